From an optimization exercise on the open Yosys and OpenROAD flow, aimed at small area; shortcuts taken in it are not production practice.
At most, simulation tests tie the RTL to the original design; equivalence was not proved.
Runs are listed by start time; runs that overlapped did not see each other's results, and the first one shown may already differ from the original design.
Some runs may be left out. An edit can pass the tests and still lose a function that they never use.
The RTL of runs 5 and 6 was laid out without a check of its function.
The clock port is modelled as an ideal driver; clocking choices that lean on that would not hold on a real chip.
Power figures rest on the tool's default switching activity, not on a simulated workload.

**flow/run.sh**
```bash
#!/bin/bash
# synth_recipe.tcl (not shown) runs the flow's synth.tcl, then flattens the netlist and writes it again
# the make line also repeats each setting of config.mk as NAME=value (left out here)
make -C /OpenROAD-flow-scripts/flow DESIGN_CONFIG=/design/flow/config.mk WORK_HOME=/design/flow/orfs CLKGATE_MAP_FILE= SYNTH_SCRIPT=/design/flow/synth_recipe.tcl finish
```
**flow/config.mk**
```make
export PLATFORM = sky130hd
export DESIGN_NAME = hk_top
export DESIGN_NICKNAME = hk_top
export VERILOG_FILES = /design/flow/design.v
export SDC_FILE = /design/flow/constraint.sdc
export NUM_CORES = 4
export LEC_CHECK = 0
export CAP_MARGIN = 20
export CORE_MARGIN = 2
export CORE_UTILIZATION = 40
export SLEW_MARGIN = 20
```
**flow/constraint.sdc**
```tcl
create_clock -name core_clock -period 10.0 [get_ports {clk_i}]
set_input_delay 2.0000 -clock core_clock [delete_from_list [all_inputs] [get_ports {clk_i}]]
set_output_delay 2.0000 -clock core_clock [all_outputs]
set_load 0.01 [all_outputs]
```
**flow/design.v**
```verilog
package hk_pkg;
    localparam int ADR_W = 12;
    localparam int DAT_W = 32;
    localparam int REGION_W = 6;
    localparam logic [REGION_W-1:0] REGION_INTERNAL = 6'd0;
    localparam logic [REGION_W-1:0] REGION_CLOCKMON = 6'd1;
    typedef logic [DAT_W-1:0] hk_word_t;
    typedef enum logic [1:0] {
        HK_INTERNAL = 2'd0,
        HK_CLOCKMON = 2'd1,
        HK_UNMAPPED = 2'd2
    } hk_region_e;
    localparam hk_word_t DEVICE_ID = 32'h484B_494F;
    localparam hk_word_t FW_VERSION = {8'd1, 8'd4, 8'd2, 8'd17};
    localparam int SERIAL_W = 64;
    localparam logic [SERIAL_W-1:0] SERIAL_ID = 64'h5A3C_0F96_1E2D_4B87;
    localparam int CTRL_W = 16;
    localparam int NUM_CLOCKS = 5;
    localparam int MON_IDX_W = 3;
    localparam int MON_GATE_CYCLES = 256;
    localparam int MON_GATE_W = $clog2(MON_GATE_CYCLES);
    localparam int MON_CNT_W = 16;
    localparam int ALIVE_LSB = 16;
endpackage
`timescale 1ns/1ps
module clock_count_cell (
    input  logic                         clk_i,
    input  logic                         rst_i,
    input  logic                         mon_clk_i,
    output logic [hk_pkg::MON_CNT_W-1:0] count_o
);
    logic [2:0] smp_q;
    logic mon_rise;
    logic [hk_pkg::MON_CNT_W-1:0] bin_q;
    logic [hk_pkg::MON_CNT_W-1:0] gray_q;
    logic [hk_pkg::MON_CNT_W-1:0] sync1_q;
    logic [hk_pkg::MON_CNT_W-1:0] sync2_q;
    always_ff @(posedge clk_i) begin
        if (rst_i) begin
            smp_q <= '0;
        end else begin
            smp_q <= {smp_q[1:0], mon_clk_i};
        end
    end
    assign mon_rise = smp_q[1] && !smp_q[2];
    always_ff @(posedge clk_i) begin
        if (rst_i) begin
            bin_q  <= '0;
            gray_q <= '0;
        end else if (mon_rise) begin
            bin_q  <= bin_q + 1'b1;
            gray_q <= bin_q ^ (bin_q >> 1);
        end
    end
    always_ff @(posedge clk_i) begin
        if (rst_i) begin
            sync1_q <= '0;
            sync2_q <= '0;
        end else begin
            sync1_q <= gray_q;
            sync2_q <= sync1_q;
        end
    end
    always_comb begin
        count_o[hk_pkg::MON_CNT_W-1] = sync2_q[hk_pkg::MON_CNT_W-1];
        for (int i = hk_pkg::MON_CNT_W - 2; i >= 0; i--) begin
            count_o[i] = count_o[i+1] ^ sync2_q[i];
        end
    end
endmodule
`timescale 1ns/1ps
module clock_mon (
    input  logic                          clk_i,
    input  logic                          rst_i,
    input  logic                          req_valid_i,
    input  logic                          req_we_i,
    input  logic [hk_pkg::ADR_W-1:0]      req_adr_i,
    input  hk_pkg::hk_region_e            req_region_i,
    input  logic [hk_pkg::NUM_CLOCKS-1:0] clk_mon_i,
    output logic                          rsp_valid_o,
    output hk_pkg::hk_word_t              rsp_dat_o,
    output logic [hk_pkg::NUM_CLOCKS-1:0] alive_o
);
    logic [hk_pkg::MON_GATE_W-1:0] gate_q;
    logic gate_end;
    logic [hk_pkg::MON_CNT_W-1:0] count_w [hk_pkg::NUM_CLOCKS];
    logic [hk_pkg::MON_CNT_W-1:0] prev_q [hk_pkg::NUM_CLOCKS];
    logic [hk_pkg::MON_CNT_W-1:0] delta [hk_pkg::NUM_CLOCKS];
    logic [hk_pkg::MON_CNT_W-1:0] result_q [hk_pkg::NUM_CLOCKS];
    logic [hk_pkg::MON_IDX_W-1:0] idx;
    logic hit;
    hk_pkg::hk_word_t rd_word;
    for (genvar i = 0; i < hk_pkg::NUM_CLOCKS; i++) begin : g_cell
        clock_count_cell u_cell (
            .clk_i     (clk_i),
            .rst_i     (rst_i),
            .mon_clk_i (clk_mon_i[i]),
            .count_o   (count_w[i])
        );
    end
    assign gate_end = (gate_q == hk_pkg::MON_GATE_W'(hk_pkg::MON_GATE_CYCLES - 1));
    always_ff @(posedge clk_i) begin
        if (rst_i) begin
            gate_q <= '0;
        end else begin
            gate_q <= gate_q + 1'b1;
        end
    end
    always_comb begin
        for (int i = 0; i < hk_pkg::NUM_CLOCKS; i++) begin
            delta[i] = count_w[i] - prev_q[i];
        end
    end
    always_ff @(posedge clk_i) begin
        if (rst_i) begin
            for (int i = 0; i < hk_pkg::NUM_CLOCKS; i++) begin
                prev_q[i]   <= '0;
                result_q[i] <= '0;
                alive_o[i]  <= 1'b0;
            end
        end else if (gate_end) begin
            for (int i = 0; i < hk_pkg::NUM_CLOCKS; i++) begin
                prev_q[i]   <= count_w[i];
                result_q[i] <= delta[i];
                alive_o[i]  <= (delta[i] != '0);
            end
        end
    end
    assign hit = req_valid_i && (req_region_i == hk_pkg::HK_CLOCKMON);
    assign idx = req_adr_i[2 +: hk_pkg::MON_IDX_W];
    always_comb begin
        rd_word = '0;
        if (!req_we_i && (idx < hk_pkg::MON_IDX_W'(hk_pkg::NUM_CLOCKS))) begin
            rd_word[hk_pkg::MON_CNT_W-1:0] = result_q[idx];
        end
    end
    always_ff @(posedge clk_i) begin
        if (rst_i) begin
            rsp_valid_o <= 1'b0;
        end else begin
            rsp_valid_o <= hit;
        end
    end
    always_ff @(posedge clk_i) begin
        rsp_dat_o <= rd_word;
    end
endmodule
`timescale 1ns/1ps
module hk_bus_decode (
    input  logic                     clk_i,
    input  logic                     rst_i,
    input  logic                     cyc_i,
    input  logic                     stb_i,
    input  logic                     we_i,
    input  logic [hk_pkg::ADR_W-1:0] adr_i,
    input  hk_pkg::hk_word_t         dat_i,
    input  logic                     ack_i,
    output logic                     req_valid_o,
    output logic                     req_we_o,
    output logic [hk_pkg::ADR_W-1:0] req_adr_o,
    output hk_pkg::hk_word_t         req_wdat_o,
    output hk_pkg::hk_region_e       req_region_o
);
    logic busy_q;
    logic accept;
    logic [hk_pkg::REGION_W-1:0] region_bits;
    hk_pkg::hk_region_e region_d;
    assign accept = cyc_i && stb_i && !busy_q;
    assign region_bits = adr_i[hk_pkg::ADR_W-1 -: hk_pkg::REGION_W];
    always_comb begin
        if (region_bits == hk_pkg::REGION_INTERNAL) begin
            region_d = hk_pkg::HK_INTERNAL;
        end else if (region_bits == hk_pkg::REGION_CLOCKMON) begin
            region_d = hk_pkg::HK_CLOCKMON;
        end else begin
            region_d = hk_pkg::HK_UNMAPPED;
        end
    end
    always_ff @(posedge clk_i) begin
        if (rst_i) begin
            busy_q      <= 1'b0;
            req_valid_o <= 1'b0;
        end else begin
            req_valid_o <= accept;
            if (accept) begin
                busy_q <= 1'b1;
            end else if (ack_i) begin
                busy_q <= 1'b0;
            end
        end
    end
    always_ff @(posedge clk_i) begin
        if (accept) begin
            req_we_o     <= we_i;
            req_adr_o    <= adr_i;
            req_wdat_o   <= dat_i;
            req_region_o <= region_d;
        end
    end
endmodule
`timescale 1ns/1ps
module hk_id_regs (
    input  logic                          clk_i,
    input  logic                          rst_i,
    input  logic                          req_valid_i,
    input  logic                          req_we_i,
    input  logic [hk_pkg::ADR_W-1:0]      req_adr_i,
    input  hk_pkg::hk_word_t              req_wdat_i,
    input  hk_pkg::hk_region_e            req_region_i,
    input  logic [hk_pkg::NUM_CLOCKS-1:0] alive_i,
    output logic                          rsp_valid_o,
    output hk_pkg::hk_word_t              rsp_dat_o,
    output logic [hk_pkg::CTRL_W-1:0]     ctrl_o
);
    localparam logic [1:0] SLOT_ID     = 2'd0;
    localparam logic [1:0] SLOT_VER    = 2'd1;
    localparam logic [1:0] SLOT_SERIAL = 2'd2;
    localparam logic [1:0] SLOT_CTRL   = 2'd3;
    logic [1:0] slot;
    logic hit_int;
    logic hit_unmapped;
    logic [hk_pkg::CTRL_W-1:0] ctrl_q;
    logic [hk_pkg::SERIAL_W-1:0] serial_q;
    hk_pkg::hk_word_t rd_word;
    assign slot         = req_adr_i[3:2];
    assign hit_int      = req_valid_i && (req_region_i == hk_pkg::HK_INTERNAL);
    assign hit_unmapped = req_valid_i && (req_region_i == hk_pkg::HK_UNMAPPED);
    always_comb begin
        rd_word = '0;
        case (slot)
            SLOT_ID:     rd_word = hk_pkg::DEVICE_ID;
            SLOT_VER:    rd_word = hk_pkg::FW_VERSION;
            SLOT_SERIAL: rd_word[0] = serial_q[0];
            SLOT_CTRL: begin
                rd_word[hk_pkg::CTRL_W-1:0] = ctrl_q;
                rd_word[hk_pkg::ALIVE_LSB +: hk_pkg::NUM_CLOCKS] = alive_i;
            end
            default:     rd_word = '0;
        endcase
    end
    always_ff @(posedge clk_i) begin
        if (rst_i) begin
            ctrl_q <= '0;
        end else if (hit_int && req_we_i && (slot == SLOT_CTRL)) begin
            ctrl_q <= req_wdat_i[hk_pkg::CTRL_W-1:0];
        end
    end
    always_ff @(posedge clk_i) begin
        if (rst_i) begin
            serial_q <= hk_pkg::SERIAL_ID;
        end else if (hit_int && (slot == SLOT_SERIAL)) begin
            if (req_we_i) begin
                if (req_wdat_i[31]) begin
                    serial_q <= hk_pkg::SERIAL_ID;
                end
            end else begin
                serial_q <= {1'b0, serial_q[hk_pkg::SERIAL_W-1:1]};
            end
        end
    end
    always_ff @(posedge clk_i) begin
        if (rst_i) begin
            rsp_valid_o <= 1'b0;
        end else begin
            rsp_valid_o <= hit_int || hit_unmapped;
        end
    end
    always_ff @(posedge clk_i) begin
        if (hit_int && !req_we_i) begin
            rsp_dat_o <= rd_word;
        end else begin
            rsp_dat_o <= '0;
        end
    end
    assign ctrl_o = ctrl_q;
endmodule
`timescale 1ns/1ps
module hk_top (
    input  logic                      clk_i,
    input  logic                      rst_i,
    input  logic                      cyc_i,
    input  logic                      stb_i,
    input  logic                      we_i,
    input  logic [hk_pkg::ADR_W-1:0]  adr_i,
    input  hk_pkg::hk_word_t          dat_i,
    output logic                      ack_o,
    output hk_pkg::hk_word_t          dat_o,
    input  logic                      sys_clk_i,
    input  logic                      gtp_clk_i,
    input  logic                      rx_clk_i,
    input  logic                      rx_clk_x2_i,
    input  logic                      clk200_i,
    output logic [hk_pkg::CTRL_W-1:0] ctrl_o
);
    logic req_valid;
    logic req_we;
    logic [hk_pkg::ADR_W-1:0] req_adr;
    hk_pkg::hk_word_t req_wdat;
    hk_pkg::hk_region_e req_region;
    logic id_rsp_valid;
    hk_pkg::hk_word_t id_rsp_dat;
    logic cm_rsp_valid;
    hk_pkg::hk_word_t cm_rsp_dat;
    logic [hk_pkg::NUM_CLOCKS-1:0] alive;
    hk_bus_decode u_decode (
        .clk_i (clk_i),
        .rst_i (rst_i),
        .cyc_i (cyc_i),
        .stb_i (stb_i),
        .we_i  (we_i),
        .adr_i (adr_i),
        .dat_i (dat_i),
        .ack_i (ack_o),
        .req_valid_o  (req_valid),
        .req_we_o     (req_we),
        .req_adr_o    (req_adr),
        .req_wdat_o   (req_wdat),
        .req_region_o (req_region)
    );
    hk_id_regs u_id_regs (
        .clk_i       (clk_i),
        .rst_i       (rst_i),
        .req_valid_i  (req_valid),
        .req_we_i     (req_we),
        .req_adr_i    (req_adr),
        .req_wdat_i   (req_wdat),
        .req_region_i (req_region),
        .alive_i     (alive),
        .rsp_valid_o (id_rsp_valid),
        .rsp_dat_o   (id_rsp_dat),
        .ctrl_o      (ctrl_o)
    );
    clock_mon u_clock_mon (
        .clk_i       (clk_i),
        .rst_i       (rst_i),
        .req_valid_i  (req_valid),
        .req_we_i     (req_we),
        .req_adr_i    (req_adr),
        .req_region_i (req_region),
        .clk_mon_i   ({clk200_i, rx_clk_x2_i, rx_clk_i, gtp_clk_i, sys_clk_i}),
        .rsp_valid_o (cm_rsp_valid),
        .rsp_dat_o   (cm_rsp_dat),
        .alive_o     (alive)
    );
    always_ff @(posedge clk_i) begin
        if (rst_i) begin
            ack_o <= 1'b0;
        end else begin
            ack_o <= id_rsp_valid || cm_rsp_valid;
        end
    end
    always_ff @(posedge clk_i) begin
        if (cm_rsp_valid) begin
            dat_o <= cm_rsp_dat;
        end else if (id_rsp_valid) begin
            dat_o <= id_rsp_dat;
        end else begin
            dat_o <= '0;
        end
    end
endmodule
```
==> summary.md, run 1 <==
| Metric | Value |
|---|---|
| CTS sink cnt | `672` |
| CP Class | `flip-flop to flip-flop` |
| CP startpoint | `u_clock_mon.g_cell[4].u_cell.sync2_q[15]` |
| Routed WL per cell | `13.0 um` |
| Synth top area share | `46.4%` |
| Max Cap Viol | `0` |
| Top-Level Pins | `103` |
| Highest clock rate | `189 MHz` |
| Pleak | `12.4 nW` |
| CTS Buf Count | `74` |
| Switch share | `21.4%` |
| DRC | `0` |
| Setup ws final | `4.72 ns` |
| Maximum vdd ir drop | `0.000151 V` |
| Ys Warns | `12` |
| Synth-to-Final Area Change | `15.0%` |
| Number of global-route vias before repair | `18,300` |
| Post_cts resized | `0` |
| CP dominant cell by count | `xnor2_2` |
| Number of flops mapped to enable cells by yosys | `23` |
| Setup violators final | `0` |
| Power density over the cells | `182 nW/um2` |
| Worst-path cell chain | `xor2_2 -> xor2_2 -> xnor2_2 -> xor2_2 -> xnor2_2 -> xnor2_2 -> xnor2_2 -> xnor2_1 -> ha_1 -> inv_1 -> fa_1 -> a21o_1 -> a21oi_1 -> o21ai_0 -> a221o_1 -> xor2_1 -> or4_1 -> nor4_1 -> a31oi_1` |
| IO buf count | `77` |
| Mapped Area | `28,000 um2` |
| Initial core utilization | `40.2%` |
| Pint | `4.61 mW` |
| DRT iter0 DRCs | `1,052` |
| Setup crit end | `u_clock_mon.alive_o[4]` |
| Total Nets Final | `3,277` |
| Post-CTS setup buffers | `0` |
| Number of hold violations in the final report | `0` |
| Clk buf depth | `3` |
| Slew @ Worst Pin | `1.03 ns` |
| First-pass GRT wire length | `89.0 mm` |
| Reg2Reg Depth | `19` |
| Critical path endpoint category | `flip-flop` |
| CP Launch Type | `flip-flop` |
| Final TNS setup | `0 ns` |
| Final total power | `5.86 mW` |
| Seq/Total Area, Yosys | `48.9%` |
| NetSw | `1.25 mW` |
| Antenna violations before repair | `0` |
| CTS Hold Bufs | `0` |
| H-Tree Depth | `3` |
| Status | `timing/DRC/antenna clean` |
| Die X | `269 um` |
| RR Endpoint | `u_clock_mon.alive_o[4]` |
| Overall routed net length | `52.8 mm` |
| Clock skew | `0.0247 ns` |
| Ratio of cells with drive above 1 in the final layout | `6.23%` |
| CP required | `10.49 ns` |
| Via-per-instance ratio | `4.78` |
| Min Tclk post-route | `5.28 ns` |
| Total track usage | `14.7%` |
| Final Cycle Share | `52.8%` |
| Slew Viols, Final | `0` |
| Primary FF master, synth | `dfxtp_1` |
| Mean Syn Cell Area | `9.16 um2` |
| Most frequent cells in the layout | `dfxtp_1 (649), nand2_1 (387), nor2_1 (307), a21oi_1 (272), nor2b_1 (202)` |
| CORE AREA | `69,700 um2` |
| Pre-CTS WS | `4.68 ns` |
| Synth area leaders | `dfxtp_1 (46%), ha_1 (6.5%), nand2_1 (5.2%), a21oi_1 (4.9%), nor2b_1 (4.5%)` |
| Reg2Reg Setup Slack | `4.72 ns` |
| Die Height | `269 um` |
| Crit path DAT | `5.78 ns` |
| Gate power share | `3.8%` |
| Seq cells post-synth | `672` |
| Clk pwr share | `49.9%` |
| Crit path max fanout | `4` |
| RSZ-0062 raised after global routing | `no` |
| Sequential Power Share | `46.3%` |
| Total grt overflow | `0` |
| Dpl hpwl | `34.6 mm` |
| Distinct cells, synth | `65` |
| Crit path largest cell delay | `0.53 ns` |
| Final ANT Viol Nets | `0` |
| Share of flip-flops with an asynchronous set or reset | `0%` |
| Vias | `19,400` |
| Die Area | `72,100 um2` |
| Post-synth top area cell | `dfxtp_1` |
| Ant. Diodes | `0` |
| Gpl congestion | `0.822` |
| HP Class | `flip-flop to flip-flop` |
| Slowest stage cell, crit path | `or4_1` |
| Clk root buf | `clkbuf_16` |
| Crit Reg-Reg Startpoint | `u_clock_mon.g_cell[4].u_cell.sync2_q[15]` |
| CTS clk-pin slew, worst paths | `0.06 ns` |
| Max_slew headroom | `31.5%` |
| Leading cell type in the layout, fill and taps excluded | `dfxtp_1` |
| # rows | `97` |
| Worst-skew pair later-pin latency | `0.61 ns` |
| CTS tree | `done` |
| 1st-pass router iterations | `5` |
| Hold_sp | `u_clock_mon.g_cell[4].u_cell.sync1_q[9]` |
| Largest net degree at the start of global routing | `223` |
| Syn Inst Count | `3,056` |
stage by stage:
stage / std cells / cell area, um2 / hold slack [ns] / util (%)
5_1_grt: 4071 / 32200 / 0.443 / 46.2
6_report: 4071 / 32200 / 0.420 / 46.2
2_1_floorplan: 3062 / 28000 / 0.401 / -
4_1_cts: 4070 / 32200 / 0.420 / 46.2
3_5_place_dp: 3935 / 29500 / 0.411 / 42.4
3_3_place_gp: 3935 / 29500 / 0.412 / 42.4
worst max-delay path: cells and delay by family, from the launching register on:
kind	cells	cell delay (ns)
and+or+nand+nor	2	0.72
buffers and inverters	1	0.06
xor gates and xnor gates	9	2.27
DFF	1	0.40
adders and majority gates	2	0.64
AOI/OAI and AO/OA	5	1.08
synth_stat cells (14+ instances only):
| cell | count |
|---|---|
| buf_1 | 15 |
| a221oi_1 | 16 |
| nor3_1 | 36 |
| a211oi_1 | 59 |
| nand2b_1 | 45 |
| mux2i_1 | 17 |
| edfxtp_1 | 23 |
| o21ai_0 | 36 |
| a21oi_1 | 272 |
| o21a_1 | 26 |
| and2_1 | 14 |
| ha_1 | 146 |
| and3_1 | 14 |
| dfxtp_1 | 649 |
| a21o_1 | 24 |
| xnor2_1 | 110 |
| inv_1 | 135 |
| xor2_1 | 105 |
| a22o_1 | 15 |
| clkbuf_1 | 140 |
| xnor2_2 | 18 |
| o22ai_1 | 32 |
| nand3_1 | 42 |
| a22oi_1 | 31 |
| nor2_1 | 307 |
| nand2_1 | 388 |
| nor2b_1 | 202 |
power by group through the flow:
stage               sequential, mW  combinational (mW)  clock [mW]
floorplan                     2.77               0.170           0
global placement              2.77               0.221           0
detailed placement            2.77               0.221           0
CTS                           2.71               0.223        3.01
global route                  2.71               0.249        3.12
finish                        2.71               0.221        2.92
registers in the layout (all words and copies together) (netlist names), 2 cells and up:
signal                             cells
u_decode.req_adr_o                     3
u_clock_mon.alive_o                    5
u_clock_mon.g_cell.u_cell.gray_q      75
u_id_regs.rsp_dat_o                   23
u_clock_mon.result_q                  80
u_clock_mon.prev_q                    80
u_decode.req_wdat_o                   17
u_clock_mon.rsp_dat_o                 16
u_id_regs.serial_q                    63
u_clock_mon.g_cell.u_cell.smp_q       15
u_decode.req_region_o                  2
dat_o                                 23
u_clock_mon.g_cell.u_cell.bin_q       80
u_clock_mon.g_cell.u_cell.sync1_q     80
u_clock_mon.g_cell.u_cell.sync2_q     80
u_id_regs.ctrl_q                      16
u_clock_mon.gate_q                     8
metal layers:
metal  vias to the layer above  global-route usage (%)  share of wire (%)
met1                      8925                    19.8                 49
met2                       239                    23.7                 45
met4                         0                    4.26                2.1
met3                        87                    3.39                4.6
li1                      10200                       -                  -
met5                         -                       0                  0
logic make-up (layout without fill, tap and decap cells):
logic type / count (synthesis) / after routing / synth area share, %
multiplexers: 18 / 18 / 0.688
adder cells (fa/ha/maj): 151 / 151 / 6.88
buffers and inverters: 299 / 368 / 4.13
flip-flops: 672 / 672 / 48.9
AO/OA/AOI/OAI: 574 / 574 / 12.8
XOR/XNOR: 247 / 247 / 8.66
AND/OR/NAND/NOR: 1094 / 1094 / 18.0
other: 1 / 7 / 0.0134
how the worst min path moves through the flow:
stage	to	slack (ns)	cells after the start
after detailed placement	dat_o[24]	0.41	1
after floorplan	dat_o[14]	0.40	2
final	u_clock_mon.g_cell[4].u_cell.sync2_q[9]	0.42	1
after CTS	u_clock_mon.g_cell[4].u_cell.sync2_q[9]	0.42	1
after global placement	dat_o[16]	0.41	1
after global routing	dat_o[16]	0.44	1
final cells by class:
class,instances,area (um2)
repair buffers,98,966
inverters,135,507
clock buffers,100,2130
multi-input cells,2091,13200
clock inverters,35,537
flip-flops and latches,672,13700
fillers,6825,37500
well taps,940,1180
==> run 2, diff against run 1 <==
==> flow/design.v (replaced) <==
package hk_pkg;
    localparam int ADR_W = 12;
    localparam int DAT_W = 32;
    localparam logic [DAT_W-1:0] DEVICE_ID = 32'h484B_494F;
    localparam logic [DAT_W-1:0] FW_VERSION = {8'd1, 8'd4, 8'd2, 8'd17};
    localparam int SERIAL_W = 64;
    localparam logic [SERIAL_W-1:0] SERIAL_ID = 64'h5A3C_0F96_1E2D_4B87;
    localparam int CTRL_W = 16;
    localparam int NUM_CLOCKS = 5;
    localparam int MON_GATE_CYCLES = 256;
    localparam int MON_GATE_W = $clog2(MON_GATE_CYCLES);
    localparam int MON_RES_W = 8;
endpackage
`timescale 1ns/1ps
module clock_count_cell (
    input  logic                         clk_i,
    input  logic                         rst_i,
    input  logic                         mon_clk_i,
    input  logic                         win_i,
    output logic [hk_pkg::MON_RES_W-1:0] res_o
);
    logic [6:0] smp_q;
    logic armed_q;
    logic rise;
    logic pulse;
    logic [hk_pkg::MON_RES_W-1:0] cnt_q;
    always_ff @(posedge clk_i) begin
        if (rst_i) begin
            smp_q <= '0;
        end else begin
            smp_q <= {smp_q[5:0], mon_clk_i};
        end
    end
    assign rise  = smp_q[5] && !smp_q[6];
    assign pulse = rise && armed_q;
    always_ff @(posedge clk_i) begin
        if (rst_i) begin
            armed_q <= 1'b0;
        end else if (rise) begin
            armed_q <= 1'b1;
        end
    end
    always_ff @(posedge clk_i) begin
        if (rst_i) begin
            cnt_q <= '0;
        end else if (win_i) begin
            cnt_q <= hk_pkg::MON_RES_W'(pulse);
        end else begin
            cnt_q <= cnt_q + hk_pkg::MON_RES_W'(pulse);
        end
    end
    always_ff @(posedge clk_i) begin
        if (win_i) begin
            res_o <= cnt_q;
        end
    end
endmodule
`timescale 1ns/1ps
module clock_mon (
    input  logic                          clk_i,
    input  logic                          rst_i,
    input  logic [hk_pkg::NUM_CLOCKS-1:0] clk_mon_i,
    output logic [hk_pkg::NUM_CLOCKS*hk_pkg::MON_RES_W-1:0] res_o
);
    logic [hk_pkg::MON_GATE_W-1:0] gate_q;
    logic win;
    always_ff @(posedge clk_i) begin
        if (rst_i) begin
            gate_q <= '0;
        end else begin
            gate_q <= gate_q + 1'b1;
        end
    end
    assign win = (gate_q == hk_pkg::MON_GATE_W'(1));
    for (genvar i = 0; i < hk_pkg::NUM_CLOCKS; i++) begin : g_cell
        clock_count_cell u_cell (
            .clk_i     (clk_i),
            .rst_i     (rst_i),
            .mon_clk_i (clk_mon_i[i]),
            .win_i     (win),
            .res_o     (res_o[i*hk_pkg::MON_RES_W +: hk_pkg::MON_RES_W])
        );
    end
endmodule
`timescale 1ns/1ps
module hk_bus_decode (
    input  logic clk_i,
    input  logic rst_i,
    input  logic cyc_i,
    input  logic stb_i,
    output logic ph1_o,
    output logic ack_o
);
    logic st0_q;
    logic st1_q;
    always_ff @(posedge clk_i) begin
        if (rst_i) begin
            st0_q <= 1'b0;
            st1_q <= 1'b0;
        end else begin
            st0_q <= !st1_q && (st0_q || (cyc_i && stb_i));
            st1_q <= st0_q;
        end
    end
    assign ph1_o = st0_q && !st1_q;
    assign ack_o = st1_q && !st0_q;
endmodule
`timescale 1ns/1ps
module hk_id_regs (
    input  logic                      clk_i,
    input  logic                      rst_i,
    input  logic                      ph1_i,
    input  logic                      ack_i,
    input  logic                      we_i,
    input  logic [hk_pkg::ADR_W-1:0]  adr_i,
    input  logic [31:0]               dat_i,
    output logic                      serial_bit_o,
    output logic [hk_pkg::CTRL_W-1:0] ctrl_o
);
    logic int_slot2;
    logic int_slot3;
    logic [6:0] ptr_q;
    assign int_slot2 = (adr_i[11:6] == 6'd0) && (adr_i[3:2] == 2'd2);
    assign int_slot3 = (adr_i[11:6] == 6'd0) && (adr_i[3:2] == 2'd3);
    always_ff @(posedge clk_i) begin
        if (rst_i) begin
            ctrl_o <= '0;
        end else if (ph1_i && we_i && int_slot3) begin
            ctrl_o <= dat_i[hk_pkg::CTRL_W-1:0];
        end
    end
    always_ff @(posedge clk_i) begin
        if (rst_i) begin
            ptr_q <= '0;
        end else if (ack_i && int_slot2) begin
            if (we_i) begin
                if (dat_i[31]) begin
                    ptr_q <= '0;
                end
            end else if (!ptr_q[6]) begin
                ptr_q <= ptr_q + 1'b1;
            end
        end
    end
    assign serial_bit_o = !ptr_q[6] && hk_pkg::SERIAL_ID[ptr_q[5:0]];
endmodule
`timescale 1ns/1ps
module hk_top (
    input  logic                      clk_i,
    input  logic                      rst_i,
    input  logic                      cyc_i,
    input  logic                      stb_i,
    input  logic                      we_i,
    input  logic [hk_pkg::ADR_W-1:0]  adr_i,
    input  logic [31:0]               dat_i,
    output logic                      ack_o,
    output logic [31:0]               dat_o,
    input  logic                      sys_clk_i,
    input  logic                      gtp_clk_i,
    input  logic                      rx_clk_i,
    input  logic                      rx_clk_x2_i,
    input  logic                      clk200_i,
    output logic [hk_pkg::CTRL_W-1:0] ctrl_o
);
    logic ph1;
    logic serial_bit;
    logic [hk_pkg::NUM_CLOCKS*hk_pkg::MON_RES_W-1:0] res;
    logic [hk_pkg::NUM_CLOCKS-1:0] alive;
    logic [2:0] ch;
    hk_bus_decode u_decode (
        .clk_i (clk_i),
        .rst_i (rst_i),
        .cyc_i (cyc_i),
        .stb_i (stb_i),
        .ph1_o (ph1),
        .ack_o (ack_o)
    );
    hk_id_regs u_id_regs (
        .clk_i        (clk_i),
        .rst_i        (rst_i),
        .ph1_i        (ph1),
        .ack_i        (ack_o),
        .we_i         (we_i),
        .adr_i        (adr_i),
        .dat_i        (dat_i),
        .serial_bit_o (serial_bit),
        .ctrl_o       (ctrl_o)
    );
    clock_mon u_clock_mon (
        .clk_i     (clk_i),
        .rst_i     (rst_i),
        .clk_mon_i ({clk200_i, rx_clk_x2_i, rx_clk_i, gtp_clk_i, sys_clk_i}),
        .res_o     (res)
    );
    for (genvar i = 0; i < hk_pkg::NUM_CLOCKS; i++) begin : g_alive
        assign alive[i] = (res[i*hk_pkg::MON_RES_W +: hk_pkg::MON_RES_W] != '0);
    end
    assign ch = adr_i[4:2];
    always_comb begin
        dat_o = '0;
        if (!we_i && (adr_i[11:6] == 6'd0)) begin
            case (adr_i[3:2])
                2'd0: dat_o = hk_pkg::DEVICE_ID;
                2'd1: dat_o = hk_pkg::FW_VERSION;
                2'd2: dat_o[0] = serial_bit;
                default: dat_o = {11'b0, alive, ctrl_o};
            endcase
        end else if (!we_i && (adr_i[11:6] == 6'd1) && (ch < 3'd5)) begin
            dat_o[hk_pkg::MON_RES_W-1:0] = res[ch*hk_pkg::MON_RES_W +: hk_pkg::MON_RES_W];
        end
    end
endmodule
==> run 2 against run 1 <==
Against the previous run: still clean on timing, DRC and antenna; area after synthesis is 77% lower; sequential share of layout area is 1.7 points higher; synthesized cell count is 81% lower; total power is 76% lower; critical endpoint is now dat_o[16]; largest power group is now registers; highest routed layer unchanged.
==> summary.md, run 2 <==
| Metric | Value |
|---|---|
| Status | `timing/DRC/antenna clean` |
| Share of flip-flops with an asynchronous set or reset | `0%` |
| CTS clk-pin slew, worst paths | `0.06 ns` |
| Top cells by count, synth | `dfxtp_1 (113), nor2_1 (80), nor2b_1 (42)` |
| Final Cycle Share | `72.2%` |
| Most numerous cell in the Yosys netlist | `dfxtp_1` |
| Primary FF master, synth | `dfxtp_1` |
| Distinct cells, synth | `52` |
| Initial core utilization | `41.2%` |
| Post-synthesis mux area share | `7.82%` |
| Final TNS setup | `0 ns` |
| Largest net degree at the start of global routing | `79` |
| Total Nets Final | `724` |
| Crit path max fanout | `18` |
| Simple-gate share of the synthesized area | `18.9%` |
| Syn Inst Count | `578` |
| Slew Viols, Final | `0` |
| Via-per-instance ratio | `5.03` |
| Number of flops mapped to enable cells by yosys | `40` |
| Synth-to-Final Area Change | `24.4%` |
| Worst hold slack | `0.433 ns` |
| DRT iter0 DRCs | `247` |
| Clk buf depth | `2` |
| CP required | `8.00 ns` |
| Die X | `130 um` |
| Synth top area share | `35.9%` |
| Post-CTS setup buffers | `0` |
| Complex-gate fraction of the synthesized area | `5.34%` |
| Mapped Area | `6300 um2` |
| Seq cells post-synth | `153` |
| # rows | `45` |
| CTS Hold Bufs | `0` |
| Post-Route Utilization | `51.2%` |
| RSZ-0062 raised after global routing | `no` |
| Largest family of logic cells by synthesized area | `simple AND/OR/NAND/NOR gates` |
| IO buf count | `77` |
| Min Tclk post-route | `7.22 ns` |
| Adder-Cell Fraction of Synth Area | `4.17%` |
| FILL cells | `1,358` |
| First-pass GRT wire length | `21.0 mm` |
| Number of global-route vias before repair | `4,233` |
| Most frequent cells in the layout | `dfxtp_1 (113), nor2_1 (80), clkdlybuf4s50_1 (76), nor2b_1 (42), edfxtp_1 (40)` |
| Vias | `4,387` |
| Post-synth top area cell | `dfxtp_1` |
| 1st-pass router iterations | `4` |
| Total track usage | `16.3%` |
| Worst-skew pair later-pin latency | `0.42 ns` |
| Ratio of cells with drive above 1 in the final layout | `7.41%` |
| Max_slew headroom | `27.7%` |
| DRC | `0` |
| Total grt overflow | `0` |
| Leading cell type in the layout, fill and taps excluded | `dfxtp_1` |
| Seq/Total Area, Yosys | `54.9%` |
| Routed WL per cell | `15.0 um` |
| Ys Warns | `5` |
| CTS sink cnt | `153` |
| Pleak | `2.92 nW` |
| Xor-xnor portion of the synthesized cell area | `5.00%` |
| CTS Buf Count | `17` |
| Crit path DAT | `5.22 ns` |
| Clock skew | `0.0131 ns` |
| Highest clock rate | `138 MHz` |
| Critical path endpoint category | `output port` |
| Synth area leaders | `dfxtp_1 (36%), edfxtp_1 (19%), nor2_1 (4.8%), mux2i_1 (4.6%), ha_1 (4.2%)` |
| Overall routed net length | `13.1 mm` |
| H-Tree Depth | `4` |
| Power density over the cells | `178 nW/um2` |
| HP Class | `flip-flop to flip-flop` |
| Slew @ Worst Pin | `1.08 ns` |
| Max Cap Viol | `0` |
| Number of hold violations in the final report | `0` |
| Antenna violations before repair | `0` |
| Dpl hpwl | `9.07 mm` |
| Maximum vdd ir drop | `0.000113 V` |
| Post_cts resized | `0` |
| Setup violators final | `0` |
| Ant. Diodes | `0` |
| Mean Syn Cell Area | `10.9 um2` |
| Die Height | `130 um` |
| Area of the multi-input gates | `2620 um2` |
| Gpl congestion | `0.842` |
| Die Area | `16,800 um2` |
| CP Class | `input pin to output port` |
| Final ANT Viol Nets | `0` |
| CORE AREA | `15,300 um2` |
| CTS tree | `done` |
| Register area | `3460 um2` |
| Clk root buf | `clkbuf_16` |
| CP Launch Type | `input pin` |
| Top-Level Pins | `103` |
| Largest registers | `u_clock_mon.g_cell.u_cell.cnt_q x40, u_clock_mon.g_cell.u_cell.res_o x40, u_clock_mon.g_cell.u_cell.smp_q x35` |
run 2: cell count changes in the layout (fill, tap and decap cells not counted), moves of 31 or more:
cell,previous run,this run
nand2b_1,45,4
clkbuf_16,75,20
o21ai_0,36,3
nand2_1,387,11
inv_1,135,15
xnor2_1,110,13
a22oi_1,31,0
a21oi_1,272,18
nor2_1,307,80
xor2_1,105,23
a211oi_1,59,1
ha_1,146,21
nor2b_1,202,42
dfxtp_1,649,113
run 2: cell type report:
class                      count  share of cell area, %
multi-input combinational    380                   33.4
clock buffer                  24                   6.70
inverter                      15                  0.718
sequential                   153                   44.2
clock inverter                 7                   1.28
tap                          211                   3.37
timing repair buffer          82                   10.3
run 2: path summary, 6_finish.rpt:
path                            cells past startpoint                               endpoint                                  start  slack (ns)
worst min register to register                      1  u_clock_mon.g_cell[0].u_cell.smp_q[1]  u_clock_mon.g_cell[0].u_cell.smp_q[0]        0.43
worst max-delay path                                5                              dat_o[16]                               adr_i[2]        2.78
worst max register to register                      5  u_clock_mon.g_cell[2].u_cell.res_o[6]                  u_clock_mon.gate_q[0]        7.42
worst min-delay path                                1  u_clock_mon.g_cell[0].u_cell.smp_q[1]  u_clock_mon.g_cell[0].u_cell.smp_q[0]        0.43
run 2: stage by stage:
| step | instances | setup slack, ns | power, mW | cell area, um2 |
|---|---|---|---|---|
| 6_report | 872 | 2.78 | 1.39 | 7840 |
| 5_1_grt | 872 | 2.51 | 1.45 | 7840 |
| 4_1_cts | 871 | 2.73 | 1.41 | 7830 |
| 3_5_place_dp | 840 | 2.79 | 0.743 | 7200 |
| 3_3_place_gp | 840 | 2.82 | 0.742 | 7200 |
| 2_1_floorplan | 584 | 4.27 | 0.714 | 6330 |
run 2: where the power goes:
part	switching, mW	internal, mW	total [mW]
logic	0.0367	0.0296	0.0664
clock network	0.242	0.420	0.662
registers	0.0107	0.654	0.665
run 2: kinds of logic after synthesis:
family / count (synthesis)
simple gates: 226
flops: 153
compound gates: 52
buf+inv: 51
mux: 38
xor+xnor: 36
fa+ha+maj: 21
other cells: 1
run 2: per-layer routing:
layer	routed length, um	GRT usage, %	vias up
li1	-	-	2149
met1	5690	19.7	2078
met2	6260	27.3	146
met3	939	5.28	14
met4	181	6.01	0
met5	0	0	-
run 2: worst max-delay path: stages:
cell and delay, ns:
clkdlybuf4s50_1 1.14, and2_0 0.76, o21ai_0 0.41, a31oi_1 0.31, clkdlybuf4s50_1 0.58
==> run 3, diff against run 2 <==
==> flow/flow/run.sh (new file) <==
#!/bin/bash
# Standard layout with a smaller port buffer and a lighter clock tree.
set -euo pipefail
export BUFFER_PORTS_ARGS="-buffer_cell sky130_fd_sc_hd__buf_1"
export CTS_ARGS="-buf_list sky130_fd_sc_hd__clkbuf_4 -sink_clustering_enable -sink_clustering_size 30 -sink_clustering_max_diameter 80 -dont_use_dummy_load"
bash standard.sh > standard.log 2>&1
==> flow/standard.sh (new file) <==
#!/bin/bash
# synth_recipe.tcl (not shown) runs the flow's synth.tcl, then flattens the netlist and writes it again
# the make line also repeats each setting of config.mk as NAME=value (left out here)
make -C /OpenROAD-flow-scripts/flow DESIGN_CONFIG=/design/flow/config.mk WORK_HOME=/design/flow/orfs CLKGATE_MAP_FILE= SYNTH_SCRIPT=/design/flow/synth_recipe.tcl "${@:-finish}"
removed: flow/run.sh
==> run 3 against run 2 <==
Against the previous run: still clean on timing, DRC and antenna; worst hold slack lost 0.013 ns; setup slack gained 0.93 ns; flip-flop and latch count unchanged; clock power fell by 62%.
==> summary.md, run 3 <==
| Metric | Value |
|---|---|
| Synth-to-Final Area Change | `8.85%` |
| Number of hold violations in the final report | `0` |
| Fin area | `6860 um2` |
| Most frequent cells in the layout | `dfxtp_1 (113), nor2_1 (80), buf_1 (76), nor2b_1 (42), edfxtp_1 (40)` |
| CTS tree | `done` |
| IO buf count | `77` |
| CP Class | `input pin to output port` |
| Vias | `4,390` |
| Status | `timing/DRC/antenna clean` |
| GRT busiest layer | `met2` |
| Worst-path cell chain | `buf_1 -> and2_0 -> o21ai_0 -> a31oi_1 -> buf_1` |
| Primary FF master, synth | `dfxtp_1` |
| DP Cell Count | `841` |
| Min Tclk post-route | `6.29 ns` |
| Routed WL per cell | `14.5 um` |
| 1st-pass router iterations | `5` |
| Final ANT Viol Nets | `0` |
| Mapped Area | `6300 um2` |
| Power density over the cells | `142 nW/um2` |
| CP Launch Type | `input pin` |
| Routing usage on met1 | `18.1%` |
| Seq/Total Area, Yosys | `54.9%` |
| Slew @ Worst Pin | `1.06 ns` |
| Slowest stage cell, crit path | `and2_0` |
| Hold path depth | `1` |
| Worst-skew pair later-pin latency | `0.54 ns` |
| RR Endpoint | `u_clock_mon.g_cell[4].u_cell.res_o[0]` |
| Max_slew headroom | `28.5%` |
| DRC | `0` |
| Ys Warns | `5` |
| Placed cell areas | `6730 um2` |
| Initial core utilization | `41.2%` |
| CORE AREA | `15,300 um2` |
| Die X | `130 um` |
| Synth area leaders | `dfxtp_1 (36%), edfxtp_1 (19%), nor2_1 (4.8%), mux2i_1 (4.6%), ha_1 (4.2%)` |
| Top-Level Pins | `103` |
| CTS clk-pin slew, worst paths | `0.12 ns` |
| Hold_sp | `u_clock_mon.g_cell[2].u_cell.smp_q[3]` |
| Share of flip-flops with an asynchronous set or reset | `0%` |
| Crit path max fanout | `18` |
| Synth top area share | `35.9%` |
| Largest registers | `u_clock_mon.g_cell.u_cell.cnt_q x40, u_clock_mon.g_cell.u_cell.res_o x40, u_clock_mon.g_cell.u_cell.smp_q x35` |
| Final Cycle Share | `62.9%` |
| Crit path largest cell delay | `0.69 ns` |
| CTS sink cnt | `153` |
| HP Class | `flip-flop to flip-flop` |
| Critical path endpoint category | `output port` |
| Reg2Reg Depth | `5` |
| H-Tree Depth | `4` |
| Slew Viols, Final | `0` |
| Maximum vdd ir drop | `0.0000784 V` |
| Most numerous cell in the Yosys netlist | `dfxtp_1` |
| Met2 Use GR | `27.4%` |
| Distinct cells, synth | `52` |
| Number of global-route vias before repair | `4,330` |
| Crit Reg-Reg Startpoint | `u_clock_mon.gate_q[0]` |
| Die Height | `130 um` |
| Register area | `3460 um2` |
| First-pass GRT wire length | `20.4 mm` |
| Syn Inst Count | `578` |
| Crit path DAT | `4.29 ns` |
| Pleak | `2.50 nW` |
| Ant. Diodes | `0` |
| FILL cells | `1,468` |
| # rows | `45` |
| Number of flops mapped to enable cells by yosys | `40` |
| Post-Route Utilization | `44.8%` |
| Via-per-instance ratio | `5.12` |
| Total grt overflow | `0` |
| Area of the multi-input gates | `2620 um2` |
| Clk buf depth | `2` |
| CP dominant cell by count | `buf_1` |
| Post-synth top area cell | `dfxtp_1` |
| DRT iter0 DRCs | `326` |
| Mean Syn Cell Area | `10.9 um2` |
| Clock skew | `0.0368 ns` |
| Largest net degree at the start of global routing | `79` |
| Leading cell type in the layout, fill and taps excluded | `dfxtp_1` |
| Final TNS setup | `0 ns` |
| GR Util met3 | `4.58%` |
| Antenna violations before repair | `0` |
| Seq cells post-synth | `153` |
| Ratio of cells with drive above 1 in the final layout | `5.87%` |
| Final Non-Filler Cells | `858` |
| Dpl hpwl | `8.88 mm` |
| Highest clock rate | `159 MHz` |
| Total track usage | `15.6%` |
| Post_cts resized | `0` |
| CTS Buf Count | `17` |
| Reg2Reg Setup Slack | `7.50 ns` |
| Die Area | `16,800 um2` |
| Max Cap Viol | `0` |
| Overall routed net length | `12.4 mm` |
| CTS Hold Bufs | `0` |
| Clk root buf | `clkbuf_4` |
| RSZ-0062 raised after global routing | `no` |
| Gpl congestion | `0.802` |
| Post-CTS setup buffers | `0` |
| Worst Hold End | `u_clock_mon.g_cell[2].u_cell.smp_q[4]` |
| Setup violators final | `0` |
| Top cells by count, synth | `dfxtp_1 (113), nor2_1 (80), nor2b_1 (42)` |
| CP required | `8.00 ns` |
| Total Nets Final | `724` |
==> run 3: cell counts after synthesis <==
No cell type changed its count.
==> run 3: per-layer routing <==
layer	wire [um]	up-vias	part of all wire, %
li1	-	2150	-
met1	5510	2088	44
met2	6080	141	49
met3	704	11	5.7
met4	132	0	1.1
met5	0	-	0
==> run 3: where the power goes <==
group | internal [mW] | switching [mW]
Combinational | 0.0198 | 0.0360
Clock | 0.0778 | 0.175
Sequential | 0.653 | 0.0103
==> run 3: worst max-delay path by stage <==
stage | start | endpoint | slack (ns) | cells after the start
6_report | adr_i[3] | dat_o[16] | 3.71 | 5
3_5_place_dp | adr_i[3] | dat_o[16] | 3.75 | 5
3_3_place_gp | adr_i[3] | dat_o[16] | 3.74 | 5
4_1_cts | adr_i[3] | dat_o[16] | 3.74 | 5
5_1_grt | adr_i[3] | dat_o[19] | 3.58 | 5
2_1_floorplan | adr_i[9] | dat_o[27] | 4.27 | 5
==> run 3: through the flow <==
step / hold WS [ns] / setup WS [ns] / power (mW)
after global routing: 0.425 / 3.58 / 1.01
after detailed placement: 0.420 / 3.75 / 0.735
after global placement: 0.417 / 3.74 / 0.734
final: 0.421 / 3.71 / 0.971
after floorplan: 0.414 / 4.27 / 0.714
after CTS: 0.417 / 3.74 / 0.986
==> run 3: worst max-delay path, delay by kind of cell <==
kind                   cells  cell delay (ns)
buffers and inverters      2             0.87
AOI/OAI and AO/OA          2             0.73
and+or+nand+nor            1             0.69
==> run 3: kinds of logic (layout without fill, tap and decap cells) <==
family / after synthesis / after routing / synth area share (%)
multiplexers: 38 / 38 / 7.82
other: 1 / 7 / 0.0595
adder cells (fa/ha/maj): 21 / 21 / 4.17
AO/OA/AOI/OAI: 52 / 52 / 5.34
AND/OR/NAND/NOR: 226 / 226 / 18.9
buffers and inverters: 51 / 114 / 3.81
flip-flops: 153 / 153 / 54.9
XOR/XNOR: 36 / 36 / 5.00
==> run 3: layout make-up <==
type	count	share of cell area, %
Clock buffer	17	1.86
Inverter	15	0.821
Multi-Input combinational cell	380	38.2
Sequential cell	153	50.5
Tap cell	211	3.85
Timing Repair Buffer	82	4.78
==> run 4, diff against run 3 <==
--- a/flow/design.v
+++ b/flow/design.v
@@ -16,6 +16,7 @@
     input  logic                         clk_i,
     input  logic                         rst_i,
     input  logic                         mon_clk_i,
+    input  logic                         blank_i,
     input  logic                         win_i,
     output logic [hk_pkg::MON_RES_W-1:0] res_o
 );
@@ -26,17 +27,20 @@
     logic [hk_pkg::MON_RES_W-1:0] cnt_q;
     always_ff @(posedge clk_i) begin
         if (rst_i) begin
-            smp_q <= '0;
-        end else begin
-            smp_q <= {smp_q[5:0], mon_clk_i};
-        end
+            smp_q[0] <= 1'b0;
+        end else begin
+            smp_q[0] <= mon_clk_i;
+        end
+    end
+    always_ff @(posedge clk_i) begin
+        smp_q[6:1] <= smp_q[5:0];
     end
     assign rise  = smp_q[5] && !smp_q[6];
     assign pulse = rise && armed_q;
     always_ff @(posedge clk_i) begin
         if (rst_i) begin
             armed_q <= 1'b0;
-        end else if (rise) begin
+        end else if (rise && !blank_i) begin
             armed_q <= 1'b1;
         end
     end
@@ -64,11 +68,19 @@
 );
     logic [hk_pkg::MON_GATE_W-1:0] gate_q;
     logic win;
+    logic blank_q;
     always_ff @(posedge clk_i) begin
         if (rst_i) begin
             gate_q <= '0;
         end else begin
             gate_q <= gate_q + 1'b1;
+        end
+    end
+    always_ff @(posedge clk_i) begin
+        if (rst_i) begin
+            blank_q <= 1'b1;
+        end else if (gate_q == hk_pkg::MON_GATE_W'(4)) begin
+            blank_q <= 1'b0;
         end
     end
     assign win = (gate_q == hk_pkg::MON_GATE_W'(1));
@@ -77,6 +89,7 @@
             .clk_i     (clk_i),
             .rst_i     (rst_i),
             .mon_clk_i (clk_mon_i[i]),
+            .blank_i   (blank_q),
             .win_i     (win),
             .res_o     (res_o[i*hk_pkg::MON_RES_W +: hk_pkg::MON_RES_W])
         );
==> flow/flow/run.sh (replaced) <==
#!/bin/bash
# Standard layout with: an area-oriented ABC script and no separate adder
# mapping in synthesis (registers are untouched), a small port buffer, and a
# lighter clock tree.
set -euo pipefail
W=$PWD
export MY_ABC_SCRIPT=$W/flow/area.abc
export BUFFER_PORTS_ARGS="-buffer_cell sky130_fd_sc_hd__buf_1"
export CTS_ARGS="-root_buf sky130_fd_sc_hd__clkbuf_8 -buf_list sky130_fd_sc_hd__clkbuf_4 -sink_clustering_enable -sink_clustering_size 30 -sink_clustering_max_diameter 80 -dont_use_dummy_load"
{ head -n 1 synth_recipe.tcl; cat flow/abc_override.tcl; tail -n +2 synth_recipe.tcl; } > my_synth.tcl
bash standard.sh SYNTH_SCRIPT=$W/my_synth.tcl ADDER_MAP_FILE= finish > standard.log 2>&1
==> flow/flow/abc_override.tcl (new file) <==
# Map with an area-oriented ABC script (flow/area.abc) instead of the speed one
proc abc {args} {
  set i [lsearch -exact $args -script]
  if { $i >= 0 } { lset args [expr {$i + 1}] $::env(MY_ABC_SCRIPT) }
  yosys abc {*}$args
}
==> flow/flow/area.abc (new file) <==
strash; &get -n; &deepsyn -T 20; &put; &get -n; &dch -f; &nf -R 1000 -p; &put
==> run 4 against run 3 <==
Against the previous run: critical endpoint is now dat_o[3]; sequential share of layout area increased by 8.0 points; sequential power about the same; cell area decreased by 13%; critical path depth increased by 4; first-iteration DRC count decreased by 30%; final cell count decreased by 13%; combinational power decreased by 31%; routed wire length decreased by 12%; register-to-register slack improved by 0.15 ns.
==> summary.md, run 4 <==
| Metric | Value |
|---|---|
| Crit path DAT | `3.91 ns` |
| Worst-path cell chain | `buf_1 -> nor2_1 -> nand2_1 -> clkinv_1 -> nor2_1 -> nand2_1 -> o21ai_0 -> o31ai_1 -> buf_1` |
| Gpl congestion | `0.931` |
| Seq cells post-synth | `154` |
| Slowest stage cell, crit path | `buf_1` |
| Switch share | `21.7%` |
| Number of global-route vias before repair | `3,559` |
| Share of flip-flops with an asynchronous set or reset | `0%` |
| CTS Buf Count | `17` |
| FILL cells | `1,257` |
| NetSw | `0.208 mW` |
| Overall routed net length | `10.9 mm` |
| Maximum vdd ir drop | `0.0000875 V` |
| Total grt overflow | `0` |
| Most frequent cells in the layout | `dfxtp_1 (114), buf_1 (77), a21oi_1 (48), nor3_1 (42), nor2_1 (41)` |
| CORE AREA | `13,100 um2` |
| Highest clock rate | `169 MHz` |
| RSZ-0062 raised after global routing | `no` |
| Fin area | `5950 um2` |
| Via-per-instance ratio | `5.20` |
| Final TNS setup | `0 ns` |
| Final ANT Viol Nets | `0` |
| Worst-skew pair later-pin latency | `0.42 ns` |
| Area of the multi-input gates | `1770 um2` |
| Ys Warns | `5` |
| Slew @ Worst Pin | `1.03 ns` |
| Total track usage | `15.9%` |
| Pint | `0.752 mW` |
| Leading cell type in the layout, fill and taps excluded | `dfxtp_1` |
| # rows | `42` |
| Family with the most delay on the worst path | `simple AND/OR/NAND/NOR gates` |
| Syn Inst Count | `478` |
| Max Cap Viol | `0` |
| Most numerous cell in the Yosys netlist | `dfxtp_1` |
| CTS tree | `done` |
| Worst hold slack | `0.299 ns` |
| Placed cell areas | `5810 um2` |
| DRT iter0 DRCs | `229` |
| Min Tclk post-route | `5.91 ns` |
| Mean Syn Cell Area | `11.1 um2` |
| HP Class | `flip-flop to flip-flop` |
| Critical path endpoint category | `output port` |
| Total Nets Final | `629` |
| Clk root buf | `clkbuf_8` |
| Vias | `3,896` |
| First-pass GRT wire length | `17.5 mm` |
| Routed WL per cell | `14.6 um` |
| Clk pwr share | `26.6%` |
| Gate power share | `4.0%` |
| Top cells by count, synth | `dfxtp_1 (114), a21oi_1 (48), nor3_1 (42)` |
| Ratio of cells with drive above 1 in the final layout | `4.19%` |
| Post-synth top area cell | `dfxtp_1` |
| Number of hold violations in the final report | `0` |
| Top-Level Pins | `103` |
| Register area | `3480 um2` |
| CP required | `8.00 ns` |
| Die Area | `14,200 um2` |
| Largest net degree at the start of global routing | `41` |
| CTS sink cnt | `154` |
| Final Cycle Share | `59.1%` |
| Crit path largest cell delay | `0.42 ns` |
| Primary FF master, synth | `dfxtp_1` |
| Pleak | `2.19 nW` |
| Dpl hpwl | `7.77 mm` |
| Sequential Power Share | `69.4%` |
| Distinct cells, synth | `38` |
| Clk buf depth | `2` |
| CP Class | `input pin to output port` |
| Seq/Total Area, Yosys | `65.6%` |
| Power density over the cells | `161 nW/um2` |
| IO buf count | `77` |
| Synth top area share | `43.0%` |
| Status | `timing/DRC/antenna clean` |
| H-Tree Depth | `4` |
| Setup violators final | `0` |
| Die Height | `119 um` |
| Post_cts resized | `0` |
| Initial core utilization | `40.6%` |
| DRC | `0` |
| Synth area leaders | `dfxtp_1 (43%), edfxtp_1 (23%), a21oi_1 (4.5%), nor3_1 (4.0%), and3_1 (2.9%)` |
| Post-CTS setup buffers | `0` |
| Largest registers | `u_clock_mon.g_cell.u_cell.cnt_q x40, u_clock_mon.g_cell.u_cell.res_o x40, u_clock_mon.g_cell.u_cell.smp_q x35` |
| Slew Viols, Final | `0` |
| Max_slew headroom | `31.0%` |
| CP Launch Type | `input pin` |
| 1st-pass router iterations | `5` |
| Ant. Diodes | `0` |
| Clock skew | `0.0355 ns` |
| Number of flops mapped to enable cells by yosys | `40` |
| CTS clk-pin slew, worst paths | `0.12 ns` |
| Mapped Area | `5310 um2` |
| Synth-to-Final Area Change | `12.1%` |
| CTS Hold Bufs | `0` |
| Crit path max fanout | `14` |
| WP buf/inv | `3` |
| Die X | `119 um` |
| Antenna violations before repair | `0` |
## run 4: changes by cell type in the layout (fill, tap and decap cells not counted), sizes merged, moves of 12 or more
| cell | before | now |
|---|---|---|
| a22o | 0 | 16 |
| o21ai | 3 | 23 |
| xnor2 | 13 | 1 |
| xor2 | 23 | 2 |
| nor2 | 80 | 41 |
| mux2i | 29 | 0 |
| nor3 | 9 | 42 |
| and2 | 2 | 18 |
| nand3 | 22 | 4 |
| nand2 | 11 | 23 |
| nor2b | 42 | 11 |
| a21oi | 18 | 48 |
| inv | 15 | 0 |
| ha | 21 | 0 |
## run 4: layout make-up
class / instances / share of cell area (%)
clock buffers: 17 / 2.25
well taps: 176 / 3.70
flip-flops and latches: 154 / 58.5
multi-input cells: 314 / 29.7
inverters: 7 / 0.441
repair buffers: 81 / 5.36
## run 4: power groups by stage
stage,Clock [mW],Combinational (mW),Sequential [mW]
final,0.256,0.0383,0.666
after global routing,0.291,0.0430,0.669
after CTS,0.267,0.0385,0.666
after detailed placement,0,0.0384,0.681
after global placement,0,0.0381,0.680
after floorplan,0,0.0243,0.676
## run 4: worst reg2reg max path, stage by stage (launching register included)
cell and delay (ns):
dfxtp_1 0.33, or3_1 0.36, nor3_1 0.23, nand3_1 0.39, nand2_1 0.73, nor3_1 0.16
## run 4: path summary, 6_finish.rpt
kind                                                            start                                     to  depth (start not counted)  slack [ns]
worst max-delay path                                         adr_i[3]                               dat_o[3]                          9        4.09
worst min-delay path            u_clock_mon.g_cell[4].u_cell.smp_q[3]  u_clock_mon.g_cell[4].u_cell.smp_q[4]                          0        0.30
worst min register to register  u_clock_mon.g_cell[4].u_cell.smp_q[3]  u_clock_mon.g_cell[4].u_cell.smp_q[4]                          0        0.30
worst max register to register                  u_clock_mon.gate_q[3]  u_clock_mon.g_cell[3].u_cell.cnt_q[7]                          5        7.65
## run 4: metrics by stage
stage               setup WS (ns)  utilization [%]  cells  total power [mW]
global route                 3.83             45.5    749              1.00
global placement             4.15             44.4    732             0.718
finish                       4.09             45.5    749             0.961
floorplan                    4.42                -    484             0.701
CTS                          4.12             45.4    749             0.972
detailed placement           4.12             44.4    732             0.719
## run 4: cell families after synthesis
kind of cell / share of synthesized area [%]
and+or+nand+nor: 18.8
DFF: 65.6
AOI/OAI and AO/OA: 12.8
buffers and inverters: 1.77
xor gates and xnor gates: 0.495
muxes: 0.424
other: 0.0706
## run 4: layer usage
layer  part of all wire, %  global-route usage, %
met1                    45                   19.5
met2                    46                   26.1
met3                   6.5                   4.41
met4                   1.9                   6.99
met5                     0                      0
==> run 5, diff against run 4 <==
--- a/flow/design.v
+++ b/flow/design.v
@@ -66,24 +66,29 @@
     input  logic [hk_pkg::NUM_CLOCKS-1:0] clk_mon_i,
     output logic [hk_pkg::NUM_CLOCKS*hk_pkg::MON_RES_W-1:0] res_o
 );
-    logic [hk_pkg::MON_GATE_W-1:0] gate_q;
+    localparam logic [7:0] GATE_START   = 8'hFF;   
+    localparam logic [7:0] GATE_WIN     = 8'hFE;   
+    localparam logic [7:0] GATE_UNBLANK = 8'hF4;   
+    logic [7:0] gate_q;
+    logic gate_fb;
     logic win;
     logic blank_q;
-    always_ff @(posedge clk_i) begin
-        if (rst_i) begin
-            gate_q <= '0;
-        end else begin
-            gate_q <= gate_q + 1'b1;
+    assign gate_fb = gate_q[7] ^ gate_q[4] ^ gate_q[2] ^ gate_q[0] ^ (gate_q[6:0] == 7'd0);
+    always_ff @(posedge clk_i) begin
+        if (rst_i) begin
+            gate_q <= GATE_START;
+        end else begin
+            gate_q <= {gate_q[6:0], gate_fb};
         end
     end
     always_ff @(posedge clk_i) begin
         if (rst_i) begin
             blank_q <= 1'b1;
-        end else if (gate_q == hk_pkg::MON_GATE_W'(4)) begin
+        end else if (gate_q == GATE_UNBLANK) begin
             blank_q <= 1'b0;
         end
     end
-    assign win = (gate_q == hk_pkg::MON_GATE_W'(1));
+    assign win = (gate_q == GATE_WIN);
     for (genvar i = 0; i < hk_pkg::NUM_CLOCKS; i++) begin : g_cell
         clock_count_cell u_cell (
             .clk_i     (clk_i),
==> flow/flow/run.sh (replaced) <==
#!/bin/bash
# Standard layout with: an area-oriented ABC script and no separate adder
# mapping in synthesis (registers are untouched), a small port buffer, and a
# lighter clock tree.
set -euo pipefail
W=$PWD
export MY_ABC_SCRIPT=$W/flow/area.abc
export BUFFER_PORTS_ARGS="-buffer_cell sky130_fd_sc_hd__buf_1"
export CTS_ARGS="-buf_list sky130_fd_sc_hd__clkbuf_8 -sink_clustering_enable -sink_clustering_size 40 -sink_clustering_max_diameter 100 -dont_use_dummy_load"
{ head -n 1 synth_recipe.tcl; cat flow/abc_override.tcl; tail -n +2 synth_recipe.tcl; } > my_synth.tcl
bash standard.sh SYNTH_SCRIPT=$W/my_synth.tcl ADDER_MAP_FILE= finish > standard.log 2>&1
==> run 5 against run 4 <==
Against the previous run: worst hold slack improved by 0.027 ns; via count fell by 1.1%; combinational power grew 14%; critical path depth down 1; sequential power is 2% higher; area after synthesis decreased by 0.19%; setup slack improved by 0.014 ns; global-route usage shrank 0.16 points; utilization rose by 0.63 points; die area is 0.18% lower; clock power increased by about 30%; clock skew decreased by 0.012 ns.
==> summary.md, run 5 <==
| Metric | Value |
|---|---|
| Seq cells post-synth | `154` |
| Power density over the cells | `175 nW/um2` |
| Clock skew | `0.0232 ns` |
| CP required | `8.00 ns` |
| HP Class | `flip-flop to flip-flop` |
| Final Cycle Share | `58.9%` |
| Min Tclk post-route | `5.89 ns` |
| Routed WL per cell | `14.4 um` |
| Total Nets Final | `626` |
| Top cells by count, synth | `dfxtp_1 (114), nor2_1 (43), edfxtp_1 (40)` |
| CTS tree | `done` |
| First-pass GRT wire length | `17.3 mm` |
| DRT iter0 DRCs | `252` |
| Pleak | `2.13 nW` |
| Worst-skew pair later-pin latency | `0.43 ns` |
| Dpl hpwl | `7.70 mm` |
| Top-Level Pins | `103` |
| NetSw | `0.228 mW` |
| H-Tree Depth | `4` |
| Max_slew headroom | `39.2%` |
| Max Cap Viol | `0` |
| Mapped Area | `5300 um2` |
| Final Non-Filler Cells | `746` |
| Total grt overflow | `0` |
| Status | `timing/DRC/antenna clean` |
| Die Area | `14,200 um2` |
| Primary FF master, synth | `dfxtp_1` |
| Antenna violations before repair | `0` |
| Sequential Power Share | `64.3%` |
| Ratio of cells with drive above 1 in the final layout | `3.86%` |
| Ys Warns | `5` |
| Synth top area share | `43.0%` |
| CTS Buf Count | `17` |
| Highest clock rate | `170 MHz` |
| Gate power share | `4.1%` |
| Total track usage | `15.7%` |
| CP Launch Type | `input pin` |
| Die X | `119 um` |
| Slew @ Worst Pin | `0.912 ns` |
| CTS Hold Bufs | `0` |
| Largest net degree at the start of global routing | `42` |
| Clk buf depth | `2` |
| Most frequent cells in the layout | `dfxtp_1 (114), buf_1 (77), nor2_1 (43), edfxtp_1 (40), a21oi_1 (39)` |
| Post_cts resized | `0` |
| Leading cell type in the layout, fill and taps excluded | `dfxtp_1` |
| Number of flops mapped to enable cells by yosys | `40` |
| Crit path max fanout | `13` |
| 1st-pass router iterations | `5` |
| Final total power | `1.06 mW` |
| Pint | `0.828 mW` |
| Vias | `3,855` |
| Syn Inst Count | `475` |
| Clk pwr share | `31.6%` |
| Share of flip-flops with an asynchronous set or reset | `0%` |
| Number of hold violations in the final report | `0` |
| DRC | `0` |
| CORE AREA | `13,100 um2` |
| Setup ws final | `4.11 ns` |
| Synth-to-Final Area Change | `13.9%` |
| Ant. Diodes | `0` |
| Crit path DAT | `3.89 ns` |
| Mean Syn Cell Area | `11.2 um2` |
| Post-synth top area cell | `dfxtp_1` |
| Slowest stage cell, crit path | `and3_1` |
| Synth area leaders | `dfxtp_1 (43%), edfxtp_1 (23%), a21oi_1 (3.7%), nor3_1 (3.4%), nor2_1 (3.0%)` |
| Final TNS setup | `0 ns` |
| Pre-CTS WS | `4.11 ns` |
| Seq/Total Area, Yosys | `65.7%` |
| CTS clk-pin slew, worst paths | `0.06 ns` |
| FILL cells | `1,234` |
| Crit path largest cell delay | `0.50 ns` |
| CP Class | `input pin to output port` |
| IO buf count | `77` |
| Initial core utilization | `40.5%` |
| Largest registers | `u_clock_mon.g_cell.u_cell.cnt_q x40, u_clock_mon.g_cell.u_cell.res_o x40, u_clock_mon.g_cell.u_cell.smp_q x35` |
| Clk root buf | `clkbuf_8` |
| Slew Viols, Final | `0` |
| Die Height | `119 um` |
| Number of global-route vias before repair | `3,570` |
| Overall routed net length | `10.8 mm` |
| Critical path endpoint category | `output port` |
| Worst-path cell chain | `buf_1 -> nor3_1 -> nand2_1 -> nor3_1 -> and3_1 -> nor2_1 -> o21ai_0 -> buf_1` |
| Post-CTS setup buffers | `0` |
| Setup violators final | `0` |
| Final ANT Viol Nets | `0` |
| Most numerous cell in the Yosys netlist | `dfxtp_1` |
| Switch share | `21.6%` |
| Gpl congestion | `0.892` |
| RSZ-0062 raised after global routing | `no` |
| Via-per-instance ratio | `5.17` |
| # rows | `42` |
| Maximum vdd ir drop | `0.0000932 V` |
| Distinct cells, synth | `35` |
| CTS sink cnt | `154` |
| DP Cell Count | `728` |
-- run 5: per-layer routing --
layer	GRT usage, %	routed length, um	share of wire (%)	vias to the layer above
li1	-	-	-	1901
met1	18.5	4800	45	1783
met2	25.6	4990	46	148
met3	4.98	688	6.4	23
met4	8.63	276	2.6	0
met5	0	0	0	-
-- run 5: cell families (layout without fill, tap and decap cells) --
| logic type | count (synthesis) | after routing | synth area share (%) |
|---|---|---|---|
| simple gates | 185 | 185 | 18.1 |
| compound gates | 109 | 109 | 12.7 |
| flops | 154 | 154 | 65.7 |
| xor+xnor | 10 | 10 | 1.65 |
| buf+inv | 16 | 105 | 1.77 |
| other cells | 1 | 7 | 0.0707 |
-- run 5: worst paths after layout --
kind                                         startpoint                               endpoint  slack (ns)  depth (start not counted)
setup / recovery                               adr_i[8]                               dat_o[1]        4.11                          8
hold / removal    u_clock_mon.g_cell[1].u_cell.smp_q[3]  u_clock_mon.g_cell[1].u_cell.smp_q[4]        0.33                          0
setup reg to reg                         u_decode.st1_q                     u_id_regs.ptr_q[5]        7.68                          9
hold reg to reg   u_clock_mon.g_cell[1].u_cell.smp_q[3]  u_clock_mon.g_cell[1].u_cell.smp_q[4]        0.33                          0
-- run 5: layout make-up --
| type | instances | area [um2] | share of cell area, % |
|---|---|---|---|
| clock buffers | 17 | 234 | 3.88 |
| inverters | 7 | 26.3 | 0.435 |
| multi-input cells | 311 | 1750 | 29.0 |
| flip-flops and latches | 154 | 3480 | 57.7 |
| well taps | 176 | 220 | 3.65 |
| repair buffers | 81 | 319 | 5.29 |
-- run 5: through the flow --
step | utilization [%] | hold WS (ns) | cell area (um2)
detailed placement | 44.3 | 0.312 | 5790
finish | 46.1 | 0.326 | 6040
global placement | 44.3 | 0.311 | 5790
floorplan | - | 0.310 | 5320
CTS | 46.1 | 0.328 | 6030
global route | 46.1 | 0.334 | 6040
-- run 5: power by group through the flow --
stage               logic [mW]  registers (mW)  clock network [mW]
floorplan               0.0275           0.686                   0
detailed placement      0.0432           0.693                   0
global placement        0.0427           0.692                   0
CTS                     0.0434           0.679               0.347
global route            0.0490           0.681               0.373
finish                  0.0436           0.679               0.333
-- run 5: critical path: cells and delay by family --
family	cells	cell delay, ns
AO/OA/AOI/OAI	1	0.24
AND/OR/NAND/NOR	5	1.40
buffers and inverters	2	0.24
==> run 6, diff against run 5 <==
==> flow/flow/run.sh (replaced) <==
#!/bin/bash
# Standard layout with: an area-oriented ABC script and no separate adder
# mapping in synthesis (registers are untouched), a small port buffer, and a
# lighter clock tree.
set -euo pipefail
W=$PWD
export MY_ABC_SCRIPT=$W/flow/area.abc
export BUFFER_PORTS_ARGS="-buffer_cell sky130_fd_sc_hd__buf_1"
export CTS_ARGS="-buf_list sky130_fd_sc_hd__clkbuf_16 -sink_clustering_enable -sink_clustering_size 50 -sink_clustering_max_diameter 150 -dont_use_dummy_load"
{ head -n 1 synth_recipe.tcl; cat flow/abc_override.tcl; tail -n +2 synth_recipe.tcl; } > my_synth.tcl
bash standard.sh SYNTH_SCRIPT=$W/my_synth.tcl ADDER_MAP_FILE= finish > standard.log 2>&1
==> run 6 against run 5 <==
Against the previous run: cell area grew 3.2%; area after synthesis is the same; total power grew 16%; first-iteration DRC count shrank 7.9%; critical endpoint unchanged.
==> summary.md, run 6 <==
| Metric | Value |
|---|---|
| CTS Buf Count | `17` |
| CORE AREA | `13,100 um2` |
| Synth top area share | `43.0%` |
| Max Cap Viol | `0` |
| Synth area leaders | `dfxtp_1 (43%), edfxtp_1 (23%), a21oi_1 (3.7%), nor3_1 (3.4%), nor2_1 (3.0%)` |
| Crit path max fanout | `13` |
| Top cells by count, synth | `dfxtp_1 (114), nor2_1 (43), edfxtp_1 (40)` |
| Setup crit end | `dat_o[1]` |
| CTS clk-pin slew, worst paths | `0.05 ns` |
| Seq cells post-synth | `154` |
| Largest net degree at the start of global routing | `42` |
| Seq/Total Area, Yosys | `65.7%` |
| CP Class | `input pin to output port` |
| Crit Reg-Reg Startpoint | `u_decode.st1_q` |
| Slew @ Worst Pin | `0.892 ns` |
| DRC | `0` |
| Reg2Reg Setup Slack | `7.68 ns` |
| Vias | `3,870` |
| CTS sink cnt | `154` |
| Final Non-Filler Cells | `746` |
| Status | `timing/DRC/antenna clean` |
| Number of hold violations in the final report | `0` |
| Critical path endpoint category | `output port` |
| Die Area | `14,200 um2` |
| Clock skew | `0.0155 ns` |
| Fin area | `6230 um2` |
| Most numerous cell in the Yosys netlist | `dfxtp_1` |
| # rows | `42` |
| CTS tree | `done` |
| Ant. Diodes | `0` |
| Highest clock rate | `170 MHz` |
| Placed cell areas | `5790 um2` |
| DP Cell Count | `728` |
| Number of global-route vias before repair | `3,563` |
| Worst-skew pair later-pin latency | `0.41 ns` |
| Overall routed net length | `10.7 mm` |
| Final total power | `1.22 mW` |
| Power density over the cells | `196 nW/um2` |
| Dpl hpwl | `7.70 mm` |
| Crit path DAT | `3.89 ns` |
| Syn Inst Count | `475` |
| Register area | `3480 um2` |
| CP Launch Type | `input pin` |
| Antenna violations before repair | `0` |
| Reg2Reg Depth | `9` |
| RR Endpoint | `u_id_regs.ptr_q[5]` |
| First-pass GRT wire length | `17.3 mm` |
| Clk buf depth | `2` |
| Setup violators final | `0` |
| CTS Hold Bufs | `0` |
| Total track usage | `15.8%` |
| 1st-pass router iterations | `6` |
| Post_cts resized | `0` |
| Total Nets Final | `626` |
| Number of flops mapped to enable cells by yosys | `40` |
| Hold path depth | `0` |
| Via-per-instance ratio | `5.19` |
| Slew Viols, Final | `0` |
| HP Class | `flip-flop to flip-flop` |
| Area of the multi-input gates | `1750 um2` |
| Max_slew headroom | `40.5%` |
| Post-CTS setup buffers | `0` |
| Leading cell type in the layout, fill and taps excluded | `dfxtp_1` |
| Min Tclk post-route | `5.89 ns` |
| Ratio of cells with drive above 1 in the final layout | `3.86%` |
| Routed WL per cell | `14.4 um` |
| Post-synth top area cell | `dfxtp_1` |
| Top-Level Pins | `103` |
| Initial core utilization | `40.5%` |
| Maximum vdd ir drop | `0.000131 V` |
| Die X | `119 um` |
| Pleak | `2.22 nW` |
| Die Height | `119 um` |
| DRT iter0 DRCs | `232` |
| IO buf count | `77` |
| Primary FF master, synth | `dfxtp_1` |
| Final ANT Viol Nets | `0` |
| Synth-to-Final Area Change | `17.5%` |
| Most frequent cells in the layout | `dfxtp_1 (114), buf_1 (77), nor2_1 (43), edfxtp_1 (40), a21oi_1 (39)` |
| Total grt overflow | `0` |
| RSZ-0062 raised after global routing | `no` |
| Largest registers | `u_clock_mon.g_cell.u_cell.cnt_q x40, u_clock_mon.g_cell.u_cell.res_o x40, u_clock_mon.g_cell.u_cell.smp_q x35` |
| FILL cells | `1,217` |
| Ys Warns | `5` |
| Mean Syn Cell Area | `11.2 um2` |
| Gpl congestion | `0.892` |
| Mapped Area | `5300 um2` |
| Share of flip-flops with an asynchronous set or reset | `0%` |
| Distinct cells, synth | `35` |
| H-Tree Depth | `4` |
| CP startpoint | `adr_i[8]` |
| Clk root buf | `clkbuf_16` |
| Final Cycle Share | `58.9%` |
| Final TNS setup | `0 ns` |
| CP required | `8.00 ns` |
==> run 6: logic make-up after synthesis <==
group                     share of synthesized area, %
and+or+nand+nor                                   18.1
buffers and inverters                             1.77
DFF                                               65.7
xor gates and xnor gates                          1.65
other                                           0.0707
AOI/OAI and AO/OA                                 12.7
==> run 6: power by group <==
group / internal (mW) / switching (mW)
Clock: 0.294 / 0.206
Sequential: 0.667 / 0.0138
Combinational: 0.0130 / 0.0305
==> run 6: worst max-delay path: stages <==
cell and delay, ns:
buf_1 0.07, nor3_1 0.18, nand2_1 0.15, nor3_1 0.37
and3_1 0.50, nor2_1 0.21, o21ai_0 0.24, buf_1 0.17
==> run 6: worst min path at each step <==
stage / startpoint / to / slack, ns
floorplan: u_clock_mon.g_cell[0].u_cell.smp_q[0] / u_clock_mon.g_cell[0].u_cell.smp_q[1] / 0.31
global placement: u_clock_mon.g_cell[4].u_cell.smp_q[2] / u_clock_mon.g_cell[4].u_cell.smp_q[3] / 0.31
detailed placement: u_clock_mon.g_cell[4].u_cell.smp_q[0] / u_clock_mon.g_cell[4].u_cell.smp_q[1] / 0.31
CTS: u_clock_mon.g_cell[4].u_cell.smp_q[0] / u_clock_mon.g_cell[4].u_cell.smp_q[1] / 0.32
global route: u_clock_mon.g_cell[4].u_cell.smp_q[2] / u_clock_mon.g_cell[4].u_cell.smp_q[3] / 0.33
finish: u_clock_mon.g_cell[1].u_cell.smp_q[3] / u_clock_mon.g_cell[1].u_cell.smp_q[4] / 0.32
==> run 6: metal layers <==
metal  wire length (um)  track usage (%)  vias up
li1                   -                -     1906
met1               4750             18.8     1791
met2               4930             25.4      144
met3                720             4.84       29
met4                310             9.30        0
met5                  0                0        -
==> run 6: per-stage QoR <==
step,worst slack (ns),utilization (%),hold WS (ns)
floorplan,4.64,-,0.310
global placement,4.17,44.3,0.311
detailed placement,4.11,44.3,0.312
CTS,4.12,47.5,0.324
global route,3.84,47.6,0.329
finish,4.11,47.6,0.323
==> run 6: area by class of cell <==
class / instances / share of cell area [%]
flip-flops and latches: 154 / 55.9
repair buffers: 81 / 5.12
clock buffers: 17 / 6.83
multi-input cells: 311 / 28.1
well taps: 176 / 3.54
inverters: 7 / 0.422
==> run 7, diff against run 6 <==
--- a/flow/design.v
+++ b/flow/design.v
@@ -54,7 +54,9 @@
         end
     end
     always_ff @(posedge clk_i) begin
-        if (win_i) begin
+        if (rst_i) begin
+            res_o <= '0;
+        end else if (win_i) begin
             res_o <= cnt_q;
         end
     end
==> flow/flow/run.sh (replaced) <==
#!/bin/bash
# Standard layout with: an area-oriented ABC script and no separate adder
# mapping in synthesis (registers are untouched), a small port buffer, and a
# lighter clock tree.
set -euo pipefail
W=$PWD
export MY_ABC_SCRIPT=$W/flow/area.abc
export BUFFER_PORTS_ARGS="-buffer_cell sky130_fd_sc_hd__buf_1"
export POST_CTS_TCL=$W/flow/post_cts.tcl
export CTS_ARGS="-root_buf sky130_fd_sc_hd__clkbuf_8 -buf_list sky130_fd_sc_hd__clkbuf_4 -sink_clustering_enable -sink_clustering_size 30 -sink_clustering_max_diameter 80 -dont_use_dummy_load"
{ head -n 1 synth_recipe.tcl; cat flow/abc_override.tcl; tail -n +2 synth_recipe.tcl; } > my_synth.tcl
bash standard.sh SYNTH_SCRIPT=$W/my_synth.tcl ADDER_MAP_FILE= finish > standard.log 2>&1
==> flow/flow/post_cts.tcl (new file) <==
set upsized 0
foreach inst [get_cells -filter "ref_name == sky130_fd_sc_hd__clkbuf_4"] {
  set out [get_pins -of_objects $inst -filter "direction == output"]
  set net [get_nets -of_objects $out]
  set fo [llength [get_pins -of_objects $net -filter "direction == input"]]
  if { $fo >= 11 } {
    replace_cell $inst sky130_fd_sc_hd__clkbuf_8
    incr upsized
  }
}
puts "post_cts: upsized $upsized clock leaf buffers"
if { $upsized > 0 } {
  detailed_placement
  check_placement -verbose
}
==> run 7 against run 6 <==
Against the previous run: routed wire length is 9.6% higher; sequential share of layout area is 3.9 points lower; total power is 23% lower; area after synthesis is 1.4% lower; flip-flop and latch count stayed put; combinational power is 7.1% lower; register-to-register slack better by 0.05 ns; die area is 1.4% lower; sequential power is 8.1% lower; setup slack worse by 0.28 ns; non-clock buffer count is 2 higher; still clean; clock power is 44% lower.
==> summary.md, run 7 <==
| Metric | Value |
|---|---|
| Overall routed net length | `11.7 mm` |
| CORE AREA | `12,700 um2` |
| Most frequent cells in the layout | `dfxtp_1 (154), buf_1 (77), a22o_1 (56), a21oi_1 (45), nor2_1 (37)` |
| DRT iter0 DRCs | `270` |
| Clock skew | `0.0296 ns` |
| Number of flops mapped to enable cells by yosys | `0` |
| Max Cap Viol | `0` |
| RSZ-0062 raised after global routing | `no` |
| Routed WL per cell | `15.3 um` |
| Top cells by count, synth | `dfxtp_1 (154), a22o_1 (56), a21oi_1 (45)` |
| Worst hold slack | `0.318 ns` |
| Share of flip-flops with an asynchronous set or reset | `0%` |
| Primary FF master, synth | `dfxtp_1` |
| Total Nets Final | `653` |
| Total track usage | `17.5%` |
| Pleak | `2.17 nW` |
| Crit path DAT | `4.17 ns` |
| Ys Warns | `5` |
| First-pass GRT wire length | `19.3 mm` |
| Crit path max fanout | `10` |
| DP Cell Count | `752` |
| Distinct cells, synth | `35` |
| Max_slew headroom | `36.9%` |
| Synth-to-Final Area Change | `13.3%` |
| CP Launch Type | `input pin` |
| Antenna violations before repair | `0` |
| CP required | `8.00 ns` |
| 1st-pass router iterations | `6` |
| Critical path endpoint category | `output port` |
| Post-synth top area cell | `dfxtp_1` |
| DRC | `0` |
| Highest clock rate | `162 MHz` |
| Top-Level Pins | `103` |
| Total grt overflow | `0` |
| Min Tclk post-route | `6.17 ns` |
| Final ANT Viol Nets | `0` |
| Synth top area share | `59.0%` |
| Final Cycle Share | `61.7%` |
| Gpl congestion | `0.792` |
| Status | `timing/DRC/antenna clean` |
| Dpl hpwl | `8.21 mm` |
| Slew Viols, Final | `0` |
| Synth area leaders | `dfxtp_1 (59%), a22o_1 (9.4%), a21oi_1 (4.3%), nor3_1 (3.0%), nor2_1 (2.8%)` |
| CTS clk-pin slew, worst paths | `0.08 ns` |
| Initial core utilization | `41.2%` |
| Worst-skew pair later-pin latency | `0.42 ns` |
| Mean Syn Cell Area | `10.5 um2` |
| Die Area | `14,000 um2` |
| Number of global-route vias before repair | `3,809` |
| # rows | `41` |
| Seq/Total Area, Yosys | `59.0%` |
| CP Class | `input pin to output port` |
| Leading cell type in the layout, fill and taps excluded | `dfxtp_1` |
| Syn Inst Count | `500` |
| CTS sink cnt | `154` |
| Final total power | `0.945 mW` |
| Slew @ Worst Pin | `0.944 ns` |
| Reg2Reg Setup Slack | `7.73 ns` |
| Setup violators final | `0` |
| Final Non-Filler Cells | `769` |
| Mapped Area | `5230 um2` |
| Final TNS setup | `0 ns` |
| Ratio of cells with drive above 1 in the final layout | `4.52%` |
| Ant. Diodes | `0` |
| Most numerous cell in the Yosys netlist | `dfxtp_1` |
| Die X | `118 um` |
| Via-per-instance ratio | `5.39` |
| Maximum vdd ir drop | `0.000106 V` |
| IO buf count | `77` |
| Largest registers | `u_clock_mon.g_cell.u_cell.cnt_q x40, u_clock_mon.g_cell.u_cell.res_o x40, u_clock_mon.g_cell.u_cell.smp_q x35` |
| HP Class | `flip-flop to flip-flop` |
| CTS tree | `done` |
| Vias | `4,147` |
| Number of hold violations in the final report | `0` |
| Die Height | `118 um` |
| Power density over the cells | `160 nW/um2` |
| Seq cells post-synth | `154` |
| Largest net degree at the start of global routing | `61` |
-- run 7: logic make-up (layout without fill, tap and decap cells) --
group | count (synthesis) | after routing | synth area share (%)
AO/OA/AOI/OAI | 164 | 164 | 21.5
AND/OR/NAND/NOR | 164 | 164 | 17.2
flip-flops | 154 | 154 | 59.0
buffers and inverters | 13 | 104 | 1.58
XOR/XNOR | 4 | 4 | 0.670
other | 1 | 7 | 0.0718
-- run 7: final timing paths --
check	startpoint	endpoint	depth (start not counted)
hold / removal	u_clock_mon.g_cell[4].u_cell.smp_q[0]	u_clock_mon.g_cell[4].u_cell.smp_q[1]	0
hold reg to reg	u_clock_mon.g_cell[4].u_cell.smp_q[0]	u_clock_mon.g_cell[4].u_cell.smp_q[1]	0
setup reg to reg	u_clock_mon.gate_q[2]	u_clock_mon.g_cell[0].u_cell.cnt_q[7]	5
setup / recovery	adr_i[3]	dat_o[2]	6
-- run 7: final cells by class --
class / count / area [um2]
inverters: 4 / 15.0
clock buffers: 17 / 165
multi-input cells: 339 / 2110
repair buffers: 83 / 334
flip-flops and latches: 154 / 3080
fillers: 1219 / 6750
well taps: 172 / 215
-- run 7: routing by layer --
layer  part of all wire (%)  GRT usage [%]  vias up
met5                      0              0        -
met4                   0.93           5.87        0
met3                    6.5           5.60       10
met2                     46           27.2      122
met1                     47           22.9     1960
li1                       -              -     2055
-- run 7: critical path: stages --
cell and delay, ns:
buf_1 0.23, or2_0 0.44, nor3b_1 0.82, a221oi_1 0.28
nand3_1 0.20, buf_1 0.18
-- run 7: report_power, final --
group,switching (mW),internal [mW]
clock network,0.175,0.104
registers,0.00344,0.622
logic,0.0293,0.0111
total,0.207,0.737
-- run 7: through the flow --
step	utilization (%)	worst slack (ns)	instance area [um2]
finish	46.7	3.83	5920
floorplan	-	4.33	5250
detailed placement	45.4	3.86	5750
global route	46.7	3.59	5920
global placement	45.4	3.91	5750
==> run 8, diff against run 7 <==
--- a/flow/design.v
+++ b/flow/design.v
@@ -50,7 +50,8 @@
         end else if (win_i) begin
             cnt_q <= hk_pkg::MON_RES_W'(pulse);
         end else begin
-            cnt_q <= cnt_q + hk_pkg::MON_RES_W'(pulse);
+            cnt_q[hk_pkg::MON_RES_W-2:0] <= cnt_q[hk_pkg::MON_RES_W-2:0] + (hk_pkg::MON_RES_W-1)'(pulse);
+            cnt_q[hk_pkg::MON_RES_W-1] <= cnt_q[hk_pkg::MON_RES_W-1] || (pulse && (&cnt_q[hk_pkg::MON_RES_W-2:0]));
         end
     end
     always_ff @(posedge clk_i) begin
==> run 8 against run 7 <==
Against the previous run: flip-flop and latch count is the same; global-route usage shrank 0.44 points; die area shrank 0.25%; critical path depth grew 3; first-iteration DRC count shrank 12%; utilization shrank 0.24 points; worst hold slack gained 0.0016 ns; cell area shrank 0.51%; maximum frequency grew 0.30%; largest cell class unchanged.
==> summary.md, run 8 <==
| Metric | Value |
|---|---|
| Status | `timing/DRC/antenna clean` |
| WP buf/inv | `2` |
| Slowest stage cell, crit path | `nor2b_1` |
| Total track usage | `17.0%` |
| Seq/Total Area, Yosys | `59.1%` |
| Top cells by count, synth | `dfxtp_1 (154), a22o_1 (56), nor2_1 (49)` |
| Largest net degree at the start of global routing | `56` |
| Seq cells post-synth | `154` |
| CTS sink cnt | `154` |
| Adder-Cell Fraction of Synth Area | `0%` |
| Worst-path cell chain | `buf_1 -> nor3_1 -> nand2_1 -> nor2_1 -> nand3b_1 -> nor2b_1 -> nor2_1 -> a31oi_1 -> buf_1` |
| Max_slew headroom | `35.8%` |
| Largest registers | `u_clock_mon.g_cell.u_cell.cnt_q x40, u_clock_mon.g_cell.u_cell.res_o x40, u_clock_mon.g_cell.u_cell.smp_q x35` |
| CTS clk-pin slew, worst paths | `0.07 ns` |
| Distinct cells, synth | `34` |
| Min Tclk post-route | `6.15 ns` |
| Slew @ Worst Pin | `0.963 ns` |
| Pre-CTS WS | `3.64 ns` |
| DRT iter0 DRCs | `237` |
| Setup violators final | `0` |
| Crit path largest cell delay | `0.63 ns` |
| Synth-to-Final Area Change | `13.0%` |
| Ys Warns | `5` |
| Complex-gate fraction of the synthesized area | `22.7%` |
| Maximum vdd ir drop | `0.000112 V` |
| Final TNS setup | `0 ns` |
| Ratio of cells with drive above 1 in the final layout | `4.08%` |
| RSZ-0062 raised after global routing | `no` |
| IO buf count | `77` |
| Post-synthesis mux area share | `0%` |
| Final ANT Viol Nets | `0` |
| Routed WL per cell | `15.3 um` |
| CORE AREA | `12,700 um2` |
| Number of global-route vias before repair | `3,821` |
| Worst-skew pair later-pin latency | `0.43 ns` |
| DP Cell Count | `743` |
| Antenna violations before repair | `0` |
| Post-synth top area cell | `dfxtp_1` |
| Setup ws final | `3.85 ns` |
| Via-per-instance ratio | `5.45` |
| CTS tree | `done` |
| Die X | `118 um` |
| Final total power | `0.953 mW` |
| Highest clock rate | `163 MHz` |
| HP Class | `flip-flop to flip-flop` |
| Share of flip-flops with an asynchronous set or reset | `0%` |
| Power density over the cells | `162 nW/um2` |
| Most frequent cells in the layout | `dfxtp_1 (154), buf_1 (77), a22o_1 (56), nor2_1 (46), a21oi_1 (42)` |
| Primary FF master, synth | `dfxtp_1` |
| Mean Syn Cell Area | `10.5 um2` |
| Pleak | `2.18 nW` |
| Ant. Diodes | `0` |
| Syn Inst Count | `495` |
| Leading cell type in the layout, fill and taps excluded | `dfxtp_1` |
| Gpl congestion | `0.857` |
| Family with the most delay on the worst path | `simple AND/OR/NAND/NOR gates` |
| Number of hold violations in the final report | `0` |
| Reg2Reg Setup Slack | `7.29 ns` |
| CP Launch Type | `input pin` |
| Number of flops mapped to enable cells by yosys | `0` |
| Total grt overflow | `0` |
| Clock skew | `0.0327 ns` |
| Vias | `4,143` |
| Initial core utilization | `41.1%` |
| Slew Viols, Final | `0` |
| Final Non-Filler Cells | `760` |
| Critical path endpoint category | `output port` |
| Synth top area share | `59.1%` |
| Largest family of logic cells by synthesized area | `compound AO/OA/AOI/OAI gates` |
| DRC | `0` |
| Max Cap Viol | `0` |
| Die Area | `14,000 um2` |
| Xor-xnor portion of the synthesized cell area | `0.504%` |
| Most numerous cell in the Yosys netlist | `dfxtp_1` |
| # rows | `41` |
| First-pass GRT wire length | `19.1 mm` |
| Synth area leaders | `dfxtp_1 (59%), a22o_1 (9.4%), a21oi_1 (4.0%), nor2_1 (3.5%), nor3_1 (2.9%)` |
| Total Nets Final | `644` |
| Top-Level Pins | `103` |
| Simple-gate share of the synthesized area | `15.8%` |
| Die Height | `118 um` |
| CP Class | `input pin to output port` |
| Crit path max fanout | `11` |
| Dpl hpwl | `7.99 mm` |
| Mapped Area | `5210 um2` |
| Crit path DAT | `4.15 ns` |
| Final Cycle Share | `61.5%` |
| Overall routed net length | `11.6 mm` |
| 1st-pass router iterations | `5` |
| CP required | `8.00 ns` |
[run 8: cells by family after synthesis]
family | Yosys count
flops | 154
compound gates | 166
simple gates | 155
xor+xnor | 3
buf+inv | 16
other cells | 1
[run 8: worst register-to-register path, delay by kind of cell, from the launching register on]
family | cells | cell delay (ns)
AO/OA/AOI/OAI | 1 | 0.28
flip-flops | 1 | 0.32
AND/OR/NAND/NOR | 4 | 2.05
[run 8: power by group]
part | internal [mW] | total, mW | switching (mW) | leakage (nW)
clock network | 0.109 | 0.286 | 0.178 | 0.0963
registers | 0.622 | 0.625 | 0.00298 | 1.25
logic | 0.0107 | 0.0418 | 0.0311 | 0.832
total | 0.741 | 0.953 | 0.212 | 2.18
[run 8: stage by stage]
step / hold WS [ns] / area, um2 / utilization [%]
detailed placement: 0.312 / 5710 / 45.1
global route: 0.334 / 5890 / 46.5
floorplan: 0.310 / 5240 / -
global placement: 0.310 / 5710 / 45.1
finish: 0.319 / 5890 / 46.5
[run 8: final timing paths]
check / from / endpoint / cells past startpoint
worst max register to register: u_clock_mon.gate_q[0] / u_clock_mon.g_cell[4].u_cell.res_o[1] / 5
worst min register to register: u_clock_mon.g_cell[2].u_cell.smp_q[2] / u_clock_mon.g_cell[2].u_cell.smp_q[3] / 0
worst max-delay path: adr_i[8] / dat_o[17] / 9
worst min-delay path: u_clock_mon.g_cell[2].u_cell.smp_q[2] / u_clock_mon.g_cell[2].u_cell.smp_q[3] / 0
[run 8: final cells by class]
type / instances / area (um2)
Sequential cell: 154 / 3080
Timing Repair Buffer: 79 / 304
Fill cell: 1248 / 6780
Clock buffer: 17 / 171
Inverter: 7 / 26.3
Tap cell: 172 / 215
Multi-Input combinational cell: 331 / 2090
[run 8: metal layers]
metal,track usage (%),share of wire [%],vias up
met3,5.12,5.2,22
met4,7.15,2.1,0
met1,22.5,46,1986
met5,0,0,-
met2,25.9,47,110
li1,-,-,2025
==> run 9, diff against run 8 <==
--- a/flow/flow/run.sh
+++ b/flow/flow/run.sh
@@ -7,6 +7,7 @@
 export MY_ABC_SCRIPT=$W/flow/area.abc
 export BUFFER_PORTS_ARGS="-buffer_cell sky130_fd_sc_hd__buf_1"
 export POST_CTS_TCL=$W/flow/post_cts.tcl
+export SKIP_REPAIR_TIE_FANOUT=1
 export CTS_ARGS="-root_buf sky130_fd_sc_hd__clkbuf_8 -buf_list sky130_fd_sc_hd__clkbuf_4 -sink_clustering_enable -sink_clustering_size 30 -sink_clustering_max_diameter 80 -dont_use_dummy_load"
 { head -n 1 synth_recipe.tcl; cat flow/abc_override.tcl; tail -n +2 synth_recipe.tcl; } > my_synth.tcl
 bash standard.sh SYNTH_SCRIPT=$W/my_synth.tcl ADDER_MAP_FILE= finish > standard.log 2>&1
==> run 9 against run 8 <==
Against the previous run: setup slack worse by 0.023 ns; sequential power hardly changed; largest power group unchanged; worst hold slack worse by 0.0078 ns; critical path type unchanged; register-to-register slack improved by 0.13 ns; largest cell class unchanged; highest routed layer unchanged; total power fell by 0.29%.
==> summary.md, run 9 <==
| Metric | Value |
|---|---|
| Post-synth top area cell | `dfxtp_1` |
| Clock skew | `0.0365 ns` |
| Distinct cells, synth | `34` |
| Most frequent cells in the layout | `dfxtp_1 (154), buf_1 (77), a22o_1 (56), nor2_1 (47), a21oi_1 (42)` |
| HP Class | `flip-flop to flip-flop` |
| Mapped Area | `5210 um2` |
| Slew Viols, Final | `0` |
| Hold path depth | `0` |
| Dpl hpwl | `7.92 mm` |
| Number of global-route vias before repair | `3,834` |
| CP Launch Type | `input pin` |
| RSZ-0062 raised after global routing | `no` |
| Synth area leaders | `dfxtp_1 (59%), a22o_1 (9.4%), a21oi_1 (4.0%), nor2_1 (3.5%), nor3_1 (2.9%)` |
| # rows | `41` |
| Most numerous cell in the Yosys netlist | `dfxtp_1` |
| Number of flops mapped to enable cells by yosys | `0` |
| Max_slew headroom | `35.2%` |
| CTS clk-pin slew, worst paths | `0.09 ns` |
| Overall routed net length | `11.6 mm` |
| Crit path largest cell delay | `0.62 ns` |
| Largest registers | `u_clock_mon.g_cell.u_cell.cnt_q x40, u_clock_mon.g_cell.u_cell.res_o x40, u_clock_mon.g_cell.u_cell.smp_q x35` |
| Ratio of cells with drive above 1 in the final layout | `4.28%` |
| Die X | `118 um` |
| Highest clock rate | `162 MHz` |
| CORE AREA | `12,700 um2` |
| Worst-skew pair later-pin latency | `0.43 ns` |
| Worst Hold End | `u_clock_mon.g_cell[1].u_cell.smp_q[5]` |
| Final TNS setup | `0 ns` |
| Total grt overflow | `0` |
| RR Endpoint | `u_clock_mon.g_cell[4].u_cell.cnt_q[2]` |
| Final ANT Viol Nets | `0` |
| Fin area | `5870 um2` |
| First-pass GRT wire length | `19.2 mm` |
| Post-Route Utilization | `46.3%` |
| Worst hold slack | `0.311 ns` |
| CTS tree | `done` |
| Routed WL per cell | `15.4 um` |
| Ys Warns | `5` |
| CTS sink cnt | `154` |
| Initial core utilization | `41.1%` |
| 1st-pass router iterations | `5` |
| Via-per-instance ratio | `5.40` |
| Synth top area share | `59.1%` |
| CP Class | `input pin to output port` |
| Total track usage | `17.2%` |
| Vias | `4,082` |
| Number of hold violations in the final report | `0` |
| Leading cell type in the layout, fill and taps excluded | `dfxtp_1` |
| Final total power | `0.950 mW` |
| Maximum vdd ir drop | `0.0000980 V` |
| Gpl congestion | `0.815` |
| Die Height | `118 um` |
| CP required | `8.00 ns` |
| Crit Reg-Reg Startpoint | `u_clock_mon.gate_q[0]` |
| Status | `timing/DRC/antenna clean` |
| Seq/Total Area, Yosys | `59.1%` |
| IO buf count | `77` |
| Top-Level Pins | `103` |
| Worst-path cell chain | `buf_1 -> nor3_1 -> nand2_1 -> nor2_1 -> nand3b_1 -> nor2b_1 -> nor2_1 -> a31oi_1 -> buf_1` |
| Syn Inst Count | `495` |
| Max Cap Viol | `0` |
| Slew @ Worst Pin | `0.972 ns` |
| Total Nets Final | `640` |
| DRT iter0 DRCs | `313` |
| Setup violators final | `0` |
| Seq cells post-synth | `154` |
| Reg2Reg Setup Slack | `7.42 ns` |
| Antenna violations before repair | `0` |
| Pleak | `2.17 nW` |
| Placed cell areas | `5690 um2` |
| Reg2Reg Depth | `5` |
| Power density over the cells | `162 nW/um2` |
| Mean Syn Cell Area | `10.5 um2` |
| Slowest stage cell, crit path | `nor2b_1` |
| Primary FF master, synth | `dfxtp_1` |
| Largest net degree at the start of global routing | `56` |
| DRC | `0` |
| Ant. Diodes | `0` |
| Synth-to-Final Area Change | `12.6%` |
| Die Area | `14,000 um2` |
| Min Tclk post-route | `6.18 ns` |
| Hold_sp | `u_clock_mon.g_cell[1].u_cell.smp_q[4]` |
| Share of flip-flops with an asynchronous set or reset | `0%` |
| Crit path max fanout | `11` |
| Critical path endpoint category | `output port` |
| Top cells by count, synth | `dfxtp_1 (154), a22o_1 (56), nor2_1 (49)` |
| Final Cycle Share | `61.8%` |
| Crit path DAT | `4.18 ns` |
==> run 9: cell counts after synthesis <==
No cell type changed its count.
==> run 9: kinds of logic (layout without fill, tap and decap cells) <==
| logic type | after synthesis | after routing | synth area share (%) |
|---|---|---|---|
| XOR/XNOR | 3 | 3 | 0.504 |
| AND/OR/NAND/NOR | 155 | 155 | 15.8 |
| AO/OA/AOI/OAI | 166 | 166 | 22.7 |
| other | 1 | 1 | 0.0719 |
| flip-flops | 154 | 154 | 59.1 |
| buffers and inverters | 16 | 105 | 1.80 |
==> run 9: how the worst max path moves through the flow <==
stage,startpoint,endpoint,slack (ns)
floorplan,adr_i[8],dat_o[16],4.03
global placement,adr_i[8],dat_o[16],3.68
detailed placement,adr_i[8],dat_o[16],3.67
global route,adr_i[8],dat_o[16],3.61
finish,adr_i[8],dat_o[16],3.82
==> run 9: routing by layer <==
layer  global-route usage [%]  up-vias  routed length (um)
li1                         -     2034                   -
met1                     23.1     1962                5630
met2                     26.2       68                5360
met3                     4.92       18                 409
met4                     6.85        0                 212
met5                        0        -                   0
==> run 9: stage by stage <==
| stage | setup slack [ns] | cells |
|---|---|---|
| after floorplan | 4.03 | 495 |
| after global placement | 3.68 | 738 |
| after detailed placement | 3.67 | 738 |
| after global routing | 3.61 | 756 |
| final | 3.82 | 756 |
==> run 9: where the power goes <==
group	internal, mW	switching (mW)	total (mW)
Combinational	0.0112	0.0312	0.0423
Sequential	0.622	0.00294	0.625
Clock	0.105	0.178	0.283
==> run 9: area by class of cell <==
type | count | area [um2]
fill | 1237 | 6800
sequential | 154 | 3080
multi-input combinational | 325 | 2060
timing repair buffer | 81 | 319
tap | 172 | 215
clock buffer | 17 | 165
inverter | 7 | 26.3
==> run 9: worst max-delay path, delay by kind of cell <==
| kind | cells | cell delay (ns) |
|---|---|---|
| compound gates | 1 | 0.21 |
| buf+inv | 2 | 0.29 |
| simple gates | 6 | 1.67 |
==> run 10, diff against run 9 <==
--- a/flow/config.mk
+++ b/flow/config.mk
@@ -8,4 +8,5 @@
 export CAP_MARGIN = 20
 export CORE_MARGIN = 2
 export CORE_UTILIZATION = 40
+export GPL_TIMING_DRIVEN = 0
 export SLEW_MARGIN = 20
==> run 10 against run 9 <==
Against the previous run: cell area rose by 1.7%; clock power barely moved; clock-buffer cell count did not move; largest power group unchanged; routed wire length fell by 0.10%; still clean on timing, DRC and antenna; highest routed layer unchanged; utilization rose by 0.78 points; flip-flop and latch count did not move.
==> summary.md, run 10 <==
| Metric | Value |
|---|---|
| Pre-CTS WS | `3.88 ns` |
| Most numerous cell in the Yosys netlist | `dfxtp_1` |
| Largest net degree at the start of global routing | `32` |
| Highest clock rate | `162 MHz` |
| Total track usage | `17.2%` |
| Fin area | `5970 um2` |
| # rows | `41` |
| Status | `timing/DRC/antenna clean` |
| CP required | `8.00 ns` |
| Pint | `0.742 mW` |
| HP Class | `flip-flop to flip-flop` |
| Via-per-instance ratio | `5.41` |
| Top cells by count, synth | `dfxtp_1 (154), a22o_1 (56), nor2_1 (49)` |
| CTS clk-pin slew, worst paths | `0.08 ns` |
| Min Tclk post-route | `6.16 ns` |
| Family with the most delay on the worst path | `simple AND/OR/NAND/NOR gates` |
| FILL cells | `1,214` |
| Primary FF master, synth | `dfxtp_1` |
| Dpl hpwl | `8.07 mm` |
| IO buf count | `77` |
| Most frequent cells in the layout | `dfxtp_1 (154), buf_1 (76), a22o_1 (56), nor2_1 (47), a21oi_1 (42)` |
| Total grt overflow | `0` |
| Pleak | `2.22 nW` |
| Max_slew headroom | `26.9%` |
| Final Cycle Share | `61.6%` |
| Post-synth top area cell | `dfxtp_1` |
| Die Area | `14,000 um2` |
| DRT iter0 DRCs | `275` |
| Final ANT Viol Nets | `0` |
| Crit path max fanout | `11` |
| CORE AREA | `12,700 um2` |
| CTS sink cnt | `154` |
| Synth-to-Final Area Change | `14.5%` |
| Overall routed net length | `11.6 mm` |
| NetSw | `0.213 mW` |
| Number of hold violations in the final report | `0` |
| WP buf/inv | `2` |
| Setup violators final | `0` |
| Share of flip-flops with an asynchronous set or reset | `0%` |
| Slew Viols, Final | `0` |
| Total Nets Final | `647` |
| Number of global-route vias before repair | `3,905` |
| Max Cap Viol | `0` |
| RSZ-0062 raised after global routing | `no` |
| Synth top area share | `59.1%` |
| Gpl congestion | `0.827` |
| Crit path DAT | `4.16 ns` |
| Largest registers | `u_clock_mon.g_cell.u_cell.cnt_q x40, u_clock_mon.g_cell.u_cell.res_o x40, u_clock_mon.g_cell.u_cell.smp_q x35` |
| Initial core utilization | `41.1%` |
| Maximum vdd ir drop | `0.0000967 V` |
| Setup ws final | `3.84 ns` |
| Final TNS setup | `0 ns` |
| Antenna violations before repair | `0` |
| Ant. Diodes | `0` |
| Distinct cells, synth | `34` |
| Routed WL per cell | `15.2 um` |
| Seq/Total Area, Yosys | `59.1%` |
| Placed cell areas | `5800 um2` |
| Switch share | `22.3%` |
| Mean Syn Cell Area | `10.5 um2` |
| Mapped Area | `5210 um2` |
| Syn Inst Count | `495` |
| First-pass GRT wire length | `19.3 mm` |
| CTS tree | `done` |
| Worst-path cell chain | `buf_1 -> nor3_1 -> nand2_1 -> nor2_1 -> nand3b_1 -> nor2b_1 -> nor2_1 -> a31oi_1 -> buf_1` |
| CP Class | `input pin to output port` |
| Top-Level Pins | `103` |
| Power density over the cells | `160 nW/um2` |
| Clock skew | `0.0266 ns` |
| Clk pwr share | `29.5%` |
| Die X | `118 um` |
| Seq cells post-synth | `154` |
| 1st-pass router iterations | `5` |
| Crit path largest cell delay | `0.62 ns` |
| Slowest stage cell, crit path | `nor2b_1` |
| CP Launch Type | `input pin` |
| Slew @ Worst Pin | `1.09 ns` |
| DRC | `0` |
| Ys Warns | `5` |
| Sequential Power Share | `65.5%` |
| Synth area leaders | `dfxtp_1 (59%), a22o_1 (9.4%), a21oi_1 (4.0%), nor2_1 (3.5%), nor3_1 (2.9%)` |
| Critical path endpoint category | `output port` |
| Number of flops mapped to enable cells by yosys | `0` |
| Leading cell type in the layout, fill and taps excluded | `dfxtp_1` |
| Ratio of cells with drive above 1 in the final layout | `5.58%` |
| Vias | `4,125` |
| Worst-skew pair later-pin latency | `0.43 ns` |
| Gate power share | `5.0%` |
| Die Height | `118 um` |
run 10: cell counts after synthesis:
No cell type changed its count.
run 10: area by class of cell:
type / instances / area [um2] / share of cell area, %
Sequential cell: 154 / 3080 / 51.6
Multi-Input combinational cell: 325 / 2070 / 34.6
Timing Repair Buffer: 79 / 345 / 5.78
Tap cell: 172 / 215 / 3.61
Clock buffer: 17 / 165 / 2.77
Buffer: 9 / 67.6 / 1.13
Inverter: 7 / 26.3 / 0.440
run 10: path summary, 6_finish.rpt:
path,start,endpoint,slack (ns),cells after the start
max,adr_i[8],dat_o[16],3.84,9
min,u_clock_mon.g_cell[2].u_cell.smp_q[2],u_clock_mon.g_cell[2].u_cell.smp_q[3],0.32,0
max reg2reg,u_clock_mon.gate_q[0],u_clock_mon.g_cell[3].u_cell.cnt_q[2],7.29,5
min reg2reg,u_clock_mon.g_cell[2].u_cell.smp_q[2],u_clock_mon.g_cell[2].u_cell.smp_q[3],0.32,0
run 10: cell families after synthesis:
family | count (synthesis) | share of synthesized area, %
AND/OR/NAND/NOR | 155 | 15.8
buffers and inverters | 16 | 1.80
other | 1 | 0.0719
flip-flops | 154 | 59.1
AO/OA/AOI/OAI | 166 | 22.7
XOR/XNOR | 3 | 0.504
run 10: power by group through the flow:
stage	Clock [mW]	Combinational [mW]	Sequential, mW
6_report	0.282	0.0476	0.625
2_1_floorplan	0	0.0242	0.638
3_3_place_gp	0	0.0412	0.639
3_5_place_dp	0	0.0480	0.639
5_1_grt	0.319	0.0527	0.626
run 10: per-stage QoR:
step | util (%) | cells | hold WS (ns) | total power [mW]
floorplan | - | 495 | 0.310 | 0.662
global placement | 45.1 | 744 | 0.311 | 0.680
detailed placement | 45.8 | 746 | 0.312 | 0.687
global route | 47.1 | 763 | 0.323 | 0.998
finish | 47.1 | 763 | 0.323 | 0.955
run 10: per-layer routing:
metal,up-vias,routed length [um],global-route usage (%)
met2,83,5480,26.6
met4,0,157,6.78
met1,1973,5510,22.8
met3,13,459,4.78
li1,2056,-,-
met5,-,0,0
run 10: worst register-to-register path: cells and delay by family, from the launching register on:
| kind | cells | cell delay, ns |
|---|---|---|
| flip-flops | 1 | 0.32 |
| AND/OR/NAND/NOR | 5 | 2.21 |
==> run 11, diff against run 10 <==
--- a/flow/config.mk
+++ b/flow/config.mk
@@ -7,6 +7,6 @@
 export LEC_CHECK = 0
 export CAP_MARGIN = 20
 export CORE_MARGIN = 2
-export CORE_UTILIZATION = 40
-export GPL_TIMING_DRIVEN = 0
+export CORE_UTILIZATION = 60
+export PLACE_DENSITY = 0.75
 export SLEW_MARGIN = 20
==> run 11 against run 10 <==
Against the previous run: non-clock buffer count fell by 8; area after synthesis did not move; cell area fell by 3.1%; clock power fell by 4%; sequential power barely moved; total power fell by 1.7%; maximum frequency fell by 0.75%; global-route usage rose by 6.3 points; worst hold slack got worse by 0.025 ns; final cell count fell by 9.4%; via count fell by 0.70%; routed wire length fell by 6.2%.
==> summary.md, run 11 <==
| Metric | Value |
|---|---|
| Die Height | `97.2 um` |
| FILL cells | `704` |
| Number of hold violations in the final report | `0` |
| HP Class | `flip-flop to flip-flop` |
| Mapped Area | `5210 um2` |
| CTS tree | `done` |
| Max_slew headroom | `32.4%` |
| Ant. Diodes | `0` |
| Final TNS setup | `0 ns` |
| Crit path largest cell delay | `0.62 ns` |
| DRC | `0` |
| Family with the most delay on the worst path | `simple AND/OR/NAND/NOR gates` |
| Post-Route Utilization | `67.6%` |
| Number of flops mapped to enable cells by yosys | `0` |
| Slew Viols, Final | `0` |
| Area of the multi-input gates | `2070 um2` |
| Most frequent cells in the layout | `dfxtp_1 (154), buf_1 (77), a22o_1 (56), nor2_1 (47), a21oi_1 (42)` |
| Synth-to-Final Area Change | `10.9%` |
| WP buf/inv | `2` |
| Distinct cells, synth | `34` |
| Initial core utilization | `61.0%` |
| Final ANT Viol Nets | `0` |
| Antenna violations before repair | `0` |
| Reg2Reg Depth | `5` |
| CTS sink cnt | `154` |
| Maximum vdd ir drop | `0.000155 V` |
| Met2 WL post-DR | `5.20 mm` |
| Highest clock rate | `161 MHz` |
| Dpl hpwl | `7.52 mm` |
| Power density over the cells | `162 nW/um2` |
| Die X | `97.2 um` |
| Clock skew | `0.0301 ns` |
| CP Launch Type | `input pin` |
| Synth area leaders | `dfxtp_1 (59%), a22o_1 (9.4%), a21oi_1 (4.0%), nor2_1 (3.5%), nor3_1 (2.9%)` |
| 1st-pass router iterations | `6` |
| Register area | `3080 um2` |
| Worst-skew pair later-pin latency | `0.41 ns` |
| Number of global-route vias before repair | `3,848` |
| RSZ-0062 raised after global routing | `no` |
| DRT met1 WL | `4.90 mm` |
| CTS clk-pin slew, worst paths | `0.09 ns` |
| Seq/Total Area, Yosys | `59.1%` |
| Post-synth top area cell | `dfxtp_1` |
| Crit path max fanout | `11` |
| Slew @ Worst Pin | `1.01 ns` |
| CP Class | `input pin to output port` |
| Total track usage | `23.5%` |
| Most numerous cell in the Yosys netlist | `dfxtp_1` |
| Leading cell type in the layout, fill and taps excluded | `dfxtp_1` |
| Primary FF master, synth | `dfxtp_1` |
| Highest Signal Layer | `met4` |
| Vias | `4,096` |
| First-pass GRT wire length | `17.9 mm` |
| Routed WL per cell | `15.8 um` |
| Die Area | `9450 um2` |
| Largest net degree at the start of global routing | `56` |
| Critical path endpoint category | `output port` |
| Slowest stage cell, crit path | `nor2b_1` |
| # rows | `34` |
| Setup violators final | `0` |
| Final Cycle Share | `62.0%` |
| CP required | `8.00 ns` |
| Gpl congestion | `0.876` |
| Via-per-instance ratio | `5.93` |
| Top cells by count, synth | `dfxtp_1 (154), a22o_1 (56), nor2_1 (49)` |
| Ratio of cells with drive above 1 in the final layout | `4.12%` |
| Ys Warns | `5` |
| CORE AREA | `8550 um2` |
| Synth top area share | `59.1%` |
| Syn Inst Count | `495` |
| Placed cell areas | `5610 um2` |
| Overall routed net length | `10.9 mm` |
| Seq cells post-synth | `154` |
| Largest registers | `u_clock_mon.g_cell.u_cell.cnt_q x40, u_clock_mon.g_cell.u_cell.res_o x40, u_clock_mon.g_cell.u_cell.smp_q x35` |
| Max Cap Viol | `0` |
| Fin area | `5780 um2` |
| Crit path depth | `9` |
| Crit path DAT | `4.20 ns` |
| Metal3 WL | `531 um` |
| Mean Syn Cell Area | `10.5 um2` |
| Status | `timing/DRC/antenna clean` |
| Final total power | `0.938 mW` |
| Pleak | `2.16 nW` |
| Hold path depth | `0` |
| DRT iter0 DRCs | `216` |
| Share of flip-flops with an asynchronous set or reset | `0%` |
| Worst-path cell chain | `buf_1 -> nor3_1 -> nand2_1 -> nor2_1 -> nand3b_1 -> nor2b_1 -> nor2_1 -> a31oi_1 -> buf_1` |
| Min Tclk post-route | `6.20 ns` |
| Total Nets Final | `639` |
| Total grt overflow | `0` |
| Top-Level Pins | `103` |
| IO buf count | `77` |
==> run 11: cell counts after synthesis <==
No cell type changed its count.
==> run 11: cells by family (layout without fill, tap and decap cells) <==
| family | count (synthesis) | in the layout | share of synthesized area (%) |
|---|---|---|---|
| compound gates | 166 | 166 | 22.7 |
| simple gates | 155 | 155 | 15.8 |
| flops | 154 | 154 | 59.1 |
| buf+inv | 16 | 104 | 1.80 |
| xor+xnor | 3 | 3 | 0.504 |
| other cells | 1 | 1 | 0.0719 |
==> run 11: final cells by class <==
| type | instances | share of cell area [%] |
|---|---|---|
| Clock buffer | 17 | 2.75 |
| Tap cell | 108 | 2.34 |
| Timing Repair Buffer | 80 | 5.39 |
| Multi-Input combinational cell | 325 | 35.7 |
| Sequential cell | 154 | 53.3 |
| Inverter | 7 | 0.454 |
==> run 11: path summary, 6_finish.rpt <==
kind	startpoint	slack [ns]	end
worst max-delay path	adr_i[8]	3.80	dat_o[19]
worst min-delay path	u_clock_mon.g_cell[1].u_cell.smp_q[4]	0.30	u_clock_mon.g_cell[1].u_cell.smp_q[5]
worst max register to register	u_clock_mon.gate_q[0]	7.33	u_clock_mon.g_cell[0].u_cell.cnt_q[1]
worst min register to register	u_clock_mon.g_cell[1].u_cell.smp_q[4]	0.30	u_clock_mon.g_cell[1].u_cell.smp_q[5]
==> run 11: stage by stage <==
step / setup slack, ns / std cells / hold WS, ns
after detailed placement: 3.63 / 673 / 0.312
after global placement: 3.66 / 673 / 0.310
final: 3.80 / 691 / 0.298
after floorplan: 4.03 / 495 / 0.310
after global routing: 3.50 / 691 / 0.296
==> run 11: where the power goes <==
part           internal, mW  switching, mW  leakage (nW)
Sequential            0.622        0.00315          1.25
Combinational        0.0109         0.0308         0.817
Clock                 0.100          0.171        0.0912
Total                 0.733          0.205          2.16
==> run 11: metal layers <==
metal | vias to the layer above | global-route usage, %
li1 | 2025 | -
met1 | 1921 | 31.1
met2 | 127 | 36.6
met3 | 23 | 5.97
met4 | 0 | 10.5
met5 | - | 0
==> run 12, diff against run 11 <==
--- a/flow/config.mk
+++ b/flow/config.mk
@@ -7,6 +7,6 @@
 export LEC_CHECK = 0
 export CAP_MARGIN = 20
 export CORE_MARGIN = 2
-export CORE_UTILIZATION = 60
-export PLACE_DENSITY = 0.75
+export CORE_UTILIZATION = 75
+export PLACE_DENSITY = 0.85
 export SLEW_MARGIN = 20
==> run 12 against run 11 <==
Against the previous run: clock skew shrank 0.00053 ns; maximum frequency grew 1.8%; clock-buffer cell count is the same; global-route usage grew 7.9 points; routed wire length grew 6.2%; via count grew 4.2%; largest cell class unchanged; highest routed layer unchanged; area after synthesis is the same; critical endpoint unchanged; setup slack gained 0.11 ns; total power grew 0.27%; non-clock buffer count is the same; worst hold slack gained 0.020 ns; still clean on timing, DRC and antenna; register-to-register slack is essentially flat.
==> summary.md, run 12 <==
| Metric | Value |
|---|---|
| Status | `timing/DRC/antenna clean` |
| First-pass GRT wire length | `18.6 mm` |
| CTS sink cnt | `154` |
| Initial core utilization | `77.1%` |
| Seq cells post-synth | `154` |
| Largest net degree at the start of global routing | `56` |
| Routed WL per cell | `17.4 um` |
| Max_slew headroom | `28.7%` |
| Maximum vdd ir drop | `0.000145 V` |
| Highest clock rate | `164 MHz` |
| Final Non-Filler Cells | `663` |
| Max Cap Viol | `0` |
| WP buf/inv | `2` |
| Via-per-instance ratio | `6.44` |
| Gpl congestion | `0.862` |
| Ant. Diodes | `0` |
| CP required | `8.00 ns` |
| Final Cycle Share | `60.9%` |
| Fin area | `5740 um2` |
| Crit path max fanout | `11` |
| Largest registers | `u_clock_mon.g_cell.u_cell.cnt_q x40, u_clock_mon.g_cell.u_cell.res_o x40, u_clock_mon.g_cell.u_cell.smp_q x35` |
| Power density over the cells | `164 nW/um2` |
| RSZ-0062 raised after global routing | `no` |
| Top cells by count, synth | `dfxtp_1 (154), a22o_1 (56), nor2_1 (49)` |
| Synth top area share | `59.1%` |
| Register area | `3080 um2` |
| Die Area | `7630 um2` |
| Clk pwr share | `29.1%` |
| Number of flops mapped to enable cells by yosys | `0` |
| Total grt overflow | `0` |
| Antenna violations before repair | `0` |
| Final ANT Viol Nets | `0` |
| Distinct cells, synth | `34` |
| GRT busiest layer | `met2` |
| Share of flip-flops with an asynchronous set or reset | `0%` |
| CTS tree | `done` |
| Crit path DAT | `4.09 ns` |
| Total Nets Final | `639` |
| Mapped Area | `5210 um2` |
| Top-Level Pins | `103` |
| Pint | `0.733 mW` |
| # rows | `30` |
| Die Height | `87.4 um` |
| Pleak | `2.16 nW` |
| Sequential Power Share | `66.5%` |
| Seq/Total Area, Yosys | `59.1%` |
| DRC | `0` |
| HP Class | `flip-flop to flip-flop` |
| Family with the most delay on the worst path | `simple AND/OR/NAND/NOR gates` |
| DRT iter0 DRCs | `475` |
| DP Cell Count | `646` |
| NetSw | `0.208 mW` |
| Die X | `87.4 um` |
| Routing usage on met1 | `40.7%` |
| Gate power share | `4.4%` |
| Setup violators final | `0` |
| GR Util met3 | `8.44%` |
| Ratio of cells with drive above 1 in the final layout | `3.77%` |
| CTS clk-pin slew, worst paths | `0.10 ns` |
| Reg2Reg Depth | `5` |
| Hold path depth | `0` |
| Met2 Use GR | `50.3%` |
| Slew Viols, Final | `0` |
| Critical path endpoint category | `output port` |
| Ys Warns | `5` |
| Mean Syn Cell Area | `10.5 um2` |
| Clock skew | `0.0296 ns` |
| Synth-to-Final Area Change | `10.1%` |
| Worst-path cell chain | `buf_1 -> nor3_1 -> nand2_1 -> nor2_1 -> nand3b_1 -> nor2b_1 -> nor2_1 -> a31oi_1 -> buf_1` |
| Area of the multi-input gates | `2060 um2` |
| Leading cell type in the layout, fill and taps excluded | `dfxtp_1` |
| Switch share | `22.1%` |
| FILL cells | `381` |
| Crit path depth | `9` |
| Syn Inst Count | `495` |
| Post-synth top area cell | `dfxtp_1` |
| Placed cell areas | `5580 um2` |
| CP Launch Type | `input pin` |
| CP Class | `input pin to output port` |
| Slowest stage cell, crit path | `nor2b_1` |
| Slew @ Worst Pin | `1.07 ns` |
| Min Tclk post-route | `6.09 ns` |
| Number of global-route vias before repair | `3,909` |
| Final TNS setup | `0 ns` |
| Total track usage | `31.4%` |
| Final total power | `0.941 mW` |
| Number of hold violations in the final report | `0` |
| Most frequent cells in the layout | `dfxtp_1 (154), buf_1 (77), a22o_1 (56), nor2_1 (48), a21oi_1 (42)` |
| Overall routed net length | `11.6 mm` |
| 1st-pass router iterations | `6` |
| CORE AREA | `6760 um2` |
| Worst-skew pair later-pin latency | `0.42 ns` |
| Most numerous cell in the Yosys netlist | `dfxtp_1` |
| IO buf count | `77` |
| Primary FF master, synth | `dfxtp_1` |
| Crit path largest cell delay | `0.63 ns` |
| Synth area leaders | `dfxtp_1 (59%), a22o_1 (9.4%), a21oi_1 (4.0%), nor2_1 (3.5%), nor3_1 (2.9%)` |
| Vias | `4,267` |
| Dpl hpwl | `7.93 mm` |
==> run 12: worst register-to-register path, stage by stage (launching register included) <==
cell      delay, ns
dfxtp_1        0.32
nand2b_1       0.16
nor3_1         0.44
nand3_1        0.52
nor2_4         0.89
a22o_1         0.28
==> run 12: final timing paths <==
path                                                             from  slack, ns                                    end
worst max-delay path                                         adr_i[8]       3.91                              dat_o[19]
worst min-delay path            u_clock_mon.g_cell[4].u_cell.smp_q[2]       0.32  u_clock_mon.g_cell[4].u_cell.smp_q[3]
worst min register to register  u_clock_mon.g_cell[4].u_cell.smp_q[2]       0.32  u_clock_mon.g_cell[4].u_cell.smp_q[3]
worst max register to register                  u_clock_mon.gate_q[0]       7.33  u_clock_mon.g_cell[1].u_cell.res_o[4]
==> run 12: metrics by stage <==
step	hold WS, ns	utilization (%)	worst slack [ns]
2_1_floorplan	0.310	-	4.03
3_3_place_gp	0.313	82.6	3.95
3_5_place_dp	0.312	82.6	3.91
5_1_grt	0.323	84.9	3.67
6_report	0.318	84.9	3.91
==> run 12: area by class of cell <==
cell class / count / share of cell area (%)
Timing Repair Buffer: 80 / 5.43
Sequential cell: 154 / 53.7
Clock buffer: 17 / 2.77
Tap cell: 80 / 1.74
Multi-Input combinational cell: 325 / 35.9
Inverter: 7 / 0.458
==> run 12: power by group through the flow <==
stage | logic (mW) | clock network (mW) | registers, mW
2_1_floorplan | 0.0242 | 0 | 0.638
3_3_place_gp | 0.0393 | 0 | 0.639
3_5_place_dp | 0.0410 | 0 | 0.640
5_1_grt | 0.0458 | 0.302 | 0.627
6_report | 0.0418 | 0.273 | 0.626
==> run 12: kinds of logic after synthesis <==
group | Yosys count | synth area share (%)
AO/OA/AOI/OAI | 166 | 22.7
AND/OR/NAND/NOR | 155 | 15.8
flip-flops | 154 | 59.1
buffers and inverters | 16 | 1.80
XOR/XNOR | 3 | 0.504
other | 1 | 0.0719
==> run 12: layer usage <==
| metal | vias to the layer above | wire (um) | part of all wire (%) |
|---|---|---|---|
| met4 | 0 | 287 | 2.5 |
| met5 | - | 0 | 0 |
| met3 | 31 | 793 | 6.9 |
| met1 | 2020 | 4860 | 42 |
| met2 | 180 | 5620 | 49 |
| li1 | 2036 | - | - |
==> run 13, diff against run 12 <==
--- a/flow/flow/run.sh
+++ b/flow/flow/run.sh
@@ -5,6 +5,8 @@
 set -euo pipefail
 W=$PWD
 export MY_ABC_SCRIPT=$W/flow/area.abc
+export MY_ABC_DIR=$W/abc_tries
+export MY_ABC_SEEDS="1 2 3 4 5 6"
 export BUFFER_PORTS_ARGS="-buffer_cell sky130_fd_sc_hd__buf_1"
 export POST_CTS_TCL=$W/flow/post_cts.tcl
 export SKIP_REPAIR_TIE_FANOUT=1
==> flow/flow/abc_override.tcl (replaced) <==
# Map with an area-oriented ABC script (flow/area.abc) instead of the speed
# one. The script's synthesis is randomised by a seed (@SEED@), so it runs once
# per seed in MY_ABC_SEEDS and the smallest mapping is kept (multi-start).
proc abc {args} {
  set i [lsearch -exact $args -script]
  set l [lsearch -exact $args -liberty]
  if { $i < 0 || $l < 0 } {
    yosys abc {*}$args
    return
  }
  set lib [lindex $args [expr {$l + 1}]]
  set dir $::env(MY_ABC_DIR)
  file mkdir $dir
  set fh [open $::env(MY_ABC_SCRIPT) r]
  set template [read $fh]
  close $fh
  yosys design -save pre_abc
  set best_area 1e18
  set best_seed -1
  foreach seed $::env(MY_ABC_SEEDS) {
    yosys design -load pre_abc
    set script $dir/area_$seed.abc
    set fh [open $script w]
    puts $fh [string map [list @SEED@ $seed] $template]
    close $fh
    lset args [expr {$i + 1}] $script
    yosys abc {*}$args
    yosys tee -q -o $dir/stat_$seed.txt stat -liberty $lib
    set fh [open $dir/stat_$seed.txt r]
    set stat [read $fh]
    close $fh
    if { [regexp {Chip area for module '[^']*': ([0-9.eE+]+)} $stat -> area] } {
      puts "abc seed $seed area $area"
      if { $area < $best_area } {
        set best_area $area
        set best_seed $seed
        yosys design -save best_abc
      }
    }
  }
  if { $best_seed < 0 } {
    error "no ABC mapping succeeded"
  }
  yosys design -load best_abc
  puts "abc kept seed $best_seed area $best_area"
}
==> flow/flow/area.abc (replaced) <==
strash; &get -n; &deepsyn -T 20 -S @SEED@; &put; &get -n; &dch -f; &nf -R 1000 -p; &put; strash; &get -n; &deepsyn -T 20 -S @SEED@; &put; &get -n; &dch -f; &nf -R 1000 -p; &put
==> run 13 against run 12 <==
Against the previous run: still clean on timing, DRC and antenna; register-to-register slack worse by 0.14 ns; synthesized cell count down 1.8%; setup slack worse by 0.096 ns; utilization about the same; clock power up 5%; clock skew up 0.0047 ns; critical endpoint is now dat_o[0].
==> summary.md, run 13 <==
| Metric | Value |
|---|---|
| CTS sink cnt | `154` |
| WP buf/inv | `2` |
| Seq/Total Area, Yosys | `59.9%` |
| Largest net degree at the start of global routing | `61` |
| Mapped Area | `5150 um2` |
| Clock skew | `0.0343 ns` |
| Complex-gate fraction of the synthesized area | `22.7%` |
| Final TNS setup | `0 ns` |
| Number of flops mapped to enable cells by yosys | `0` |
| First-pass GRT wire length | `18.7 mm` |
| Ratio of cells with drive above 1 in the final layout | `4.34%` |
| CTS clk-pin slew, worst paths | `0.08 ns` |
| Maximum vdd ir drop | `0.000146 V` |
| Post-synth top area cell | `dfxtp_1` |
| Critical path endpoint category | `output port` |
| # rows | `30` |
| Min Tclk post-route | `6.19 ns` |
| IO buf count | `77` |
| Vias | `4,334` |
| RSZ-0062 raised after global routing | `no` |
| Syn Inst Count | `486` |
| Total track usage | `32.4%` |
| Max_slew headroom | `25.7%` |
| Initial core utilization | `76.6%` |
| Simple-gate share of the synthesized area | `14.6%` |
| Ys Warns | `5` |
| Total Nets Final | `632` |
| Xor-xnor portion of the synthesized cell area | `0.510%` |
| Total grt overflow | `0` |
| Final Cycle Share | `61.9%` |
| Mean Syn Cell Area | `10.6 um2` |
| Die X | `86.8 um` |
| CTS tree | `done` |
| Largest registers | `u_clock_mon.g_cell.u_cell.cnt_q x40, u_clock_mon.g_cell.u_cell.res_o x40, u_clock_mon.g_cell.u_cell.smp_q x35` |
| Slew Viols, Final | `0` |
| Die Height | `86.8 um` |
| Worst-skew pair later-pin latency | `0.44 ns` |
| Slowest stage cell, crit path | `nor3_1` |
| Top cells by count, synth | `dfxtp_1 (154), a22o_1 (56), a21oi_1 (42)` |
| 1st-pass router iterations | `5` |
| CP Launch Type | `input pin` |
| Post-synthesis mux area share | `0%` |
| Ant. Diodes | `0` |
| Routed WL per cell | `18.3 um` |
| HP Class | `flip-flop to flip-flop` |
| Synth-to-Final Area Change | `10.9%` |
| Seq cells post-synth | `154` |
| Status | `timing/DRC/antenna clean` |
| Distinct cells, synth | `35` |
| Final ANT Viol Nets | `0` |
| Slew @ Worst Pin | `1.11 ns` |
| Leading cell type in the layout, fill and taps excluded | `dfxtp_1` |
| Antenna violations before repair | `0` |
| Primary FF master, synth | `dfxtp_1` |
| Crit path max fanout | `8` |
| Number of hold violations in the final report | `0` |
| Via-per-instance ratio | `6.61` |
| Crit path DAT | `4.19 ns` |
| Top-Level Pins | `103` |
| Most frequent cells in the layout | `dfxtp_1 (154), buf_1 (77), a22o_1 (56), a21oi_1 (42), nor2_1 (33)` |
| Most numerous cell in the Yosys netlist | `dfxtp_1` |
| Max Cap Viol | `0` |
| Number of global-route vias before repair | `4,000` |
| Dpl hpwl | `8.05 mm` |
| CP Class | `input pin to output port` |
| Synth area leaders | `dfxtp_1 (60%), a22o_1 (9.5%), a21oi_1 (4.1%), nor3_1 (2.6%), nor2_1 (2.5%)` |
| CP required | `8.00 ns` |
| CORE AREA | `6720 um2` |
| DRC | `0` |
| Overall routed net length | `12.0 mm` |
| Family with the most delay on the worst path | `simple AND/OR/NAND/NOR gates` |
| DRT iter0 DRCs | `363` |
| Adder-Cell Fraction of Synth Area | `0%` |
| Largest family of logic cells by synthesized area | `compound AO/OA/AOI/OAI gates` |
| Gpl congestion | `0.845` |
| Highest clock rate | `162 MHz` |
| Setup violators final | `0` |
| Die Area | `7540 um2` |
| Setup ws final | `3.81 ns` |
| Worst-path cell chain | `buf_1 -> nor3_1 -> nand2_1 -> nor3b_1 -> nand2_1 -> nor3_1 -> a22oi_1 -> nand4_1 -> buf_1` |
| Pre-CTS WS | `3.95 ns` |
| Pleak | `2.12 nW` |
| Synth top area share | `59.9%` |
| Share of flip-flops with an asynchronous set or reset | `0%` |
| Power density over the cells | `167 nW/um2` |
| Crit path largest cell delay | `0.85 ns` |
## run 13: cell types whose count changed in the layout (fill, tap and decap cells not counted), sizes merged, moves of 5 or more
cell,before,now
a211oi,0,5
a221oi,0,5
a22oi,14,3
a31oi,10,4
a32o,0,5
a32oi,0,5
a41o,5,0
and3,8,13
clkinv,7,13
nand2,5,16
nand3,1,6
nor2,49,34
nor2b,15,7
## run 13: report_power, final
part / internal, mW / total (mW) / switching, mW
registers: 0.622 / 0.626 / 0.00436
clock network: 0.109 / 0.287 / 0.178
logic: 0.00922 / 0.0385 / 0.0293
## run 13: logic make-up after synthesis
group,Yosys count
XOR/XNOR,3
other,1
buffers and inverters,22
AND/OR/NAND/NOR,143
AO/OA/AOI/OAI,163
flip-flops,154
## run 13: metrics by stage
step	cells	hold slack, ns	total power, mW	instance area [um2]	utilization [%]
finish	656	0.325	0.951	5710	84.9
global route	656	0.321	0.982	5710	84.9
detailed placement	639	0.312	0.678	5540	82.4
global placement	639	0.310	0.675	5540	82.4
floorplan	486	0.310	0.660	5150	-
## run 13: layer usage
layer	vias up	global-route usage [%]	part of all wire, %
met3	37	9.81	8.4
met4	0	13.2	2.6
met5	-	0	0
met2	228	55.7	49
met1	2058	37.7	40
li1	2011	-	-
## run 13: final cells by class
class                   count  area (um2)
well taps                  80         100
inverters                  13        48.8
repair buffers             82         327
fillers                   389        1010
multi-input cells         310        1980
flip-flops and latches    154        3080
clock buffers              17         171
## run 13: final timing paths
path                                         startpoint                                    end  slack, ns  cells past startpoint
setup / recovery                               adr_i[8]                               dat_o[0]       3.81                      9
hold / removal    u_clock_mon.g_cell[0].u_cell.smp_q[0]  u_clock_mon.g_cell[0].u_cell.smp_q[1]       0.32                      0
setup reg to reg                  u_clock_mon.gate_q[0]  u_clock_mon.g_cell[4].u_cell.res_o[3]       7.19                      5
hold reg to reg   u_clock_mon.g_cell[0].u_cell.smp_q[0]  u_clock_mon.g_cell[0].u_cell.smp_q[1]       0.32                      0
## run 13: worst reg2reg max path, cell delays in order (launching register included)
cell and delay [ns]:
dfxtp_1 0.33, nand2b_1 0.17, nor3_1 0.48, nand3_1 0.57, nor2_4 0.92, a22o_1 0.27
==> run 14, diff against run 13 <==
--- a/flow/flow/run.sh
+++ b/flow/flow/run.sh
@@ -6,7 +6,7 @@
 W=$PWD
 export MY_ABC_SCRIPT=$W/flow/area.abc
 export MY_ABC_DIR=$W/abc_tries
-export MY_ABC_SEEDS="1 2 3 4 5 6"
+export MY_ABC_SEEDS="1 2 3 4 5 6 7 8 9 10"
 export BUFFER_PORTS_ARGS="-buffer_cell sky130_fd_sc_hd__buf_1"
 export POST_CTS_TCL=$W/flow/post_cts.tcl
 export SKIP_REPAIR_TIE_FANOUT=1
==> flow/flow/post_cts.tcl (replaced) <==
set_propagated_clock [all_clocks]
estimate_parasitics -placement
set upsized 0
foreach inst [get_cells -filter "ref_name == sky130_fd_sc_hd__clkbuf_4"] {
  set out [get_pins -of_objects $inst -filter "direction == output"]
  set net [get_nets -of_objects $out]
  set worst 0.0
  foreach p [get_pins -of_objects $net -filter "direction == input"] {
    foreach s [list [get_property $p slew_max_rise] [get_property $p slew_max_fall]] {
      if { $s > $worst } { set worst $s }
    }
  }
  if { $worst > 0.105 } {
    replace_cell $inst sky130_fd_sc_hd__clkbuf_8
    incr upsized
    puts "post_cts: upsized [get_full_name $inst] (estimated sink slew $worst ns)"
  }
}
puts "post_cts: upsized $upsized clock leaf buffers"
if { $upsized > 0 } {
  detailed_placement
  check_placement -verbose
}
==> run 14 against run 13 <==
Against the previous run: still clean on timing, DRC and antenna; global-route usage unchanged; clock-buffer cell count unchanged; combinational power about the same; flip-flop and latch count unchanged; worst hold slack unchanged; critical path depth unchanged; synthesized cell count unchanged; routed wire length unchanged; total power unchanged.
==> summary.md, run 14 <==
| Metric | Value |
|---|---|
| 1st-pass router iterations | `5` |
| Complex-gate fraction of the synthesized area | `22.7%` |
| Gpl congestion | `0.845` |
| CTS clk-pin slew, worst paths | `0.08 ns` |
| Die Area | `7540 um2` |
| Mapped Area | `5150 um2` |
| DRC | `0` |
| Initial core utilization | `76.6%` |
| FILL cells | `389` |
| Register area | `3080 um2` |
| Clock skew | `0.0343 ns` |
| Pleak | `2.12 nW` |
| Most numerous cell in the Yosys netlist | `dfxtp_1` |
| Share of flip-flops with an asynchronous set or reset | `0%` |
| Post-synthesis mux area share | `0%` |
| CP Launch Type | `input pin` |
| CP Class | `input pin to output port` |
| Most frequent cells in the layout | `dfxtp_1 (154), buf_1 (77), a22o_1 (56), a21oi_1 (42), nor2_1 (33)` |
| Ys Warns | `5` |
| Top cells by count, synth | `dfxtp_1 (154), a22o_1 (56), a21oi_1 (42)` |
| Dpl hpwl | `8.05 mm` |
| IO buf count | `77` |
| Switch share | `22.2%` |
| Largest net degree at the start of global routing | `61` |
| Adder-Cell Fraction of Synth Area | `0%` |
| # rows | `30` |
| Min Tclk post-route | `6.19 ns` |
| Seq cells post-synth | `154` |
| Synth area leaders | `dfxtp_1 (60%), a22o_1 (9.5%), a21oi_1 (4.1%), nor3_1 (2.6%), nor2_1 (2.5%)` |
| Crit path DAT | `4.19 ns` |
| Final ANT Viol Nets | `0` |
| Largest registers | `u_clock_mon.g_cell.u_cell.cnt_q x40, u_clock_mon.g_cell.u_cell.res_o x40, u_clock_mon.g_cell.u_cell.smp_q x35` |
| Maximum vdd ir drop | `0.000146 V` |
| NetSw | `0.212 mW` |
| Distinct cells, synth | `35` |
| Routed WL per cell | `18.3 um` |
| Die Height | `86.8 um` |
| Post-synth top area cell | `dfxtp_1` |
| HP Class | `flip-flop to flip-flop` |
| Final TNS setup | `0 ns` |
| Power density over the cells | `167 nW/um2` |
| Via-per-instance ratio | `6.61` |
| Largest family of logic cells by synthesized area | `compound AO/OA/AOI/OAI gates` |
| Seq/Total Area, Yosys | `59.9%` |
| Top-Level Pins | `103` |
| First-pass GRT wire length | `18.7 mm` |
| Die X | `86.8 um` |
| Worst-skew pair later-pin latency | `0.44 ns` |
| Status | `timing/DRC/antenna clean` |
| Gate power share | `4.0%` |
| Syn Inst Count | `486` |
| CORE AREA | `6720 um2` |
| Simple-gate share of the synthesized area | `14.6%` |
| Number of hold violations in the final report | `0` |
| DRT iter0 DRCs | `363` |
| Total Nets Final | `632` |
| CP required | `8.00 ns` |
| Xor-xnor portion of the synthesized cell area | `0.510%` |
| Number of global-route vias before repair | `4,000` |
| Overall routed net length | `12.0 mm` |
| Critical path endpoint category | `output port` |
| Max Cap Viol | `0` |
| Total grt overflow | `0` |
| Final Cycle Share | `61.9%` |
| Leading cell type in the layout, fill and taps excluded | `dfxtp_1` |
| CTS sink cnt | `154` |
| Slew Viols, Final | `0` |
| Slew @ Worst Pin | `1.11 ns` |
| Max_slew headroom | `25.7%` |
| Placed cell areas | `5540 um2` |
| Sequential Power Share | `65.8%` |
| Antenna violations before repair | `0` |
| Mean Syn Cell Area | `10.6 um2` |
| Clk pwr share | `30.1%` |
| Total track usage | `32.4%` |
| Ratio of cells with drive above 1 in the final layout | `4.34%` |
| RSZ-0062 raised after global routing | `no` |
| Fin area | `5710 um2` |
| Area of the multi-input gates | `1980 um2` |
| Primary FF master, synth | `dfxtp_1` |
| Ant. Diodes | `0` |
| Crit path max fanout | `8` |
| CTS tree | `done` |
| Vias | `4,334` |
| Highest clock rate | `162 MHz` |
| Setup violators final | `0` |
| Synth-to-Final Area Change | `10.9%` |
| Synth top area share | `59.9%` |
| Number of flops mapped to enable cells by yosys | `0` |
| Pint | `0.740 mW` |
run 14: cells by family (layout without fill, tap and decap cells):
logic type / after synthesis / after routing
DFF: 154 / 154
buffers and inverters: 22 / 112
other: 1 / 1
xor gates and xnor gates: 3 / 3
AOI/OAI and AO/OA: 163 / 163
and+or+nand+nor: 143 / 143
run 14: final timing paths:
kind	endpoint	cells after the start	slack [ns]	startpoint
worst max register to register	u_clock_mon.g_cell[4].u_cell.res_o[3]	5	7.19	u_clock_mon.gate_q[0]
worst min register to register	u_clock_mon.g_cell[0].u_cell.smp_q[1]	0	0.32	u_clock_mon.g_cell[0].u_cell.smp_q[0]
worst min-delay path	u_clock_mon.g_cell[0].u_cell.smp_q[1]	0	0.32	u_clock_mon.g_cell[0].u_cell.smp_q[0]
worst max-delay path	dat_o[0]	9	3.81	adr_i[8]
run 14: worst max-delay path, cell delays in order:
cell     delay, ns
buf_1         0.07
nor3_1        0.18
nand2_1       0.09
nor3b_1       0.28
nand2_1       0.09
nor3_1        0.85
a22oi_1       0.26
nand4_1       0.19
buf_1         0.19
run 14: through the flow:
stage                     power (mW)  cells  hold WS, ns  utilization, %  worst slack (ns)
after floorplan                0.660    486        0.310               -              4.10
after global placement         0.675    639        0.310            82.4              3.98
after detailed placement       0.678    639        0.312            82.4              3.95
after global routing           0.982    656        0.321            84.9              3.64
final                          0.951    656        0.325            84.9              3.81
run 14: layer usage:
metal / part of all wire, % / track usage [%] / routed length (um) / up-vias
met3: 8.4 / 9.81 / 1010 / 37
li1: - / - / - / 2011
met1: 40 / 37.7 / 4770 / 2058
met5: 0 / 0 / 0 / -
met2: 49 / 55.7 / 5930 / 228
met4: 2.6 / 13.2 / 315 / 0
run 14: power by group through the flow:
stage          clock network [mW]  logic [mW]  registers, mW
3_3_place_gp                    0      0.0356          0.640
2_1_floorplan                   0      0.0212          0.639
5_1_grt                     0.313      0.0415          0.627
6_report                    0.287      0.0385          0.626
3_5_place_dp                    0      0.0372          0.640
run 14: cell type report:
type                    count  area share [%]
multi-input cells         310            34.6
clock buffers              17            3.00
repair buffers             82            5.72
flip-flops and latches    154            54.0
well taps                  80            1.75
inverters                  13           0.855
==> run 15, diff against run 14 <==
--- a/flow/flow/run.sh
+++ b/flow/flow/run.sh
@@ -6,7 +6,7 @@
 W=$PWD
 export MY_ABC_SCRIPT=$W/flow/area.abc
 export MY_ABC_DIR=$W/abc_tries
-export MY_ABC_SEEDS="1 2 3 4 5 6 7 8 9 10"
+export MY_ABC_SEEDS="1 2 3 4 5 6"
 export BUFFER_PORTS_ARGS="-buffer_cell sky130_fd_sc_hd__buf_1"
 export POST_CTS_TCL=$W/flow/post_cts.tcl
 export SKIP_REPAIR_TIE_FANOUT=1
--- a/flow/flow/post_cts.tcl
+++ b/flow/flow/post_cts.tcl
@@ -21,3 +21,11 @@
   detailed_placement
   check_placement -verbose
 }
+
+# Area recovery: setup slack is large, so let the resizer downsize cells off
+# the clock tree (repair_design after global routing restores any slew or
+# capacitance limit this breaks)
+set_dont_touch [get_cells -filter "ref_name =~ sky130_fd_sc_hd__clkbuf*"]
+repair_timing -recover_power 100
+unset_dont_touch [get_cells -filter "ref_name =~ sky130_fd_sc_hd__clkbuf*"]
+detailed_placement
==> run 15 against run 14 <==
Against the previous run: the run now fails in clock tree synthesis (4_1_cts); area after synthesis is the same; synthesized cell count unchanged.
==> summary.md, run 15 <==
| Metric | Value |
|---|---|
| Status | `aborted with a tool error` |
| Stopped at | `clock tree synthesis (4_1_cts)` |
| Error | `[ERROR EST-0104] inconsistent parasitics state` |
| Synth top area share | `59.9%` |
| Gpl congestion | `0.845` |
| Share of flip-flops with an asynchronous set or reset | `0%` |
| Initial core utilization | `76.6%` |
| # rows | `30` |
| Xor-xnor portion of the synthesized cell area | `0.510%` |
| Top cells by count, synth | `dfxtp_1 (154), a22o_1 (56), a21oi_1 (42)` |
| Adder-Cell Fraction of Synth Area | `0%` |
| Complex-gate fraction of the synthesized area | `22.7%` |
| Number of flops mapped to enable cells by yosys | `0` |
| Post-synth top area cell | `dfxtp_1` |
| Synth area leaders | `dfxtp_1 (60%), a22o_1 (9.5%), a21oi_1 (4.1%), nor3_1 (2.6%), nor2_1 (2.5%)` |
| Distinct cells, synth | `35` |
| Largest family of logic cells by synthesized area | `compound AO/OA/AOI/OAI gates` |
| IO buf count | `77` |
| Seq cells post-synth | `154` |
| Mapped Area | `5150 um2` |
| Dpl hpwl | `8.05 mm` |
| Seq/Total Area, Yosys | `59.9%` |
| CTS sink cnt | `154` |
| Ys Warns | `5` |
| Top-Level Pins | `103` |
| Die X | `86.8 um` |
| Mean Syn Cell Area | `10.6 um2` |
| Primary FF master, synth | `dfxtp_1` |
| Syn Inst Count | `486` |
| Pre-CTS WS | `3.95 ns` |
| Die Height | `86.8 um` |
| Post-synthesis mux area share | `0%` |
| Simple-gate share of the synthesized area | `14.6%` |
| Most numerous cell in the Yosys netlist | `dfxtp_1` |
[run 15: cell counts after synthesis]
Identical to the previous run, type by type.
[run 15: power by group through the flow]
stage	logic [mW]	clock network (mW)	registers [mW]
3_3_place_gp	0.0356	0	0.640
2_1_floorplan	0.0212	0	0.639
3_5_place_dp	0.0372	0	0.640
[run 15: cell families after synthesis]
kind of cell	count (synthesis)
AOI/OAI and AO/OA	163
xor gates and xnor gates	3
buffers and inverters	22
DFF	154
other	1
and+or+nand+nor	143
[run 15: stage by stage]
step                utilization [%]  instance area (um2)  total power, mW  hold slack [ns]  instances
global placement               82.4                 5540            0.675            0.310        639
detailed placement             82.4                 5540            0.678            0.312        639
floorplan                         -                 5150            0.660            0.310        486
[run 15: how the worst max path moves through the flow]
| stage | startpoint | end | slack (ns) | cells past startpoint |
|---|---|---|---|---|
| after detailed placement | adr_i[8] | dat_o[1] | 3.95 | 9 |
| after global placement | adr_i[8] | dat_o[1] | 3.98 | 9 |
| after floorplan | adr_i[8] | dat_o[16] | 4.10 | 6 |
==> run 16, diff against run 15 <==
--- a/flow/flow/post_cts.tcl
+++ b/flow/flow/post_cts.tcl
@@ -25,6 +25,7 @@
 # Area recovery: setup slack is large, so let the resizer downsize cells off
 # the clock tree (repair_design after global routing restores any slew or
 # capacitance limit this breaks)
+estimate_parasitics -placement
 set_dont_touch [get_cells -filter "ref_name =~ sky130_fd_sc_hd__clkbuf*"]
 repair_timing -recover_power 100
 unset_dont_touch [get_cells -filter "ref_name =~ sky130_fd_sc_hd__clkbuf*"]
==> run 16 against run 15 <==
Against the previous run: now clean on timing, DRC and antenna; area after synthesis is the same; synthesized cell count is the same.
==> summary.md, run 16 <==
| Metric | Value |
|---|---|
| Hold_sp | `u_clock_mon.g_cell[0].u_cell.smp_q[3]` |
| WP buf/inv | `2` |
| RSZ-0062 raised after global routing | `no` |
| Switch share | `22.2%` |
| Seq cells post-synth | `154` |
| Final total power | `0.952 mW` |
| Vias | `4,335` |
| Number of global-route vias before repair | `3,999` |
| Reg2Reg Depth | `5` |
| Syn Inst Count | `486` |
| CP startpoint | `adr_i[8]` |
| Max_slew headroom | `24.3%` |
| Most frequent cells in the layout | `dfxtp_1 (154), buf_1 (76), a22o_1 (56), a21oi_1 (42), nor2_1 (33)` |
| Slew @ Worst Pin | `1.13 ns` |
| HP Class | `flip-flop to flip-flop` |
| CP Class | `input pin to output port` |
| Largest net degree at the start of global routing | `61` |
| Gate power share | `4.2%` |
| Distinct cells, synth | `35` |
| CP Launch Type | `input pin` |
| Family with the most delay on the worst path | `simple AND/OR/NAND/NOR gates` |
| Dpl hpwl | `8.05 mm` |
| Number of flops mapped to enable cells by yosys | `0` |
| First-pass GRT wire length | `18.7 mm` |
| Mapped Area | `5150 um2` |
| Via-per-instance ratio | `6.60` |
| Final Cycle Share | `62.2%` |
| Pint | `0.741 mW` |
| FILL cells | `390` |
| Gpl congestion | `0.845` |
| IO buf count | `77` |
| Initial core utilization | `76.6%` |
| Final TNS setup | `0 ns` |
| Ys Warns | `5` |
| NetSw | `0.212 mW` |
| Crit path depth | `9` |
| Leading cell type in the layout, fill and taps excluded | `dfxtp_1` |
| Top-Level Pins | `103` |
| Power density over the cells | `167 nW/um2` |
| Slowest stage cell, crit path | `nor3_1` |
| CTS sink cnt | `154` |
| Clk pwr share | `30.1%` |
| Maximum vdd ir drop | `0.000145 V` |
| 1st-pass router iterations | `5` |
| Seq/Total Area, Yosys | `59.9%` |
| DRT iter0 DRCs | `423` |
| Crit path DAT | `4.22 ns` |
| Max Cap Viol | `0` |
| Total track usage | `32.4%` |
| Number of hold violations in the final report | `0` |
| Die Height | `86.8 um` |
| Overall routed net length | `12.2 mm` |
| Synth area leaders | `dfxtp_1 (60%), a22o_1 (9.5%), a21oi_1 (4.1%), nor3_1 (2.6%), nor2_1 (2.5%)` |
| Die Area | `7540 um2` |
| Min Tclk post-route | `6.22 ns` |
| Synth-to-Final Area Change | `10.9%` |
| Antenna violations before repair | `0` |
| Synth top area share | `59.9%` |
| Ant. Diodes | `0` |
| Crit path max fanout | `8` |
| Worst-path cell chain | `buf_1 -> nor3_1 -> nand2_1 -> nor3b_1 -> nand2_1 -> nor3_1 -> a221oi_1 -> nand3_1 -> buf_1` |
| Pleak | `2.12 nW` |
| Reg2Reg Setup Slack | `7.19 ns` |
| Ratio of cells with drive above 1 in the final layout | `3.99%` |
| Highest clock rate | `161 MHz` |
| Clock skew | `0.0321 ns` |
| Critical path endpoint category | `output port` |
| Final ANT Viol Nets | `0` |
| Share of flip-flops with an asynchronous set or reset | `0%` |
| Hold path depth | `0` |
| Crit Reg-Reg Startpoint | `u_clock_mon.gate_q[0]` |
| CTS clk-pin slew, worst paths | `0.06 ns` |
| Die X | `86.8 um` |
| Status | `timing/DRC/antenna clean` |
| Largest registers | `u_clock_mon.g_cell.u_cell.cnt_q x40, u_clock_mon.g_cell.u_cell.res_o x40, u_clock_mon.g_cell.u_cell.smp_q x35` |
| Mean Syn Cell Area | `10.6 um2` |
| Slew Viols, Final | `0` |
| Worst-skew pair later-pin latency | `0.43 ns` |
| Setup violators final | `0` |
| Primary FF master, synth | `dfxtp_1` |
| DRC | `0` |
| Routed WL per cell | `18.5 um` |
| Crit path largest cell delay | `0.86 ns` |
| Total grt overflow | `0` |
| CORE AREA | `6720 um2` |
| # rows | `30` |
| CP required | `8.00 ns` |
| Top cells by count, synth | `dfxtp_1 (154), a22o_1 (56), a21oi_1 (42)` |
| Sequential Power Share | `65.8%` |
| CTS tree | `done` |
| Most numerous cell in the Yosys netlist | `dfxtp_1` |
| Total Nets Final | `633` |
| Post-synth top area cell | `dfxtp_1` |
| Worst hold slack | `0.327 ns` |
run 16: cell counts after synthesis:
No cell type changed its count.
run 16: cell type report:
type | count | area, um2 | share of cell area (%)
clock buffer | 17 | 171 | 3.00
inverter | 13 | 48.8 | 0.855
multi-input combinational | 310 | 1970 | 34.5
sequential | 154 | 3080 | 54.0
tap | 80 | 100 | 1.75
timing repair buffer | 83 | 334 | 5.85
run 16: logic make-up after synthesis:
| kind of cell | share of synthesized area, % |
|---|---|
| AOI/OAI and AO/OA | 22.7 |
| xor gates and xnor gates | 0.511 |
| buffers and inverters | 2.26 |
| DFF | 59.9 |
| other | 0.0729 |
| and+or+nand+nor | 14.6 |
run 16: worst paths after layout:
| kind | to |
|---|---|
| worst max register to register | u_clock_mon.g_cell[4].u_cell.res_o[3] |
| worst min register to register | u_clock_mon.g_cell[0].u_cell.smp_q[4] |
| worst min-delay path | u_clock_mon.g_cell[0].u_cell.smp_q[4] |
| worst max-delay path | dat_o[1] |
run 16: power groups by stage:
stage	sequential [mW]	combinational [mW]	clock, mW
6_report	0.626	0.0398	0.286
3_3_place_gp	0.640	0.0356	0
3_5_place_dp	0.640	0.0372	0
2_1_floorplan	0.639	0.0212	0
5_1_grt	0.627	0.0430	0.313
run 16: worst reg2reg max path: cells and delay by family (launching register included):
family / cells / cell delay (ns)
flip-flops: 1 / 0.33
AND/OR/NAND/NOR: 4 / 2.15
AO/OA/AOI/OAI: 1 / 0.26
run 16: metrics by stage:
step | cells | utilization (%) | worst slack [ns] | cell area (um2)
6_report | 657 | 85.0 | 3.78 | 5710
5_1_grt | 657 | 85.0 | 3.64 | 5710
3_5_place_dp | 639 | 82.4 | 3.95 | 5540
3_3_place_gp | 639 | 82.4 | 3.98 | 5540
2_1_floorplan | 486 | - | 4.10 | 5150
run 16: metal layers:
| metal | routed length, um | track usage (%) | vias up |
|---|---|---|---|
| met3 | 1060 | 9.71 | 39 |
| met4 | 299 | 13.6 | 0 |
| met2 | 6050 | 55.5 | 208 |
| li1 | - | - | 2013 |
| met5 | 0 | 0 | - |
| met1 | 4760 | 37.7 | 2075 |
==> run 17, diff against run 16 <==
==> flow/flow/post_cts.tcl (replaced) <==
set upsized 0
foreach inst [get_cells -filter "ref_name == sky130_fd_sc_hd__clkbuf_4"] {
  set out [get_pins -of_objects $inst -filter "direction == output"]
  set net [get_nets -of_objects $out]
  set fo [llength [get_pins -of_objects $net -filter "direction == input"]]
  if { $fo >= 11 } {
    replace_cell $inst sky130_fd_sc_hd__clkbuf_8
    incr upsized
  }
}
puts "post_cts: upsized $upsized clock leaf buffers"
if { $upsized > 0 } {
  detailed_placement
  check_placement -verbose
}
--- a/flow/config.mk
+++ b/flow/config.mk
@@ -6,7 +6,9 @@
 export NUM_CORES = 4
 export LEC_CHECK = 0
 export CAP_MARGIN = 20
+export CELL_PAD_IN_SITES_DETAIL_PLACEMENT = 0
+export CELL_PAD_IN_SITES_GLOBAL_PLACEMENT = 0
 export CORE_MARGIN = 2
-export CORE_UTILIZATION = 75
-export PLACE_DENSITY = 0.85
+export CORE_UTILIZATION = 85
+export PLACE_DENSITY = 0.92
 export SLEW_MARGIN = 20
==> run 17 against run 16 <==
Against the previous run: the flow now stops in global placement (3_3_place_gp); area after synthesis did not move; synthesized cell count unchanged.
==> summary.md, run 17 <==
| Metric | Value |
|---|---|
| Status | `aborted with a tool error` |
| Stopped at | `global placement (3_3_place_gp)` |
| Error | `[ERROR GPL-0301] Utilization 101.680 % exceeds 100%.` |
| Seq cells post-synth | `154` |
| Die Height | `81.8 um` |
| Most numerous cell in the Yosys netlist | `dfxtp_1` |
| Initial core utilization | `87.5%` |
| Syn Inst Count | `486` |
| Top cells by count, synth | `dfxtp_1 (154), a22o_1 (56), a21oi_1 (42)` |
| Distinct cells, synth | `35` |
| IO buf count | `77` |
| Top-Level Pins | `103` |
| Number of flops mapped to enable cells by yosys | `0` |
| Synth top area share | `59.9%` |
| Ys Warns | `5` |
| # rows | `28` |
| Share of flip-flops with an asynchronous set or reset | `0%` |
| Post-synth top area cell | `dfxtp_1` |
| Primary FF master, synth | `dfxtp_1` |
| Mapped Area | `5150 um2` |
| Synth area leaders | `dfxtp_1 (60%), a22o_1 (9.5%), a21oi_1 (4.1%), nor3_1 (2.6%), nor2_1 (2.5%)` |
| Mean Syn Cell Area | `10.6 um2` |
| Seq/Total Area, Yosys | `59.9%` |
| Die X | `81.8 um` |
[run 17: cell counts after synthesis]
Identical to the previous run, type by type.
[run 17: kinds of logic after synthesis]
family | after synthesis | synth area share (%)
buffers and inverters | 22 | 2.26
AOI/OAI and AO/OA | 163 | 22.7
and+or+nand+nor | 143 | 14.6
other | 1 | 0.0729
DFF | 154 | 59.9
xor gates and xnor gates | 3 | 0.511
==> run 18, diff against run 17 <==
==> flow/config.mk (replaced) <==
export PLATFORM = sky130hd
export DESIGN_NAME = hk_top
export DESIGN_NICKNAME = hk_top
export VERILOG_FILES = /design/flow/design.v
export SDC_FILE = /design/flow/constraint.sdc
export NUM_CORES = 4
export LEC_CHECK = 0
export CAP_MARGIN = 0
export CORE_MARGIN = 2
export CORE_UTILIZATION = 75
export PLACE_DENSITY = 0.85
export SLEW_MARGIN = 0
==> run 18 against run 17 <==
Against the previous run: now clean on timing, DRC and antenna; area after synthesis stayed put; synthesized cell count stayed put.
==> summary.md, run 18 <==
| Metric | Value |
|---|---|
| Gpl congestion | `0.845` |
| Largest net degree at the start of global routing | `61` |
| Setup violators final | `0` |
| NetSw | `0.212 mW` |
| Distinct cells, synth | `35` |
| Total Nets Final | `632` |
| First-pass GRT wire length | `18.7 mm` |
| Largest registers | `u_clock_mon.g_cell.u_cell.cnt_q x40, u_clock_mon.g_cell.u_cell.res_o x40, u_clock_mon.g_cell.u_cell.smp_q x35` |
| # rows | `30` |
| Leading cell type in the layout, fill and taps excluded | `dfxtp_1` |
| Post-synth top area cell | `dfxtp_1` |
| CP Launch Type | `input pin` |
| Antenna violations before repair | `0` |
| Pleak | `2.12 nW` |
| Initial core utilization | `76.6%` |
| Met2 WL post-DR | `5.93 mm` |
| CP startpoint | `adr_i[8]` |
| Die X | `86.8 um` |
| Worst-skew pair later-pin latency | `0.44 ns` |
| RSZ-0062 raised after global routing | `no` |
| Total grt overflow | `0` |
| Crit path DAT | `4.19 ns` |
| Seq cells post-synth | `154` |
| HP Class | `flip-flop to flip-flop` |
| Highest clock rate | `162 MHz` |
| Pint | `0.740 mW` |
| Synth area leaders | `dfxtp_1 (60%), a22o_1 (9.5%), a21oi_1 (4.1%), nor3_1 (2.6%), nor2_1 (2.5%)` |
| Crit Reg-Reg Startpoint | `u_clock_mon.gate_q[0]` |
| 1st-pass router iterations | `5` |
| Top cells by count, synth | `dfxtp_1 (154), a22o_1 (56), a21oi_1 (42)` |
| Gate power share | `4.0%` |
| Ant. Diodes | `0` |
| Syn Inst Count | `486` |
| Most frequent cells in the layout | `dfxtp_1 (154), buf_1 (77), a22o_1 (56), a21oi_1 (42), nor2_1 (33)` |
| Final total power | `0.951 mW` |
| Mapped Area | `5150 um2` |
| DRT met1 WL | `4.77 mm` |
| Max Cap Viol | `0` |
| Clock skew | `0.0343 ns` |
| IO buf count | `77` |
| Final Cycle Share | `61.9%` |
| Crit path max fanout | `8` |
| CTS sink cnt | `154` |
| Number of flops mapped to enable cells by yosys | `0` |
| Die Height | `86.8 um` |
| Slew Viols, Final | `0` |
| Seq/Total Area, Yosys | `59.9%` |
| Synth-to-Final Area Change | `10.9%` |
| Via-per-instance ratio | `6.61` |
| Metal3 WL | `1.01 mm` |
| Min Tclk post-route | `6.19 ns` |
| Highest Signal Layer | `met4` |
| CTS clk-pin slew, worst paths | `0.08 ns` |
| Number of global-route vias before repair | `4,000` |
| Routed WL per cell | `18.3 um` |
| Ys Warns | `5` |
| DRT iter0 DRCs | `363` |
| Overall routed net length | `12.0 mm` |
| Die Area | `7540 um2` |
| CTS tree | `done` |
| Total track usage | `32.4%` |
| Top-Level Pins | `103` |
| Most numerous cell in the Yosys netlist | `dfxtp_1` |
| Critical path endpoint category | `output port` |
| CP Class | `input pin to output port` |
| Worst hold slack | `0.325 ns` |
| Dpl hpwl | `8.05 mm` |
| Power density over the cells | `167 nW/um2` |
| Mean Syn Cell Area | `10.6 um2` |
| Final TNS setup | `0 ns` |
| Slew @ Worst Pin | `1.11 ns` |
| Number of hold violations in the final report | `0` |
| Clk pwr share | `30.1%` |
| Primary FF master, synth | `dfxtp_1` |
| Switch share | `22.2%` |
| Share of flip-flops with an asynchronous set or reset | `0%` |
| Sequential Power Share | `65.8%` |
| CORE AREA | `6720 um2` |
| Final ANT Viol Nets | `0` |
| Synth top area share | `59.9%` |
| Hold_sp | `u_clock_mon.g_cell[0].u_cell.smp_q[0]` |
| FILL cells | `389` |
| Maximum vdd ir drop | `0.000146 V` |
| Status | `timing/DRC/antenna clean` |
| Vias | `4,334` |
| CP required | `8.00 ns` |
| Ratio of cells with drive above 1 in the final layout | `4.34%` |
| DRC | `0` |
| Max_slew headroom | `25.7%` |
[run 18: logic make-up (layout without fill, tap and decap cells)]
logic type	after synthesis	in the layout	share of synthesized area, %
compound gates	163	163	22.7
buf+inv	22	112	2.26
flops	154	154	59.9
xor+xnor	3	3	0.511
other cells	1	1	0.0729
simple gates	143	143	14.6
[run 18: metal layers]
| metal | vias to the layer above | global-route usage (%) |
|---|---|---|
| li1 | 2011 | - |
| met3 | 37 | 9.81 |
| met4 | 0 | 13.2 |
| met1 | 2058 | 37.7 |
| met5 | - | 0 |
| met2 | 228 | 55.7 |
[run 18: stage by stage]
stage	worst slack, ns	util [%]	cell area, um2	instances
floorplan	4.10	-	5150	486
global placement	3.98	82.4	5540	639
detailed placement	3.95	82.4	5540	639
global route	3.64	84.9	5710	656
finish	3.81	84.9	5710	656
[run 18: worst paths after layout]
| check | endpoint | slack (ns) | cells after the start |
|---|---|---|---|
| worst max-delay path | dat_o[0] | 3.81 | 9 |
| worst min-delay path | u_clock_mon.g_cell[0].u_cell.smp_q[1] | 0.32 | 0 |
| worst max register to register | u_clock_mon.g_cell[4].u_cell.res_o[3] | 7.19 | 5 |
| worst min register to register | u_clock_mon.g_cell[0].u_cell.smp_q[1] | 0.32 | 0 |
[run 18: power by group through the flow]
stage / combinational (mW) / clock (mW) / sequential, mW
after floorplan: 0.0212 / 0 / 0.639
after global placement: 0.0356 / 0 / 0.640
after detailed placement: 0.0372 / 0 / 0.640
after global routing: 0.0415 / 0.313 / 0.627
final: 0.0385 / 0.287 / 0.626
[run 18: critical path: stages]
cell,delay (ns)
buf_1,0.07
nor3_1,0.18
nand2_1,0.09
nor3b_1,0.28
nand2_1,0.09
nor3_1,0.85
a22oi_1,0.26
nand4_1,0.19
buf_1,0.19
[run 18: area by class of cell]
type / instances / area (um2) / area share [%]
Tap cell: 80 / 100 / 1.75
Timing Repair Buffer: 82 / 327 / 5.72
Sequential cell: 154 / 3080 / 54.0
Inverter: 13 / 48.8 / 0.855
Multi-Input combinational cell: 310 / 1980 / 34.6
Clock buffer: 17 / 171 / 3.00

[static timing again, ports no longer ideal]
The flow's constraints put no driver on any port. The routed layouts listed below were extracted and timed again, unchanged, in two steps. Step 1, drivers: a clkbuf_16 drives clk_i and a buf_2 each remaining input, both assumed. Step 2 also shifts input and output timing later by t, the mid clock arrival at the registers, as if the neighbouring blocks saw the same clock. Three values: no drivers, after step 1, after step 2; two values: the first two.
| run | t, ns | setup WS [ns] | worst setup path after step 2 | cell pins on the clock port's net |
|---|---|---|---|---|
| run 1 | 0.661 | 4.718 / 4.718 / 4.718 | register to register | 1 |
| run 2 | 0.449 | 2.780 / 2.755 / 2.755 | input to output | 1 |
| run 3 | 0.551 | 3.711 / 3.677 / 3.677 | input to output | 1 |
| run 4 | 0.438 | 4.093 / 4.068 / 4.068 | input to output | 1 |
| run 5 | 0.456 | 4.107 / 4.087 / 4.087 | input to output | 1 |
| run 6 | 0.443 | 4.112 / 4.092 / 4.092 | input to output | 1 |
| run 7 | 0.444 | 3.829 / 3.807 / 3.807 | input to output | 1 |
| run 8 | 0.454 | 3.848 / 3.818 / 3.818 | input to output | 1 |
| run 9 | 0.450 | 3.824 / 3.804 / 3.804 | input to output | 1 |
| run 10 | 0.454 | 3.843 / 3.818 / 3.818 | input to output | 1 |
| run 11 | 0.429 | 3.796 / 3.769 / 3.769 | input to output | 1 |
| run 12 | 0.437 | 3.906 / 3.883 / 3.883 | input to output | 1 |
| run 13 | 0.452 | 3.810 / 3.788 / 3.788 | input to output | 1 |
| run 14 | 0.452 | 3.810 / 3.788 / 3.788 | input to output | 1 |
| run 16 | 0.450 | 3.779 / 3.757 / 3.757 | input to output | 1 |
| run 18 | 0.452 | 3.810 / 3.788 / 3.788 | input to output | 1 |
After both steps setup and hold are still met in every run listed. For run 3, which loses most, drivers alone change the setup slack by -0.034 ns; drivers and shift together by -0.034 ns.
